This design comes from an exercise in tuning for small area, a short achievable clock period and few clock cycles per item on the open sky130 flow, not from production work. RTL that was checked went through simulation tests only; none was proved equivalent to the original. Runs are listed by start time; runs that overlapped did not see each other's results, and the first one shown may already differ from the original design. Not every run is shown, and edits may drop behaviour that the tests do not exercise. The RTL of runs 2, 4 to 6, 8, 10 and 11 was laid out without a check of its function.

**design/flow/design.v**
```verilog
`timescale 1ns / 1ps
package sla_pkg;
  localparam int PULSE_PERIOD     = 1000;
  localparam int FADE_TICKS       = 3000;
  localparam int FLASH_STEP_TICKS = 150;
  localparam int FLASH_STEP_COUNT = 6;
  localparam int ALARM_DEN = 100 * PULSE_PERIOD;
  localparam int MUL_MAX   = (ALARM_DEN > FADE_TICKS) ? ALARM_DEN : FADE_TICKS;
  localparam int PP_W   = $clog2(PULSE_PERIOD);
  localparam int FADE_W = $clog2(FADE_TICKS + 1);
  localparam int M_W    = $clog2(MUL_MAX + 1);
  localparam int ACC_W  = M_W + 8;
  localparam int CNT_W  = 4;
  localparam logic [1:0] KIND_TICK  = 2'd0;
  localparam logic [1:0] KIND_SET   = 2'd1;
  localparam logic [1:0] KIND_FLASH = 2'd2;
  localparam logic [2:0] MODE_STAND   = 3'd0;
  localparam logic [2:0] MODE_SIT     = 3'd1;
  localparam logic [2:0] MODE_WALK    = 3'd2;
  localparam logic [2:0] MODE_DIZZY   = 3'd3;
  localparam logic [2:0] MODE_ALARM   = 3'd4;
  localparam logic [2:0] MODE_RECOVER = 3'd5;
  localparam logic [2:0] REG_STAND = 3'd0;
  localparam logic [2:0] REG_SIT   = 3'd1;
  localparam logic [2:0] REG_WALK  = 3'd2;
  localparam logic [2:0] REG_DIZZY = 3'd3;
  localparam logic [2:0] REG_ALARM = 3'd4;
  localparam logic [2:0] REG_FLASH = 3'd5;
  localparam logic [23:0] RST_STAND = 24'h0000FF;
  localparam logic [23:0] RST_SIT   = 24'h00FFFF;
  localparam logic [23:0] RST_WALK  = 24'h00FF00;
  localparam logic [23:0] RST_DIZZY = 24'hFFBF00;
  localparam logic [23:0] RST_ALARM = 24'hFF0000;
  localparam logic [23:0] RST_FLASH = 24'hA000FF;
  typedef struct packed {
    logic             show;
    logic             calc;
    logic [23:0]      rgb;
    logic [23:0]      a_rgb;
    logic [23:0]      b_rgb;
    logic [M_W-1:0]   m1;
    logic [M_W-1:0]   m2;
    logic [ACC_W-1:0] dvs;
  } sla_job_t;
  typedef struct packed {
    logic load;
    logic mul;
    logic div;
  } sla_lane_ctl_t;
  typedef struct packed {
    logic       show;
    logic [7:0] red;
    logic [7:0] green;
    logic [7:0] blue;
  } sla_pix_t;
endpackage
`timescale 1ns / 1ps
module sla_lane (
  input  logic                         clk,
  input  sla_pkg::sla_lane_ctl_t       ctl,
  input  logic [7:0]                   a,
  input  logic [7:0]                   b,
  input  logic [sla_pkg::M_W-1:0]      m1,
  input  logic [sla_pkg::M_W-1:0]      m2,
  input  logic [sla_pkg::ACC_W-1:0]    dvs,
  output logic [7:0]                   q
);
  logic [7:0]                a_r;
  logic [7:0]                b_r;
  logic [sla_pkg::M_W-1:0]   m1_r;
  logic [sla_pkg::M_W-1:0]   m2_r;
  logic [sla_pkg::ACC_W-1:0] acc_r;
  logic [sla_pkg::ACC_W-1:0] d_r;
  logic [7:0]                q_r;
  logic [sla_pkg::ACC_W-1:0] mul_nxt;
  always_comb begin
    mul_nxt = {acc_r[sla_pkg::ACC_W-2:0], 1'b0};
    if (a_r[7]) begin
      mul_nxt = mul_nxt + sla_pkg::ACC_W'(m1_r);
    end
    if (b_r[7]) begin
      mul_nxt = mul_nxt + sla_pkg::ACC_W'(m2_r);
    end
  end
  always_ff @(posedge clk) begin
    if (ctl.load) begin
      a_r   <= a;
      b_r   <= b;
      m1_r  <= m1;
      m2_r  <= m2;
      acc_r <= '0;
      d_r   <= dvs;
      q_r   <= '0;
    end else if (ctl.mul) begin
      acc_r <= mul_nxt;
      a_r   <= {a_r[6:0], 1'b0};
      b_r   <= {b_r[6:0], 1'b0};
    end else if (ctl.div) begin
      if (acc_r >= d_r) begin
        acc_r <= acc_r - d_r;
        q_r   <= {q_r[6:0], 1'b1};
      end else begin
        q_r   <= {q_r[6:0], 1'b0};
      end
      d_r <= d_r >> 1;
    end
  end
  assign q = q_r;
endmodule
`timescale 1ns / 1ps
module sla_ctrl (
  input  logic              clk,
  input  logic              rst_n,
  input  logic              cfg_we,
  input  logic [2:0]        cfg_index,
  input  logic [23:0]       cfg_wdata,
  input  logic              accept,
  input  logic [1:0]        kind,
  input  logic [2:0]        new_mode,
  output sla_pkg::sla_job_t job
);
  logic [23:0] stand_r, sit_r, walk_r, dizzy_r, alarm_r, flash_r;
  logic [2:0]                 mode_r, mode_nxt;
  logic [sla_pkg::PP_W-1:0]   pp_r, pp_nxt;
  logic [sla_pkg::FADE_W-1:0] fade_r, fade_nxt;
  logic                       fl_act_r, fl_act_nxt;
  logic [2:0]                 fl_step_r, fl_step_nxt;
  logic [7:0]                 fl_el_r, fl_el_nxt;
  logic [1:0]               steady_sel;
  logic [23:0]              steady_rgb;
  logic [7:0]               el_inc;
  logic [2:0]               step_inc;
  logic [sla_pkg::PP_W-1:0] x;
  logic [sla_pkg::M_W-1:0]  num;
  assign steady_sel = (kind == sla_pkg::KIND_SET) ? new_mode[1:0] : mode_r[1:0];
  always_comb begin
    case (steady_sel)
      2'd0:    steady_rgb = stand_r;
      2'd1:    steady_rgb = sit_r;
      2'd2:    steady_rgb = walk_r;
      default: steady_rgb = dizzy_r;
    endcase
  end
  always_comb begin
    mode_nxt    = mode_r;
    pp_nxt      = pp_r;
    fade_nxt    = fade_r;
    fl_act_nxt  = fl_act_r;
    fl_step_nxt = fl_step_r;
    fl_el_nxt   = fl_el_r;
    el_inc      = fl_el_r;
    step_inc    = fl_step_r;
    x           = '0;
    num         = '0;
    job         = '0;
    case (kind)
      sla_pkg::KIND_SET: begin
        if (new_mode <= sla_pkg::MODE_RECOVER) begin
          mode_nxt = new_mode;
          pp_nxt   = '0;
          fade_nxt = '0;
          if (new_mode <= sla_pkg::MODE_DIZZY) begin
            job.show = 1'b1;
            job.rgb  = steady_rgb;
          end
        end
      end
      sla_pkg::KIND_FLASH: begin
        fl_act_nxt  = 1'b1;
        fl_step_nxt = '0;
        fl_el_nxt   = '0;
      end
      sla_pkg::KIND_TICK: begin
        pp_nxt = (pp_r == sla_pkg::PP_W'(sla_pkg::PULSE_PERIOD - 1)) ? '0 : pp_r + 1'b1;
        if (fade_r < sla_pkg::FADE_W'(sla_pkg::FADE_TICKS)) begin
          fade_nxt = fade_r + 1'b1;
        end
        if (fl_act_r) begin
          el_inc    = (fl_el_r < 8'd255) ? fl_el_r + 8'd1 : fl_el_r;
          fl_el_nxt = el_inc;
          if (el_inc >= 8'(sla_pkg::FLASH_STEP_TICKS)) begin
            step_inc    = fl_step_r + 3'd1;
            fl_step_nxt = step_inc;
            fl_el_nxt   = '0;
            if (step_inc >= 3'(sla_pkg::FLASH_STEP_COUNT)) begin
              fl_act_nxt = 1'b0;
              if (mode_r <= sla_pkg::MODE_DIZZY) begin
                job.show = 1'b1;
                job.rgb  = steady_rgb;
              end
            end
          end
        end
        if (fl_act_nxt) begin
          job.show = 1'b1;
          job.rgb  = fl_step_nxt[0] ? 24'd0 : flash_r;
        end else if (mode_r == sla_pkg::MODE_ALARM) begin
          x = ({1'b0, pp_nxt, 1'b0} < (sla_pkg::PP_W + 2)'(sla_pkg::PULSE_PERIOD)) ?
              pp_nxt : sla_pkg::PP_W'(sla_pkg::PULSE_PERIOD) - pp_nxt;
          num = sla_pkg::M_W'(15 * sla_pkg::PULSE_PERIOD) +
                sla_pkg::M_W'(x) * sla_pkg::M_W'(170);
          job.calc  = 1'b1;
          job.a_rgb = alarm_r;
          job.m1    = num;
          job.dvs   = sla_pkg::ACC_W'(sla_pkg::ALARM_DEN) << 7;
        end else if (mode_r == sla_pkg::MODE_RECOVER) begin
          job.calc  = 1'b1;
          job.a_rgb = dizzy_r;
          job.b_rgb = walk_r;
          job.m1    = sla_pkg::M_W'(sla_pkg::FADE_TICKS) - sla_pkg::M_W'(fade_nxt);
          job.m2    = sla_pkg::M_W'(fade_nxt);
          job.dvs   = sla_pkg::ACC_W'(sla_pkg::FADE_TICKS) << 7;
        end
      end
      default: ;
    endcase
  end
  always_ff @(posedge clk) begin
    if (!rst_n) begin
      stand_r   <= sla_pkg::RST_STAND;
      sit_r     <= sla_pkg::RST_SIT;
      walk_r    <= sla_pkg::RST_WALK;
      dizzy_r   <= sla_pkg::RST_DIZZY;
      alarm_r   <= sla_pkg::RST_ALARM;
      flash_r   <= sla_pkg::RST_FLASH;
      mode_r    <= sla_pkg::MODE_STAND;
      pp_r      <= '0;
      fade_r    <= '0;
      fl_act_r  <= 1'b0;
      fl_step_r <= '0;
      fl_el_r   <= '0;
    end else begin
      if (cfg_we) begin
        case (cfg_index)
          sla_pkg::REG_STAND: stand_r <= cfg_wdata;
          sla_pkg::REG_SIT:   sit_r   <= cfg_wdata;
          sla_pkg::REG_WALK:  walk_r  <= cfg_wdata;
          sla_pkg::REG_DIZZY: dizzy_r <= cfg_wdata;
          sla_pkg::REG_ALARM: alarm_r <= cfg_wdata;
          sla_pkg::REG_FLASH: flash_r <= cfg_wdata;
          default: ;
        endcase
      end
      if (accept) begin
        mode_r    <= mode_nxt;
        pp_r      <= pp_nxt;
        fade_r    <= fade_nxt;
        fl_act_r  <= fl_act_nxt;
        fl_step_r <= fl_step_nxt;
        fl_el_r   <= fl_el_nxt;
      end
    end
  end
endmodule
`timescale 1ns / 1ps
module status_led_animator (
  input  logic             clk,
  input  logic             rst_n,
  input  logic             in_valid,
  output logic             in_ready,
  input  logic [1:0]       in_kind,
  input  logic [2:0]       in_new_mode,
  output logic             out_valid,
  input  logic             out_ready,
  output logic             out_show,
  output logic [7:0]       out_red,
  output logic [7:0]       out_green,
  output logic [7:0]       out_blue,
  input  logic             cfg_we,
  input  logic [2:0]       cfg_index,
  input  logic [23:0]      cfg_wdata
);
  typedef enum logic [2:0] {
    ST_IDLE = 3'b001,
    ST_CALC = 3'b010,
    ST_WRAP = 3'b100
  } sla_state_t;
  sla_state_t state_r;
  logic [sla_pkg::CNT_W-1:0] cnt_r;
  sla_pkg::sla_job_t      job;
  sla_pkg::sla_lane_ctl_t lane_ctl;
  sla_pkg::sla_pix_t      res_r, out_r;
  logic                   res_valid_r, out_valid_r;
  logic                   accept;
  logic                   out_free;
  logic [7:0]             lane_q [3];
  assign in_ready = (state_r == ST_IDLE) && !res_valid_r;
  assign accept      = in_valid && in_ready;
  assign out_free    = !out_valid_r || out_ready;
  sla_ctrl u_ctrl (
    .clk       (clk),
    .rst_n     (rst_n),
    .cfg_we    (cfg_we),
    .cfg_index (cfg_index),
    .cfg_wdata (cfg_wdata),
    .accept    (accept),
    .kind      (in_kind),
    .new_mode  (in_new_mode),
    .job       (job)
  );
  assign lane_ctl.load = accept && job.calc;
  assign lane_ctl.mul  = (state_r == ST_CALC) && !cnt_r[sla_pkg::CNT_W-1];
  assign lane_ctl.div  = (state_r == ST_CALC) && cnt_r[sla_pkg::CNT_W-1];
  for (genvar i = 0; i < 3; i++) begin : g_lane
    sla_lane u_lane (
      .clk (clk),
      .ctl (lane_ctl),
      .a   (job.a_rgb[8*i +: 8]),
      .b   (job.b_rgb[8*i +: 8]),
      .m1  (job.m1),
      .m2  (job.m2),
      .dvs (job.dvs),
      .q   (lane_q[i])
    );
  end
  always_ff @(posedge clk) begin
    if (!rst_n) begin
      state_r     <= ST_IDLE;
      cnt_r       <= '0;
      res_valid_r <= 1'b0;
      out_valid_r <= 1'b0;
    end else begin
      if (res_valid_r && out_free) begin
        out_valid_r <= 1'b1;
        res_valid_r <= 1'b0;
      end else if (out_ready) begin
        out_valid_r <= 1'b0;
      end
      case (state_r)
        ST_IDLE: begin
          if (accept) begin
            if (job.calc) begin
              state_r <= ST_CALC;
              cnt_r   <= '0;
            end else begin
              res_valid_r <= 1'b1;
            end
          end
        end
        ST_CALC: begin
          cnt_r <= cnt_r + 1'b1;
          if (cnt_r == '1) begin
            state_r <= ST_WRAP;
          end
        end
        ST_WRAP: begin
          res_valid_r <= 1'b1;
          state_r     <= ST_IDLE;
        end
        default: state_r <= ST_IDLE;
      endcase
    end
  end
  always_ff @(posedge clk) begin
    if (accept && !job.calc) begin
      res_r.show  <= job.show;
      res_r.red   <= job.rgb[23:16];
      res_r.green <= job.rgb[15:8];
      res_r.blue  <= job.rgb[7:0];
    end else if (state_r == ST_WRAP) begin
      res_r.show  <= 1'b1;
      res_r.red   <= lane_q[2];
      res_r.green <= lane_q[1];
      res_r.blue  <= lane_q[0];
    end
    if (res_valid_r && out_free) begin
      out_r <= res_r;
    end
  end
  assign out_valid = out_valid_r;
  assign out_show  = out_r.show;
  assign out_red  = out_r.red;
  assign out_green = out_r.green;
  assign out_blue = out_r.blue;
endmodule
```
**design/flow/run.sh**
```bash
#!/bin/bash
# synth_recipe.tcl (not shown) runs the flow's synth.tcl, then flattens the netlist and writes it again
# the make line also repeats each setting of config.mk as NAME=value (left out here)
make -C /OpenROAD-flow-scripts/flow DESIGN_CONFIG=/design/flow/config.mk WORK_HOME=/design/flow/orfs CLKGATE_MAP_FILE= SYNTH_SCRIPT=/design/flow/synth_recipe.tcl finish
```
**design/flow/config.mk**
```make
export PLATFORM = sky130hd
export DESIGN_NAME = status_led_animator
export DESIGN_NICKNAME = status_led_animator
export VERILOG_FILES = /design/flow/design.v
export SDC_FILE = /design/flow/constraint.sdc
export NUM_CORES = 4
export LEC_CHECK = 0
export CAP_MARGIN = 20
export CORE_MARGIN = 2
export CORE_UTILIZATION = 40
export PLACE_DENSITY = 0.6
export SLEW_MARGIN = 20
```
**design/flow/constraint.sdc**
```tcl
create_clock -name core_clock -period 7.5 [get_ports {clk}]
set_input_delay 1.5000 -clock core_clock [delete_from_list [all_inputs] [get_ports {clk}]]
set_output_delay 1.5000 -clock core_clock [all_outputs]
set_load 0.01 [all_outputs]
```
==> metrics.csv, run 1 <==
metric,value,unit
largest_reg_flops,75,
detail_route.wl_per_cell,18.76,um
grt_usage,0.2200,
cts_sinks,440,
initial_utilization,0.4045,
maxCapViolations,0,
reg2reg_slack,0.67,ns
cts_resized,0,
syn_inst,3516,
clock_path_buffers,3,
clk_pin_slew,0.06,ns
hold_path.class,flop to flop,
yosysMostFrequentCell,nand2_1,
antenna_found_initial,0,
drv_slew,0,
worstReg2RegEnd,g_lane[2].u_lane.m1_r[15],
hp-start,res_r[9],
globalplace.congestion,0.9179,
antennaDiodeCount,0,
nets,3765,
hold_viol,0,
htreeDepth,2,
synth_fp_nets,3775,
slew_headroom,0.3184,
cts-root-buf,clkbuf_16,
grt_overflow_total,0,
finalWirelength,84550,um
first_iter_violations,1868,
die_area,75970,um^2
period_share,0.9102,
arrival,7.19,ns
path_class,flop to flop,
drc_errors,0,
timing.rr.start,u_ctrl.pp_r[0],
critPathMaxFanout,7,
grt_pass1_vias,23867,
firstDrtPassIters,6,
ys_top_cells_by_area,"dfxtp_1 (20%), edfxtp_1 (15%), ha_1 (8.6%)",
end_kind,flop,
crit_path_start_kind,flop,
fp-row-count,99,
grt_max_degree,75,
coreArea,72960,um^2
rsz0062_at_grt,false,
ys_types,96,
drive_above_1_share,0.06875,
io_buffers,63,
synthTopCellsByCount,"nand2_1 (514), a21oi_1 (347), nor2_1 (292), dfxtp_1 (289), ha_1 (202)",
die_h,275.6,um
ys_ff_latch,440,
post_cts_buffers,0,
areaGrowthSynthToFinish,11.26,%
io_pins,64,
cpMostUsedCell,ha_1,
tightestPinTransition,1.020,ns
yosys_warnings,4,
synth_edf_count,151,
fmax,0.1465,GHz
ys_async_sr_fraction,0,
crit_required,7.86,ns
cts-buffers-inserted,51,
status,no timing/DRC/antenna violations,
worst_path_max_delay_cell,fa_1,
grt_pass1_wl,132500,um
clock_latency,0.64,ns
fin_skew,0.04363,ns
layout_min_cycle_time,6.826,ns
synth_top_area_frac,0.1960,
dp_hpwl,59560,um
yosysTopAreaCell,dfxtp_1,
setup_violations,0,
holdBufCountCts,0,
synthesis.area,29510,um^2
min_path_cells,0,
cts_tree,built,
ant_nets,0,
yosys_most_used_dff,dfxtp_1,
hold_end,out_r[9],
reg2reg_depth,26,
vias,25417,
fin_tns_setup,0,ns
synth_area_per_cell,8.394,um^2
critPathMaxStageDelay,0.55,ns
viasPerCell,5.638,
top_register,g_lane.u_lane.acc_r,
die_w,275.6,um
seq_area_frac_synth,0.3497,
-- final cells by class --
| class | instances | area (um^2) |
|---|---|---|
| Fill cell | 7180 | 40120 |
| Multi-Input combinational cell | 2774 | 18150 |
| Sequential cell | 440 | 10320 |
| Clock buffer | 62 | 1370 |
| Tap cell | 959 | 1200 |
| Timing Repair Buffer | 105 | 940.9 |
| Inverter | 134 | 508.0 |
| Clock inverter | 34 | 349.1 |
-- worst max-delay path, delay by kind of cell (launching register included) --
family                   cells  cell delay, ns
adder cells (fa/ha/maj)      6            2.37
AND/OR/NAND/NOR              7            1.51
flip-flops                   1            0.39
XOR/XNOR                     4            0.79
AO/OA/AOI/OAI                7            1.37
buffers and inverters        2            0.12
-- cells in the final DEF, fill, tap and decap left out, drive strengths merged, types with 22 or more instances in the layout --
cell type	n
buf	43
a21o	83
mux2i	56
mux4	24
clkinv	24
o21ai	190
nand3	157
nand2	515
o211ai	27
a211oi	51
nor2b	40
o21bai	28
a22oi	36
inv	134
nand2b	33
and3	27
edfxtp	151
ha	202
nor3	67
a21oi	349
o21a	25
a22o	25
or3	22
xnor2	138
nand4	31
a31oi	29
dfxtp	289
clkbuf	62
xor2	86
mux2	28
nor2	292
clkdlybuf4s50	62
-- cells by family after synthesis --
family,share of synthesized area
fa+ha+maj,0.09954
flops,0.3497
buf+inv,0.03921
xor+xnor,0.06647
compound gates,0.2039
simple gates,0.1931
mux,0.04812
-- metrics by stage --
| stage | std cells | instance area [um^2] | hold slack [ns] | util | setup slack (ns) |
|---|---|---|---|---|---|
| finish | 4508 | 32840 | 0.4194 | 0.4501 | 0.6738 |
| global placement | 4412 | 31110 | 0.4033 | 0.4264 | 0.7632 |
| detailed placement | 4412 | 31110 | 0.4052 | 0.4264 | 0.6971 |
| floorplan | 3516 | 29510 | 0.4003 | - | 1.377 |
| global route | 4508 | 32840 | 0.4346 | 0.4501 | 0.1264 |
| CTS | 4508 | 32830 | 0.4200 | 0.4499 | 0.6559 |
-- worst max path at each step --
stage,startpoint,to
3_5_place_dp,u_ctrl.pp_r[0],g_lane[2].u_lane.m1_r[16]
3_3_place_gp,u_ctrl.pp_r[0],g_lane[2].u_lane.m1_r[15]
5_1_grt,u_ctrl.pp_r[0],g_lane[2].u_lane.m1_r[16]
4_1_cts,u_ctrl.pp_r[0],g_lane[2].u_lane.m1_r[16]
6_report,u_ctrl.pp_r[0],g_lane[2].u_lane.m1_r[15]
2_1_floorplan,u_ctrl.pp_r[0],g_lane[2].u_lane.m1_r[15]
-- routing by layer --
layer	global-route usage	part of all wire	wire length, um
met3	0.02488	0.051	4325
met4	0.06899	0.027	2252
met5	0	0	0
met1	0.3052	0.47	39490
met2	0.3581	0.46	38490
Testbench counts, summed over its fixed seeds: cycles 455,450, items 32,000.
Power of run 1 is not shown: the default activity estimate is doubtful for this run.
==> run 2, diff against run 1 <==
==> design/flow/design.v (replaced) <==
`timescale 1ns / 1ps
package sla_pkg;
  localparam int PULSE_PERIOD     = 1000;
  localparam int FADE_TICKS       = 3000;
  localparam int FLASH_STEP_TICKS = 150;
  localparam int FLASH_STEP_COUNT = 6;
  localparam logic [1:0] KIND_TICK  = 2'd0;
  localparam logic [1:0] KIND_SET   = 2'd1;
  localparam logic [1:0] KIND_FLASH = 2'd2;
  localparam logic [2:0] MODE_ALARM   = 3'd4;
  localparam logic [2:0] MODE_RECOVER = 3'd5;
  localparam logic [23:0] RST_STAND = 24'h0000FF;
  localparam logic [23:0] RST_SIT   = 24'h00FFFF;
  localparam logic [23:0] RST_WALK  = 24'h00FF00;
  localparam logic [23:0] RST_DIZZY = 24'hFFBF00;
  localparam logic [23:0] RST_ALARM = 24'hFF0000;
  localparam logic [23:0] RST_FLASH = 24'hA000FF;
endpackage
`timescale 1ns / 1ps
module sla_lane (
  input  logic       clk,
  input  logic       alarm,      
  input  logic       neg,        
  input  logic       step,       
  input  logic       ld_base,    
  input  logic       ld_f,       
  input  logic       ld_w,       
  input  logic [7:0] c,          
  input  logic [7:0] f,          
  input  logic [7:0] w,          
  output logic [7:0] q
);
  logic [7:0]  q_r;
  logic [13:0] r_r;
  logic [9:0]  c3;
  logic [5:0]  q0;
  logic [4:0]  m0;
  logic [13:0] r0;
  assign c3 = {2'b0, c} + {1'b0, c, 1'b0};
  assign q0 = 6'(c3 / 10'd20);
  assign m0 = 5'(c3 % 10'd20);
  assign r0 = 14'(m0) * 14'd500;
  logic [12:0] c17;
  logic signed [15:0] d, dd, dm, t, tm;
  logic signed [8:0] wf;
  assign c17 = {1'b0, c, 4'b0} + {5'b0, c};
  assign wf  = $signed({1'b0, w}) - $signed({1'b0, f});
  always_comb begin
    d  = alarm ? $signed({3'b0, c17}) : 16'(wf);
    dd = neg ? -d : d;
    dm = (alarm ? 16'sd10000 : 16'sd3000);
  end
  logic up;
  assign up = !dd[15];
  assign t  = $signed({2'b0, r_r}) + dd;
  assign tm = up ? (t - dm) : (t + dm);
  logic        adj;
  assign adj = up ? !tm[15] : t[15];
  always_ff @(posedge clk) begin
    if (ld_base) begin
      q_r <= {2'b0, q0};
      r_r <= r0;
    end else if (ld_f) begin
      q_r <= f;
      r_r <= '0;
    end else if (ld_w) begin
      q_r <= w;
      r_r <= '0;
    end else if (step) begin
      if (adj) begin
        q_r <= up ? q_r + 8'd1 : q_r - 8'd1;
        r_r <= 14'(tm);
      end else begin
        r_r <= 14'(t);
      end
    end
  end
  assign q = q_r;
endmodule
`timescale 1ns / 1ps
module status_led_animator (
  input  logic             clk,
  input  logic             rst_n,
  input  logic             in_valid,
  output logic             in_ready,
  input  logic [1:0]       in_kind,
  input  logic [2:0]       in_new_mode,
  output logic             out_valid,
  input  logic             out_ready,
  output logic             out_show,
  output logic [7:0]       out_red,
  output logic [7:0]       out_green,
  output logic [7:0]       out_blue,
  input  logic             cfg_we,
  input  logic [2:0]       cfg_index,
  input  logic [23:0]      cfg_wdata
);
  logic [23:0] col_r [6];
  always_ff @(posedge clk) begin
    if (!rst_n) begin
      col_r[0] <= sla_pkg::RST_STAND;
      col_r[1] <= sla_pkg::RST_SIT;
      col_r[2] <= sla_pkg::RST_WALK;
      col_r[3] <= sla_pkg::RST_DIZZY;
      col_r[4] <= sla_pkg::RST_ALARM;
      col_r[5] <= sla_pkg::RST_FLASH;
    end else if (cfg_we) begin
      for (int i = 0; i < 6; i++) begin
        if (cfg_index == 3'(i)) col_r[i] <= cfg_wdata;
      end
    end
  end
  logic       v0_r, v1_r, rdy_r;
  logic [4:0] e0_r, e1_r;
  logic       push, pop;
  assign push = in_valid && rdy_r;
  always_ff @(posedge clk) begin
    if (!rst_n) begin
      v0_r  <= 1'b0;
      v1_r  <= 1'b0;
      rdy_r <= 1'b0;
    end else begin
      if (pop) begin
        v0_r  <= v1_r || push;
        v1_r  <= v1_r && push;
        rdy_r <= 1'b1;
      end else begin
        v0_r  <= v0_r || push;
        v1_r  <= v1_r || (v0_r && push);
        rdy_r <= !(v1_r || (v0_r && push));
      end
    end
    if (pop) begin
      e0_r <= v1_r ? e1_r : {in_kind, in_new_mode};
      e1_r <= {in_kind, in_new_mode};
    end else begin
      if (!v0_r) e0_r <= {in_kind, in_new_mode};
      if (!v1_r) e1_r <= {in_kind, in_new_mode};
    end
  end
  assign in_ready = rdy_r;
  logic [2:0]  mode_r;
  logic [11:0] pos_r;       
  logic        fl_act_r;
  logic [2:0]  fl_step_r;
  logic [7:0]  fl_el_r;
  logic        cu_r;        
  logic [11:0] k_r;         
  logic        cu_neg_r;    
  logic        out_valid_r, show_r;
  logic [6:0]  sel_r;       
  logic [1:0]  kind;
  logic [2:0]  nm;
  assign kind = e0_r[4:3];
  assign nm   = e0_r[2:0];
  logic is_alarm, is_rec;
  assign is_alarm = (mode_r == sla_pkg::MODE_ALARM);
  assign is_rec   = (mode_r == sla_pkg::MODE_RECOVER);
  logic busy;
  assign busy = cu_r || (k_r != 12'd0);
  assign pop  = v0_r && !busy && (!out_valid_r || out_ready);
  logic tick, set_ok;
  assign tick   = (kind == sla_pkg::KIND_TICK);
  assign set_ok = (kind == sla_pkg::KIND_SET) && (nm <= 3'd5);
  logic       el_wrap, fl_end;
  logic [2:0] step_inc;
  assign el_wrap  = (fl_el_r == 8'(sla_pkg::FLASH_STEP_TICKS - 1));
  assign step_inc = fl_step_r + 3'd1;
  assign fl_end   = fl_act_r && el_wrap && (step_inc == 3'(sla_pkg::FLASH_STEP_COUNT));
  logic lane_alarm, lane_neg, lane_step, ld_base, ld_f, ld_w;
  logic tick_step;
  assign tick_step = is_alarm || (is_rec && pos_r != 12'(sla_pkg::FADE_TICKS));
  always_comb begin
    lane_alarm = is_alarm;
    lane_neg   = 1'b0;
    lane_step  = 1'b0;
    ld_base    = 1'b0;
    ld_f       = 1'b0;
    ld_w       = 1'b0;
    if (cu_r) begin
      ld_base = is_alarm;
      ld_f    = is_rec && (pos_r < 12'd1500);
      ld_w    = is_rec && (pos_r >= 12'd1500);
    end else if (k_r != 12'd0) begin
      lane_step = 1'b1;
      lane_neg  = cu_neg_r;
    end else if (pop) begin
      if (set_ok) begin
        lane_alarm = (nm == sla_pkg::MODE_ALARM);
        ld_base    = (nm == sla_pkg::MODE_ALARM);
        ld_f       = (nm == sla_pkg::MODE_RECOVER);
      end else if (tick) begin
        lane_step = tick_step;
        lane_neg  = is_alarm && (pos_r >= 12'd500);
      end
    end
  end
  logic [7:0] lane_q [3];
  for (genvar i = 0; i < 3; i++) begin : g_lane
    sla_lane u_lane (
      .clk     (clk),
      .alarm   (lane_alarm),
      .neg     (lane_neg),
      .step    (lane_step),
      .ld_base (ld_base),
      .ld_f    (ld_f),
      .ld_w    (ld_w),
      .c       (col_r[4][8*i +: 8]),
      .f       (col_r[3][8*i +: 8]),
      .w       (col_r[2][8*i +: 8]),
      .q       (lane_q[i])
    );
  end
  always_ff @(posedge clk) begin
    if (!rst_n) begin
      mode_r      <= 3'd0;
      pos_r       <= '0;
      fl_act_r    <= 1'b0;
      fl_step_r   <= '0;
      fl_el_r     <= '0;
      cu_r        <= 1'b0;
      k_r         <= '0;
      cu_neg_r    <= 1'b0;
      out_valid_r <= 1'b0;
      show_r      <= 1'b0;
      sel_r       <= '0;
    end else begin
      cu_r <= cfg_we;
      if (cu_r) begin
        cu_neg_r <= pos_r >= 12'd1500;
        if (is_alarm)
          k_r <= (pos_r <= 12'd500) ? pos_r : 12'd1000 - pos_r;
        else if (is_rec)
          k_r <= (pos_r < 12'd1500) ? pos_r : 12'(sla_pkg::FADE_TICKS) - pos_r;
        else
          k_r <= '0;
      end else if (k_r != 12'd0) begin
        k_r <= k_r - 12'd1;
      end
      if (pop) begin
        out_valid_r <= 1'b1;
        show_r      <= 1'b0;
        sel_r       <= '0;
        case (kind)
          sla_pkg::KIND_SET: begin
            if (set_ok) begin
              mode_r <= nm;
              pos_r  <= '0;
              if (nm <= 3'd3) begin
                show_r      <= 1'b1;
                sel_r[nm]   <= 1'b1;
              end
            end
          end
          sla_pkg::KIND_FLASH: begin
            fl_act_r  <= 1'b1;
            fl_step_r <= '0;
            fl_el_r   <= '0;
          end
          sla_pkg::KIND_TICK: begin
            if (is_alarm)
              pos_r <= (pos_r == 12'(sla_pkg::PULSE_PERIOD - 1)) ? '0 : pos_r + 12'd1;
            else if (pos_r != 12'(sla_pkg::FADE_TICKS))
              pos_r <= pos_r + 12'd1;
            if (fl_act_r) begin
              fl_el_r <= el_wrap ? 8'd0 : fl_el_r + 8'd1;
              if (el_wrap) begin
                fl_step_r <= step_inc;
                if (fl_end) fl_act_r <= 1'b0;
              end
            end
            if (fl_act_r && !fl_end) begin
              show_r <= 1'b1;
              sel_r[5] <= !(el_wrap ? step_inc[0] : fl_step_r[0]);
            end else if (is_alarm || is_rec) begin
              show_r   <= 1'b1;
              sel_r[6] <= 1'b1;
            end else if (fl_end && mode_r <= 3'd3) begin
              show_r           <= 1'b1;
              sel_r[mode_r[1:0]] <= 1'b1;
            end
          end
          default: ;
        endcase
      end else if (out_ready) begin
        out_valid_r <= 1'b0;
      end
    end
  end
  logic [23:0] rgb;
  always_comb begin
    rgb = '0;
    for (int i = 0; i < 6; i++) begin
      rgb = rgb | (col_r[i] & {24{sel_r[i]}});
    end
    rgb = rgb | ({lane_q[2], lane_q[1], lane_q[0]} & {24{sel_r[6]}});
  end
  assign out_valid = out_valid_r;
  assign out_show  = show_r;
  assign out_red   = rgb[23:16];
  assign out_green = rgb[15:8];
  assign out_blue  = rgb[7:0];
endmodule
==> run 2 against run 1 <==
  * Still clean
  * Clock skew shrank 0.025 ns
  * Synthesized cell count shrank 7.5%
  * Critical path type unchanged
  * Worst setup slack lost 0.45 ns
  * Synthesized area shrank 14%
  * Critical endpoint is now g_lane[0].u_lane.q_r[5]
  * Cell count fell by 1.7%
  * Design area is 5.2% lower
  * Flip-flop and latch count is 167 lower
  * First-iteration DRC count grew 16%
==> metrics.csv, run 2 <==
metric,value,unit
status,no timing/DRC/antenna violations,
clk_pin_slew,0.06,ns
slew_headroom,0.1945,
startpoint,k_r[1],
io_pins,64,
antenna_found_initial,0,
drc_errors,0,
dp_cells,4345,
rsz0062_at_grt,true,
top_register,col_r,
cts_tree,built,
viasPerCell,5.630,
dp_hpwl,60060,um
end_kind,flop,
grt_usage,0.2363,
grt_overflow_total,0,
fmax,0.1375,GHz
crit_end,g_lane[0].u_lane.q_r[5],
yosys_most_used_dff,dfxtp_1,
crit_path_start_kind,flop,
reg2reg_depth,37,
ys_top_cells_by_area,"dfxtp_1 (17%), ha_1 (12%), edfxtp_1 (7.0%)",
initial_utilization,0.4034,
maxCapViolations,0,
cpMostUsedCell,a21oi_2,
cts_sinks,273,
die_w,256,um
worst_path_max_delay_cell,or4_4,
antennaDiodeCount,0,
coreArea,62970,um^2
synth_area_per_cell,7.806,um^2
yosys_warnings,5,
ys_async_sr_fraction,0,
num-fill-cells,6119,
vias,24946,
grt_pass1_vias,22719,
ys_types,97,
firstDrtPassIters,6,
synthTopCellsByCount,"nand2_1 (442), a21oi_1 (305), nor2_1 (250), ha_1 (249), dfxtp_1 (214)",
crit_family,compound AO/OA/AOI/OAI gates,
first_iter_violations,2165,
io_buffers,63,
design_area,31120,um^2
cts-root-buf,clkbuf_16,
setup_violations,0,
drv_slew,0,
cts-buffers-inserted,34,
die_area,65540,um^2
areaGrowthSynthToFinish,22.53,%
path_class,flop to flop,
worstReg2RegEnd,g_lane[0].u_lane.q_r[5],
timing.rr.start,k_r[1],
largest_reg_flops,144,
syn_inst,3254,
grt_max_degree,86,
clock_latency,0.55,ns
arrival,7.53,ns
synthesis.area,25400,um^2
layout_min_cycle_time,7.273,ns
drive_above_1_share,0.1643,
seq_area_frac_synth,0.2384,
cp_num_cells,37,
multi_input_area,18670,um^2
tightestPinTransition,1.207,ns
critPathMaxFanout,7,
ant_nets,0,
fin_skew,0.01854,ns
period_share,0.9697,
clock_path_buffers,3,
globalplace.congestion,0.8988,
htreeDepth,2,
grt_pass1_wl,126200,um
holdBufCountCts,0,
die_h,256,um
detail_route.wl_per_cell,18.16,um
yosysTopAreaCell,dfxtp_1,
crit_required,7.76,ns
layoutNonFillerInstCount,4431,
critPathMaxStageDelay,0.47,ns
fp-row-count,92,
finalHoldWorstSlack,0.4552,ns
synth_edf_count,59,
yosysMostFrequentCell,nand2_1,
finalWirelength,80470,um
reg2reg_slack,0.23,ns
hold_viol,0,
mostFrequentLayoutCells,"nand2_1 (442), buf_4 (357), a21oi_1 (279)",
seq_area,6063,um^2
ys_ff_latch,273,
fin_util,0.4943,
synth_fp_nets,3588,
layout_commonest_cell,nand2_1,
synth_top_area_frac,0.1687,
place_area,29250,um^2
hold_path.class,flop to flop,
crit_buf_inv,8,
nets,3893,
==> run 2: cell types whose count changed after synthesis, moves of 27 or more <==
cell	before	now
ha_1	202	249
dfxtp_1	289	214
fa_1	20	48
nand2_1	514	442
xor2_1	86	58
a21oi_1	347	305
xnor2_1	138	165
nand3_1	157	123
nor2_1	292	250
inv_1	132	167
edfxtp_1	151	59
o21ai_0	185	143
==> run 2: stage by stage <==
| stage | TNS, ns | setup WS [ns] |
|---|---|---|
| floorplan | -6.262 | -0.3723 |
| global placement | -27.26 | -0.7033 |
| detailed placement | -29.84 | -0.7457 |
| CTS | 0 | 0.004576 |
| global route | -0.9164 | -0.1490 |
| finish | 0 | 0.2271 |
==> run 2: cells by family (layout without fill, tap and decap cells) <==
group | after synthesis | in the layout | share of synthesized area
compound gates | 974 | 974 | 0.2531
xor+xnor | 224 | 224 | 0.07778
fa+ha+maj | 299 | 299 | 0.1613
buf+inv | 332 | 662 | 0.05073
flops | 273 | 273 | 0.2384
mux | 54 | 54 | 0.02212
simple gates | 1098 | 1099 | 0.1966
==> run 2: how the worst min path moves through the flow <==
stage	startpoint	end	slack [ns]	cells past startpoint
after floorplan	col_r[0][23]	col_r[0][23]	0.44	2
after global placement	col_r[5][8]	col_r[5][8]	0.44	2
after detailed placement	col_r[0][13]	col_r[0][13]	0.45	2
after CTS	col_r[0][13]	col_r[0][13]	0.45	2
after global routing	col_r[0][20]	col_r[0][20]	0.47	2
final	col_r[0][13]	col_r[0][13]	0.46	2
==> run 2: timing repair <==
| item | CTS | global route |
|---|---|---|
| resized for setup | 2 | 108 |
| endpoints found under the hold margin | 0 | 0 |
| setup endpoints to repair | 28 | 57 |
| setup buffers | 0 | 21 |
| cloned | 0 | 3 |
| pin swaps | 1 | 53 |
==> run 2: metal layers <==
layer  wire (um)  global-route usage  share of wire  up-vias
met1       38910              0.3488           0.48    11653
met5           0                   0              0        -
met2       34190              0.3557           0.42      772
met4        1583             0.05166          0.020        0
li1            -                   -              -    12417
met3        5779             0.04308          0.072      104
==> run 2: worst register-to-register path, delay by kind of cell (launching register included) <==
family / cells / cell delay [ns]
compound gates: 13 / 2.34
fa+ha+maj: 4 / 1.09
xor+xnor: 1 / 0.16
simple gates: 11 / 1.91
flops: 1 / 0.32
buf+inv: 8 / 1.16
==> run 2: layout make-up <==
cell class | count | share of cell area
timing repair buffer | 431 | 0.1123
sequential | 273 | 0.1948
clock buffer | 53 | 0.03630
multi-input combinational | 2650 | 0.5999
inverter | 169 | 0.02066
tap | 846 | 0.03401
clock inverter | 9 | 0.002050
Power of run 2 is not shown: the default activity estimate is doubtful for this run.
==> run 3, diff against run 2 <==
--- a/design/flow/design.v
+++ b/design/flow/design.v
@@ -19,60 +19,343 @@
 `timescale 1ns / 1ps
 module sla_lane (
   input  logic       clk,
-  input  logic       alarm,      
-  input  logic       neg,        
-  input  logic       step,       
-  input  logic       ld_base,    
-  input  logic       ld_f,       
-  input  logic       ld_w,       
-  input  logic [7:0] c,          
-  input  logic [7:0] f,          
-  input  logic [7:0] w,          
+  input  logic       alarm,
+  input  logic       neg,
+  input  logic       step,
+  input  logic       ld_base,
+  input  logic       ld_f,
+  input  logic       ld_w,
+  input  logic [7:0] c,
+  input  logic [7:0] f,
+  input  logic [7:0] w,
   output logic [7:0] q
 );
   logic [7:0]  q_r;
   logic [13:0] r_r;
-  logic [9:0]  c3;
   logic [5:0]  q0;
   logic [4:0]  m0;
   logic [13:0] r0;
-  assign c3 = {2'b0, c} + {1'b0, c, 1'b0};
-  assign q0 = 6'(c3 / 10'd20);
-  assign m0 = 5'(c3 % 10'd20);
-  assign r0 = 14'(m0) * 14'd500;
+  logic [10:0] b;
+  always_comb begin
+    case (c)
+      8'd0: b = {6'd0, 5'd0};
+      8'd1: b = {6'd0, 5'd3};
+      8'd2: b = {6'd0, 5'd6};
+      8'd3: b = {6'd0, 5'd9};
+      8'd4: b = {6'd0, 5'd12};
+      8'd5: b = {6'd0, 5'd15};
+      8'd6: b = {6'd0, 5'd18};
+      8'd7: b = {6'd1, 5'd1};
+      8'd8: b = {6'd1, 5'd4};
+      8'd9: b = {6'd1, 5'd7};
+      8'd10: b = {6'd1, 5'd10};
+      8'd11: b = {6'd1, 5'd13};
+      8'd12: b = {6'd1, 5'd16};
+      8'd13: b = {6'd1, 5'd19};
+      8'd14: b = {6'd2, 5'd2};
+      8'd15: b = {6'd2, 5'd5};
+      8'd16: b = {6'd2, 5'd8};
+      8'd17: b = {6'd2, 5'd11};
+      8'd18: b = {6'd2, 5'd14};
+      8'd19: b = {6'd2, 5'd17};
+      8'd20: b = {6'd3, 5'd0};
+      8'd21: b = {6'd3, 5'd3};
+      8'd22: b = {6'd3, 5'd6};
+      8'd23: b = {6'd3, 5'd9};
+      8'd24: b = {6'd3, 5'd12};
+      8'd25: b = {6'd3, 5'd15};
+      8'd26: b = {6'd3, 5'd18};
+      8'd27: b = {6'd4, 5'd1};
+      8'd28: b = {6'd4, 5'd4};
+      8'd29: b = {6'd4, 5'd7};
+      8'd30: b = {6'd4, 5'd10};
+      8'd31: b = {6'd4, 5'd13};
+      8'd32: b = {6'd4, 5'd16};
+      8'd33: b = {6'd4, 5'd19};
+      8'd34: b = {6'd5, 5'd2};
+      8'd35: b = {6'd5, 5'd5};
+      8'd36: b = {6'd5, 5'd8};
+      8'd37: b = {6'd5, 5'd11};
+      8'd38: b = {6'd5, 5'd14};
+      8'd39: b = {6'd5, 5'd17};
+      8'd40: b = {6'd6, 5'd0};
+      8'd41: b = {6'd6, 5'd3};
+      8'd42: b = {6'd6, 5'd6};
+      8'd43: b = {6'd6, 5'd9};
+      8'd44: b = {6'd6, 5'd12};
+      8'd45: b = {6'd6, 5'd15};
+      8'd46: b = {6'd6, 5'd18};
+      8'd47: b = {6'd7, 5'd1};
+      8'd48: b = {6'd7, 5'd4};
+      8'd49: b = {6'd7, 5'd7};
+      8'd50: b = {6'd7, 5'd10};
+      8'd51: b = {6'd7, 5'd13};
+      8'd52: b = {6'd7, 5'd16};
+      8'd53: b = {6'd7, 5'd19};
+      8'd54: b = {6'd8, 5'd2};
+      8'd55: b = {6'd8, 5'd5};
+      8'd56: b = {6'd8, 5'd8};
+      8'd57: b = {6'd8, 5'd11};
+      8'd58: b = {6'd8, 5'd14};
+      8'd59: b = {6'd8, 5'd17};
+      8'd60: b = {6'd9, 5'd0};
+      8'd61: b = {6'd9, 5'd3};
+      8'd62: b = {6'd9, 5'd6};
+      8'd63: b = {6'd9, 5'd9};
+      8'd64: b = {6'd9, 5'd12};
+      8'd65: b = {6'd9, 5'd15};
+      8'd66: b = {6'd9, 5'd18};
+      8'd67: b = {6'd10, 5'd1};
+      8'd68: b = {6'd10, 5'd4};
+      8'd69: b = {6'd10, 5'd7};
+      8'd70: b = {6'd10, 5'd10};
+      8'd71: b = {6'd10, 5'd13};
+      8'd72: b = {6'd10, 5'd16};
+      8'd73: b = {6'd10, 5'd19};
+      8'd74: b = {6'd11, 5'd2};
+      8'd75: b = {6'd11, 5'd5};
+      8'd76: b = {6'd11, 5'd8};
+      8'd77: b = {6'd11, 5'd11};
+      8'd78: b = {6'd11, 5'd14};
+      8'd79: b = {6'd11, 5'd17};
+      8'd80: b = {6'd12, 5'd0};
+      8'd81: b = {6'd12, 5'd3};
+      8'd82: b = {6'd12, 5'd6};
+      8'd83: b = {6'd12, 5'd9};
+      8'd84: b = {6'd12, 5'd12};
+      8'd85: b = {6'd12, 5'd15};
+      8'd86: b = {6'd12, 5'd18};
+      8'd87: b = {6'd13, 5'd1};
+      8'd88: b = {6'd13, 5'd4};
+      8'd89: b = {6'd13, 5'd7};
+      8'd90: b = {6'd13, 5'd10};
+      8'd91: b = {6'd13, 5'd13};
+      8'd92: b = {6'd13, 5'd16};
+      8'd93: b = {6'd13, 5'd19};
+      8'd94: b = {6'd14, 5'd2};
+      8'd95: b = {6'd14, 5'd5};
+      8'd96: b = {6'd14, 5'd8};
+      8'd97: b = {6'd14, 5'd11};
+      8'd98: b = {6'd14, 5'd14};
+      8'd99: b = {6'd14, 5'd17};
+      8'd100: b = {6'd15, 5'd0};
+      8'd101: b = {6'd15, 5'd3};
+      8'd102: b = {6'd15, 5'd6};
+      8'd103: b = {6'd15, 5'd9};
+      8'd104: b = {6'd15, 5'd12};
+      8'd105: b = {6'd15, 5'd15};
+      8'd106: b = {6'd15, 5'd18};
+      8'd107: b = {6'd16, 5'd1};
+      8'd108: b = {6'd16, 5'd4};
+      8'd109: b = {6'd16, 5'd7};
+      8'd110: b = {6'd16, 5'd10};
+      8'd111: b = {6'd16, 5'd13};
+      8'd112: b = {6'd16, 5'd16};
+      8'd113: b = {6'd16, 5'd19};
+      8'd114: b = {6'd17, 5'd2};
+      8'd115: b = {6'd17, 5'd5};
+      8'd116: b = {6'd17, 5'd8};
+      8'd117: b = {6'd17, 5'd11};
+      8'd118: b = {6'd17, 5'd14};
+      8'd119: b = {6'd17, 5'd17};
+      8'd120: b = {6'd18, 5'd0};
+      8'd121: b = {6'd18, 5'd3};
+      8'd122: b = {6'd18, 5'd6};
+      8'd123: b = {6'd18, 5'd9};
+      8'd124: b = {6'd18, 5'd12};
+      8'd125: b = {6'd18, 5'd15};
+      8'd126: b = {6'd18, 5'd18};
+      8'd127: b = {6'd19, 5'd1};
+      8'd128: b = {6'd19, 5'd4};
+      8'd129: b = {6'd19, 5'd7};
+      8'd130: b = {6'd19, 5'd10};
+      8'd131: b = {6'd19, 5'd13};
+      8'd132: b = {6'd19, 5'd16};
+      8'd133: b = {6'd19, 5'd19};
+      8'd134: b = {6'd20, 5'd2};
+      8'd135: b = {6'd20, 5'd5};
+      8'd136: b = {6'd20, 5'd8};
+      8'd137: b = {6'd20, 5'd11};
+      8'd138: b = {6'd20, 5'd14};
+      8'd139: b = {6'd20, 5'd17};
+      8'd140: b = {6'd21, 5'd0};
+      8'd141: b = {6'd21, 5'd3};
+      8'd142: b = {6'd21, 5'd6};
+      8'd143: b = {6'd21, 5'd9};
+      8'd144: b = {6'd21, 5'd12};
+      8'd145: b = {6'd21, 5'd15};
+      8'd146: b = {6'd21, 5'd18};
+      8'd147: b = {6'd22, 5'd1};
+      8'd148: b = {6'd22, 5'd4};
+      8'd149: b = {6'd22, 5'd7};
+      8'd150: b = {6'd22, 5'd10};
+      8'd151: b = {6'd22, 5'd13};
+      8'd152: b = {6'd22, 5'd16};
+      8'd153: b = {6'd22, 5'd19};
+      8'd154: b = {6'd23, 5'd2};
+      8'd155: b = {6'd23, 5'd5};
+      8'd156: b = {6'd23, 5'd8};
+      8'd157: b = {6'd23, 5'd11};
+      8'd158: b = {6'd23, 5'd14};
+      8'd159: b = {6'd23, 5'd17};
+      8'd160: b = {6'd24, 5'd0};
+      8'd161: b = {6'd24, 5'd3};
+      8'd162: b = {6'd24, 5'd6};
+      8'd163: b = {6'd24, 5'd9};
+      8'd164: b = {6'd24, 5'd12};
+      8'd165: b = {6'd24, 5'd15};
+      8'd166: b = {6'd24, 5'd18};
+      8'd167: b = {6'd25, 5'd1};
+      8'd168: b = {6'd25, 5'd4};
+      8'd169: b = {6'd25, 5'd7};
+      8'd170: b = {6'd25, 5'd10};
+      8'd171: b = {6'd25, 5'd13};
+      8'd172: b = {6'd25, 5'd16};
+      8'd173: b = {6'd25, 5'd19};
+      8'd174: b = {6'd26, 5'd2};
+      8'd175: b = {6'd26, 5'd5};
+      8'd176: b = {6'd26, 5'd8};
+      8'd177: b = {6'd26, 5'd11};
+      8'd178: b = {6'd26, 5'd14};
+      8'd179: b = {6'd26, 5'd17};
+      8'd180: b = {6'd27, 5'd0};
+      8'd181: b = {6'd27, 5'd3};
+      8'd182: b = {6'd27, 5'd6};
+      8'd183: b = {6'd27, 5'd9};
+      8'd184: b = {6'd27, 5'd12};
+      8'd185: b = {6'd27, 5'd15};
+      8'd186: b = {6'd27, 5'd18};
+      8'd187: b = {6'd28, 5'd1};
+      8'd188: b = {6'd28, 5'd4};
+      8'd189: b = {6'd28, 5'd7};
+      8'd190: b = {6'd28, 5'd10};
+      8'd191: b = {6'd28, 5'd13};
+      8'd192: b = {6'd28, 5'd16};
+      8'd193: b = {6'd28, 5'd19};
+      8'd194: b = {6'd29, 5'd2};
+      8'd195: b = {6'd29, 5'd5};
+      8'd196: b = {6'd29, 5'd8};
+      8'd197: b = {6'd29, 5'd11};
+      8'd198: b = {6'd29, 5'd14};
+      8'd199: b = {6'd29, 5'd17};
+      8'd200: b = {6'd30, 5'd0};
+      8'd201: b = {6'd30, 5'd3};
+      8'd202: b = {6'd30, 5'd6};
+      8'd203: b = {6'd30, 5'd9};
+      8'd204: b = {6'd30, 5'd12};
+      8'd205: b = {6'd30, 5'd15};
+      8'd206: b = {6'd30, 5'd18};
+      8'd207: b = {6'd31, 5'd1};
+      8'd208: b = {6'd31, 5'd4};
+      8'd209: b = {6'd31, 5'd7};
+      8'd210: b = {6'd31, 5'd10};
+      8'd211: b = {6'd31, 5'd13};
+      8'd212: b = {6'd31, 5'd16};
+      8'd213: b = {6'd31, 5'd19};
+      8'd214: b = {6'd32, 5'd2};
+      8'd215: b = {6'd32, 5'd5};
+      8'd216: b = {6'd32, 5'd8};
+      8'd217: b = {6'd32, 5'd11};
+      8'd218: b = {6'd32, 5'd14};
+      8'd219: b = {6'd32, 5'd17};
+      8'd220: b = {6'd33, 5'd0};
+      8'd221: b = {6'd33, 5'd3};
+      8'd222: b = {6'd33, 5'd6};
+      8'd223: b = {6'd33, 5'd9};
+      8'd224: b = {6'd33, 5'd12};
+      8'd225: b = {6'd33, 5'd15};
+      8'd226: b = {6'd33, 5'd18};
+      8'd227: b = {6'd34, 5'd1};
+      8'd228: b = {6'd34, 5'd4};
+      8'd229: b = {6'd34, 5'd7};
+      8'd230: b = {6'd34, 5'd10};
+      8'd231: b = {6'd34, 5'd13};
+      8'd232: b = {6'd34, 5'd16};
+      8'd233: b = {6'd34, 5'd19};
+      8'd234: b = {6'd35, 5'd2};
+      8'd235: b = {6'd35, 5'd5};
+      8'd236: b = {6'd35, 5'd8};
+      8'd237: b = {6'd35, 5'd11};
+      8'd238: b = {6'd35, 5'd14};
+      8'd239: b = {6'd35, 5'd17};
+      8'd240: b = {6'd36, 5'd0};
+      8'd241: b = {6'd36, 5'd3};
+      8'd242: b = {6'd36, 5'd6};
+      8'd243: b = {6'd36, 5'd9};
+      8'd244: b = {6'd36, 5'd12};
+      8'd245: b = {6'd36, 5'd15};
+      8'd246: b = {6'd36, 5'd18};
+      8'd247: b = {6'd37, 5'd1};
+      8'd248: b = {6'd37, 5'd4};
+      8'd249: b = {6'd37, 5'd7};
+      8'd250: b = {6'd37, 5'd10};
+      8'd251: b = {6'd37, 5'd13};
+      8'd252: b = {6'd37, 5'd16};
+      8'd253: b = {6'd37, 5'd19};
+      8'd254: b = {6'd38, 5'd2};
+      8'd255: b = {6'd38, 5'd5};
+      default: b = '0;
+    endcase
+  end
+  assign q0 = b[10:5];
+  assign m0 = b[4:0];
+  always_comb begin
+    case (m0)
+      5'd0: r0 = 14'd0;
+      5'd1: r0 = 14'd500;
+      5'd2: r0 = 14'd1000;
+      5'd3: r0 = 14'd1500;
+      5'd4: r0 = 14'd2000;
+      5'd5: r0 = 14'd2500;
+      5'd6: r0 = 14'd3000;
+      5'd7: r0 = 14'd3500;
+      5'd8: r0 = 14'd4000;
+      5'd9: r0 = 14'd4500;
+      5'd10: r0 = 14'd5000;
+      5'd11: r0 = 14'd5500;
+      5'd12: r0 = 14'd6000;
+      5'd13: r0 = 14'd6500;
+      5'd14: r0 = 14'd7000;
+      5'd15: r0 = 14'd7500;
+      5'd16: r0 = 14'd8000;
+      5'd17: r0 = 14'd8500;
+      5'd18: r0 = 14'd9000;
+      5'd19: r0 = 14'd9500;
+      default: r0 = '0;
+    endcase
+  end
   logic [12:0] c17;
-  logic signed [15:0] d, dd, dm, t, tm;
-  logic signed [8:0] wf;
+  logic [8:0]  wf;
+  logic [15:0] d, t, k, tm;
+  logic        up, adj, sgn;
   assign c17 = {1'b0, c, 4'b0} + {5'b0, c};
-  assign wf  = $signed({1'b0, w}) - $signed({1'b0, f});
+  assign wf  = {1'b0, w} - {1'b0, f};
+  assign d   = alarm ? {3'b0, c17} : {{7{wf[8]}}, wf};
+  assign sgn = alarm ? 1'b0 : wf[8];
+  assign up  = !(sgn ^ neg);
+  logic [16:0] tt;
+  assign tt  = {2'b0, r_r, 1'b1} + {d ^ {16{neg}}, neg};
+  assign t   = tt[16:1];
   always_comb begin
-    d  = alarm ? $signed({3'b0, c17}) : 16'(wf);
-    dd = neg ? -d : d;
-    dm = (alarm ? 16'sd10000 : 16'sd3000);
+    case ({alarm, up})
+      2'b11: k = -16'sd10000;
+      2'b10: k =  16'sd10000;
+      2'b01: k = -16'sd3000;
+      default: k = 16'sd3000;
+    endcase
   end
-  logic up;
-  assign up = !dd[15];
-  assign t  = $signed({2'b0, r_r}) + dd;
-  assign tm = up ? (t - dm) : (t + dm);
-  logic        adj;
+  assign tm  = t + k;
   assign adj = up ? !tm[15] : t[15];
   always_ff @(posedge clk) begin
     if (ld_base) begin
       q_r <= {2'b0, q0};
       r_r <= r0;
-    end else if (ld_f) begin
-      q_r <= f;
-      r_r <= '0;
-    end else if (ld_w) begin
-      q_r <= w;
+    end else if (ld_f || ld_w) begin
+      q_r <= ld_f ? f : w;
       r_r <= '0;
     end else if (step) begin
-      if (adj) begin
-        q_r <= up ? q_r + 8'd1 : q_r - 8'd1;
-        r_r <= 14'(tm);
-      end else begin
-        r_r <= 14'(t);
-      end
+      q_r <= q_r + {{7{adj & !up}}, adj};
+      r_r <= adj ? tm[13:0] : t[13:0];
     end
   end
   assign q = q_r;
--- a/design/flow/config.mk
+++ b/design/flow/config.mk
@@ -7,6 +7,6 @@
 export LEC_CHECK = 0
 export CAP_MARGIN = 20
 export CORE_MARGIN = 2
-export CORE_UTILIZATION = 40
-export PLACE_DENSITY = 0.6
+export CORE_UTILIZATION = 55
+export PLACE_DENSITY = 0.7
 export SLEW_MARGIN = 20
==> run 3 against run 2 <==
  * Now fails the layout checks on setup timing
  * Critical endpoint is now g_lane[0].u_lane.q_r[6]
  * First-iteration DRC count increased by 34%
  * Cell count is 5.9% lower
  * Maximum frequency down 3.7%
  * Via count grew 5.6%
  * Clock skew is 0.017 ns higher
  * Register-to-register slack lost 0.27 ns
  * Routed wire length increased by 7.0%
  * Critical path type is now primary input to flop
==> metrics.csv, run 3 <==
metric,value,unit
drv_slew,0,
io_buffers,63,
dp_hpwl,60510,um
ys_types,94,
clk_pin_slew,0.06,ns
cts_tree,built,
yosys_most_used_dff,dfxtp_1,
drive_above_1_share,0.1791,
fin_util,0.6802,
detail_route.wl_per_cell,20.66,um
antenna_found_initial,2,
ant_nets,0,
grt_pass1_wl,134600,um
layout_min_cycle_time,7.549,ns
timing.rr.start,k_r[5],
nets,3815,
maxCapViolations,0,
crit_family,compound AO/OA/AOI/OAI gates,
first_iter_violations,2893,
grt_pass1_vias,24947,
critPathMaxFanout,7,
areaGrowthSynthToFinish,22.40,%
viasPerCell,6.321,
layout_commonest_cell,nand2_1,
arrival,7.97,ns
drc_errors,0,
fin_skew,0.03583,ns
yosys_warnings,5,
cts-buffers-inserted,37,
tightestPinTransition,1.249,ns
hold_path.class,flop to flop,
synth_area_per_cell,7.686,um^2
top_register,col_r,
finalWirelength,86110,um
cp_num_cells,38,
initial_utilization,0.5557,
cts-root-buf,clkbuf_16,
globalplace.congestion,0.9797,
clock_latency,0.58,ns
grt_usage,0.3544,
largest_reg_flops,144,
crit_path_start_kind,primary input,
violations,setup timing,
fmax,0.1325,GHz
die_area,47380,um^2
mostFrequentLayoutCells,"nand2_1 (485), buf_4 (363), nor2_1 (276)",
clock_path_buffers,3,
htreeDepth,2,
rsz0062_at_grt,true,
slew_headroom,0.1661,
antennaDiodeCount,0,
seq_area_frac_synth,0.2699,
ys_async_sr_fraction,0,
ys_ff_latch,306,
critPathMaxStageDelay,0.37,ns
fp-row-count,78,
path_class,primary input to flop,
die_h,217.7,um
crit_required,7.92,ns
grt_max_degree,88,
synth_edf_count,65,
setup_ws,-0.04918,ns
period_share,1.007,
startpoint,out_ready,
hold_viol,0,
io_pins,64,
firstDrtPassIters,6,
crit_end,g_lane[0].u_lane.q_r[6],
worstReg2RegEnd,g_lane[0].u_lane.q_r[6],
synthesis.area,25110,um^2
holdBufCountCts,0,
die_w,217.7,um
yosysTopAreaCell,dfxtp_1,
crit_buf_inv,7,
grt_overflow_total,0,
yosysMostFrequentCell,nand2_1,
reg2reg_slack,-0.04,ns
synthTopCellsByCount,"nand2_1 (490), nor2_1 (282), a21oi_1 (270), dfxtp_1 (241), ha_1 (227)",
vias,26345,
status,"complete, but fails checks",
synth_top_area_frac,0.1921,
ys_top_cells_by_area,"dfxtp_1 (19%), ha_1 (11%), edfxtp_1 (7.8%)",
syn_inst,3267,
cts_sinks,306,
worst_path_max_delay_cell,fa_2,
coreArea,45190,um^2
setup_violations,1,
synth_fp_nets,3543,
end_kind,flop,
reg2reg_depth,37,
-- run 3: cell types whose count changed after synthesis, sizes merged, moves of 35 or more --
cell / previous run / this run
inv: 168 / 131
o21ai: 150 / 205
nor2: 250 / 285
fa: 48 / 12
clkbuf: 139 / 175
nand2: 443 / 490
-- run 3: kinds of logic after synthesis --
group           count (synthesis)  share of synthesized area
compound gates                955                     0.2459
xor+xnor                      192                    0.06862
fa+ha+maj                     239                     0.1227
buf+inv                       341                    0.05237
flops                         306                     0.2699
mux                            84                    0.03742
simple gates                 1150                     0.2032
-- run 3: cell type report --
cell class              instances  area [um^2]
multi-input cells            2620        17800
repair buffers                437         3582
flip-flops and latches        306         6780
well taps                     600        750.7
clock inverters                15        158.9
clock buffers                  53         1142
inverters                     137        523.0
fillers                      3701        14450
-- run 3: per-layer routing --
metal	share of wire	vias up	global-route usage
met2	0.44	1438	0.5562
met4	0.038	4	0.1363
met1	0.42	12400	0.4827
met5	0.00027	-	0
li1	-	12276	-
met3	0.10	227	0.06513
-- run 3: worst register-to-register path: cells and delay by family, from the launching register on --
family                     cells  cell delay (ns)
buffers and inverters          6             0.64
xor gates and xnor gates       4             0.60
DFF                            1             0.35
and+or+nand+nor                8             1.61
adders and majority gates      4             1.01
muxes                          1             0.35
AOI/OAI and AO/OA             14             2.81
-- run 3: worst min path at each step --
stage,startpoint,endpoint,slack (ns),depth (start not counted)
2_1_floorplan,col_r[0][23],col_r[0][23],0.44,2
4_1_cts,col_r[0][19],col_r[0][19],0.45,2
3_3_place_gp,col_r[0][20],col_r[0][20],0.44,2
5_1_grt,col_r[5][20],col_r[5][20],0.47,2
6_report,col_r[1][20],col_r[1][20],0.46,2
3_5_place_dp,col_r[0][19],col_r[0][19],0.45,2
-- run 3: metrics by stage --
step	worst slack, ns	instances	hold slack (ns)	cell area (um^2)	setup TNS (ns)
5_1_grt	-0.3557	4168	0.4728	30730	-1.785
3_3_place_gp	-0.9592	4042	0.4419	28290	-14.22
6_report	-0.04918	4168	0.4571	30730	-0.04918
3_5_place_dp	-1.154	4042	0.4467	28300	-22.32
4_1_cts	0.06092	4151	0.4545	30240	0
2_1_floorplan	-0.4196	3267	0.4359	25280	-2.589
-- run 3: what timing repair did --
| item | 4_1_cts | 5_1_grt |
|---|---|---|
| resized for setup | 69 | 80 |
| gates cloned | 3 | 0 |
| pin swaps | 78 | 78 |
| setup buffers | 38 | 18 |
| setup endpoints to repair | 18 | 21 |
Testbench counts for the RTL of run 3, summed over its fixed seeds: cycles 32,016, items 32,000.
Power of run 3 is not shown: the default activity estimate is doubtful for this run.
==> run 4, diff against run 3 <==
--- a/design/flow/design.v
+++ b/design/flow/design.v
@@ -19,23 +19,21 @@
 `timescale 1ns / 1ps
 module sla_lane (
   input  logic       clk,
-  input  logic       alarm,
-  input  logic       neg,
-  input  logic       step,
-  input  logic       ld_base,
-  input  logic       ld_f,
-  input  logic       ld_w,
-  input  logic [7:0] c,
-  input  logic [7:0] f,
-  input  logic [7:0] w,
+  input  logic       alarm,      
+  input  logic       neg,        
+  input  logic       step,       
+  input  logic       ld_base,    
+  input  logic       ld_f,       
+  input  logic       ld_w,       
+  input  logic [7:0] c,          
+  input  logic [7:0] f,          
+  input  logic [7:0] w,          
   output logic [7:0] q
 );
   logic [7:0]  q_r;
   logic [13:0] r_r;
-  logic [5:0]  q0;
-  logic [4:0]  m0;
-  logic [13:0] r0;
   logic [10:0] b;
+  logic [13:0] r0;
   always_comb begin
     case (c)
       8'd0: b = {6'd0, 5'd0};
@@ -297,10 +295,8 @@
       default: b = '0;
     endcase
   end
-  assign q0 = b[10:5];
-  assign m0 = b[4:0];
   always_comb begin
-    case (m0)
+    case (b[4:0])
       5'd0: r0 = 14'd0;
       5'd1: r0 = 14'd500;
       5'd2: r0 = 14'd1000;
@@ -324,37 +320,41 @@
       default: r0 = '0;
     endcase
   end
-  logic [12:0] c17;
-  logic [8:0]  wf;
-  logic [15:0] d, t, k, tm;
-  logic        up, adj, sgn;
-  assign c17 = {1'b0, c, 4'b0} + {5'b0, c};
-  assign wf  = {1'b0, w} - {1'b0, f};
-  assign d   = alarm ? {3'b0, c17} : {{7{wf[8]}}, wf};
-  assign sgn = alarm ? 1'b0 : wf[8];
-  assign up  = !(sgn ^ neg);
-  logic [16:0] tt;
-  assign tt  = {2'b0, r_r, 1'b1} + {d ^ {16{neg}}, neg};
-  assign t   = tt[16:1];
+  logic [11:0] p;
+  logic [7:0]  s;
+  logic [15:0] x, y, t, tm, k;
+  logic [1:0]  ci;
+  assign p  = alarm ? {c, 4'b0} : {4'b0, w};
+  assign s  = alarm ? c : f;
+  assign x  = neg ? ~{4'b0, p} : {4'b0, p};
+  assign y  = (alarm ^ neg) ? {8'b0, s} : ~{8'b0, s};
+  assign ci = alarm ? {neg, 1'b0} : 2'b01;
+  logic up;
+  assign up = alarm ? !neg : ((w >= f) ^ neg);
   always_comb begin
     case ({alarm, up})
-      2'b11: k = -16'sd10000;
-      2'b10: k =  16'sd10000;
-      2'b01: k = -16'sd3000;
-      default: k = 16'sd3000;
+      2'b11:   k = 16'd55536;    
+      2'b10:   k = 16'd10000;
+      2'b01:   k = 16'd62536;    
+      default: k = 16'd3000;
     endcase
   end
-  assign tm  = t + k;
+  assign t  = {2'b0, r_r} + x + y + 16'(ci);
+  assign tm = {2'b0, r_r} + x + y + 16'(ci) + k;
+  logic adj;
   assign adj = up ? !tm[15] : t[15];
+  logic [7:0] qi, qd;
+  assign qi = q_r + 8'd1;
+  assign qd = q_r - 8'd1;
   always_ff @(posedge clk) begin
     if (ld_base) begin
-      q_r <= {2'b0, q0};
+      q_r <= {2'b0, b[10:5]};
       r_r <= r0;
     end else if (ld_f || ld_w) begin
       q_r <= ld_f ? f : w;
       r_r <= '0;
     end else if (step) begin
-      q_r <= q_r + {{7{adj & !up}}, adj};
+      if (adj) q_r <= up ? qi : qd;
       r_r <= adj ? tm[13:0] : t[13:0];
     end
   end
@@ -415,19 +415,22 @@
     end
     if (pop) begin
       e0_r <= v1_r ? e1_r : {in_kind, in_new_mode};
-      e1_r <= {in_kind, in_new_mode};
-    end else begin
-      if (!v0_r) e0_r <= {in_kind, in_new_mode};
-      if (!v1_r) e1_r <= {in_kind, in_new_mode};
+    end else if (!v0_r) begin
+      e0_r <= {in_kind, in_new_mode};
     end
+    if (!v1_r) e1_r <= {in_kind, in_new_mode};
   end
   assign in_ready = rdy_r;
   logic [2:0]  mode_r;
+  logic        alarm_r;     
+  logic        rec_r;       
   logic [11:0] pos_r;       
+  logic        dn_r;        
   logic        fl_act_r;
   logic [2:0]  fl_step_r;
   logic [7:0]  fl_el_r;
   logic        cu_r;        
+  logic        busy_r;      
   logic [11:0] k_r;         
   logic        cu_neg_r;    
   logic        out_valid_r, show_r;
@@ -436,12 +439,7 @@
   logic [2:0]  nm;
   assign kind = e0_r[4:3];
   assign nm   = e0_r[2:0];
-  logic is_alarm, is_rec;
-  assign is_alarm = (mode_r == sla_pkg::MODE_ALARM);
-  assign is_rec   = (mode_r == sla_pkg::MODE_RECOVER);
-  logic busy;
-  assign busy = cu_r || (k_r != 12'd0);
-  assign pop  = v0_r && !busy && (!out_valid_r || out_ready);
+  assign pop = v0_r && !cu_r && !busy_r && (!out_valid_r || out_ready);
   logic tick, set_ok;
   assign tick   = (kind == sla_pkg::KIND_TICK);
   assign set_ok = (kind == sla_pkg::KIND_SET) && (nm <= 3'd5);
@@ -450,39 +448,20 @@
   assign el_wrap  = (fl_el_r == 8'(sla_pkg::FLASH_STEP_TICKS - 1));
   assign step_inc = fl_step_r + 3'd1;
   assign fl_end   = fl_act_r && el_wrap && (step_inc == 3'(sla_pkg::FLASH_STEP_COUNT));
-  logic lane_alarm, lane_neg, lane_step, ld_base, ld_f, ld_w;
-  logic tick_step;
-  assign tick_step = is_alarm || (is_rec && pos_r != 12'(sla_pkg::FADE_TICKS));
-  always_comb begin
-    lane_alarm = is_alarm;
-    lane_neg   = 1'b0;
-    lane_step  = 1'b0;
-    ld_base    = 1'b0;
-    ld_f       = 1'b0;
-    ld_w       = 1'b0;
-    if (cu_r) begin
-      ld_base = is_alarm;
-      ld_f    = is_rec && (pos_r < 12'd1500);
-      ld_w    = is_rec && (pos_r >= 12'd1500);
-    end else if (k_r != 12'd0) begin
-      lane_step = 1'b1;
-      lane_neg  = cu_neg_r;
-    end else if (pop) begin
-      if (set_ok) begin
-        lane_alarm = (nm == sla_pkg::MODE_ALARM);
-        ld_base    = (nm == sla_pkg::MODE_ALARM);
-        ld_f       = (nm == sla_pkg::MODE_RECOVER);
-      end else if (tick) begin
-        lane_step = tick_step;
-        lane_neg  = is_alarm && (pos_r >= 12'd500);
-      end
-    end
-  end
+  logic sat;
+  assign sat = (pos_r == 12'(sla_pkg::FADE_TICKS));
+  logic lane_step, ld_base, ld_f, ld_w, lane_neg;
+  assign lane_neg  = busy_r ? cu_neg_r : dn_r;
+  assign lane_step = busy_r || (pop && tick && (alarm_r || (rec_r && !sat)));
+  assign ld_base   = (cu_r && alarm_r) || (pop && set_ok && nm == sla_pkg::MODE_ALARM);
+  assign ld_f      = (cu_r && rec_r && pos_r < 12'd1500) ||
+                     (pop && set_ok && nm == sla_pkg::MODE_RECOVER);
+  assign ld_w      = cu_r && rec_r && pos_r >= 12'd1500;
   logic [7:0] lane_q [3];
   for (genvar i = 0; i < 3; i++) begin : g_lane
     sla_lane u_lane (
       .clk     (clk),
-      .alarm   (lane_alarm),
+      .alarm   (alarm_r),
       .neg     (lane_neg),
       .step    (lane_step),
       .ld_base (ld_base),
@@ -494,14 +473,27 @@
       .q       (lane_q[i])
     );
   end
+  logic [11:0] k_init;
+  always_comb begin
+    if (alarm_r)
+      k_init = dn_r ? 12'd1000 - pos_r : pos_r;
+    else if (rec_r)
+      k_init = (pos_r < 12'd1500) ? pos_r : 12'(sla_pkg::FADE_TICKS) - pos_r;
+    else
+      k_init = '0;
+  end
   always_ff @(posedge clk) begin
     if (!rst_n) begin
       mode_r      <= 3'd0;
+      alarm_r     <= 1'b0;
+      rec_r       <= 1'b0;
       pos_r       <= '0;
+      dn_r        <= 1'b0;
       fl_act_r    <= 1'b0;
       fl_step_r   <= '0;
       fl_el_r     <= '0;
       cu_r        <= 1'b0;
+      busy_r      <= 1'b0;
       k_r         <= '0;
       cu_neg_r    <= 1'b0;
       out_valid_r <= 1'b0;
@@ -510,15 +502,12 @@
     end else begin
       cu_r <= cfg_we;
       if (cu_r) begin
-        cu_neg_r <= pos_r >= 12'd1500;
-        if (is_alarm)
-          k_r <= (pos_r <= 12'd500) ? pos_r : 12'd1000 - pos_r;
-        else if (is_rec)
-          k_r <= (pos_r < 12'd1500) ? pos_r : 12'(sla_pkg::FADE_TICKS) - pos_r;
-        else
-          k_r <= '0;
-      end else if (k_r != 12'd0) begin
-        k_r <= k_r - 12'd1;
+        cu_neg_r <= !alarm_r && pos_r >= 12'd1500;
+        k_r      <= k_init;
+        busy_r   <= (k_init != 12'd0);
+      end else if (busy_r) begin
+        k_r    <= k_r - 12'd1;
+        busy_r <= (k_r != 12'd1);
       end
       if (pop) begin
         out_valid_r <= 1'b1;
@@ -527,11 +516,14 @@
         case (kind)
           sla_pkg::KIND_SET: begin
             if (set_ok) begin
-              mode_r <= nm;
-              pos_r  <= '0;
+              mode_r  <= nm;
+              alarm_r <= (nm == sla_pkg::MODE_ALARM);
+              rec_r   <= (nm == sla_pkg::MODE_RECOVER);
+              pos_r   <= '0;
+              dn_r    <= 1'b0;
               if (nm <= 3'd3) begin
-                show_r      <= 1'b1;
-                sel_r[nm]   <= 1'b1;
+                show_r    <= 1'b1;
+                sel_r[nm] <= 1'b1;
               end
             end
           end
@@ -541,10 +533,17 @@
             fl_el_r   <= '0;
           end
           sla_pkg::KIND_TICK: begin
-            if (is_alarm)
-              pos_r <= (pos_r == 12'(sla_pkg::PULSE_PERIOD - 1)) ? '0 : pos_r + 12'd1;
-            else if (pos_r != 12'(sla_pkg::FADE_TICKS))
+            if (alarm_r) begin
+              if (pos_r == 12'(sla_pkg::PULSE_PERIOD - 1)) begin
+                pos_r <= '0;
+                dn_r  <= 1'b0;
+              end else begin
+                pos_r <= pos_r + 12'd1;
+                if (pos_r == 12'(sla_pkg::PULSE_PERIOD / 2 - 1)) dn_r <= 1'b1;
+              end
+            end else if (!sat) begin
               pos_r <= pos_r + 12'd1;
+            end
             if (fl_act_r) begin
               fl_el_r <= el_wrap ? 8'd0 : fl_el_r + 8'd1;
               if (el_wrap) begin
@@ -555,11 +554,11 @@
             if (fl_act_r && !fl_end) begin
               show_r <= 1'b1;
               sel_r[5] <= !(el_wrap ? step_inc[0] : fl_step_r[0]);
-            end else if (is_alarm || is_rec) begin
+            end else if (alarm_r || rec_r) begin
               show_r   <= 1'b1;
               sel_r[6] <= 1'b1;
             end else if (fl_end && mode_r <= 3'd3) begin
-              show_r           <= 1'b1;
+              show_r             <= 1'b1;
               sel_r[mode_r[1:0]] <= 1'b1;
             end
           end
--- a/design/flow/config.mk
+++ b/design/flow/config.mk
@@ -7,6 +7,7 @@
 export LEC_CHECK = 0
 export CAP_MARGIN = 20
 export CORE_MARGIN = 2
-export CORE_UTILIZATION = 55
-export PLACE_DENSITY = 0.7
+export CORE_UTILIZATION = 60
+export PLACE_DENSITY = 0.75
+export SETUP_SLACK_MARGIN = 3.0
 export SLEW_MARGIN = 20
==> run 4 against run 3 <==
  * The run now finishes clean
  * Clock skew is 0.014 ns lower
  * Hold slack lost 0.0065 ns
  * Synthesized area rose by 1.9%
  * Register-to-register slack improved by 1.3 ns
  * Die area is 6.5% lower
  * Maximum frequency up 21%
  * Global-route usage barely moved
  * Core utilization grew 0.82 points
  * Critical path depth down 10
  * Sequential share of layout area rose by 1.7 points
==> metrics.csv, run 4 <==
metric,value,unit
grt_overflow_total,0,
hold_viol,0,
die_h,210.5,um
cts-root-buf,clkbuf_16,
slew_headroom,0.1898,
io_buffers,63,
cpMostUsedCell,buf_4,
areaGrowthSynthToFinish,13.13,%
grt_usage,0.3545,
setup_violations,0,
fp-row-count,75,
largest_reg_flops,144,
yosysTopAreaCell,dfxtp_1,
antenna_found_initial,2,
synth_edf_count,65,
finalWirelength,80620,um
clock_path_buffers,3,
holdBufCountCts,0,
mostFrequentLayoutCells,"nand2_1 (470), a21oi_1 (249), dfxtp_1 (242)",
maxCapViolations,0,
yosysMostFrequentCell,nand2_1,
first_iter_violations,3103,
crit_path_start_kind,flop,
nets,3551,
arrival,6.51,ns
synth_mux_area_frac,0.05391,
synth_area_per_cell,7.951,um^2
die_w,210.5,um
syn_inst,3217,
grt_max_degree,96,
ant_nets,0,
firstDrtPassIters,8,
vias,24821,
initial_utilization,0.6084,
crit_required,7.78,ns
io_pins,64,
top_register,col_r,
coreArea,42040,um^2
synth_fp_nets,3539,
synth_compound_area_frac,0.2175,
synth_xor_area_frac,0.06888,
rsz0062_at_grt,true,
die_area,44300,um^2
cts_tree,built,
synth_comb_area_leader,compound AO/OA/AOI/OAI gates,
cts-buffers-inserted,35,
period_share,0.8294,
ys_async_sr_fraction,0,
seq_area_frac_synth,0.2681,
crit_buf_inv,8,
drv_slew,0,
yosys_warnings,5,
detail_route.wl_per_cell,21.24,um
clock_latency,0.58,ns
dp_hpwl,56720,um
synthTopCellsByCount,"nand2_1 (478), a21oi_1 (260), ha_1 (249), dfxtp_1 (245), nor2_1 (241)",
grt_pass1_vias,23183,
critPathMaxStageDelay,0.55,ns
path_class,flop to flop,
globalplace.congestion,0.9720,
fin_skew,0.02187,ns
viasPerCell,6.539,
fin_util,0.6883,
end_kind,flop,
tightestPinTransition,1.214,ns
htreeDepth,2,
drc_errors,0,
yosys_most_used_dff,dfxtp_1,
cts_sinks,310,
ys_types,89,
worst_path_max_delay_cell,fa_2,
num-fill-cells,3460,
ys_ff_latch,310,
synthesis.area,25580,um^2
layout_commonest_cell,nand2_1,
hold_path.class,flop to flop,
crit_family,adder cells,
grt_pass1_wl,126500,um
layout_min_cycle_time,6.221,ns
yosys.area_share.simple,0.1878,
fin_tns_setup,0,ns
critPathMaxFanout,6,
ys_top_cells_by_area,"dfxtp_1 (19%), ha_1 (12%), edfxtp_1 (7.6%)",
synth-adder-area-share,0.1500,
drive_above_1_share,0.1087,
clk_pin_slew,0.06,ns
synth_top_area_frac,0.1918,
status,no timing/DRC/antenna violations,
fmax,0.1608,GHz
[run 4: cell count changes after synthesis, moves of 14 or more]
cell / previous run / this run
xnor2_1: 128 / 147
ha_1: 227 / 249
o21ai_0: 195 / 165
o21bai_1: 23 / 8
nor2_1: 282 / 241
fa_1: 12 / 36
inv_1: 127 / 141
xor2_1: 60 / 45
mux2i_1: 59 / 104
a21boi_0: 2 / 16
[run 4: what timing repair did]
action / 4_1_cts / 5_1_grt
setup buffers: 56 / 13
gates resized for setup: 99 / 62
gates cloned: 4 / 1
endpoints found under the hold margin: 0 / 0
pin swaps: 55 / 36
setup endpoints to repair: 111 / 77
[run 4: final cells by class]
class / instances / area, um^2 / share of cell area
Sequential cell: 310 / 6868 / 0.2373
Inverter: 152 / 611.8 / 0.02114
Clock inverter: 15 / 137.6 / 0.004756
Antenna cell: 1 / 2.502 / 0.00008648
Clock buffer: 49 / 1042 / 0.03602
Timing Repair inverter: 4 / 22.52 / 0.0007783
Tap cell: 539 / 674.4 / 0.02331
Timing Repair Buffer: 172 / 1582 / 0.05465
Multi-Input combinational cell: 2554 / 18000 / 0.6219
[run 4: cells by family (layout without fill, tap and decap cells)]
group / count (synthesis) / in the layout
simple gates: 1082 / 1082
compound gates: 861 / 861
buf+inv: 353 / 392
flops: 310 / 310
fa+ha+maj: 285 / 285
xor+xnor: 196 / 196
mux: 130 / 130
other cells: 0 / 1
[run 4: path summary, 6_finish.rpt]
path	start	end	slack (ns)	cells past startpoint
max reg2reg	busy_r	g_lane[1].u_lane.r_r[12]	1.28	28
min reg2reg	mode_r[2]	mode_r[2]	0.45	2
max	busy_r	g_lane[1].u_lane.r_r[12]	1.28	28
min	mode_r[2]	mode_r[2]	0.45	2
[run 4: metal layers]
metal | wire (um) | vias to the layer above | track usage | share of wire
li1 | - | 11546 | - | -
met1 | 34700 | 11821 | 0.5072 | 0.43
met2 | 35300 | 1283 | 0.5444 | 0.44
met3 | 8335 | 169 | 0.05974 | 0.10
met4 | 2276 | 2 | 0.1151 | 0.028
met5 | 12 | - | 0 | 0.00015
[run 4: worst register-to-register path: cells and delay by family, from the launching register on]
kind,cells,cell delay (ns)
fa+ha+maj,6,2.19
flops,1,0.36
simple gates,5,0.63
xor+xnor,2,0.46
compound gates,6,1.07
mux,1,0.24
buf+inv,8,0.98
[run 4: per-stage QoR]
stage | cell area [um^2] | std cells | worst slack, ns | hold slack (ns)
after floorplan | 25760 | 3217 | 1.142 | 0.4313
after global placement | 26540 | 3657 | 1.027 | 0.4414
after detailed placement | 26540 | 3657 | 0.8450 | 0.4432
after CTS | 28560 | 3781 | 1.426 | 0.4522
after global routing | 28940 | 3796 | 1.100 | 0.4744
final | 28940 | 3796 | 1.279 | 0.4506
Power of run 4 is not shown: the default activity estimate is doubtful for this run.
==> run 5, diff against run 4 <==
==> design/flow/flow/run.sh (new file) <==
#!/bin/bash
# The standard layout, with Yosys's full-adder extraction switched off so
# that ABC maps the adders itself (the registers are the same as the
# standard synthesis gives). Everything else is ORFS's default flow.
set -euo pipefail
bash standard.sh ADDER_MAP_FILE= finish > orfs_make.log 2>&1
==> design/flow/standard.sh (new file) <==
#!/bin/bash
# synth_recipe.tcl (not shown) runs the flow's synth.tcl, then flattens the netlist and writes it again
# the make line also repeats each setting of config.mk as NAME=value (left out here)
make -C /OpenROAD-flow-scripts/flow DESIGN_CONFIG=/design/flow/config.mk WORK_HOME=/design/flow/orfs CLKGATE_MAP_FILE= SYNTH_SCRIPT=/design/flow/synth_recipe.tcl "${@:-finish}"
removed: design/flow/run.sh
==> run 5 against run 4 <==
  * Die area up 3.6%
  * Sequential share of layout area down 2.4 points
  * Design area up 12%
  * Hold slack better by 0.015 ns
  * Critical endpoint is now g_lane[1].u_lane.r_r[11]
==> metrics.csv, run 5 <==
metric,value,unit
status,no timing/DRC/antenna violations,
path_class,flop to flop,
clock_path_buffers,3,
vias,29813,
grt_max_degree,67,
cts-buffers-inserted,37,
tightestPinTransition,1.192,ns
firstDrtPassIters,8,
maxCapViolations,0,
crit_required,7.81,ns
die_area,45900,um^2
synth_fp_nets,3733,
grt_pass1_vias,27353,
nets,3798,
yosysTopAreaCell,dfxtp_1,
clk_pin_slew,0.06,ns
htreeDepth,2,
holdBufCountCts,0,
yosys.area_share.simple,0.2553,
seq_area,6877,um^2
ant_nets,0,
synth_compound_area_frac,0.2763,
yosysMostFrequentCell,nand2_1,
ys_async_sr_fraction,0,
globalplace.congestion,0.9493,
design_area,32300,um^2
cts_sinks,310,
finalHoldWorstSlack,0.4657,ns
yosys_most_used_dff,dfxtp_1,
synth-adder-area-share,0.008161,
fp-row-count,77,
synth_top_area_frac,0.1849,
synth_comb_area_leader,compound AO/OA/AOI/OAI gates,
initial_utilization,0.6037,
yosys_warnings,5,
arrival,5.52,ns
fin_util,0.7352,
cts-root-buf,clkbuf_16,
rsz0062_at_grt,true,
ys_ff_latch,310,
grt_usage,0.3893,
areaGrowthSynthToFinish,21.78,%
multi_input_area,20190,um^2
ys_top_cells_by_area,"dfxtp_1 (18%), nand2_1 (8.5%), xnor2_1 (7.6%)",
layout_min_cycle_time,5.212,ns
ys_types,119,
reg2reg_depth,22,
die_w,214.3,um
coreArea,43930,um^2
fin_tns_setup,0,ns
num-fill-cells,3318,
min_path_cells,2,
io_buffers,63,
critPathMaxFanout,7,
drc_errors,0,
slew_headroom,0.2032,
fin_skew,0.01936,ns
fmax,0.1919,GHz
clock_latency,0.59,ns
viasPerCell,6.802,
layout_commonest_cell,nand2_1,
grt_overflow_total,0,
finalWirelength,97600,um
period_share,0.6950,
cts_tree,built,
io_pins,64,
synth_area_per_cell,7.176,um^2
antenna_found_initial,3,
synth_mux_area_frac,0.03882,
detail_route.wl_per_cell,22.27,um
place_area,27380,um^2
hold_path.class,flop to flop,
mostFrequentLayoutCells,"nand2_1 (568), nor2_1 (302), o21ai_0 (267)",
synth_xor_area_frac,0.1052,
first_iter_violations,4571,
setup_violations,0,
syn_inst,3696,
synthTopCellsByCount,"nand2_1 (602), nor2_1 (329), o21ai_0 (286), a21oi_1 (260), dfxtp_1 (245)",
crit_path_start_kind,flop,
dp_hpwl,59990,um
hold_viol,0,
top_register,col_r,
grt_pass1_wl,146700,um
synthesis.area,26520,um^2
synth_edf_count,65,
die_h,214.3,um
end_kind,flop,
drv_slew,0,
seq_area_frac_synth,0.2585,
largest_reg_flops,144,
drive_above_1_share,0.1894,
[run 5: per-layer routing]
layer	global-route usage	share of wire	vias to the layer above
met5	0	0.000051	-
met4	0.1903	0.055	2
met3	0.07064	0.12	453
met2	0.6081	0.44	2051
met1	0.5196	0.39	13927
li1	-	-	13380
[run 5: final timing paths]
kind	slack, ns	endpoint	startpoint
worst max-delay path	2.29	g_lane[1].u_lane.r_r[11]	busy_r
worst min-delay path	0.47	col_r[5][12]	col_r[5][12]
worst max register to register	2.29	g_lane[1].u_lane.r_r[11]	busy_r
worst min register to register	0.47	col_r[5][12]	col_r[5][12]
[run 5: kinds of logic (layout without fill, tap and decap cells)]
family / Yosys count / in the layout
and+or+nand+nor: 1467 / 1470
DFF: 310 / 310
muxes: 93 / 94
buffers and inverters: 372 / 460
other: 0 / 1
adders and majority gates: 21 / 21
xor gates and xnor gates: 316 / 316
AOI/OAI and AO/OA: 1117 / 1119
[run 5: area by class of cell]
class,count,area share
antenna,1,0.00007748
inverter,86,0.01228
multi-input combinational,3020,0.6252
timing repair inverter,3,0.0004649
tap,592,0.02293
sequential,310,0.2129
timing repair buffer,303,0.08782
clock inverter,18,0.005656
clock buffer,50,0.03270
[run 5: what timing repair did]
action	CTS	global route
setup endpoints to repair	147	126
pin swaps	125	99
gates resized for setup	284	140
gates cloned	10	3
setup buffers	134	48
[run 5: worst max-delay path, cell delays in order (launching register included)]
cell and delay [ns]:
dfxtp_4 0.41, mux2i_4 0.38, buf_6 0.16, buf_12 0.13, buf_4 0.12, buf_4 0.11, mux4_2 0.56, nor2_1 0.14
a21oi_1 0.06, nor3_1 0.20, a211oi_2 0.08, a22oi_2 0.25, buf_4 0.17, a2111oi_4 0.08, o21ai_1 0.20, a31oi_2 0.18
buf_4 0.18, a22o_1 0.23, a221oi_2 0.31, o32a_4 0.30, a221oi_2 0.06, xor2_1 0.18, o21ai_1 0.44
[run 5: per-stage QoR]
step	setup slack, ns	cells
2_1_floorplan	2.913	3696
3_5_place_dp	1.523	4119
4_1_cts	2.636	4331
6_report	2.288	4383
5_1_grt	2.111	4383
3_3_place_gp	1.585	4118
Power of run 5 is not shown: the default activity estimate is doubtful for this run.
==> run 6, diff against run 5 <==
--- a/design/flow/design.v
+++ b/design/flow/design.v
@@ -322,26 +322,37 @@
   end
   logic [11:0] p;
   logic [7:0]  s;
-  logic [15:0] x, y, t, tm, k;
+  logic [15:0] x, y, dn;
   logic [1:0]  ci;
   assign p  = alarm ? {c, 4'b0} : {4'b0, w};
   assign s  = alarm ? c : f;
   assign x  = neg ? ~{4'b0, p} : {4'b0, p};
   assign y  = (alarm ^ neg) ? {8'b0, s} : ~{8'b0, s};
   assign ci = alarm ? {neg, 1'b0} : 2'b01;
+  assign dn = x + y + 16'(ci);
+  logic [15:0] d_r, dk_r, k;
+  logic        alarm_d_r;
+  always_ff @(posedge clk) begin
+    d_r       <= dn;
+    alarm_d_r <= alarm;
+  end
   logic up;
-  assign up = alarm ? !neg : ((w >= f) ^ neg);
+  assign up = !d_r[15];
   always_comb begin
-    case ({alarm, up})
+    case ({alarm_d_r, up})
       2'b11:   k = 16'd55536;    
       2'b10:   k = 16'd10000;
       2'b01:   k = 16'd62536;    
       default: k = 16'd3000;
     endcase
   end
-  assign t  = {2'b0, r_r} + x + y + 16'(ci);
-  assign tm = {2'b0, r_r} + x + y + 16'(ci) + k;
-  logic adj;
+  always_ff @(posedge clk) begin
+    dk_r <= d_r + k;
+  end
+  logic [15:0] t, tm;
+  logic        adj;
+  assign t   = {2'b0, r_r} + d_r;
+  assign tm  = {2'b0, r_r} + dk_r;
   assign adj = up ? !tm[15] : t[15];
   logic [7:0] qi, qd;
   assign qi = q_r + 8'd1;
@@ -439,7 +450,11 @@
   logic [2:0]  nm;
   assign kind = e0_r[4:3];
   assign nm   = e0_r[2:0];
-  assign pop = v0_r && !cu_r && !busy_r && (!out_valid_r || out_ready);
+  logic       lane_neg;
+  logic [1:0] ctl_prev_r, st_r;
+  logic       settling;
+  assign settling = (ctl_prev_r != {alarm_r, lane_neg}) || (st_r != 2'd0);
+  assign pop = v0_r && !cu_r && !busy_r && !settling && (!out_valid_r || out_ready);
   logic tick, set_ok;
   assign tick   = (kind == sla_pkg::KIND_TICK);
   assign set_ok = (kind == sla_pkg::KIND_SET) && (nm <= 3'd5);
@@ -450,9 +465,9 @@
   assign fl_end   = fl_act_r && el_wrap && (step_inc == 3'(sla_pkg::FLASH_STEP_COUNT));
   logic sat;
   assign sat = (pos_r == 12'(sla_pkg::FADE_TICKS));
-  logic lane_step, ld_base, ld_f, ld_w, lane_neg;
+  logic lane_step, ld_base, ld_f, ld_w;
   assign lane_neg  = busy_r ? cu_neg_r : dn_r;
-  assign lane_step = busy_r || (pop && tick && (alarm_r || (rec_r && !sat)));
+  assign lane_step = (busy_r && !settling) || (pop && tick && (alarm_r || (rec_r && !sat)));
   assign ld_base   = (cu_r && alarm_r) || (pop && set_ok && nm == sla_pkg::MODE_ALARM);
   assign ld_f      = (cu_r && rec_r && pos_r < 12'd1500) ||
                      (pop && set_ok && nm == sla_pkg::MODE_RECOVER);
@@ -493,6 +508,8 @@
       fl_step_r   <= '0;
       fl_el_r     <= '0;
       cu_r        <= 1'b0;
+      ctl_prev_r  <= '0;
+      st_r        <= 2'd2;
       busy_r      <= 1'b0;
       k_r         <= '0;
       cu_neg_r    <= 1'b0;
@@ -501,11 +518,18 @@
       sel_r       <= '0;
     end else begin
       cu_r <= cfg_we;
+      ctl_prev_r <= {alarm_r, lane_neg};
+      if (cfg_we)
+        st_r <= 2'd2;
+      else if (ctl_prev_r != {alarm_r, lane_neg})
+        st_r <= 2'd1;
+      else if (st_r != 2'd0)
+        st_r <= st_r - 2'd1;
       if (cu_r) begin
         cu_neg_r <= !alarm_r && pos_r >= 12'd1500;
         k_r      <= k_init;
         busy_r   <= (k_init != 12'd0);
-      end else if (busy_r) begin
+      end else if (busy_r && !settling) begin
         k_r    <= k_r - 12'd1;
         busy_r <= (k_r != 12'd1);
       end
==> design/flow/run.sh (new file) <==
#!/bin/bash
# synth_recipe.tcl (not shown) runs the flow's synth.tcl, then flattens the netlist and writes it again
# the make line also repeats each setting of config.mk as NAME=value (left out here)
make -C /OpenROAD-flow-scripts/flow DESIGN_CONFIG=/design/flow/config.mk WORK_HOME=/design/flow/orfs CLKGATE_MAP_FILE= SYNTH_SCRIPT=/design/flow/synth_recipe.tcl finish
--- a/design/flow/config.mk
+++ b/design/flow/config.mk
@@ -9,5 +9,5 @@
 export CORE_MARGIN = 2
 export CORE_UTILIZATION = 60
 export PLACE_DENSITY = 0.75
-export SETUP_SLACK_MARGIN = 3.0
+export SETUP_SLACK_MARGIN = 3.5
 export SLEW_MARGIN = 20
removed: design/flow/flow/run.sh
removed: design/flow/standard.sh
==> run 6 against run 5 <==
  * Still clean
  * Non-clock buffer count decreased by 166
  * Register-to-register slack improved by 1.3 ns
  * Core utilization decreased by 6.3 points
  * Critical path depth decreased by 19
  * Cell count increased by 0.75%
  * Count of clock-buffer cells in the layout increased by 22
  * Via count decreased by 3.7%
  * Hold slack got worse by 0.11 ns
==> metrics.csv, run 6 <==
metric,value,unit
status,no timing/DRC/antenna violations,
path_cells,a22oi_1 -> nand3_1 -> clkdlybuf4s50_1,
num-fill-cells,4162,
hold_viol,0,
yosys_warnings,5,
antenna_found_initial,6,
firstDrtPassIters,9,
globalplace.congestion,0.9540,
fin_tns_setup,0,ns
seq_area_frac_synth,0.2921,
grt_overflow_total,0,
holdBufCountCts,0,
htreeDepth,2,
setup_violations,0,
path_class,flop to primary output,
critPathMaxStageDelay,0.77,ns
ys_ff_latch,411,
io_buffers,63,
clock_path_buffers,3,
ys_top_cells_by_area,"dfxtp_1 (23%), ha_1 (11%), edfxtp_1 (6.4%)",
clock_latency,0.62,ns
cts_tree,built,
cts-root-buf,clkbuf_16,
die_area,52480,um^2
areaGrowthSynthToFinish,10.73,%
ant_nets,0,
yosysMostFrequentCell,nand2_1,
worstReg2RegEnd,g_lane[0].u_lane.d_r[13],
mostFrequentLayoutCells,"nand2_1 (492), dfxtp_1 (334), a21oi_1 (280)",
tightestPinTransition,1.104,ns
synth_area_per_cell,8.151,um^2
rsz0062_at_grt,true,
vias,28718,
ys_types,104,
hold_end,g_lane[0].u_lane.dk_r[0],
min_path_cells,0,
worst_path_max_delay_cell,dfxtp_2,
synthTopCellsByCount,"nand2_1 (493), dfxtp_1 (346), a21oi_1 (287), nor2_1 (282), ha_1 (274)",
yosys_most_used_dff,dfxtp_1,
dp_cells,4280,
critPathMaxFanout,25,
detail_route.wl_per_cell,21.69,um
viasPerCell,6.503,
layout_commonest_cell,nand2_1,
synth_top_area_frac,0.2279,
grt_max_degree,88,
finalHoldWorstSlack,0.3568,ns
arrival,2.47,ns
reg2reg_slack,3.54,ns
coreArea,50070,um^2
top_register,col_r,
nets,4036,
first_iter_violations,3190,
largest_reg_flops,144,
reg2reg_depth,16,
hp-start,g_lane[0].u_lane.d_r[0],
dp_hpwl,67600,um
cts_sinks,411,
drive_above_1_share,0.08605,
fmax,0.2521,GHz
syn_inst,3729,
synth_fp_nets,4061,
hold_path.class,flop to flop,
grt_pass1_vias,27504,
initial_utilization,0.6071,
cts-buffers-inserted,47,
drv_slew,0,
crit_path_start_kind,flop,
slew_headroom,0.2619,
io_pins,64,
finalWirelength,95800,um
fp-row-count,82,
yosysTopAreaCell,dfxtp_1,
period_share,0.5289,
synth_edf_count,65,
grt_usage,0.3556,
end_kind,primary output,
clk_pin_slew,0.06,ns
synthesis.area,30400,um^2
drc_errors,0,
die_h,229.1,um
grt_pass1_wl,150900,um
timing.rr.start,busy_r,
ys_async_sr_fraction,0,
maxCapViolations,0,
crit_required,6.00,ns
layout_min_cycle_time,3.967,ns
layoutNonFillerInstCount,4416,
fin_skew,0.04225,ns
die_w,229.1,um
==> run 6: cell types whose count changed in the layout (fill, tap and decap cells not counted), sizes merged, moves of 27 or more <==
cell | previous run | this run
inv | 73 | 124
nor2 | 332 | 287
dfxtp | 245 | 346
a211oi | 24 | 63
o21ai | 307 | 179
a21o | 15 | 51
xnor2 | 231 | 189
a21oi | 261 | 288
buf | 237 | 74
mux2i | 57 | 122
nand2 | 607 | 500
a21boi | 83 | 13
ha | 0 | 274
==> run 6: critical path: cells and delay by family, from the launching register on <==
kind / cells / cell delay (ns)
flip-flops: 1 / 0.77
buffers and inverters: 1 / 0.58
AND/OR/NAND/NOR: 1 / 0.25
AO/OA/AOI/OAI: 1 / 0.24
==> run 6: logic make-up (layout without fill, tap and decap cells) <==
| kind of cell | count (synthesis) | in the layout | synth area share |
|---|---|---|---|
| and+or+nand+nor | 1306 | 1306 | 0.1995 |
| AOI/OAI and AO/OA | 968 | 968 | 0.2084 |
| DFF | 411 | 411 | 0.2921 |
| buffers and inverters | 344 | 357 | 0.04701 |
| adders and majority gates | 295 | 295 | 0.1266 |
| xor gates and xnor gates | 254 | 254 | 0.07405 |
| muxes | 151 | 151 | 0.05236 |
| other | 0 | 2 | 0 |
==> run 6: layout make-up <==
cell class / count / area (um^2) / area share
clock buffers: 72 / 1320 / 0.03922
flip-flops and latches: 411 / 8909 / 0.2647
repair inverters: 3 / 15.01 / 0.0004461
clock inverters: 15 / 200.2 / 0.005948
repair buffers: 137 / 1315 / 0.03907
inverters: 130 / 523.0 / 0.01554
diodes: 2 / 5.005 / 0.0001487
multi-input cells: 2974 / 20530 / 0.6100
well taps: 672 / 840.8 / 0.02498
==> run 6: timing repair <==
item	4_1_cts	5_1_grt
setup buffers	21	21
setup endpoints to repair	160	106
pin swaps	6	19
hold endpoints to repair	0	0
gates resized for setup	40	39
cloned	3	1
==> run 6: worst max path at each step <==
stage | start | end | depth (start not counted)
finish | sel_r[2] | out_green[1] | 3
global route | busy_r | g_lane[0].u_lane.d_r[13] | 16
CTS | out_ready | g_lane[0].u_lane.r_r[10] | 10
detailed placement | cfg_index[0] | g_lane[0].u_lane.b[3] | 10
global placement | cfg_index[0] | g_lane[0].u_lane.b[3] | 10
floorplan | busy_r | g_lane[0].u_lane.d_r[13] | 18
==> run 6: layer usage <==
| layer | GRT usage | vias up | part of all wire |
|---|---|---|---|
| met3 | 0.07221 | 247 | 0.10 |
| met1 | 0.4792 | 13650 | 0.42 |
| met2 | 0.5624 | 1462 | 0.44 |
| li1 | - | 13357 | - |
| met4 | 0.1325 | 2 | 0.037 |
| met5 | 0 | - | 0.00015 |
==> run 6: through the flow <==
step,setup WS [ns],util,cell area (um^2)
2_1_floorplan,3.309,-,30740
3_3_place_gp,1.928,0.6271,31400
3_5_place_dp,1.749,0.6279,31440
4_1_cts,3.505,0.6658,33330
5_1_grt,3.434,0.6721,33650
6_report,3.533,0.6722,33660
Power of run 6 is not shown: the default activity estimate is doubtful for this run.
==> run 7, diff against run 6 <==
--- a/design/flow/design.v
+++ b/design/flow/design.v
@@ -322,37 +322,38 @@
   end
   logic [11:0] p;
   logic [7:0]  s;
-  logic [15:0] x, y, dn;
+  logic [13:0] x, y, dn;
   logic [1:0]  ci;
   assign p  = alarm ? {c, 4'b0} : {4'b0, w};
   assign s  = alarm ? c : f;
-  assign x  = neg ? ~{4'b0, p} : {4'b0, p};
-  assign y  = (alarm ^ neg) ? {8'b0, s} : ~{8'b0, s};
+  assign x  = neg ? ~{2'b0, p} : {2'b0, p};
+  assign y  = (alarm ^ neg) ? {6'b0, s} : ~{6'b0, s};
   assign ci = alarm ? {neg, 1'b0} : 2'b01;
-  assign dn = x + y + 16'(ci);
-  logic [15:0] d_r, dk_r, k;
+  assign dn = x + y + 14'(ci);
+  logic [13:0] d_r;      
+  logic [14:0] dk_r, k;   
   logic        alarm_d_r;
   always_ff @(posedge clk) begin
     d_r       <= dn;
     alarm_d_r <= alarm;
   end
   logic up;
-  assign up = !d_r[15];
+  assign up = !d_r[13];
   always_comb begin
     case ({alarm_d_r, up})
-      2'b11:   k = 16'd55536;    
-      2'b10:   k = 16'd10000;
-      2'b01:   k = 16'd62536;    
-      default: k = 16'd3000;
+      2'b11:   k = 15'd22768;    
+      2'b10:   k = 15'd10000;
+      2'b01:   k = 15'd29768;    
+      default: k = 15'd3000;
     endcase
   end
   always_ff @(posedge clk) begin
-    dk_r <= d_r + k;
+    dk_r <= {d_r[13], d_r} + k;
   end
   logic [15:0] t, tm;
   logic        adj;
-  assign t   = {2'b0, r_r} + d_r;
-  assign tm  = {2'b0, r_r} + dk_r;
+  assign t   = {2'b0, r_r} + {{2{d_r[13]}}, d_r};
+  assign tm  = {2'b0, r_r} + {dk_r[14], dk_r};
   assign adj = up ? !tm[15] : t[15];
   logic [7:0] qi, qd;
   assign qi = q_r + 8'd1;
--- a/design/flow/config.mk
+++ b/design/flow/config.mk
@@ -7,7 +7,7 @@
 export LEC_CHECK = 0
 export CAP_MARGIN = 20
 export CORE_MARGIN = 2
-export CORE_UTILIZATION = 60
-export PLACE_DENSITY = 0.75
-export SETUP_SLACK_MARGIN = 3.5
+export CORE_UTILIZATION = 70
+export PLACE_DENSITY = 0.8
+export SETUP_SLACK_MARGIN = 3.8
 export SLEW_MARGIN = 20
==> run 7 against run 6 <==
  * Routed wire length grew 4.7%
  * Worst setup slack gained 0.044 ns
  * Synthesized area shrank 3.4%
  * Cell count shrank 4.2%
  * Flip-flop and latch count shrank 9
  * Critical path type is now flop to flop
==> metrics.csv, run 7 <==
metric,value,unit
yosys_warnings,5,
slew_headroom,0.1720,
holdBufCountCts,0,
status,no timing/DRC/antenna violations,
fin_skew,0.03282,ns
wl_met2,43580,um
setup_violations,0,
clock_path_buffers,3,
clk_pin_slew,0.07,ns
wl_met3,14100,um
synth_area_per_cell,8.124,um^2
grt_pass1_vias,27746,
layout_commonest_cell,nand2_1,
fmax,0.2549,GHz
firstDrtPassIters,11,
viasPerCell,7.039,
cts-root-buf,clkbuf_16,
layout_min_cycle_time,3.923,ns
die_area,43600,um^2
critPathMaxFanout,5,
finalWirelength,100300,um
highest_layer,met5,
nets,3988,
first_iter_violations,4381,
detail_route.wl_per_cell,23.70,um
ys_types,96,
ant_nets,0,
coreArea,41670,um^2
hp-start,g_lane[0].u_lane.d_r[2],
grt_pass1_wl,150000,um
initial_utilization,0.7047,
syn_inst,3614,
clock_latency,0.62,ns
grt_usage,0.4286,
place_area,30490,um^2
yosys_most_used_dff,dfxtp_1,
ys_top_cells_by_area,"dfxtp_1 (23%), ha_1 (12%), edfxtp_1 (6.6%)",
yosysMostFrequentCell,nand2_1,
maxCapViolations,0,
cts_sinks,402,
synth_top_area_frac,0.2298,
die_h,208.8,um
end_kind,flop,
arrival,4.41,ns
tightestPinTransition,1.242,ns
min_path_cells,0,
grt_overflow_total,0,
worstReg2RegEnd,g_lane[0].u_lane.d_r[13],
mostFrequentLayoutCells,"nand2_1 (472), dfxtp_1 (326), a21oi_1 (286)",
yosysTopAreaCell,dfxtp_1,
htreeDepth,2,
wl_met1,37070,um
synthesis.area,29360,um^2
synthTopCellsByCount,"nand2_1 (485), dfxtp_1 (337), a21oi_1 (306), ha_1 (272), nor2_1 (264)",
io_pins,64,
areaGrowthSynthToFinish,14.69,%
fin_tns_setup,0,ns
die_w,208.8,um
seq_area_frac_synth,0.2963,
cts_tree,built,
period_share,0.5231,
drv_slew,0,
hold_viol,0,
grt_max_degree,74,
synth_fp_nets,3944,
reg2reg_depth,14,
drive_above_1_share,0.1205,
crit_required,7.99,ns
timing.rr.start,alarm_r,
crit_path_start_kind,flop,
ys_async_sr_fraction,0,
rsz0062_at_grt,true,
top_register,col_r,
globalplace.congestion,0.9614,
ys_ff_latch,402,
design_area,33670,um^2
reg2reg_slack,3.58,ns
hold_end,g_lane[0].u_lane.dk_r[2],
fp-row-count,75,
synth_edf_count,65,
antennaDiodeCount,0,
vias,29787,
dp_hpwl,64740,um
cts-buffers-inserted,44,
hold_path.class,flop to flop,
drc_errors,0,
antenna_found_initial,4,
largest_reg_flops,144,
path_class,flop to flop,
io_buffers,63,
==> run 7: timing repair <==
item	in CTS	in global routing
setup buffers	58	47
pin swaps	55	49
gates resized for setup	134	80
cloned	6	6
endpoints found under the setup margin	206	98
==> run 7: cells by family (layout without fill, tap and decap cells) <==
kind of cell    after synthesis  count (layout)  share of synthesized area
xor+xnor                    239             239                    0.07155
flops                       402             402                     0.2963
fa+ha+maj                   293             293                     0.1302
compound gates              989             989                     0.2195
mux                         128             128                    0.04504
buf+inv                     346             423                    0.04700
simple gates               1217            1219                     0.1904
==> run 7: layout make-up <==
cell class	count	area [um^2]
Multi-Input combinational cell	2868	20120
Fill cell	2629	7993
Tap cell	539	674.4
Timing Repair Buffer	206	1979
Sequential cell	402	8740
Clock inverter	18	271.5
Timing Repair inverter	4	22.52
Clock buffer	63	1306
Inverter	132	555.5
==> run 7: worst max path at each step <==
stage                 startpoint                  endpoint  slack, ns  depth (start not counted)
global route              busy_r  g_lane[0].u_lane.d_r[13]       3.51                         15
CTS                       busy_r  g_lane[2].u_lane.d_r[13]       3.70                         15
detailed placement  cfg_index[0]     g_lane[0].u_lane.b[4]       1.83                         11
floorplan                 busy_r  g_lane[0].u_lane.d_r[13]       3.29                         19
global placement          cfg_we     g_lane[1].u_lane.b[2]       1.96                         10
finish                   alarm_r  g_lane[0].u_lane.d_r[13]       3.58                         14
==> run 7: through the flow <==
| stage | hold WS, ns | worst slack (ns) | instances | util |
|---|---|---|---|---|
| after floorplan | 0.3368 | 3.286 | 3614 | - |
| after global placement | 0.3489 | 1.965 | 4034 | 0.7317 |
| after detailed placement | 0.3477 | 1.831 | 4034 | 0.7318 |
| after CTS | 0.3598 | 3.704 | 4179 | 0.7920 |
| after global routing | 0.3697 | 3.511 | 4232 | 0.8082 |
| final | 0.3636 | 3.577 | 4232 | 0.8082 |
==> run 7: worst max-delay path, stage by stage, from the launching register on <==
cell and delay (ns):
dfxtp_4 0.43, buf_4 0.19, mux2i_1 0.45, xnor2_2 0.18
fa_1 0.44, ha_2 0.21, fa_2 0.35, a21o_1 0.18
a21oi_2 0.25, o21bai_2 0.16, a31o_2 0.25, and4_4 0.20
a2111oi_4 0.26, a22oi_2 0.09, xnor2_1 0.14
==> run 7: layer usage <==
metal	global-route usage	vias to the layer above
met1	0.5565	13857
li1	-	13132
met5	0	-
met3	0.1175	495
met2	0.6739	2301
met4	0.1800	2
Testbench counts for the RTL of run 7, summed over its fixed seeds: cycles 32,190, items 32,000.
Power of run 7 is not shown: the default activity estimate is doubtful for this run.
==> run 8, diff against run 7 <==
--- a/design/flow/design.v
+++ b/design/flow/design.v
@@ -32,7 +32,7 @@
 );
   logic [7:0]  q_r;
   logic [13:0] r_r;
-  logic [10:0] b;
+  logic [10:0] b, b_r;    
   logic [13:0] r0;
   always_comb begin
     case (c)
@@ -296,7 +296,7 @@
     endcase
   end
   always_comb begin
-    case (b[4:0])
+    case (b_r[4:0])
       5'd0: r0 = 14'd0;
       5'd1: r0 = 14'd500;
       5'd2: r0 = 14'd1000;
@@ -334,6 +334,7 @@
   logic [14:0] dk_r, k;   
   logic        alarm_d_r;
   always_ff @(posedge clk) begin
+    b_r       <= b;
     d_r       <= dn;
     alarm_d_r <= alarm;
   end
@@ -355,18 +356,17 @@
   assign t   = {2'b0, r_r} + {{2{d_r[13]}}, d_r};
   assign tm  = {2'b0, r_r} + {dk_r[14], dk_r};
   assign adj = up ? !tm[15] : t[15];
-  logic [7:0] qi, qd;
-  assign qi = q_r + 8'd1;
-  assign qd = q_r - 8'd1;
+  logic [7:0] qs;
+  assign qs = q_r + (up ? 8'd1 : 8'hFF);
   always_ff @(posedge clk) begin
     if (ld_base) begin
-      q_r <= {2'b0, b[10:5]};
+      q_r <= {2'b0, b_r[10:5]};
       r_r <= r0;
     end else if (ld_f || ld_w) begin
       q_r <= ld_f ? f : w;
       r_r <= '0;
     end else if (step) begin
-      if (adj) q_r <= up ? qi : qd;
+      if (adj) q_r <= qs;
       r_r <= adj ? tm[13:0] : t[13:0];
     end
   end
@@ -391,17 +391,18 @@
   input  logic [23:0]      cfg_wdata
 );
   logic [23:0] col_r [6];
-  always_ff @(posedge clk) begin
-    if (!rst_n) begin
-      col_r[0] <= sla_pkg::RST_STAND;
-      col_r[1] <= sla_pkg::RST_SIT;
-      col_r[2] <= sla_pkg::RST_WALK;
-      col_r[3] <= sla_pkg::RST_DIZZY;
-      col_r[4] <= sla_pkg::RST_ALARM;
-      col_r[5] <= sla_pkg::RST_FLASH;
-    end else if (cfg_we) begin
-      for (int i = 0; i < 6; i++) begin
-        if (cfg_index == 3'(i)) col_r[i] <= cfg_wdata;
+  logic [23:0] wd0, wd1;     
+  assign wd0 = cfg_wdata & {24{rst_n}};
+  assign wd1 = cfg_wdata | {24{!rst_n}};
+  for (genvar i = 0; i < 6; i++) begin : g_col
+    localparam logic [23:0] RV = (i == 0) ? sla_pkg::RST_STAND :
+                                 (i == 1) ? sla_pkg::RST_SIT   :
+                                 (i == 2) ? sla_pkg::RST_WALK  :
+                                 (i == 3) ? sla_pkg::RST_DIZZY :
+                                 (i == 4) ? sla_pkg::RST_ALARM : sla_pkg::RST_FLASH;
+    always_ff @(posedge clk) begin
+      if (!rst_n || (cfg_we && cfg_index == 3'(i))) begin
+        col_r[i] <= (wd1 & RV) | (wd0 & ~RV);
       end
     end
   end
@@ -441,6 +442,7 @@
   logic        fl_act_r;
   logic [2:0]  fl_step_r;
   logic [7:0]  fl_el_r;
+  logic        cw_r;        
   logic        cu_r;        
   logic        busy_r;      
   logic [11:0] k_r;         
@@ -455,7 +457,10 @@
   logic [1:0] ctl_prev_r, st_r;
   logic       settling;
   assign settling = (ctl_prev_r != {alarm_r, lane_neg}) || (st_r != 2'd0);
-  assign pop = v0_r && !cu_r && !busy_r && !settling && (!out_valid_r || out_ready);
+  logic go, out_free;
+  assign go       = v0_r && !cw_r && !cu_r && !busy_r && !settling;
+  assign out_free = !out_valid_r || out_ready;
+  assign pop      = go && out_free;
   logic tick, set_ok;
   assign tick   = (kind == sla_pkg::KIND_TICK);
   assign set_ok = (kind == sla_pkg::KIND_SET) && (nm <= 3'd5);
@@ -468,7 +473,9 @@
   assign sat = (pos_r == 12'(sla_pkg::FADE_TICKS));
   logic lane_step, ld_base, ld_f, ld_w;
   assign lane_neg  = busy_r ? cu_neg_r : dn_r;
-  assign lane_step = (busy_r && !settling) || (pop && tick && (alarm_r || (rec_r && !sat)));
+  logic tick_go;
+  assign tick_go   = go && tick && (alarm_r || (rec_r && !sat));
+  assign lane_step = (busy_r && !settling) || (tick_go && out_free);
   assign ld_base   = (cu_r && alarm_r) || (pop && set_ok && nm == sla_pkg::MODE_ALARM);
   assign ld_f      = (cu_r && rec_r && pos_r < 12'd1500) ||
                      (pop && set_ok && nm == sla_pkg::MODE_RECOVER);
@@ -477,8 +484,8 @@
   for (genvar i = 0; i < 3; i++) begin : g_lane
     sla_lane u_lane (
       .clk     (clk),
-      .alarm   (alarm_r),
-      .neg     (lane_neg),
+      .alarm   (ctl_prev_r[1]),
+      .neg     (ctl_prev_r[0]),
       .step    (lane_step),
       .ld_base (ld_base),
       .ld_f    (ld_f),
@@ -490,14 +497,11 @@
     );
   end
   logic [11:0] k_init;
-  always_comb begin
-    if (alarm_r)
-      k_init = dn_r ? 12'd1000 - pos_r : pos_r;
-    else if (rec_r)
-      k_init = (pos_r < 12'd1500) ? pos_r : 12'(sla_pkg::FADE_TICKS) - pos_r;
-    else
-      k_init = '0;
-  end
+  logic        from_top;
+  logic [11:0] k_top;
+  assign from_top = alarm_r ? dn_r : (pos_r >= 12'd1500);
+  assign k_top    = (alarm_r ? 12'd1000 : 12'(sla_pkg::FADE_TICKS)) - pos_r;
+  assign k_init   = (alarm_r || rec_r) ? (from_top ? k_top : pos_r) : 12'd0;
   always_ff @(posedge clk) begin
     if (!rst_n) begin
       mode_r      <= 3'd0;
@@ -508,6 +512,7 @@
       fl_act_r    <= 1'b0;
       fl_step_r   <= '0;
       fl_el_r     <= '0;
+      cw_r        <= 1'b0;
       cu_r        <= 1'b0;
       ctl_prev_r  <= '0;
       st_r        <= 2'd2;
@@ -518,12 +523,13 @@
       show_r      <= 1'b0;
       sel_r       <= '0;
     end else begin
-      cu_r <= cfg_we;
+      cw_r <= cfg_we;
+      cu_r <= cw_r;
       ctl_prev_r <= {alarm_r, lane_neg};
       if (cfg_we)
         st_r <= 2'd2;
       else if (ctl_prev_r != {alarm_r, lane_neg})
-        st_r <= 2'd1;
+        st_r <= 2'd2;
       else if (st_r != 2'd0)
         st_r <= st_r - 2'd1;
       if (cu_r) begin
--- a/design/flow/config.mk
+++ b/design/flow/config.mk
@@ -7,7 +7,7 @@
 export LEC_CHECK = 0
 export CAP_MARGIN = 20
 export CORE_MARGIN = 2
-export CORE_UTILIZATION = 70
-export PLACE_DENSITY = 0.8
-export SETUP_SLACK_MARGIN = 3.8
+export CORE_UTILIZATION = 60
+export PLACE_DENSITY = 0.72
+export SETUP_SLACK_MARGIN = 4.3
 export SLEW_MARGIN = 20
==> run 8 against run 7 <==
  * Sequential share of layout area increased by 4.2 points
  * Maximum frequency grew 12%
  * Count of clock-buffer cells in the layout shrank 6
  * Core utilization is 9.5 points lower
  * Critical path depth is 11 lower
  * Register-to-register slack better by 0.46 ns
  * Clock skew down 0.018 ns
  * Die area grew 14%
==> metrics.csv, run 8 <==
metric,value,unit
num-fill-cells,3461,
synthesis.area,28710,um^2
grt_max_degree,66,
cts_tree,built,
use_met2,0.5616,
fin_skew,0.01449,ns
first_iter_violations,2736,
drive_above_1_share,0.1523,
worst_path_max_delay_cell,a222oi_1,
die_w,222.7,um
initial_utilization,0.6050,
synth_edf_count,209,
cp_num_cells,3,
tightestPinTransition,1.016,ns
synth_fp_nets,3434,
worstReg2RegEnd,g_lane[1].u_lane.d_r[13],
ys_async_sr_fraction,0,
nets,3564,
crit_end,out_red[6],
top_register,col_r,
seq_area,10200,um^2
drv_slew,0,
met1_usage,0.4454,
yosys_most_used_dff,edfxtp_1,
met3_usage,0.07167,
period_share,0.4677,
ys_types,81,
path_cells,a222oi_1 -> nand3_2 -> buf_6,
maxCapViolations,0,
crit_family,compound AO/OA/AOI/OAI gates,
htreeDepth,2,
fp-row-count,80,
synth_top_area_frac,0.2186,
setup_violations,0,
cts-root-buf,clkbuf_16,
areaGrowthSynthToFinish,17.81,%
ys_top_cells_by_area,"edfxtp_1 (22%), dfxtp_1 (14%), ha_1 (12%)",
io_buffers,63,
crit_required,6.00,ns
antenna_found_initial,7,
fin_tns_setup,0,ns
reg2reg_slack,4.04,ns
grt_usage,0.3460,
clk_pin_slew,0.06,ns
ant_nets,0,
die_h,222.7,um
path_class,flop to primary output,
drc_errors,0,
grt_overflow_total,0,
firstDrtPassIters,10,
layout_min_cycle_time,3.508,ns
status,no timing/DRC/antenna violations,
yosysTopAreaCell,edfxtp_1,
layout_commonest_cell,ha_1,
timing.rr.start,ctl_prev_r[0],
detail_route.wl_per_cell,22.91,um
die_area,49610,um^2
rsz0062_at_grt,true,
clock_latency,0.59,ns
hold_path.class,flop to flop,
io_pins,64,
end_kind,primary output,
grt_pass1_wl,135100,um
startpoint,sel_r[6],
yosysMostFrequentCell,ha_1,
holdBufCountCts,0,
crit_path_start_kind,flop,
largest_reg_flops,144,
synth_area_per_cell,9.269,um^2
critPathMaxFanout,8,
syn_inst,3097,
dp_hpwl,55650,um
coreArea,47450,um^2
globalplace.congestion,0.9506,
cts_sinks,403,
arrival,2.01,ns
mostFrequentLayoutCells,"ha_1 (268), nor2_1 (262), nand2_1 (210)",
synthTopCellsByCount,"ha_1 (279), nor2_1 (263), nand2_1 (215), a21oi_1 (214), edfxtp_1 (209)",
ys_ff_latch,403,
grt-busiest-layer,met2,
vias,25337,
multi_input_area,18190,um^2
crit_buf_inv,1,
slew_headroom,0.3169,
cts-buffers-inserted,46,
reg2reg_depth,18,
hold_viol,0,
clock_path_buffers,3,
fmax,0.2851,GHz
grt_pass1_vias,24446,
viasPerCell,6.527,
yosys_warnings,5,
finalWirelength,88920,um
critPathMaxStageDelay,0.49,ns
seq_area_frac_synth,0.3539,
## run 8: changes by cell type after synthesis, moves of 26 or more
cell / delta
a21oi_1: -92
buf_2: -36
a31oi_1: -27
xnor2_1: +26
edfxtp_1: +144
mux2i_1: +39
nand3_1: -69
nand2_1: -270
dfxtp_1: -143
## run 8: repair_timing
| item | in CTS | in global routing |
|---|---|---|
| pin swaps | 80 | 71 |
| cloned | 16 | 1 |
| setup buffers | 111 | 24 |
| gates resized for setup | 236 | 79 |
| endpoints found under the setup margin | 226 | 128 |
## run 8: kinds of logic after synthesis
| family | synth area share |
|---|---|
| xor+xnor | 0.07719 |
| compound gates | 0.1723 |
| flops | 0.3539 |
| fa+ha+maj | 0.1363 |
| buf+inv | 0.04158 |
| mux | 0.07231 |
| simple gates | 0.1465 |
## run 8: how the worst min path moves through the flow
stage / slack, ns / depth (start not counted) / to / start
after floorplan: 0.34 / 0 / g_lane[0].u_lane.dk_r[0] / g_lane[0].u_lane.d_r[0]
after global placement: 0.35 / 0 / g_lane[2].u_lane.dk_r[2] / g_lane[2].u_lane.d_r[2]
after detailed placement: 0.35 / 0 / g_lane[2].u_lane.dk_r[2] / g_lane[2].u_lane.d_r[2]
after CTS: 0.36 / 0 / g_lane[2].u_lane.dk_r[2] / g_lane[2].u_lane.d_r[2]
after global routing: 0.36 / 0 / g_lane[2].u_lane.dk_r[2] / g_lane[2].u_lane.d_r[2]
final: 0.36 / 0 / g_lane[2].u_lane.dk_r[2] / g_lane[2].u_lane.d_r[2]
## run 8: layer usage
metal,share of wire,wire (um),vias to the layer above
li1,-,-,11505
met1,0.39,34590,12001
met2,0.46,40980,1479
met3,0.10,8930,346
met4,0.049,4358,6
met5,0.00074,66,-
## run 8: area by class of cell
class	count	share of cell area
clock buffers	57	0.03681
clock inverters	28	0.005365
diodes	3	0.0002220
flip-flops and latches	403	0.3015
inverters	149	0.01746
multi-input cells	2383	0.5379
repair buffers	244	0.07795
well taps	615	0.02275
## run 8: worst register-to-register path, stage by stage, from the launching register on
cell      delay (ns)
dfxtp_4         0.36
buf_12          0.12
inv_16          0.04
ha_4            0.33
buf_12          0.13
xor2_2          0.15
fa_1            0.44
inv_2           0.08
ha_4            0.13
inv_2           0.04
fa_2            0.36
nor2b_2         0.15
o21ai_2         0.08
a21boi_2        0.17
o21ai_2         0.10
a21oi_2         0.20
a41o_1          0.24
o21ai_1         0.10
xor2_1          0.14
## run 8: through the flow
stage	std cells	hold WS, ns	setup WS (ns)	area [um^2]	utilization
final	3882	0.3551	3.992	33820	0.7128
after detailed placement	3641	0.3455	2.520	29950	0.6313
after global placement	3641	0.3512	2.609	29950	0.6313
after CTS	3853	0.3565	4.032	33210	0.6999
after global routing	3879	0.3577	3.903	33810	0.7126
after floorplan	3097	0.3368	4.011	28990	-
Power of run 8 is not shown: the default activity estimate is doubtful for this run.
==> run 9, diff against run 8 <==
--- a/design/flow/design.v
+++ b/design/flow/design.v
@@ -320,24 +320,21 @@
       default: r0 = '0;
     endcase
   end
-  logic [11:0] p;
-  logic [7:0]  s;
-  logic [13:0] x, y, dn;
-  logic [1:0]  ci;
-  assign p  = alarm ? {c, 4'b0} : {4'b0, w};
-  assign s  = alarm ? c : f;
-  assign x  = neg ? ~{2'b0, p} : {2'b0, p};
-  assign y  = (alarm ^ neg) ? {6'b0, s} : ~{6'b0, s};
-  assign ci = alarm ? {neg, 1'b0} : 2'b01;
-  assign dn = x + y + 14'(ci);
-  logic [13:0] d_r;      
-  logic [14:0] dk_r, k;   
+  logic [12:0] sa_r;
+  logic [8:0]  sr_r;
+  always_ff @(posedge clk) begin
+    b_r  <= b;
+    sa_r <= {1'b0, c, 4'b0} + {5'b0, c};
+    sr_r <= {1'b0, w} - {1'b0, f};
+  end
+  logic [13:0] sd, d_r;      
   logic        alarm_d_r;
+  assign sd = alarm ? {1'b0, sa_r} : {{5{sr_r[8]}}, sr_r};
   always_ff @(posedge clk) begin
-    b_r       <= b;
-    d_r       <= dn;
+    d_r       <= neg ? 14'd0 - sd : sd;
     alarm_d_r <= alarm;
   end
+  logic [14:0] dk_r, k;      
   logic up;
   assign up = !d_r[13];
   always_comb begin
@@ -484,8 +481,8 @@
   for (genvar i = 0; i < 3; i++) begin : g_lane
     sla_lane u_lane (
       .clk     (clk),
-      .alarm   (ctl_prev_r[1]),
-      .neg     (ctl_prev_r[0]),
+      .alarm   (alarm_r),
+      .neg     (lane_neg),
       .step    (lane_step),
       .ld_base (ld_base),
       .ld_f    (ld_f),
@@ -515,7 +512,7 @@
       cw_r        <= 1'b0;
       cu_r        <= 1'b0;
       ctl_prev_r  <= '0;
-      st_r        <= 2'd2;
+      st_r        <= 2'd3;
       busy_r      <= 1'b0;
       k_r         <= '0;
       cu_neg_r    <= 1'b0;
@@ -527,9 +524,9 @@
       cu_r <= cw_r;
       ctl_prev_r <= {alarm_r, lane_neg};
       if (cfg_we)
-        st_r <= 2'd2;
+        st_r <= 2'd3;
       else if (ctl_prev_r != {alarm_r, lane_neg})
-        st_r <= 2'd2;
+        st_r <= (st_r >= 2'd2) ? st_r - 2'd1 : 2'd1;
       else if (st_r != 2'd0)
         st_r <= st_r - 2'd1;
       if (cu_r) begin
==> run 9 against run 8 <==
  * Still clean
  * Hold slack improved by 0.011 ns
  * First-iteration DRC count increased by 6.2%
  * Sequential share of layout area increased by 3.3 points
  * Count of clock-buffer cells in the layout increased by 10
  * Maximum frequency increased by 2.9%
==> metrics.csv, run 9 <==
metric,value,unit
cts_tree,built,
die_w,227.0,um
mostFrequentLayoutCells,"ha_1 (255), dfxtp_1 (245), nor2_1 (228)",
die_h,227.0,um
period_share,0.4547,
vias,25548,
place_ws,2.800,ns
dp_hpwl,55460,um
clk_pin_slew,0.06,ns
antenna_found_initial,2,
detail_route.wl_per_cell,21.13,um
design_area,34260,um^2
layout_min_cycle_time,3.410,ns
die_area,51540,um^2
io_buffers,63,
seq_area,11460,um^2
holdBufCountCts,0,
cts-buffers-inserted,51,
crit_path_start_kind,flop,
initial_utilization,0.6084,
yosysTopAreaCell,edfxtp_1,
coreArea,49050,um^2
arrival,1.91,ns
top_register,col_r,
path_class,flop to primary output,
ant_nets,0,
firstDrtPassIters,8,
synth_area_per_cell,9.269,um^2
fin_tns_setup,0,ns
layout_commonest_cell,ha_1,
drive_above_1_share,0.1116,
grt_pass1_wl,131300,um
fmax,0.2932,GHz
hold_viol,0,
hold_path.class,flop to flop,
clock_path_buffers,3,
num-fill-cells,3740,
synth_fp_nets,3531,
nets,3638,
multi_input_area,17480,um^2
htreeDepth,2,
maxCapViolations,0,
ys_top_cells_by_area,"edfxtp_1 (21%), dfxtp_1 (17%), ha_1 (11%)",
io_pins,64,
clock_latency,0.62,ns
syn_inst,3220,
rsz0062_at_grt,true,
yosysMostFrequentCell,dfxtp_1,
ys_async_sr_fraction,0,
yosys_most_used_dff,dfxtp_1,
grt_overflow_total,0,
largest_reg_flops,144,
synth_top_area_frac,0.2103,
synthTopCellsByCount,"dfxtp_1 (257), ha_1 (256), a21oi_1 (238), nor2_1 (230), o21ai_0 (211)",
finalWirelength,85210,um
synth_edf_count,209,
crit_required,6.00,ns
cts-root-buf,clkbuf_16,
cts_sinks,466,
viasPerCell,6.335,
grt_pass1_vias,24343,
drv_slew,0,
fp-row-count,81,
ys_types,89,
synthesis.area,29840,um^2
setup_violations,0,
tightestPinTransition,1.043,ns
yosys_warnings,5,
place_area,31000,um^2
end_kind,primary output,
reg2reg_slack,4.45,ns
ys_ff_latch,466,
fin_skew,0.03768,ns
setup_ws,4.090,ns
slew_headroom,0.3018,
grt_max_degree,95,
critPathMaxFanout,12,
globalplace.congestion,0.9793,
grt_usage,0.3245,
seq_area_frac_synth,0.3827,
first_iter_violations,2906,
areaGrowthSynthToFinish,14.80,%
drc_errors,0,
status,no timing/DRC/antenna violations,
run 9: cell count changes after synthesis, sizes merged, moves of 20 or more:
| cell | change |
|---|---|
| inv | +34 |
| xnor2 | -41 |
| dfxtp | +63 |
| a21o | +22 |
| nor2 | -32 |
| o21ai | +29 |
| a21oi | +24 |
| ha | -23 |
| o22ai | +27 |
| mux2i | -20 |
run 9: worst paths after layout:
kind,start,to,depth (start not counted)
hold reg to reg,g_lane[2].u_lane.d_r[0],g_lane[2].u_lane.dk_r[0],0
setup reg to reg,alarm_r,busy_r,10
setup / recovery,sel_r[5],out_blue[5],4
hold / removal,g_lane[2].u_lane.d_r[0],g_lane[2].u_lane.dk_r[0],0
run 9: area by class of cell:
| cell class | instances | share of cell area |
|---|---|---|
| antenna | 1 | 0.00007304 |
| timing repair buffer | 202 | 0.06252 |
| clock inverter | 27 | 0.005989 |
| inverter | 185 | 0.02071 |
| sequential | 466 | 0.3346 |
| tap | 664 | 0.02425 |
| clock buffer | 67 | 0.04167 |
| multi-input combinational | 2421 | 0.5102 |
run 9: metrics by stage:
stage / instances / utilization / hold slack (ns)
after floorplan: 3220 / - / 0.3368
after CTS: 4017 / 0.6940 / 0.3653
after detailed placement: 3820 / 0.6319 / 0.3594
after global placement: 3820 / 0.6319 / 0.3487
after global routing: 4032 / 0.6984 / 0.3691
final: 4033 / 0.6985 / 0.3660
run 9: cell families after synthesis:
kind of cell,after synthesis,share of synthesized area
adders and majority gates,274,0.1194
DFF,466,0.3827
and+or+nand+nor,895,0.1505
xor gates and xnor gates,217,0.06393
buffers and inverters,342,0.04435
muxes,152,0.05458
AOI/OAI and AO/OA,874,0.1845
run 9: critical path, stage by stage (launching register included):
cell	delay (ns)
dfxtp_4	0.39
buf_12	0.16
a222oi_1	0.38
nand3_1	0.20
buf_2	0.18
run 9: what timing repair did:
| action | 4_1_cts | 5_1_grt |
|---|---|---|
| setup buffers | 83 | 13 |
| pin swaps | 62 | 31 |
| gates resized for setup | 202 | 27 |
| cloned | 20 | 2 |
| endpoints found under the setup margin | 177 | 90 |
| endpoints found under the hold margin | 0 | 0 |
run 9: metal layers:
| metal | global-route usage | vias up | part of all wire |
|---|---|---|---|
| met3 | 0.06156 | 221 | 0.10 |
| met2 | 0.5191 | 1248 | 0.45 |
| met1 | 0.4393 | 12146 | 0.41 |
| li1 | - | 11929 | - |
| met5 | 0 | - | 0.00028 |
| met4 | 0.1193 | 4 | 0.037 |
Testbench counts for the RTL of run 9, summed over its fixed seeds: cycles 32,198, items 32,000.
Power of run 9 is not shown: the default activity estimate is doubtful for this run.
==> run 10, diff against run 9 <==
--- a/design/flow/design.v
+++ b/design/flow/design.v
@@ -21,6 +21,7 @@
   input  logic       clk,
   input  logic       alarm,      
   input  logic       neg,        
+  input  logic       en,         
   input  logic       step,       
   input  logic       ld_base,    
   input  logic       ld_f,       
@@ -356,7 +357,8 @@
   logic [7:0] qs;
   assign qs = q_r + (up ? 8'd1 : 8'hFF);
   always_ff @(posedge clk) begin
-    if (ld_base) begin
+    if (!en) begin
+    end else if (ld_base) begin
       q_r <= {2'b0, b_r[10:5]};
       r_r <= r0;
     end else if (ld_f || ld_w) begin
@@ -451,9 +453,9 @@
   assign kind = e0_r[4:3];
   assign nm   = e0_r[2:0];
   logic       lane_neg;
-  logic [1:0] ctl_prev_r, st_r;
-  logic       settling;
-  assign settling = (ctl_prev_r != {alarm_r, lane_neg}) || (st_r != 2'd0);
+  logic [1:0] st_r;
+  logic       settling, ctl_chg;
+  assign settling = (st_r != 2'd0);
   logic go, out_free;
   assign go       = v0_r && !cw_r && !cu_r && !busy_r && !settling;
   assign out_free = !out_valid_r || out_ready;
@@ -468,21 +470,29 @@
   assign fl_end   = fl_act_r && el_wrap && (step_inc == 3'(sla_pkg::FLASH_STEP_COUNT));
   logic sat;
   assign sat = (pos_r == 12'(sla_pkg::FADE_TICKS));
-  logic lane_step, ld_base, ld_f, ld_w;
+  logic lane_en, lane_step, ld_base, ld_f, ld_w;
+  logic tick_go, set_go;
   assign lane_neg  = busy_r ? cu_neg_r : dn_r;
-  logic tick_go;
   assign tick_go   = go && tick && (alarm_r || (rec_r && !sat));
-  assign lane_step = (busy_r && !settling) || (tick_go && out_free);
-  assign ld_base   = (cu_r && alarm_r) || (pop && set_ok && nm == sla_pkg::MODE_ALARM);
+  assign set_go    = go && set_ok && (nm == sla_pkg::MODE_ALARM || nm == sla_pkg::MODE_RECOVER);
+  assign lane_step = busy_r || tick_go;
+  assign ld_base   = (cu_r && alarm_r) || (set_go && nm == sla_pkg::MODE_ALARM);
   assign ld_f      = (cu_r && rec_r && pos_r < 12'd1500) ||
-                     (pop && set_ok && nm == sla_pkg::MODE_RECOVER);
+                     (set_go && nm == sla_pkg::MODE_RECOVER);
   assign ld_w      = cu_r && rec_r && pos_r >= 12'd1500;
+  assign lane_en   = cu_r || (busy_r && !settling) || ((tick_go || set_go) && out_free);
+  assign ctl_chg = (pop && set_ok && ((nm == sla_pkg::MODE_ALARM) != alarm_r || dn_r)) ||
+                   (pop && tick && alarm_r &&
+                    (pos_r == 12'(sla_pkg::PULSE_PERIOD / 2 - 1) ||
+                     pos_r == 12'(sla_pkg::PULSE_PERIOD - 1))) ||
+                   cu_r || (busy_r && !settling && k_r == 12'd1);
   logic [7:0] lane_q [3];
   for (genvar i = 0; i < 3; i++) begin : g_lane
     sla_lane u_lane (
       .clk     (clk),
       .alarm   (alarm_r),
       .neg     (lane_neg),
+      .en      (lane_en),
       .step    (lane_step),
       .ld_base (ld_base),
       .ld_f    (ld_f),
@@ -511,7 +521,6 @@
       fl_el_r     <= '0;
       cw_r        <= 1'b0;
       cu_r        <= 1'b0;
-      ctl_prev_r  <= '0;
       st_r        <= 2'd3;
       busy_r      <= 1'b0;
       k_r         <= '0;
@@ -522,11 +531,10 @@
     end else begin
       cw_r <= cfg_we;
       cu_r <= cw_r;
-      ctl_prev_r <= {alarm_r, lane_neg};
       if (cfg_we)
         st_r <= 2'd3;
-      else if (ctl_prev_r != {alarm_r, lane_neg})
-        st_r <= (st_r >= 2'd2) ? st_r - 2'd1 : 2'd1;
+      else if (ctl_chg)
+        st_r <= (st_r == 2'd3) ? 2'd3 : 2'd2;
       else if (st_r != 2'd0)
         st_r <= st_r - 2'd1;
       if (cu_r) begin
==> run 10 against run 9 <==
  * Still clean
  * Clock skew is 0.011 ns lower
  * Flip-flop and latch count is 2 lower
  * Synthesized area is 0.47% higher
  * Core utilization is 0.36 points lower
  * Synthesized cell count is 0.31% lower
  * Hold slack worse by 0.0019 ns
  * Cell count is 0.87% lower
  * Maximum frequency is 0.72% higher
  * Design area is 0.31% lower
  * Die area is 0.47% higher
  * Routed wire length is 2.8% lower
  * Sequential share of layout area is 0.16 points higher
==> metrics.csv, run 10 <==
metric,value,unit
status,no timing/DRC/antenna violations,
period_share,0.4514,
worstReg2RegEnd,g_lane[0].u_lane.r_r[0],
nets,3604,
yosysTopAreaCell,edfxtp_1,
die_w,227.6,um
critPathMaxStageDelay,0.38,ns
ys_types,94,
hold_viol,0,
io_pins,64,
crit_family,flip-flops,
grt_overflow_total,0,
clock_latency,0.61,ns
dp_hpwl,55240,um
areaGrowthSynthToFinish,13.90,%
syn_inst,3210,
firstDrtPassIters,6,
timing.rr.start,e0_r[0],
io_buffers,63,
clk_pin_slew,0.06,ns
synth_xor_area_frac,0.06455,
ys_async_sr_fraction,0,
crit_end,out_red[2],
ys_top_cells_by_area,"edfxtp_1 (22%), dfxtp_1 (17%), ha_1 (11%)",
vias,25107,
synth_compound_area_frac,0.1911,
fmax,0.2953,GHz
seq_area_frac_synth,0.3815,
die_area,51780,um^2
synth_top_area_frac,0.2153,
maxCapViolations,0,
ys_ff_latch,464,
startpoint,sel_r[4],
reg2reg_depth,14,
synth_mux_area_frac,0.05299,
globalplace.congestion,0.9178,
hold_path.class,flop to flop,
arrival,1.89,ns
yosys_most_used_dff,dfxtp_1,
fin_skew,0.02647,ns
largest_reg_flops,144,
detail_route.wl_per_cell,20.73,um
synth_edf_count,215,
yosys_warnings,5,
viasPerCell,6.280,
crit_path_start_kind,flop,
grt_usage,0.3144,
crit_buf_inv,2,
layout_min_cycle_time,3.386,ns
cts-root-buf,clkbuf_16,
coreArea,49150,um^2
critPathMaxFanout,7,
drive_above_1_share,0.1119,
fp-row-count,81,
cp_num_cells,4,
clock_path_buffers,3,
reg2reg_slack,4.35,ns
antennaDiodeCount,0,
end_kind,primary output,
die_h,227.6,um
finalWirelength,82860,um
layout_commonest_cell,ha_1,
holdBufCountCts,0,
grt_pass1_wl,128000,um
initial_utilization,0.6101,
setup_violations,0,
slew_headroom,0.3264,
worst_path_max_delay_cell,dfxtp_4,
ant_nets,0,
synth_comb_area_leader,compound AO/OA/AOI/OAI gates,
crit_required,6.00,ns
path_class,flop to primary output,
synth-adder-area-share,0.1193,
grt_max_degree,91,
synth_area_per_cell,9.342,um^2
drv_slew,0,
top_register,col_r,
drc_errors,0,
rsz0062_at_grt,true,
cts_tree,built,
mostFrequentLayoutCells,"ha_1 (254), dfxtp_1 (238), nor2_1 (215), edfxtp_1 (215), a21oi_1 (213)",
cts-buffers-inserted,50,
synth_fp_nets,3522,
cts_sinks,464,
htreeDepth,2,
antenna_found_initial,0,
path_cells,buf_4 -> a222oi_1 -> nand3_1 -> buf_2,
yosys.area_share.simple,0.1451,
first_iter_violations,2645,
grt_pass1_vias,23759,
synthesis.area,29990,um^2
tightestPinTransition,1.006,ns
synthTopCellsByCount,"ha_1 (257), dfxtp_1 (249), a21oi_1 (225), nor2_1 (216), edfxtp_1 (215)",
fin_tns_setup,0,ns
yosysMostFrequentCell,ha_1,
==> run 10: worst reg2reg max path, stage by stage (launching register included) <==
cell	delay (ns)
edfxtp_1	0.44
buf_4	0.17
ha_4	0.18
nor2b_4	0.07
a2111oi_4	0.44
a21boi_4	0.12
buf_12	0.19
nand2_4	0.18
buf_12	0.19
o21ai_0	0.09
o21ai_1	0.18
o31ai_4	0.17
buf_12	0.18
clkinvlp_2	0.08
buf_4	0.17
==> run 10: stage by stage <==
| step | hold WS [ns] | std cells | cell area, um^2 | setup slack (ns) | utilization |
|---|---|---|---|---|---|
| 2_1_floorplan | 0.3368 | 3210 | 30020 | 4.302 | - |
| 3_3_place_gp | 0.3415 | 3808 | 31080 | 2.690 | 0.6323 |
| 3_5_place_dp | 0.3567 | 3808 | 31080 | 2.748 | 0.6323 |
| 4_1_cts | 0.3649 | 3987 | 33940 | 4.116 | 0.6904 |
| 5_1_grt | 0.3677 | 3998 | 34160 | 4.029 | 0.6949 |
| 6_report | 0.3642 | 3998 | 34160 | 4.114 | 0.6949 |
==> run 10: metal layers <==
metal,part of all wire,global-route usage,up-vias,wire length [um]
li1,-,-,11861,-
met1,0.44,0.4472,11969,36620
met2,0.45,0.4981,1118,37370
met3,0.084,0.04892,159,6986
met4,0.023,0.08792,0,1891
met5,0,0,-,0
==> run 10: what timing repair did <==
item                       in CTS  in global routing
gates resized for setup       170                 35
setup buffers                  73                 10
pin swaps                      50                 18
setup endpoints to repair     168                127
cloned                         12                  1
==> run 10: area by class of cell <==
type	instances	area, um^2
Sequential cell	464	11480
Inverter	191	735.7
Multi-Input combinational cell	2399	17440
Timing Repair Buffer	183	1827
Timing Repair inverter	3	17.52
Clock buffer	75	1605
Fill cell	3737	15000
Tap cell	664	830.8
Clock inverter	19	214.0
==> run 10: cells by family (layout without fill, tap and decap cells) <==
kind of cell | after synthesis | after routing
buf+inv | 348 | 471
compound gates | 879 | 879
mux | 145 | 145
xor+xnor | 221 | 221
fa+ha+maj | 275 | 275
simple gates | 878 | 879
flops | 464 | 464
==> run 10: worst min path at each step <==
stage	startpoint	end	slack (ns)	cells after the start
2_1_floorplan	g_lane[0].u_lane.d_r[0]	g_lane[0].u_lane.dk_r[0]	0.34	0
3_3_place_gp	g_lane[1].u_lane.d_r[0]	g_lane[1].u_lane.dk_r[0]	0.34	0
3_5_place_dp	g_lane[1].u_lane.d_r[0]	g_lane[1].u_lane.dk_r[0]	0.36	0
4_1_cts	g_lane[1].u_lane.d_r[0]	g_lane[1].u_lane.dk_r[0]	0.36	0
5_1_grt	g_lane[0].u_lane.d_r[2]	g_lane[0].u_lane.dk_r[2]	0.37	0
6_report	g_lane[1].u_lane.d_r[0]	g_lane[1].u_lane.dk_r[0]	0.36	0
Power of run 10 is not shown: the default activity estimate is doubtful for this run.
==> run 11, diff against run 10 <==
--- a/design/flow/design.v
+++ b/design/flow/design.v
@@ -321,18 +321,21 @@
       default: r0 = '0;
     endcase
   end
-  logic [12:0] sa_r;
-  logic [8:0]  sr_r;
-  always_ff @(posedge clk) begin
-    b_r  <= b;
-    sa_r <= {1'b0, c, 4'b0} + {5'b0, c};
-    sr_r <= {1'b0, w} - {1'b0, f};
-  end
-  logic [13:0] sd, d_r;      
+  logic [11:0] p;
+  logic [7:0]  s;
+  logic [13:0] x, y, dn;
+  logic [1:0]  ci;
+  assign p  = alarm ? {c, 4'b0} : {4'b0, w};
+  assign s  = alarm ? c : f;
+  assign x  = neg ? ~{2'b0, p} : {2'b0, p};
+  assign y  = (alarm ^ neg) ? {6'b0, s} : ~{6'b0, s};
+  assign ci = alarm ? {neg, 1'b0} : 2'b01;
+  assign dn = x + y + 14'(ci);
+  logic [13:0] d_r;      
   logic        alarm_d_r;
-  assign sd = alarm ? {1'b0, sa_r} : {{5{sr_r[8]}}, sr_r};
   always_ff @(posedge clk) begin
-    d_r       <= neg ? 14'd0 - sd : sd;
+    b_r       <= b;
+    d_r       <= dn;
     alarm_d_r <= alarm;
   end
   logic [14:0] dk_r, k;      
@@ -454,6 +457,7 @@
   assign nm   = e0_r[2:0];
   logic       lane_neg;
   logic [1:0] st_r;
+  logic [1:0] ctl_d_r;      
   logic       settling, ctl_chg;
   assign settling = (st_r != 2'd0);
   logic go, out_free;
@@ -490,8 +494,8 @@
   for (genvar i = 0; i < 3; i++) begin : g_lane
     sla_lane u_lane (
       .clk     (clk),
-      .alarm   (alarm_r),
-      .neg     (lane_neg),
+      .alarm   (ctl_d_r[1]),
+      .neg     (ctl_d_r[0]),
       .en      (lane_en),
       .step    (lane_step),
       .ld_base (ld_base),
@@ -522,6 +526,7 @@
       cw_r        <= 1'b0;
       cu_r        <= 1'b0;
       st_r        <= 2'd3;
+      ctl_d_r     <= '0;
       busy_r      <= 1'b0;
       k_r         <= '0;
       cu_neg_r    <= 1'b0;
@@ -531,10 +536,11 @@
     end else begin
       cw_r <= cfg_we;
       cu_r <= cw_r;
+      ctl_d_r <= {alarm_r, lane_neg};
       if (cfg_we)
         st_r <= 2'd3;
       else if (ctl_chg)
-        st_r <= (st_r == 2'd3) ? 2'd3 : 2'd2;
+        st_r <= 2'd3;
       else if (st_r != 2'd0)
         st_r <= st_r - 2'd1;
       if (cu_r) begin
==> run 11 against run 10 <==
  * Cell count shrank 3.6%
  * Non-clock buffer count grew 35
  * Hold slack gained 0.00083 ns
  * Maximum frequency shrank 1.1%
  * Critical path type unchanged
  * Largest cell class unchanged
==> metrics.csv, run 11 <==
metric,value,unit
critPathMaxFanout,6,
hold_path.class,flop to flop,
largest_reg_flops,144,
initial_utilization,0.6062,
fin_skew,0.03161,ns
cts-buffers-inserted,44,
clock_path_buffers,3,
drc_errors,0,
period_share,0.4563,
slew_headroom,0.3313,
synthesis.area,28880,um^2
ys_top_cells_by_area,"edfxtp_1 (22%), dfxtp_1 (13%), ha_1 (12%)",
grt_pass1_wl,124700,um
cts_tree,built,
io_pins,64,
path_class,flop to primary output,
grt_pass1_vias,22861,
coreArea,47650,um^2
io_buffers,63,
ant_nets,0,
die_w,223.4,um
synth_edf_count,215,
crit_required,6.00,ns
arrival,1.92,ns
die_area,49910,um^2
yosys_warnings,5,
synth_top_area_frac,0.2235,
mostFrequentLayoutCells,"ha_1 (271), nor2_1 (239), edfxtp_1 (215)",
htreeDepth,2,
fin_util,0.7000,
ys_ff_latch,403,
viasPerCell,6.255,
hold_viol,0,
yosysMostFrequentCell,ha_1,
clk_pin_slew,0.06,ns
clock_latency,0.61,ns
fp-row-count,80,
first_iter_violations,2214,
crit_path_start_kind,flop,
areaGrowthSynthToFinish,15.46,%
die_h,223.4,um
drive_above_1_share,0.1328,
tightestPinTransition,0.9984,ns
cts-root-buf,clkbuf_16,
layout_min_cycle_time,3.422,ns
antenna_found_initial,4,
maxCapViolations,0,
drv_slew,0,
cts_sinks,403,
syn_inst,3104,
grt_overflow_total,0,
grt_usage,0.3151,
fin_tns_setup,0,ns
nets,3540,
rsz0062_at_grt,true,
yosys_most_used_dff,edfxtp_1,
yosysTopAreaCell,edfxtp_1,
synthTopCellsByCount,"ha_1 (280), nor2_1 (244), a21oi_1 (220), edfxtp_1 (215), nand2_1 (207)",
num-fill-cells,3582,
finalWirelength,82380,um
grt_max_degree,66,
synth_area_per_cell,9.305,um^2
ys_async_sr_fraction,0,
dp_hpwl,53630,um
globalplace.congestion,0.9075,
seq_area_frac_synth,0.3538,
holdBufCountCts,0,
end_kind,primary output,
layout_commonest_cell,ha_1,
vias,24107,
detail_route.wl_per_cell,21.38,um
top_register,col_r,
synth_fp_nets,3442,
firstDrtPassIters,6,
ys_types,95,
status,no timing/DRC/antenna violations,
fmax,0.2922,GHz
setup_violations,0,
-- run 11: changes by cell type after synthesis, moves of 11 or more --
cell	previous run	this run
o211ai_1	46	13
nor2_1	216	244
dfxtp_1	249	188
xnor2_1	160	205
ha_1	257	280
o22ai_1	41	19
nand2b_1	69	47
buf_1	10	29
inv_1	186	144
mux2i_1	107	126
nor3_1	76	65
-- run 11: path summary, 6_finish.rpt --
check                               start  slack, ns                        to  depth (start not counted)
hold / removal    g_lane[1].u_lane.d_r[0]       0.37  g_lane[1].u_lane.dk_r[0]                          0
setup / recovery                 sel_r[4]       4.08                out_red[4]                          5
hold reg to reg   g_lane[1].u_lane.d_r[0]       0.37  g_lane[1].u_lane.dk_r[0]                          0
setup reg to reg               ctl_d_r[1]       4.08  g_lane[2].u_lane.d_r[13]                         16
-- run 11: layout make-up --
cell class,count,area (um^2),area share
inverters,148,584.3,0.01752
repair buffers,218,2395,0.07181
multi-input cells,2387,17940,0.5381
diodes,1,2.502,0.00007503
clock buffers,68,1285,0.03853
flip-flops and latches,403,10260,0.3077
clock inverters,14,107.6,0.003226
well taps,615,769.5,0.02307
-- run 11: kinds of logic after synthesis --
group / Yosys count / synth area share
AO/OA/AOI/OAI: 819 / 0.1835
AND/OR/NAND/NOR: 840 / 0.1403
adder cells (fa/ha/maj): 301 / 0.1358
flip-flops: 403 / 0.3538
buffers and inverters: 314 / 0.04297
multiplexers: 171 / 0.06589
XOR/XNOR: 256 / 0.07763
-- run 11: repair_timing --
item	4_1_cts	5_1_grt
pin swaps	59	65
gates cloned	10	6
gates resized for setup	206	76
setup buffers	67	35
setup endpoints to repair	176	121
-- run 11: metrics by stage --
step | worst slack [ns] | hold WS, ns | instances | cell area, um^2
2_1_floorplan | 4.015 | 0.3368 | 3104 | 29060
5_1_grt | 3.996 | 0.3753 | 3853 | 33350
4_1_cts | 4.053 | 0.3657 | 3812 | 32610
3_3_place_gp | 3.245 | 0.3459 | 3653 | 30030
3_5_place_dp | 3.138 | 0.3498 | 3653 | 30030
6_report | 4.078 | 0.3650 | 3854 | 33350
-- run 11: worst max-delay path: stages, from the launching register on --
cell and delay (ns):
dfxtp_4 0.38, buf_12 0.14, buf_16 0.13, a222oi_1 0.32, nand3_1 0.17, buf_2 0.17
-- run 11: layer usage --
layer  vias up  GRT usage  wire (um)
li1      11481          -          -
met3       170    0.05413       6706
met2       974     0.5002      37450
met5         -          0         24
met1     11478     0.4324      35370
met4         4     0.1187       2828
Power of run 11 is not shown: the default activity estimate is doubtful for this run.
==> run 12, diff against run 11 <==
--- a/design/flow/design.v
+++ b/design/flow/design.v
@@ -29,7 +29,8 @@
   input  logic [7:0] c,          
   input  logic [7:0] f,          
   input  logic [7:0] w,          
-  output logic [7:0] q
+  output logic [7:0] q,
+  output logic [7:0] qn          
 );
   logic [7:0]  q_r;
   logic [13:0] r_r;
@@ -321,21 +322,18 @@
       default: r0 = '0;
     endcase
   end
-  logic [11:0] p;
-  logic [7:0]  s;
-  logic [13:0] x, y, dn;
-  logic [1:0]  ci;
-  assign p  = alarm ? {c, 4'b0} : {4'b0, w};
-  assign s  = alarm ? c : f;
-  assign x  = neg ? ~{2'b0, p} : {2'b0, p};
-  assign y  = (alarm ^ neg) ? {6'b0, s} : ~{6'b0, s};
-  assign ci = alarm ? {neg, 1'b0} : 2'b01;
-  assign dn = x + y + 14'(ci);
-  logic [13:0] d_r;      
+  logic [12:0] sa_r;
+  logic [8:0]  sr_r;
+  always_ff @(posedge clk) begin
+    b_r  <= b;
+    sa_r <= {1'b0, c, 4'b0} + {5'b0, c};
+    sr_r <= {1'b0, w} - {1'b0, f};
+  end
+  logic [13:0] sd, d_r;      
   logic        alarm_d_r;
+  assign sd = alarm ? {1'b0, sa_r} : {{5{sr_r[8]}}, sr_r};
   always_ff @(posedge clk) begin
-    b_r       <= b;
-    d_r       <= dn;
+    d_r       <= neg ? 14'd0 - sd : sd;
     alarm_d_r <= alarm;
   end
   logic [14:0] dk_r, k;      
@@ -372,7 +370,8 @@
       r_r <= adj ? tm[13:0] : t[13:0];
     end
   end
-  assign q = q_r;
+  assign q  = q_r;
+  assign qn = (step && adj) ? qs : q_r;
 endmodule
 `timescale 1ns / 1ps
 module status_led_animator (
@@ -449,20 +448,19 @@
   logic        busy_r;      
   logic [11:0] k_r;         
   logic        cu_neg_r;    
-  logic        out_valid_r, show_r;
-  logic [6:0]  sel_r;       
+  logic        ov0_r, ov1_r;
+  logic [24:0] oq0_r, oq1_r;    
   logic [1:0]  kind;
   logic [2:0]  nm;
   assign kind = e0_r[4:3];
   assign nm   = e0_r[2:0];
   logic       lane_neg;
   logic [1:0] st_r;
-  logic [1:0] ctl_d_r;      
   logic       settling, ctl_chg;
   assign settling = (st_r != 2'd0);
   logic go, out_free;
   assign go       = v0_r && !cw_r && !cu_r && !busy_r && !settling;
-  assign out_free = !out_valid_r || out_ready;
+  assign out_free = !ov1_r;
   assign pop      = go && out_free;
   logic tick, set_ok;
   assign tick   = (kind == sla_pkg::KIND_TICK);
@@ -494,8 +492,8 @@
   for (genvar i = 0; i < 3; i++) begin : g_lane
     sla_lane u_lane (
       .clk     (clk),
-      .alarm   (ctl_d_r[1]),
-      .neg     (ctl_d_r[0]),
+      .alarm   (alarm_r),
+      .neg     (lane_neg),
       .en      (lane_en),
       .step    (lane_step),
       .ld_base (ld_base),
@@ -504,7 +502,8 @@
       .c       (col_r[4][8*i +: 8]),
       .f       (col_r[3][8*i +: 8]),
       .w       (col_r[2][8*i +: 8]),
-      .q       (lane_q[i])
+      .q       (lane_q[i]),
+      .qn      (lane_qn[i])
     );
   end
   logic [11:0] k_init;
@@ -526,21 +525,16 @@
       cw_r        <= 1'b0;
       cu_r        <= 1'b0;
       st_r        <= 2'd3;
-      ctl_d_r     <= '0;
       busy_r      <= 1'b0;
       k_r         <= '0;
       cu_neg_r    <= 1'b0;
-      out_valid_r <= 1'b0;
-      show_r      <= 1'b0;
-      sel_r       <= '0;
     end else begin
       cw_r <= cfg_we;
       cu_r <= cw_r;
-      ctl_d_r <= {alarm_r, lane_neg};
       if (cfg_we)
         st_r <= 2'd3;
       else if (ctl_chg)
-        st_r <= 2'd3;
+        st_r <= (st_r == 2'd3) ? 2'd3 : 2'd2;
       else if (st_r != 2'd0)
         st_r <= st_r - 2'd1;
       if (cu_r) begin
@@ -552,9 +546,6 @@
         busy_r <= (k_r != 12'd1);
       end
       if (pop) begin
-        out_valid_r <= 1'b1;
-        show_r      <= 1'b0;
-        sel_r       <= '0;
         case (kind)
           sla_pkg::KIND_SET: begin
             if (set_ok) begin
@@ -563,10 +554,6 @@
               rec_r   <= (nm == sla_pkg::MODE_RECOVER);
               pos_r   <= '0;
               dn_r    <= 1'b0;
-              if (nm <= 3'd3) begin
-                show_r    <= 1'b1;
-                sel_r[nm] <= 1'b1;
-              end
             end
           end
           sla_pkg::KIND_FLASH: begin
@@ -593,35 +580,73 @@
                 if (fl_end) fl_act_r <= 1'b0;
               end
             end
-            if (fl_act_r && !fl_end) begin
-              show_r <= 1'b1;
-              sel_r[5] <= !(el_wrap ? step_inc[0] : fl_step_r[0]);
-            end else if (alarm_r || rec_r) begin
-              show_r   <= 1'b1;
-              sel_r[6] <= 1'b1;
-            end else if (fl_end && mode_r <= 3'd3) begin
-              show_r             <= 1'b1;
-              sel_r[mode_r[1:0]] <= 1'b1;
-            end
           end
           default: ;
         endcase
-      end else if (out_ready) begin
-        out_valid_r <= 1'b0;
       end
     end
   end
-  logic [23:0] rgb;
+  logic       show_nxt;
+  logic [6:0] sel_nxt;     
+  always_comb begin
+    show_nxt = 1'b0;
+    sel_nxt  = '0;
+    case (kind)
+      sla_pkg::KIND_SET: begin
+        if (nm <= 3'd3) begin
+          show_nxt        = 1'b1;
+          sel_nxt[nm[1:0]] = 1'b1;
+        end
+      end
+      sla_pkg::KIND_TICK: begin
+        if (fl_act_r && !fl_end) begin
+          show_nxt   = 1'b1;
+          sel_nxt[5] = !(el_wrap ? step_inc[0] : fl_step_r[0]);
+        end else if (alarm_r || rec_r) begin
+          show_nxt   = 1'b1;
+          sel_nxt[6] = 1'b1;
+        end else if (fl_end && mode_r <= 3'd3) begin
+          show_nxt   = 1'b1;
+          sel_nxt[mode_r[1:0]] = 1'b1;
+        end
+      end
+      default: ;
+    endcase
+  end
+  logic [23:0] rgb_nxt;
+  logic [7:0]  lane_qn [3];
   always_comb begin
-    rgb = '0;
+    rgb_nxt = '0;
     for (int i = 0; i < 6; i++) begin
-      rgb = rgb | (col_r[i] & {24{sel_r[i]}});
+      rgb_nxt = rgb_nxt | (col_r[i] & {24{sel_nxt[i]}});
+    end
+    rgb_nxt = rgb_nxt | ({lane_qn[2], lane_qn[1], lane_qn[0]} & {24{sel_nxt[6]}});
+  end
+  logic deq;
+  assign deq = ov0_r && out_ready;
+  always_ff @(posedge clk) begin
+    if (!rst_n) begin
+      ov0_r <= 1'b0;
+      ov1_r <= 1'b0;
+    end else begin
+      if (deq) begin
+        ov0_r <= ov1_r || pop;
+        ov1_r <= 1'b0;
+      end else begin
+        ov0_r <= ov0_r || pop;
+        ov1_r <= ov1_r || (ov0_r && pop);
+      end
+    end
+    if (deq ? !ov1_r : !ov0_r) begin
+      oq0_r <= {show_nxt, rgb_nxt};
+    end else if (deq) begin
+      oq0_r <= oq1_r;
     end
-    rgb = rgb | ({lane_q[2], lane_q[1], lane_q[0]} & {24{sel_r[6]}});
+    if (pop && ov0_r && !deq) oq1_r <= {show_nxt, rgb_nxt};
   end
-  assign out_valid = out_valid_r;
-  assign out_show  = show_r;
-  assign out_red   = rgb[23:16];
-  assign out_green = rgb[15:8];
-  assign out_blue  = rgb[7:0];
+  assign out_valid = ov0_r;
+  assign out_show  = oq0_r[24];
+  assign out_red   = oq0_r[23:16];
+  assign out_green = oq0_r[15:8];
+  assign out_blue  = oq0_r[7:0];
 endmodule
==> run 12 against run 11 <==
  * Cell count up 7.5%
  * Non-clock buffer count down 85
  * Hold slack worse by 0.0066 ns
  * Count of clock-buffer cells in the layout up 6
  * Synthesized area up 11%
  * Sequential share of layout area up 5.1 points
  * Design area up 7.1%
  * First-iteration DRC count up 41%
  * Critical path type unchanged
  * Highest routed layer is now met4
==> metrics.csv, run 12 <==
metric,value,unit
status,no timing/DRC/antenna violations,
hold_path.class,flop to flop,
ys_types,95,
vias,26597,
synthesis.area,32110,um^2
critPathMaxFanout,1,
dp_hpwl,64010,um
synth_edf_count,265,
ys_ff_latch,507,
yosysMostFrequentCell,nor2_1,
worstReg2RegEnd,oq0_r[3],
crit_path_start_kind,flop,
crit_buf_inv,1,
cts_sinks,507,
synth_area_per_cell,9.485,um^2
ys_top_cells_by_area,"edfxtp_1 (25%), dfxtp_1 (15%), ha_1 (9.9%)",
grt_overflow_total,0,
timing.rr.start,fl_el_r[1],
layout_commonest_cell,nor2_1,
antennaDiodeCount,0,
nets,3719,
period_share,0.4221,
drc_errors,0,
fp-row-count,84,
path_cells,clkdlybuf4s50_1,
viasPerCell,6.421,
worst_path_max_delay_cell,clkdlybuf4s50_1,
yosys_most_used_dff,edfxtp_1,
largest_reg_flops,144,
num-fill-cells,4084,
synth_fp_nets,3695,
syn_inst,3385,
yosysTopAreaCell,edfxtp_1,
fin_skew,0.03358,ns
antenna_found_initial,2,
die_h,235.3,um
cts_tree,built,
end_kind,primary output,
layout_min_cycle_time,3.166,ns
firstDrtPassIters,8,
yosys_warnings,6,
grt_pass1_vias,24934,
die_area,55380,um^2
rsz0062_at_grt,true,
synthTopCellsByCount,"nor2_1 (284), edfxtp_1 (265), a21oi_1 (258), ha_1 (255), nand2_1 (245)",
grt_max_degree,88,
drv_slew,0,
seq_area_frac_synth,0.3988,
mostFrequentLayoutCells,"nor2_1 (277), edfxtp_1 (265), ha_1 (253)",
finalWirelength,88380,um
io_pins,64,
htreeDepth,2,
areaGrowthSynthToFinish,11.22,%
clock_latency,0.64,ns
globalplace.congestion,0.9554,
ant_nets,0,
ys_async_sr_fraction,0,
coreArea,52760,um^2
cts-buffers-inserted,55,
synth_top_area_frac,0.2479,
initial_utilization,0.6085,
crit_family,buffers and inverters,
io_buffers,63,
clock_path_buffers,3,
fin_tns_setup,0,ns
die_w,235.3,um
slew_headroom,0.2735,
hp-start,g_lane[0].u_lane.d_r[0],
hold_viol,0,
startpoint,oq0_r[21],
setup_violations,0,
clk_pin_slew,0.06,ns
critPathMaxStageDelay,0.58,ns
grt_pass1_wl,137300,um
reg2reg_depth,11,
path_class,flop to primary output,
top_register,col_r,
grt_usage,0.3099,
first_iter_violations,3112,
fmax,0.3159,GHz
crit_required,6.00,ns
cts-root-buf,clkbuf_16,
arrival,1.67,ns
reg2reg_slack,4.36,ns
detail_route.wl_per_cell,21.34,um
tightestPinTransition,1.089,ns
drive_above_1_share,0.09496,
hold_end,g_lane[0].u_lane.dk_r[0],
maxCapViolations,0,
min_path_cells,0,
[run 12: cell count changes in the layout (fill, tap and decap cells not counted), sizes merged, moves of 23 or more]
| cell | previous run | this run |
|---|---|---|
| dfxtp | 188 | 242 |
| xnor2 | 205 | 144 |
| a21oi | 220 | 258 |
| nor2 | 245 | 287 |
| mux2i | 126 | 103 |
| buf | 167 | 71 |
| nand2 | 207 | 247 |
| inv | 143 | 184 |
| clkdlybuf4s50 | 38 | 62 |
| edfxtp | 215 | 265 |
| ha | 280 | 255 |
[run 12: metrics by stage]
step	util	hold WS, ns	setup slack (ns)	cell area [um^2]	cells
2_1_floorplan	-	0.3368	4.302	32140	3385
3_3_place_gp	0.6308	0.3437	3.705	33280	4010
3_5_place_dp	0.6308	0.3480	3.698	33280	4010
4_1_cts	0.6687	0.3587	4.291	35280	4115
5_1_grt	0.6768	0.3654	4.260	35710	4142
6_report	0.6768	0.3584	4.334	35710	4142
[run 12: timing repair]
item | CTS | global route
gates resized for setup | 42 | 45
setup endpoints to repair | 163 | 154
endpoints found under the hold margin | 0 | 0
pin swaps | 0 | 11
setup buffers | 3 | 26
hold buffers | 0 | 0
[run 12: cells by family (layout without fill, tap and decap cells)]
group,Yosys count,in the layout,synth area share
buffers and inverters,351,420,0.04318
AOI/OAI and AO/OA,921,921,0.1887
adders and majority gates,273,273,0.1106
DFF,507,507,0.3988
xor gates and xnor gates,208,208,0.05674
and+or+nand+nor,973,973,0.1486
muxes,152,152,0.05339
[run 12: how the worst max path moves through the flow]
stage                           endpoint  slack [ns]  cells after the start
2_1_floorplan                col_r[0][0]        4.30                      2
3_3_place_gp                col_r[3][15]        3.71                      5
3_5_place_dp                col_r[3][13]        3.70                      5
4_1_cts        g_lane[0].u_lane.dk_r[13]        4.29                     13
5_1_grt                        oq0_r[23]        4.26                      9
6_report                      out_red[5]        4.33                      1
[run 12: area by class of cell]
class | instances | area, um^2 | area share
tap | 688 | 860.8 | 0.02411
multi-input combinational | 2527 | 18290 | 0.5122
clock buffer | 74 | 1605 | 0.04496
timing repair buffer | 133 | 1197 | 0.03353
inverter | 185 | 701.9 | 0.01966
sequential | 507 | 12820 | 0.3592
clock inverter | 28 | 229.0 | 0.006412
[run 12: per-layer routing]
layer | global-route usage | part of all wire | routed length, um | vias to the layer above
met5 | 0 | 0 | 0 | -
met4 | 0.08242 | 0.024 | 2111 | 0
met3 | 0.04561 | 0.088 | 7806 | 151
met2 | 0.4672 | 0.43 | 38250 | 1204
met1 | 0.4656 | 0.45 | 40210 | 12786
li1 | - | - | - | 12456
Testbench counts for the RTL of run 12, summed over its fixed seeds: cycles 32,214, items 32,000.
Power of run 12 is not shown: the default activity estimate is doubtful for this run.
==> run 13, diff against run 12 <==
--- a/design/flow/config.mk
+++ b/design/flow/config.mk
@@ -7,7 +7,7 @@
 export LEC_CHECK = 0
 export CAP_MARGIN = 20
 export CORE_MARGIN = 2
-export CORE_UTILIZATION = 60
-export PLACE_DENSITY = 0.72
+export CORE_UTILIZATION = 50
+export PLACE_DENSITY = 0.65
 export SETUP_SLACK_MARGIN = 4.3
 export SLEW_MARGIN = 20
==> run 13 against run 12 <==
  * Worst setup slack better by 0.0014 ns
  * Non-clock buffer count grew 12
  * Synthesized area unchanged
  * Critical path depth is 8 higher
  * Flip-flop and latch count unchanged
  * Synthesized cell count unchanged
  * Count of clock-buffer cells in the layout increased by 1
  * Core utilization shrank 10 points
  * Register-to-register slack got worse by 0.02 ns
  * Die area up 20%
  * Global-route usage is 3.8 points lower
  * Sequential share of layout area down 0.50 points
  * Critical path type is now flop to flop
  * Largest cell class unchanged
  * Highest routed layer is now met5
==> metrics.csv, run 13 <==
metric,value,unit
status,no timing/DRC/antenna violations,
crit_required,7.88,ns
seq_area,12820,um^2
grt_usage,0.2721,
synthesis.area,32110,um^2
finalWirelength,92520,um
viasPerCell,6.113,
maxCapViolations,0,
yosysMostFrequentCell,nor2_1,
layout_commonest_cell,nor2_1,
hold_viol,0,
ant_nets,0,
io_buffers,63,
crit_buf_inv,0,
clock_latency,0.62,ns
nets,3732,
critPathMaxFanout,6,
crit_path_start_kind,flop,
ys_ff_latch,507,
mostFrequentLayoutCells,"nor2_1 (277), edfxtp_1 (265), ha_1 (250)",
grt_max_degree,71,
antennaDiodeCount,0,
multi_input_area,18430,um^2
fin_tns_setup,0,ns
cts-root-buf,clkbuf_16,
clk_pin_slew,0.06,ns
top_register,col_r,
areaGrowthSynthToFinish,12.76,%
drc_errors,0,
ys_top_cells_by_area,"edfxtp_1 (25%), dfxtp_1 (15%), ha_1 (9.9%)",
initial_utilization,0.5071,
detail_route.wl_per_cell,21.44,um
syn_inst,3385,
seq_area_frac_synth,0.3988,
die_area,66250,um^2
crit_family,compound AO/OA/AOI/OAI gates,
layout_min_cycle_time,3.164,ns
setup_violations,0,
grt_overflow_total,0,
synth_area_per_cell,9.485,um^2
ys_async_sr_fraction,0,
path_class,flop to flop,
fp-row-count,92,
tightestPinTransition,1.060,ns
num-fill-cells,5493,
globalplace.congestion,0.9185,
grt_pass1_wl,142800,um
synth_top_area_frac,0.2479,
coreArea,63310,um^2
clock_path_buffers,3,
die_h,257.4,um
end_kind,flop,
hold_path.class,flop to flop,
fin_util,0.5718,
finalHoldWorstSlack,0.3592,ns
synthTopCellsByCount,"nor2_1 (284), edfxtp_1 (265), a21oi_1 (258), ha_1 (255), nand2_1 (245)",
cts-buffers-inserted,55,
io_pins,64,
yosys_most_used_dff,edfxtp_1,
ys_types,95,
htreeDepth,2,
antenna_found_initial,2,
firstDrtPassIters,9,
grt_pass1_vias,24943,
slew_headroom,0.2907,
die_w,257.4,um
rsz0062_at_grt,true,
synth_edf_count,265,
period_share,0.4219,
dp_hpwl,66370,um
fmax,0.3160,GHz
arrival,3.54,ns
cts_sinks,507,
largest_reg_flops,144,
yosysTopAreaCell,edfxtp_1,
vias,26378,
worst_path_max_delay_cell,edfxtp_1,
cts_tree,built,
fin_skew,0.02396,ns
synth_fp_nets,3695,
path_cells,ha_4 -> o21ai_1 -> o211ai_1 -> nand4_1 -> nand2_4 -> a41oi_4 -> o311a_1 -> or3_4 -> mux2_4,
first_iter_violations,2847,
drive_above_1_share,0.09916,
holdBufCountCts,0,
drv_slew,0,
yosys_warnings,6,
critPathMaxStageDelay,0.46,ns
## run 13: changes by cell type in the layout (fill, tap and decap cells not counted), sizes merged
cell	before	now
a41oi	9	10
buf	71	82
bufinv	2	7
clkbuf	74	76
clkinv	18	19
clkinvlp	9	7
inv	184	181
## run 13: metrics by stage
step | setup slack, ns | cell area [um^2] | std cells
after CTS | 4.274 | 35680 | 4287
after floorplan | 4.302 | 32140 | 3385
after detailed placement | 3.678 | 33490 | 4170
final | 4.336 | 36200 | 4315
after global placement | 3.777 | 33490 | 4170
after global routing | 4.269 | 36200 | 4315
## run 13: layout make-up
cell class | count | area share
Tap cell | 846 | 0.02924
Clock buffer | 75 | 0.04209
Inverter | 185 | 0.01939
Multi-Input combinational cell | 2528 | 0.5091
Clock inverter | 29 | 0.009746
Timing Repair Buffer | 145 | 0.03618
Sequential cell | 507 | 0.3542
## run 13: cells by family after synthesis
logic type | synth area share
buffers and inverters | 0.04318
DFF | 0.3988
AOI/OAI and AO/OA | 0.1887
muxes | 0.05339
and+or+nand+nor | 0.1486
adders and majority gates | 0.1106
xor gates and xnor gates | 0.05674
## run 13: metal layers
| metal | wire length, um | GRT usage | vias up |
|---|---|---|---|
| met1 | 42020 | 0.3971 | 12738 |
| met3 | 7502 | 0.04364 | 112 |
| met4 | 1672 | 0.05796 | 2 |
| li1 | - | - | 12515 |
| met5 | 11 | 0 | - |
| met2 | 41320 | 0.4252 | 1011 |
## run 13: worst reg2reg max path: stages (launching register included)
cell	delay, ns
edfxtp_1	0.46
ha_4	0.32
o21ai_1	0.11
o211ai_1	0.29
nand4_1	0.30
nand2_4	0.23
a41oi_4	0.21
o311a_1	0.42
or3_4	0.33
mux2_4	0.26
## run 13: worst paths after layout
path                           start                  endpoint  slack [ns]  cells past startpoint
min          g_lane[1].u_lane.d_r[2]  g_lane[1].u_lane.dk_r[2]        0.36                      0
min reg2reg  g_lane[1].u_lane.d_r[2]  g_lane[1].u_lane.dk_r[2]        0.36                      0
max reg2reg  g_lane[1].u_lane.r_r[2]                 oq0_r[10]        4.34                      9
max          g_lane[1].u_lane.r_r[2]                 oq0_r[10]        4.34                      9
## run 13: what timing repair did
item                                    in CTS  in global routing
hold endpoints to repair                     0                  0
endpoints found under the setup margin     182                145
cloned                                       1                  0
resized for setup                           47                 65
pin swaps                                    4                 31
setup buffers                               12                 27
Power of run 13 is not shown: the default activity estimate is doubtful for this run.
==> run 14, diff against run 13 <==
--- a/design/flow/config.mk
+++ b/design/flow/config.mk
@@ -7,7 +7,7 @@
 export LEC_CHECK = 0
 export CAP_MARGIN = 20
 export CORE_MARGIN = 2
-export CORE_UTILIZATION = 50
-export PLACE_DENSITY = 0.65
-export SETUP_SLACK_MARGIN = 4.3
+export CORE_UTILIZATION = 60
+export PLACE_DENSITY = 0.72
+export SETUP_SLACK_MARGIN = 4.15
 export SLEW_MARGIN = 20
==> run 14 against run 13 <==
  * Clock skew is 0.0094 ns higher
  * Maximum frequency down 4.7%
  * Die area shrank 16%
  * Global-route usage up 4.0 points
  * Sequential share of layout area is 0.64 points higher
  * Worst setup slack got worse by 0.16 ns
  * Core utilization increased by 10 points
  * Flip-flop and latch count is the same
  * Non-clock buffer count shrank 21
  * First-iteration DRC count up 9.8%
  * Via count rose by 0.88%
  * Synthesized cell count did not move
  * Critical endpoint is now oq0_r[8]
  * Largest cell class unchanged
==> metrics.csv, run 14 <==
metric,value,unit
grt_overflow_total,0,
grt_usage,0.3120,
layout_commonest_cell,nor2_1,
grt-busiest-layer,met2,
grt_pass1_wl,137900,um
mostFrequentLayoutCells,"nor2_1 (279), edfxtp_1 (265), ha_1 (255)",
setup_violations,0,
finalWirelength,89160,um
ys_top_cells_by_area,"edfxtp_1 (25%), dfxtp_1 (15%), ha_1 (9.9%)",
yosysMostFrequentCell,nor2_1,
die_area,55380,um^2
critPathMaxFanout,16,
ys_async_sr_fraction,0,
synthTopCellsByCount,"nor2_1 (284), edfxtp_1 (265), a21oi_1 (258), ha_1 (255), nand2_1 (245)",
yosys_warnings,6,
initial_utilization,0.6085,
yosysTopAreaCell,edfxtp_1,
antenna_found_initial,1,
crit_required,7.88,ns
synthesis.area,32110,um^2
drv_slew,0,
cts-root-buf,clkbuf_16,
holdBufCountCts,0,
synth_compound_area_frac,0.1887,
coreArea,52760,um^2
use_met2,0.4724,
ys_types,95,
die_w,235.3,um
io_buffers,63,
path_class,flop to flop,
dp_hpwl,64580,um
antennaDiodeCount,0,
ys_ff_latch,507,
nets,3709,
fp-row-count,84,
synth_edf_count,265,
synth_mux_area_frac,0.05339,
vias,26611,
largest_reg_flops,144,
yosys.area_share.simple,0.1486,
synth_area_per_cell,9.485,um^2
syn_inst,3385,
first_iter_violations,3127,
end_kind,flop,
grt_pass1_vias,24920,
crit_path_start_kind,flop,
cts_sinks,507,
cts-buffers-inserted,54,
period_share,0.4426,
worstReg2RegEnd,oq0_r[8],
path_cells,ha_1 -> a211oi_1 -> o211ai_1 -> nand4_1 -> nand2_1 -> a41oi_4 -> buf_4 -> nor4_1 -> a311o_1 -> mux2_2,
cp_num_cells,10,
met3_usage,0.04831,
slew_headroom,0.3020,
reg2reg_slack,4.18,ns
io_pins,64,
clock_path_buffers,3,
crit_family,compound AO/OA/AOI/OAI gates,
globalplace.congestion,0.9375,
tightestPinTransition,1.046,ns
synth_top_area_frac,0.2479,
layout_min_cycle_time,3.320,ns
critPathMaxStageDelay,0.48,ns
firstDrtPassIters,7,
synth_xor_area_frac,0.05674,
hold_path.class,flop to flop,
cts_tree,built,
ant_nets,0,
areaGrowthSynthToFinish,10.68,%
drc_errors,0,
fin_tns_setup,0,ns
fmax,0.3012,GHz
synth_fp_nets,3695,
viasPerCell,6.440,
maxCapViolations,0,
fin_skew,0.03331,ns
seq_area_frac_synth,0.3988,
clock_latency,0.64,ns
hold_viol,0,
clk_pin_slew,0.06,ns
htreeDepth,2,
detail_route.wl_per_cell,21.58,um
crit_buf_inv,1,
arrival,3.70,ns
die_h,235.3,um
crit_end,oq0_r[8],
grt_max_degree,70,
synth-adder-area-share,0.1106,
met1_usage,0.4649,
rsz0062_at_grt,true,
timing.rr.start,g_lane[1].u_lane.r_r[1],
top_register,col_r,
drive_above_1_share,0.08566,
min_path_cells,0,
synth_comb_area_leader,compound AO/OA/AOI/OAI gates,
reg2reg_depth,10,
yosys_most_used_dff,edfxtp_1,
status,no timing/DRC/antenna violations,
worst_path_max_delay_cell,a41oi_4,
startpoint,g_lane[1].u_lane.r_r[1],
run 14: per-layer routing:
layer | vias up | routed length (um)
met5 | - | 0
met4 | 0 | 2112
met3 | 126 | 8132
met2 | 1191 | 38610
met1 | 12850 | 40300
li1 | 12444 | -
run 14: worst min-delay path by stage:
stage                               endpoint                     from
floorplan           g_lane[0].u_lane.dk_r[0]  g_lane[0].u_lane.d_r[0]
global placement    g_lane[2].u_lane.dk_r[2]  g_lane[2].u_lane.d_r[2]
detailed placement  g_lane[1].u_lane.dk_r[0]  g_lane[1].u_lane.d_r[0]
CTS                 g_lane[1].u_lane.dk_r[0]  g_lane[1].u_lane.d_r[0]
global route        g_lane[1].u_lane.dk_r[0]  g_lane[1].u_lane.d_r[0]
finish              g_lane[1].u_lane.dk_r[0]  g_lane[1].u_lane.d_r[0]
run 14: kinds of logic (layout without fill, tap and decap cells):
group | count (synthesis) | in the layout
simple gates | 973 | 973
compound gates | 921 | 921
flops | 507 | 507
buf+inv | 351 | 410
fa+ha+maj | 273 | 273
xor+xnor | 208 | 208
mux | 152 | 152
run 14: layout make-up:
cell class                      count  area, um^2
Multi-Input combinational cell   2527       18180
Fill cell                        4176       17230
Sequential cell                   507       12810
Clock buffer                       67        1505
Timing Repair Buffer              124        1117
Tap cell                          688       860.8
Inverter                          185       701.9
Clock inverter                     34       355.3
run 14: timing repair:
item,4_1_cts,5_1_grt
endpoints found under the setup margin,123,127
pin swaps,1,2
gates resized for setup,25,31
setup buffers,3,17
run 14: per-stage QoR:
| step | std cells | utilization | hold slack [ns] | setup slack [ns] | cell area, um^2 |
|---|---|---|---|---|---|
| finish | 4132 | 0.6735 | 0.3592 | 4.180 | 35540 |
| CTS | 4115 | 0.6680 | 0.3620 | 4.155 | 35250 |
| floorplan | 3385 | - | 0.3368 | 4.193 | 32130 |
| detailed placement | 4011 | 0.6309 | 0.3549 | 3.549 | 33280 |
| global placement | 4011 | 0.6308 | 0.3475 | 3.641 | 33280 |
| global route | 4132 | 0.6735 | 0.3706 | 4.059 | 35540 |
Power of run 14 is not shown: the default activity estimate is doubtful for this run.
==> run 15, diff against run 14 <==
--- a/design/flow/config.mk
+++ b/design/flow/config.mk
@@ -9,5 +9,5 @@
 export CORE_MARGIN = 2
 export CORE_UTILIZATION = 60
 export PLACE_DENSITY = 0.72
-export SETUP_SLACK_MARGIN = 4.15
+export SETUP_SLACK_MARGIN = 4.42
 export SLEW_MARGIN = 20
==> run 15 against run 14 <==
  * Still clean
  * Clock skew fell by 0.0098 ns
  * Design area is 3.1% higher
  * Hold slack better by 0.0073 ns
  * Routed wire length increased by 3.0%
  * Die area unchanged
  * Core utilization is 2.1 points higher
  * First-iteration DRC count shrank 16%
==> metrics.csv, run 15 <==
metric,value,unit
end_kind,flop,
synth_comb_area_leader,compound AO/OA/AOI/OAI gates,
hold_path.class,flop to flop,
critPathMaxFanout,16,
mostFrequentLayoutCells,"nor2_1 (277), edfxtp_1 (265), ha_1 (236)",
fin_skew,0.02356,ns
worst_path_max_delay_cell,edfxtp_1,
yosysMostFrequentCell,nor2_1,
antennaDiodeCount,0,
synth_mux_area_frac,0.05339,
fp-row-count,84,
initial_utilization,0.6085,
die_area,55380,um^2
detail_route.wl_per_cell,21.94,um
first_iter_violations,2638,
hold_viol,0,
yosys.area_share.simple,0.1486,
place_area,33270,um^2
setup_violations,0,
path_cells,ha_4 -> o21ai_1 -> o211ai_1 -> nand4_1 -> nand2_4 -> buf_4 -> a41o_2 -> nand2_8 -> a311o_1 -> mux2_2,
arrival,3.53,ns
drive_above_1_share,0.1201,
status,no timing/DRC/antenna violations,
crit_path_start_kind,flop,
synth_top_area_frac,0.2479,
yosys_warnings,6,
dp_hpwl,63300,um
holdBufCountCts,0,
design_area,36650,um^2
ant_nets,0,
ys_ff_latch,507,
die_h,235.3,um
grt_overflow_total,0,
drc_errors,0,
synth-adder-area-share,0.1106,
cts_sinks,507,
yosys_most_used_dff,edfxtp_1,
cts-root-buf,clkbuf_16,
cts-buffers-inserted,55,
dp_cells,4008,
ys_top_cells_by_area,"edfxtp_1 (25%), dfxtp_1 (15%), ha_1 (9.9%)",
antenna_found_initial,3,
tightestPinTransition,1.051,ns
grt_usage,0.3155,
io_pins,64,
cts_tree,built,
layout_commonest_cell,nor2_1,
layoutNonFillerInstCount,4186,
maxCapViolations,0,
grt_max_degree,68,
clk_pin_slew,0.06,ns
synth_fp_nets,3695,
fin_tns_setup,0,ns
htreeDepth,2,
yosysTopAreaCell,edfxtp_1,
clock_latency,0.64,ns
viasPerCell,6.421,
grt_pass1_wl,139100,um
ys_types,95,
syn_inst,3385,
synthesis.area,32110,um^2
clock_path_buffers,3,
critPathMaxStageDelay,0.43,ns
layout_min_cycle_time,3.140,ns
synth_xor_area_frac,0.05674,
die_w,235.3,um
drv_slew,0,
seq_area_frac_synth,0.3988,
nets,3762,
synthTopCellsByCount,"nor2_1 (284), edfxtp_1 (265), a21oi_1 (258), ha_1 (255), nand2_1 (245)",
firstDrtPassIters,8,
synth_edf_count,265,
grt_pass1_vias,25155,
synth_compound_area_frac,0.1887,
top_register,col_r,
period_share,0.4186,
synth_area_per_cell,9.485,um^2
finalWirelength,91860,um
largest_reg_flops,144,
coreArea,52760,um^2
slew_headroom,0.2983,
globalplace.congestion,0.9526,
reg2reg_slack,4.36,ns
crit_required,7.89,ns
path_class,flop to flop,
areaGrowthSynthToFinish,14.15,%
num-fill-cells,3958,
vias,26877,
rsz0062_at_grt,true,
fmax,0.3185,GHz
ys_async_sr_fraction,0,
io_buffers,63,
-- run 15: changes by cell type in the layout (fill, tap and decap cells not counted), moves of 13 or more --
cell / delta
a21oi_1: -14
a21oi_2: +13
buf_4: +40
clkdlybuf4s50_1: -15
dlygate4sd2_1: +15
ha_1: -19
-- run 15: path summary, 6_finish.rpt --
check                          start                  endpoint  cells after the start
max reg2reg  g_lane[1].u_lane.r_r[2]                  oq0_r[8]                     10
max          g_lane[1].u_lane.r_r[2]                  oq0_r[8]                     10
min          g_lane[0].u_lane.d_r[0]  g_lane[0].u_lane.dk_r[0]                      0
min reg2reg  g_lane[0].u_lane.d_r[0]  g_lane[0].u_lane.dk_r[0]                      0
-- run 15: repair_timing --
action,4_1_cts,5_1_grt
pin swaps,11,36
setup buffers,26,46
resized for setup,89,110
setup endpoints to repair,250,160
gates cloned,1,2
-- run 15: logic make-up (layout without fill, tap and decap cells) --
family	after synthesis	in the layout
multiplexers	152	152
AO/OA/AOI/OAI	921	922
flip-flops	507	507
buffers and inverters	351	463
AND/OR/NAND/NOR	973	973
XOR/XNOR	208	208
adder cells (fa/ha/maj)	273	273
-- run 15: cell type report --
cell class | instances | area [um^2] | share of cell area
Clock buffer | 72 | 1543 | 0.04209
Sequential cell | 507 | 12830 | 0.3501
Multi-Input combinational cell | 2528 | 18710 | 0.5106
Timing Repair Buffer | 175 | 1620 | 0.04421
Clock inverter | 31 | 376.6 | 0.01028
Inverter | 185 | 705.7 | 0.01926
Tap cell | 688 | 860.8 | 0.02349
-- run 15: per-layer routing --
metal	GRT usage	part of all wire	vias up
li1	-	-	12544
met1	0.4630	0.45	12910
met2	0.4717	0.43	1243
met3	0.05652	0.093	180
met4	0.1038	0.031	0
met5	0	0	-
-- run 15: metrics by stage --
step,setup WS [ns],utilization,hold slack [ns]
after floorplan,4.424,-,0.3368
after global placement,3.734,0.6305,0.3422
after detailed placement,3.726,0.6305,0.3516
after CTS,4.425,0.6774,0.3637
after global routing,4.248,0.6946,0.3740
final,4.360,0.6946,0.3665
-- run 15: worst max-delay path, delay by kind of cell (launching register included) --
family                   cells  cell delay (ns)
AO/OA/AOI/OAI                4             1.06
AND/OR/NAND/NOR              3             0.67
flip-flops                   1             0.43
adder cells (fa/ha/maj)      1             0.31
multiplexers                 1             0.28
buffers and inverters        1             0.14
Power of run 15 is not shown: the default activity estimate is doubtful for this run.

afterwards: timing with drivers on the ports:
No port has a modelled driver above. Below, the same layouts with a new extraction and two added sets of constraints. Step 1: set_driving_cell puts a clkbuf_16 on clk and a buf_2 on each other input, an assumption about the parent block. Step 2 times the ports against the registers' clock, not the clock port: input delays grow and output delays shrink by t, the midpoint of the rising clock arrivals with the driver on. a / b / c = ideal / step 1 / step 2; a / b = the first two.
run	t (ns)	setup slack, ns	hold slack, ns	slew at the worst register clock pin (ns)
run 1	0.677	0.674 / 0.674 / 0.674	0.419 / 0.419 / 0.419	0.06 / 0.06
run 2	0.606	0.227 / 0.227 / -0.130	0.455 / 0.455 / 0.455	0.06 / 0.06
run 3	0.620	-0.049 / -0.036 / -0.648	0.457 / 0.457 / 0.457	0.07 / 0.07
run 4	0.617	1.279 / 1.279 / 1.279	0.451 / 0.451 / 0.451	0.07 / 0.07
run 5	0.643	2.288 / 2.288 / 2.288	0.466 / 0.466 / 0.466	0.07 / 0.07
run 6	0.655	3.533 / 3.473 / 2.966	0.357 / 0.357 / 0.357	0.07 / 0.07
run 7	0.655	3.577 / 3.577 / 3.205	0.364 / 0.364 / 0.364	0.07 / 0.07
run 8	0.645	3.992 / 3.934 / 3.701	0.355 / 0.355 / 0.355	0.06 / 0.06
run 9	0.658	4.090 / 4.028 / 3.760	0.366 / 0.366 / 0.366	0.07 / 0.07
run 10	0.657	4.114 / 4.052 / 3.822	0.364 / 0.364 / 0.364	0.07 / 0.07
run 11	0.658	4.078 / 4.018 / 3.722	0.365 / 0.365 / 0.365	0.06 / 0.06
run 12	0.684	4.334 / 4.276 / 3.908	0.358 / 0.358 / 0.358	0.07 / 0.07
run 13	0.674	4.336 / 4.320 / 3.857	0.359 / 0.359 / 0.359	0.07 / 0.07
run 14	0.692	4.180 / 4.180 / 3.904	0.359 / 0.359 / 0.359	0.07 / 0.07
run 15	0.692	4.360 / 4.360 / 3.874	0.367 / 0.367 / 0.367	0.07 / 0.07
Met with ideal ports but missed after step 2: setup timing in run 2. The setup slack of run 3, which loses most, moves by +0.013 ns with the drivers and by -0.599 ns with both steps.
